From an optimization exercise on the open Yosys and OpenROAD flow, aimed at small area; shortcuts taken in it are not production practice.
At most, simulation tests tie the RTL to the original design; equivalence was not proved.
Runs are listed by start time; runs that overlapped did not see each other's results, and the first one shown may already differ from the original design.
Not every run is shown, and edits may drop behaviour that the tests do not exercise.
Only the layout flow was run in runs 3, 4, 9 to 15, 18 and 19; the RTL was not checked for function there.
No driver is modelled on the clock port, so clocking that relies on it looks cheaper here than on a real chip.

File: flow/config.mk
export PLATFORM = sky130hd
export DESIGN_NAME = eqPath
export DESIGN_NICKNAME = eqPath
export VERILOG_FILES = /design/flow/design.v
export SDC_FILE = /design/flow/constraint.sdc
export NUM_CORES = 4
export LEC_CHECK = 0
export CAP_MARGIN = 20
export CORE_MARGIN = 2
export CORE_UTILIZATION = 40
export SLEW_MARGIN = 20
File: flow/constraint.sdc
create_clock -name core_clock -period 10.0 [get_ports {S_AXI_ACLK}]
set_input_delay 2.0000 -clock core_clock [delete_from_list [all_inputs] [get_ports {S_AXI_ACLK}]]
set_output_delay 2.0000 -clock core_clock [all_outputs]
set_load 0.01 [all_outputs]
File: flow/run.sh
#!/bin/bash
# synth_recipe.tcl (not shown) runs the flow's synth.tcl, then flattens the netlist and writes it again
# the make line also repeats each setting of config.mk as NAME=value (left out here)
make -C /OpenROAD-flow-scripts/flow DESIGN_CONFIG=/design/flow/config.mk WORK_HOME=/design/flow/orfs CLKGATE_MAP_FILE= SYNTH_SCRIPT=/design/flow/synth_recipe.tcl finish
File: flow/design.v
package eqPathPkg;
    typedef logic [16-1:0]        sample_t;      
    typedef logic signed [16-1:0] gain_t;        
    typedef logic                            channel_t;
    typedef logic [24-1:0]      dacWord_t;
    typedef logic [9-1:0]     hostAddr_t;
    typedef logic [32-1:0]     hostData_t;
    typedef struct packed {
        channel_t channel;
        sample_t  sample;
    } sampleBeat_t;
    typedef struct packed {
        gain_t ch1;
        gain_t ch0;
    } gainPair_t;
    typedef enum logic [1:0] {
        IDLE,
        SHIFT,
        DONE
    } spiState_t;
endpackage
module gainRegs (
    input  logic      S_AXI_ACLK,
    input  logic      S_AXI_ARESETN,
    input  logic      hostWr,
    input  eqPathPkg::hostAddr_t hostAddr,
    input  eqPathPkg::hostData_t hostData,
    input  logic      frameDone,
    output eqPathPkg::gainPair_t activeGains
);
    eqPathPkg::gainPair_t stagedGains;
    logic      gainHit;                  
    assign gainHit = hostWr && (hostAddr[3:0] == 4'hC);
    always_ff @(posedge S_AXI_ACLK) begin
        if (!S_AXI_ARESETN) begin
            stagedGains.ch0 <= 16'h4000;
            stagedGains.ch1 <= 16'h4000;
        end else if (gainHit) begin
            if (hostAddr[4]) begin       
                stagedGains.ch1 <= hostData[16-1:0];
            end else begin
                stagedGains.ch0 <= hostData[16-1:0];
            end
        end
    end
    always_ff @(posedge S_AXI_ACLK) begin
        if (!S_AXI_ARESETN) begin
            activeGains.ch0 <= 16'h4000;
            activeGains.ch1 <= 16'h4000;
        end else if (frameDone) begin
            activeGains <= stagedGains;
        end
    end
endmodule
module adcReader (
    input  logic        S_AXI_ACLK,
    input  logic        S_AXI_ARESETN,
    input  logic        ADC_SDO,
    output logic        ADC_SCK,
    output logic        ADC_SDI,
    output logic        ADC_CONV_CS,
    output logic        sampleValid,
    output eqPathPkg::sampleBeat_t rawBeat
);
    localparam int PERIOD_W = $clog2(300);
    localparam int DIV_W    = $clog2(2 + 1);
    localparam int BIT_W    = $clog2(16);
    localparam int MSB      = 16 - 1;
    localparam logic [PERIOD_W-1:0] PERIOD_LAST = PERIOD_W'(300 - 1);
    localparam logic [DIV_W-1:0]    DIV_LAST    = DIV_W'(2 - 1);
    localparam logic [BIT_W-1:0]    BIT_LAST    = BIT_W'(16 - 1);
    eqPathPkg::spiState_t             state;
    logic [PERIOD_W-1:0]   periodCnt;
    logic [DIV_W-1:0]      divCnt;
    logic [BIT_W-1:0]      bitCnt;
    eqPathPkg::sample_t               nextCmd;
    eqPathPkg::sample_t               cmdShift;
    eqPathPkg::sample_t               dataShift;
    eqPathPkg::channel_t              lastCh;       
    eqPathPkg::channel_t              dataCh;       
    logic                  frameStart;
    logic                  sckEdge;
    logic                  lastRiseSeen;
    always_ff @(posedge S_AXI_ACLK) begin
        if (!S_AXI_ARESETN) begin
            periodCnt <= '0;
        end else if (periodCnt == PERIOD_LAST) begin
            periodCnt <= '0;
        end else begin
            periodCnt <= periodCnt + 1'b1;
        end
    end
    assign frameStart   = (periodCnt == '0) && (state == eqPathPkg::IDLE);
    assign sckEdge      = (state == eqPathPkg::SHIFT) && (divCnt == DIV_LAST);
    assign nextCmd      = lastCh ? 16'h8000 : 16'hC000;   
    assign lastRiseSeen = (state == eqPathPkg::SHIFT) && ADC_SCK && (bitCnt == BIT_LAST) && (divCnt == '0);
    always_ff @(posedge S_AXI_ACLK) begin
        if (!S_AXI_ARESETN) begin
            state       <= eqPathPkg::IDLE;
            ADC_CONV_CS <= 1'b1;
            ADC_SCK     <= 1'b0;
            ADC_SDI     <= 1'b0;
            divCnt      <= '0;
            bitCnt      <= '0;
            lastCh      <= 1'b1;         
            dataCh      <= 1'b1;
        end else begin
            case (state)
                eqPathPkg::IDLE: begin
                    if (frameStart) begin
                        state       <= eqPathPkg::SHIFT;
                        ADC_CONV_CS <= 1'b0;
                        ADC_SDI     <= nextCmd[MSB];
                        divCnt      <= '0;
                        bitCnt      <= '0;
                        lastCh      <= ~lastCh;
                        dataCh      <= lastCh;   
                    end
                end
                eqPathPkg::SHIFT: begin
                    if (divCnt == DIV_LAST) begin
                        divCnt  <= '0;
                        ADC_SCK <= ~ADC_SCK;
                        if (ADC_SCK) begin       
                            if (bitCnt == BIT_LAST) begin
                                state       <= eqPathPkg::DONE;
                                ADC_CONV_CS <= 1'b1;
                                ADC_SDI     <= 1'b0;
                            end else begin
                                bitCnt  <= bitCnt + 1'b1;
                                ADC_SDI <= cmdShift[MSB];
                            end
                        end
                    end else begin
                        divCnt <= divCnt + 1'b1;
                    end
                end
                eqPathPkg::DONE: begin
                    state <= eqPathPkg::IDLE;
                end
                default: begin
                    state <= eqPathPkg::IDLE;
                end
            endcase
        end
    end
    always_ff @(posedge S_AXI_ACLK) begin
        if (frameStart) begin
            cmdShift <= {nextCmd[MSB-1:0], 1'b0};
        end else if (sckEdge && ADC_SCK) begin
            cmdShift <= {cmdShift[MSB-1:0], 1'b0};
        end
        if (sckEdge && !ADC_SCK) begin
            dataShift <= {dataShift[MSB-1:0], ADC_SDO};
        end
    end
    always_ff @(posedge S_AXI_ACLK) begin
        if (!S_AXI_ARESETN) begin
            sampleValid <= 1'b0;
        end else begin
            sampleValid <= lastRiseSeen;
        end
    end
    always_ff @(posedge S_AXI_ACLK) begin
        if (lastRiseSeen) begin
            rawBeat.channel <= dataCh;
            rawBeat.sample  <= dataShift;    
        end
    end
endmodule
module gainStage (
    input  logic        S_AXI_ACLK,
    input  logic        S_AXI_ARESETN,
    input  logic        sampleValid,
    input  eqPathPkg::sampleBeat_t rawBeat,
    input  eqPathPkg::gainPair_t   activeGains,
    output logic        scaledValid,
    output eqPathPkg::sampleBeat_t scaledBeat
);
    localparam int MSB    = 16 - 1;
    localparam int PROD_W = 2 * 16;
    localparam logic signed [PROD_W-1:0] SAT_MAX = PROD_W'((2 ** MSB) - 1);
    localparam logic signed [PROD_W-1:0] SAT_MIN = PROD_W'(-(2 ** MSB));
    logic signed [MSB:0]      signedSample;
    eqPathPkg::gain_t                    chGain;
    logic signed [PROD_W-1:0] product;
    logic signed [PROD_W-1:0] shifted;
    logic                     prodValid;
    eqPathPkg::channel_t                 prodCh;
    eqPathPkg::sample_t                  saturated;
    assign signedSample = {~rawBeat.sample[MSB], rawBeat.sample[MSB-1:0]};   
    assign chGain       = rawBeat.channel ? activeGains.ch1 : activeGains.ch0;
    always_ff @(posedge S_AXI_ACLK) begin
        if (!S_AXI_ARESETN) begin
            prodValid <= 1'b0;
        end else begin
            prodValid <= sampleValid;
        end
    end
    always_ff @(posedge S_AXI_ACLK) begin
        if (sampleValid) begin
            product <= signedSample * chGain;    
            prodCh  <= rawBeat.channel;
        end
    end
    assign shifted = product >>> 14;
    always_comb begin
        if (shifted > SAT_MAX) begin
            saturated = SAT_MAX[MSB:0];
        end else if (shifted < SAT_MIN) begin
            saturated = SAT_MIN[MSB:0];
        end else begin
            saturated = shifted[MSB:0];
        end
    end
    always_ff @(posedge S_AXI_ACLK) begin
        if (!S_AXI_ARESETN) begin
            scaledValid <= 1'b0;
        end else begin
            scaledValid <= prodValid;
        end
    end
    always_ff @(posedge S_AXI_ACLK) begin
        if (prodValid) begin
            scaledBeat.channel <= prodCh;
            scaledBeat.sample  <= saturated;
        end
    end
endmodule
module dacWriter (
    input  logic        S_AXI_ACLK,
    input  logic        S_AXI_ARESETN,
    input  logic        scaledValid,
    input  eqPathPkg::sampleBeat_t scaledBeat,
    output logic        DAC_SCK,
    output logic        DAC_SDI,
    output logic        DAC_CONV_CS,
    output logic        frameDone
);
    localparam int DIV_W    = $clog2(2 + 1);
    localparam int BIT_W    = $clog2(24);
    localparam int MSB      = 16 - 1;
    localparam int WORD_MSB = 24 - 1;
    localparam logic [DIV_W-1:0] DIV_LAST = DIV_W'(2 - 1);
    localparam logic [BIT_W-1:0] BIT_LAST = BIT_W'(24 - 1);
    eqPathPkg::spiState_t        state;
    logic [DIV_W-1:0] divCnt;
    logic [BIT_W-1:0] bitCnt;
    eqPathPkg::dacWord_t         word;
    eqPathPkg::dacWord_t         wordShift;
    logic             frameStart;
    logic             sckEdge;
    assign word = {4'd3, 3'b000, scaledBeat.channel,
                   ~scaledBeat.sample[MSB], scaledBeat.sample[MSB-1:0]};
    assign frameStart = scaledValid && (state == eqPathPkg::IDLE);     
    assign sckEdge    = (state == eqPathPkg::SHIFT) && (divCnt == DIV_LAST);
    always_ff @(posedge S_AXI_ACLK) begin
        if (!S_AXI_ARESETN) begin
            state       <= eqPathPkg::IDLE;
            DAC_CONV_CS <= 1'b1;
            DAC_SCK     <= 1'b0;
            DAC_SDI     <= 1'b0;
            divCnt      <= '0;
            bitCnt      <= '0;
            frameDone   <= 1'b0;
        end else begin
            frameDone <= 1'b0;
            case (state)
                eqPathPkg::IDLE: begin
                    if (frameStart) begin
                        state       <= eqPathPkg::SHIFT;
                        DAC_CONV_CS <= 1'b0;
                        DAC_SDI     <= word[WORD_MSB];
                        divCnt      <= '0;
                        bitCnt      <= '0;
                    end
                end
                eqPathPkg::SHIFT: begin
                    if (divCnt == DIV_LAST) begin
                        divCnt  <= '0;
                        DAC_SCK <= ~DAC_SCK;
                        if (DAC_SCK) begin       
                            if (bitCnt == BIT_LAST) begin
                                state       <= eqPathPkg::DONE;
                                DAC_CONV_CS <= 1'b1;
                                DAC_SDI     <= 1'b0;
                            end else begin
                                bitCnt  <= bitCnt + 1'b1;
                                DAC_SDI <= wordShift[WORD_MSB];
                            end
                        end
                    end else begin
                        divCnt <= divCnt + 1'b1;
                    end
                end
                eqPathPkg::DONE: begin
                    frameDone <= 1'b1;   
                    state     <= eqPathPkg::IDLE;
                end
                default: begin
                    state <= eqPathPkg::IDLE;
                end
            endcase
        end
    end
    always_ff @(posedge S_AXI_ACLK) begin
        if (frameStart) begin
            wordShift <= {word[WORD_MSB-1:0], 1'b0};
        end else if (sckEdge && DAC_SCK) begin
            wordShift <= {wordShift[WORD_MSB-1:0], 1'b0};
        end
    end
endmodule
module eqPath (
    input  logic      S_AXI_ACLK,
    input  logic      S_AXI_ARESETN,
    input  logic      hostWr,
    input  eqPathPkg::hostAddr_t hostAddr,
    input  eqPathPkg::hostData_t hostData,
    input  logic      ADC_SDO,
    output logic      ADC_SCK,
    output logic      ADC_SDI,
    output logic      ADC_CONV_CS,
    output logic      DAC_SCK,
    output logic      DAC_SDI,
    output logic      DAC_CONV_CS
);
    logic        sampleValid;
    eqPathPkg::sampleBeat_t rawBeat;            
    logic        scaledValid;
    eqPathPkg::sampleBeat_t scaledBeat;         
    logic        frameDone;
    eqPathPkg::gainPair_t   activeGains;
    gainRegs i_gainRegs (
        .S_AXI_ACLK    (S_AXI_ACLK),
        .S_AXI_ARESETN (S_AXI_ARESETN),
        .hostWr        (hostWr),
        .hostAddr      (hostAddr),
        .hostData      (hostData),
        .frameDone     (frameDone),
        .activeGains   (activeGains)
    );
    adcReader i_adcReader (
        .S_AXI_ACLK    (S_AXI_ACLK),
        .S_AXI_ARESETN (S_AXI_ARESETN),
        .ADC_SDO       (ADC_SDO),
        .ADC_SCK       (ADC_SCK),
        .ADC_SDI       (ADC_SDI),
        .ADC_CONV_CS   (ADC_CONV_CS),
        .sampleValid   (sampleValid),
        .rawBeat       (rawBeat)
    );
    gainStage i_gainStage (
        .S_AXI_ACLK    (S_AXI_ACLK),
        .S_AXI_ARESETN (S_AXI_ARESETN),
        .sampleValid   (sampleValid),
        .rawBeat       (rawBeat),
        .activeGains   (activeGains),
        .scaledValid   (scaledValid),
        .scaledBeat    (scaledBeat)
    );
    dacWriter i_dacWriter (
        .S_AXI_ACLK    (S_AXI_ACLK),
        .S_AXI_ARESETN (S_AXI_ARESETN),
        .scaledValid   (scaledValid),
        .scaledBeat    (scaledBeat),
        .DAC_SCK       (DAC_SCK),
        .DAC_SDI       (DAC_SDI),
        .DAC_CONV_CS   (DAC_CONV_CS),
        .frameDone     (frameDone)
    );
endmodule
==> results of run 1 <==
==> final timing paths <==
path	cells after the start	slack [ns]	end
worst max-delay path	20	3.09	i_gainStage.product[31]
worst min register to register	0	0.42	i_adcReader.rawBeat[15]
worst max register to register	20	3.09	i_gainStage.product[31]
worst min-delay path	0	0.42	i_adcReader.rawBeat[15]
==> worst register-to-register path: stages (launching register included) <==
cell and delay, ns:
edfxtp_1 0.33, buf_4 0.33, mux2_2 0.56, nand2b_1 0.19, inv_1 0.11, fa_1 0.65, fa_1 0.93, fa_1 0.55
fa_1 0.51, fa_1 0.49, inv_1 0.05, fa_1 0.48, inv_1 0.05, ha_1 0.37, a21oi_1 0.18, o21ai_0 0.14
o2bb2ai_1 0.15, a21oi_1 0.18, o21ai_2 0.12, a31oi_1 0.21, xnor2_1 0.10
==> routing by layer <==
layer	wire (µm)	part of all wire [%]
met2	17540	50
met5	0	0
met3	698	2.0
met4	475	1.4
met1	16040	46
==> kinds of logic after synthesis <==
kind of cell	synth area share [%]
buf+inv	8.181
xor+xnor	2.210
flops	28.02
simple gates	16.22
compound gates	4.113
mux	4.487
fa+ha+maj	36.76
==> cells in the mapped netlist (3+ instances only) <==
library cell | instances | area [µm²]
mux2_2 | 9 | 101.4
inv_1 | 300 | 1126
nand2_1 | 218 | 818.3
ha_1 | 83 | 1039
nor4_1 | 3 | 18.77
nor2_1 | 151 | 566.8
nor2b_1 | 88 | 550.5
nor3_1 | 8 | 40.04
xnor2_1 | 25 | 219.0
nand3_1 | 21 | 105.1
dfxtp_1 | 108 | 2162
and2_1 | 44 | 275.3
a31oi_1 | 3 | 18.77
fa_1 | 261 | 5225
mux2i_1 | 64 | 640.6
a21oi_1 | 66 | 330.3
nand2b_1 | 20 | 125.1
xor2_1 | 18 | 157.7
and3_1 | 7 | 43.79
a21o_1 | 4 | 30.03
nand4_1 | 10 | 62.56
o21ai_0 | 21 | 105.1
or2_2 | 13 | 81.33
buf_1 | 8 | 30.03
clkbuf_1 | 59 | 221.5
edfxtp_1 | 87 | 2613
==> placed cells by master (no fill, tap or decap), types with 63 or more instances in the layout <==
cell / instances
edfxtp_1: 87
a21oi_1: 66
ha_1: 83
nor2b_1: 88
mux2i_1: 63
nor2_1: 151
nand2_1: 218
fa_1: 261
dfxtp_1: 107
inv_1: 299
==> stage by stage <==
stage | hold slack, ns | cell area [µm²] | setup WS, ns
3_3_place_gp | 0.4007 | 17860 | 3.145
3_5_place_dp | 0.4045 | 17860 | 3.048
2_1_floorplan | 0.4003 | 17040 | 3.539
4_1_cts | 0.4219 | 18430 | 3.028
6_report | 0.4222 | 18430 | 3.085
5_1_grt | 0.4424 | 18430 | 2.711
==> registers in the layout, summed over array words and instances, names as in the netlist, 2 cells and up <==
| name | cells |
|---|---|
| i_dacWriter.wordShift | 23 |
| i_gainStage.product | 18 |
| i_gainStage.scaledBeat | 17 |
| i_adcReader.periodCnt | 9 |
| i_gainRegs.activeGains | 32 |
| i_dacWriter.bitCnt | 5 |
| i_adcReader.dataShift | 16 |
| i_adcReader.rawBeat | 17 |
| i_adcReader.bitCnt | 4 |
| i_adcReader.state | 2 |
| i_adcReader.divCnt | 2 |
| i_gainRegs.stagedGains | 32 |
| i_dacWriter.divCnt | 2 |
| i_dacWriter.state | 2 |
==> layout make-up <==
| type | count | share of cell area, % |
|---|---|---|
| Multi-Input combinational cell | 1171 | 59.06 |
| Sequential cell | 195 | 25.91 |
| Inverter | 300 | 6.110 |
| Tap cell | 539 | 3.659 |
| Clock buffer | 18 | 2.329 |
| Timing Repair Buffer | 43 | 2.159 |
| Clock inverter | 14 | 0.7603 |
| Antenna cell | 1 | 0.01358 |
==> run notes, run 1 <==
Worst setup path
The kind of critical path is reg -> reg. On the worst path, the slowest cell contributes a delay of 0.93 ns. For this design, the slowest cell found on the critical path is fa_1. The gate family responsible for the most delay along the worst path is adder cells.

Walking the worst path, the cells encountered are buf_4 -> mux2_2 -> nand2b_1 -> inv_1 -> fa_1 -> fa_1 -> fa_1 -> fa_1 -> fa_1 -> inv_1 -> fa_1 -> inv_1 -> ha_1 -> a21oi_1 -> o21ai_0 -> o2bb2ai_1 -> a21oi_1 -> o21ai_2 -> a31oi_1 -> xnor2_1. The maximum fanout along the worst path is 18. In this run the worst setup path begins at i_adcReader.rawBeat[16]. The most prevalent standard cell on the critical path is fa_1. The element type at the critical path end is a flip-flop. The critical register-to-register path startpoint is i_adcReader.rawBeat[16]. Data on the critical path arrives at its endpoint at 7.10 ns.

The number of buffer and inverter instances along the worst setup path is 4. For the worst setup path, the data required time is 10.19 ns. The type of element launching the critical path is a flip-flop.

Logic synthesis
The share of synthesized flip-flops with an asynchronous set or reset is 0%. The synthesis warning total is 4. The most used flip-flop cell after synthesis is dfxtp_1. Synthesis produced a netlist with a net count of 2124. A synthesized cell averages 9.820 µm².

The number of distinct library cell variants in the gate-level netlist after synthesis is 55. After technology mapping, the gate count stands at 1735. The cell area that synthesis handed to floorplanning was 0.01704 mm². The synthesized design contains 87 enable-type register cells.

The post-synthesis sequential element count is 195. The portion of the post-synthesis area used by sequential elements is 28.02%.

Worst hold path
The startpoint identified for the worst hold timing path is i_adcReader.dataShift[15]. The kind of path behind the tightest hold check is reg -> reg.

Detailed routing
After detailed routing, the number of vias per cell comes to 4.915. The detailed router finished its first iteration with 611 violations. The length of the first detailed-routing pass in iterations is 4. After detailed routing, the average wire length per cell comes to 15.24 µm.

For this run, design rule violations remaining after detail routing come to 0. The final wirelength is 34750 µm. Once detail routing completed, the nets flagged for antenna violations numbered 0. The via count is 11210.

Cells and area
The multi-input gate area in the final layout is 0.01088 mm². The post-route netlist has 4.538% of its cells at a drive strength greater than 1. Excluding fillers, the count of instances in the completed layout stands at 2281. The sequential cells in the finished layout cover a total of 0.004776 mm².

Compared with the post-synthesis result, the final layout area differs by 8.174%. The final net count is 2117. After filler insertion, the fill cell instance count of the layout stands at 4093. The fraction of the core area covered by cells at the end of the flow is 43.84%.

Floorplan
The floorplan die width is 210.4 µm. The number of cell rows is 75. 51 I/O pins were placed.

The die height is 210.4 µm. The initial utilization of the core area, before any placement, comes to 40.53%. The total area inside the core boundary comes to 0.04204 mm². The floorplan step defined a die boundary enclosing 0.04426 mm².

Clock network
The H-tree generated during clock tree synthesis spans 4 levels. Counting along the longest clock path gives a buffer depth of 2. The latest clock arrival within the worst-skew pair is 0.44 ns.

For this design, the sink count on the clock tree is 195. The count of instances resized after the clock tree is built is 0. The total CTS buffers is 17. The buffer count from post-CTS setup fixing is 0. The CTS clock-pin slew for the worst setup and hold paths is 0.08 ns. The tree is rooted in a clkbuf_16. TritonCTS built the clock tree. Buffers inserted to repair hold after CTS numbered 0.

Placement
At the end of routability-driven placement, the weighted congestion stood at 0.8279. The number of I/O port buffers is 30. The HPWL after detailed placement is 26500 µm. Including well taps, the total number of placed cells is 2248.

Global route
Entering global routing, the biggest net connects 69 pins. The global-route congestion overflow total is 0. The total routing usage reported by global routing is 17.01%. In the global route stage, met3 resource usage came out at 1.788%. After global routing, the most crowded layer is met2.

The first global-routing pass estimated 60230 µm of wire. The met2 usage in global routing is 30.60%. Global routing consumed, on the met1 layer, 22.07% of the routing resources.

The number of antenna violations at the first check in global routing was 0. The via count of the first global-routing pass is 12100.

Timing
The setup TNS is 0 ns. Setup violations remaining at the end of the flow were counted as 0. The number of slew-limit violations in the final report came to 0. Setup repair after global routing left no endpoint under its margin. The slew at the pin with the worst max-slew slack is 1.058 ns.

The worst clock skew is 0.01128 ns. The shortest clock period the worst path allows after layout is 6.915 ns. The final critical path takes up 69.15% of the cycle. The worst pin sits at a relative slew slack of 29.45%. The final count of hold timing violations came to 0. Based on the critical path, the design can be clocked at up to 0.1446 GHz.

Run status
The flow ran to the end and the layout has no timing, DRC or antenna violations.

Job
The tool flagged a number of max-cap violations equal to 0.
Power of run 1 is not shown: the default activity estimate is doubtful for this run.
==> inputs of run 2 (changes only) <==
==> flow/design.v (replaced) <==
package eqPathPkg;
    typedef logic [16-1:0]        sample_t;      
    typedef logic signed [16-1:0] gain_t;        
    typedef logic                            channel_t;
    typedef logic [24-1:0]      dacWord_t;
    typedef logic [9-1:0]     hostAddr_t;
    typedef logic [32-1:0]     hostData_t;
    typedef struct packed {
        channel_t channel;
        sample_t  sample;
    } sampleBeat_t;
    typedef struct packed {
        gain_t ch1;
        gain_t ch0;
    } gainPair_t;
    typedef enum logic [1:0] {
        IDLE,
        SHIFT,
        DONE
    } spiState_t;
endpackage
module eqPath (
    input  logic      S_AXI_ACLK,
    input  logic      S_AXI_ARESETN,
    input  logic      hostWr,
    input  eqPathPkg::hostAddr_t hostAddr,
    input  eqPathPkg::hostData_t hostData,
    input  logic      ADC_SDO,
    output logic      ADC_SCK,
    output logic      ADC_SDI,
    output logic      ADC_CONV_CS,
    output logic      DAC_SCK,
    output logic      DAC_SDI,
    output logic      DAC_CONV_CS
);
    localparam logic [8:0] CNT_RST = 9'd29;
    logic [8:0]  cnt;
    logic        lastCh;         
    logic [15:0] staged0, staged1;
    logic [15:0] gainRot;        
    logic [15:0] sample;         
    logic [17:0] acc;            
    logic adcWin, dacWin, dataWin, mulWin, mulLast, accEn, sampleEn, gainLoad;
    assign adcWin   = (cnt >= 9'd30)  && (cnt <= 9'd93);
    assign dacWin   = (cnt >= 9'd96)  && (cnt <= 9'd191);
    assign dataWin  = (cnt >= 9'd128) && (cnt <= 9'd191);
    assign mulWin   = (cnt >= 9'd93)  && (cnt <= 9'd108);
    assign mulLast  = (cnt == 9'd108);
    assign accEn    = !((cnt >= 9'd109) && (cnt <= 9'd191));
    assign sampleEn = adcWin && (cnt[1:0] == 2'd3);
    assign gainLoad = (cnt == 9'd193);
    always_ff @(posedge S_AXI_ACLK) begin
        if (!S_AXI_ARESETN) begin
            cnt    <= CNT_RST;
            lastCh <= 1'b1;
        end else begin
            cnt <= (cnt == 9'd299) ? 9'd0 : cnt + 9'd1;
            if (cnt == CNT_RST) lastCh <= ~lastCh;
        end
    end
    logic        hit;
    logic [15:0] hostGain;
    assign hit      = hostWr && (hostAddr[3:0] == 4'hC);
    assign hostGain = S_AXI_ARESETN ? hostData[15:0] : 16'h4000;
    always_ff @(posedge S_AXI_ACLK) begin
        if (!S_AXI_ARESETN || (hit && !hostAddr[4])) staged0 <= hostGain;
        if (!S_AXI_ARESETN || (hit &&  hostAddr[4])) staged1 <= hostGain;
    end
    logic [15:0] nextGain;
    assign nextGain = lastCh ? staged1 : staged0;
    always_ff @(posedge S_AXI_ACLK) begin
        if (!S_AXI_ARESETN)  gainRot <= 16'h4000;
        else if (gainLoad)   gainRot <= {nextGain[8:0], nextGain[15:9]};
        else                 gainRot <= {gainRot[0], gainRot[15:1]};
    end
    always_ff @(posedge S_AXI_ACLK) begin
        if (sampleEn) sample <= {sample[14:0], ADC_SDO};
    end
    logic        mulBit, sub;
    logic [16:0] addend, sum;
    assign mulBit = mulWin && gainRot[0];
    assign sub    = mulBit && mulLast;      
    assign addend = ({17{mulBit}} & {~sample[15], ~sample[15], sample[14:0]}) ^ {17{sub}};
    assign sum    = {acc[17], acc[17:2]} + addend + {16'd0, sub};
    always_ff @(posedge S_AXI_ACLK) begin
        if (accEn) acc <= {sum[16] & mulWin, sum[15:0], acc[1]};
    end
    logic       sat;
    logic [3:0] bitIdx;
    logic       dataBit;
    assign sat     = !((acc[17] == acc[16]) && (acc[16] == acc[15]));
    assign bitIdx  = cnt[5:2];
    assign dataBit = sat ? ~acc[17] : (acc[15 - bitIdx] ^ (bitIdx == 4'd0));
    assign ADC_CONV_CS = !adcWin;
    assign ADC_SCK     = adcWin && !cnt[1];
    assign ADC_SDI     = ((cnt >= 9'd30) && (cnt <= 9'd33)) || ((cnt >= 9'd34) && (cnt <= 9'd37) && lastCh);
    assign DAC_CONV_CS = !dacWin;
    assign DAC_SCK     = dacWin && cnt[1];
    assign DAC_SDI     = dataWin ? dataBit
                       : (dacWin && ((cnt[4:3] == 2'b01) || ((cnt[4:2] == 3'b111) && !lastCh)));
endmodule
==> run 2 against run 1 <==
  * Still clean
  * Global-route usage is 2.0 points lower
  * Worst setup slack improved by 1.8 ns
  * Wire length is 74% lower
  * Count of clock-buffer cells in the layout shrank 8
  * Core utilization increased by 3.7 points
  * Sequential share of layout area rose by 20 points
  * First-iteration DRC count down 75%
  * Design area fell by 70%
  * Critical path depth is 12 lower
  * Critical endpoint is now DAC_SDI
==> run notes, run 2 <==
Run status
Result of the run: timing/DRC/antenna clean (unchanged).

Cells and area
The multi-input gate area in the final layout is 0.002113 mm² (was 0.01088 mm²). The number of flip-flops under the largest register name is 18. Ranked by flip-flop count, first place goes to acc. The final net count is 505 (was 2117). The fraction of final layout cells with drive strength greater than 1 is 7.623% (was 4.538%). The sequential cell area is 0.002502 mm² (was 0.004776 mm²).

The final instance area is 0.005479 mm² (was 0.01843 mm²). The antenna diode count is 0 (was 1). Highest-count cells in the layout ignoring fill and taps: edfxtp_1 (66), nor2_1 (43), nand2_1 (38) (was inv_1 (299), fa_1 (261), nand2_1 (218)). The area growth from synthesis to layout was 15.09% (was 8.174%).

The most common cell after layout, fill and taps aside is edfxtp_1 (was inv_1). The filler cell count in the final layout is 1073 (was 4093).

Detailed routing
The via count is 3169 (was 11210). The remaining design rule violation count is 0 (unchanged). The final wirelength came to 8996 µm (was 34750 µm). The number of vias per cell is 5.380 (was 4.915).

The count of routing violations after the opening detailed-route iteration is 154 (was 611). The number of nets with antenna violations after detailed routing is 0 (unchanged). The length of the first detailed-routing pass in iterations is 16 (was 4). The routed length per instance is 15.27 µm (was 15.24 µm).

Worst setup path
The arrival time of the worst setup path is 3.11 ns (was 7.10 ns). The data required time at the worst endpoint is 8.00 ns (was 10.19 ns). The element type at the critical path end is an output pin (was flip-flop). The type of element launching the critical path is a flip-flop (unchanged). The maximum fanout along the worst path came to 17 (was 18). The path depth of the worst reg2reg path is 15 (was 20). The kind of critical path is reg -> out (was reg -> reg).

Floorplan
The starting density of the core came to 41.34% (was 40.53%). The floorplan die area came to 0.01279 mm² (was 0.04426 mm²). The die height is 113.1 µm (was 210.4 µm). The area of the placeable core is 0.01152 mm² (was 0.04204 mm²). The floorplan die width was 113.1 µm (was 210.4 µm).

The number of cell rows came to 39 (was 75). The I/O pin count is 51 (unchanged).

Clock network
The master cell of the clock root buffer is clkbuf_16 (unchanged). The buffer count from post-CTS setup fixing is 0 (unchanged). The CTS tree is built (unchanged).

The CTS clock-pin slew for the worst setup and hold paths is 0.07 ns (was 0.08 ns). The total CTS buffers is 9 (was 17). The H-tree depth is 3 (was 4).

The count of instances resized after the clock tree is built is 0 (unchanged). The latest clock arrival within the worst-skew pair was 0.35 ns (was 0.44 ns). The maximum number of buffers from clock root to sink is 2 (unchanged).

The count of hold-fix buffers inserted at cts is 0 (unchanged). The sink count of the clock tree came to 92 (was 195).

Timing
The worst-case headroom to the max-slew limit is 30.57% (was 29.45%). The peak clock frequency supported by timing is 0.1959 GHz (was 0.1446 GHz). The final count of hold timing violations is 0 (unchanged). The setup TNS is 0 ns (unchanged). The worst clock skew is 0.007926 ns (was 0.01128 ns). The fraction of the cycle the final worst path needs is 51.05% (was 69.15%). The number of slew-limit violations in the final report is 0 (unchanged). The shortest clock period the worst path allows after layout is 5.105 ns (was 6.915 ns). Setup repair after global routing missed its margin: false (unchanged). The total of endpoints with negative setup slack in the final report is 0 (unchanged). The slew at the pin with the worst max-slew slack came to 1.042 ns (was 1.058 ns).

Logic synthesis
The average size of a mapped cell is 11.39 µm² (was 9.820 µm²). The gate count after technology mapping is 418 (was 1735). The number of distinct library cell variants in the gate-level netlist after synthesis was 56 (was 55). The portion of the post-synthesis area used by sequential elements is 52.56% (was 28.02%). The synthesis warning total is 1 (was 4). The net count of the mapped netlist is 482 (was 2124). The most frequent cell after synthesis is edfxtp_1 (was inv_1). Top cells by count, synth: edfxtp_1 (66), nor2_1 (43), nand2_1 (38) (was inv_1 (300), fa_1 (261), nand2_1 (218)). The share of synthesized flip-flops with an asynchronous set or reset is 0% (unchanged).

The most used flip-flop cell after synthesis is edfxtp_1 (was dfxtp_1). The cell type contributing the most total cell area after synthesis is edfxtp_1 (was fa_1). Synth area leaders: edfxtp_1 (42%), dfxtp_1 (11%), ha_1 (4.7%) (was fa_1 (31%), edfxtp_1 (15%), dfxtp_1 (13%)). The post-synthesis instance area is 0.004761 mm² (was 0.01704 mm²). The portion of synthesized cell area occupied by the leading cell type came to 41.63% (was 30.67%). The post-synthesis sequential element count is 92 (was 195). The number of flops mapped to enable cells by yosys came to 66 (was 87).

Job
The reported max-cap violation count is 0 (unchanged).

Worst hold path
The kind of path behind the tightest hold check is reg -> reg (unchanged). The cell depth of the worst hold path was 0 (unchanged).

Global route
The via count of the first global-routing pass came to 3100 (was 12100). The wire length of the first global-routing pass is 15000 µm (was 60230 µm). The largest net degree at the start of global routing was 41 (was 69). The total routing usage reported by global routing is 14.97% (was 17.01%).

The global-route congestion overflow total was 0 (unchanged). The number of antenna violations at the first check in global routing was 0 (unchanged).

Placement
The standard cell area after detailed placement is 0.005174 mm² (was 0.01786 mm²). The placer's final routability congestion estimate is 0.8055 (was 0.8279). The number of I/O port buffers is 30 (unchanged).

The half-perimeter wire length of the detailed placement result was 5922 µm (was 26500 µm).
==> run 2: cell count changes in the layout (fill, tap and decap cells not counted), moves of 56 or more <==
| cell | delta |
|---|---|
| a21oi_1 | -56 |
| dfxtp_1 | -81 |
| fa_1 | -260 |
| ha_1 | -65 |
| inv_1 | -284 |
| nand2_1 | -180 |
| nor2_1 | -108 |
| nor2b_1 | -85 |
==> run 2: layout make-up <==
type	instances	share of cell area (%)
clock inverters	6	1.393
inverters	15	1.028
well taps	143	3.266
clock buffers	10	4.179
flip-flops and latches	92	45.67
repair buffers	33	5.892
multi-input cells	290	38.57
==> run 2: worst paths after layout <==
check	from	endpoint	slack, ns
setup / recovery	cnt[2]	DAC_SDI	4.89
hold / removal	acc[1]	acc[0]	0.46
setup reg to reg	cnt[2]	acc[15]	5.86
hold reg to reg	acc[1]	acc[0]	0.46
==> run 2: per-stage QoR <==
step | instances | utilization (%) | hold WS, ns | setup slack (ns)
2_1_floorplan | 418 | - | 0.4207 | 6.191
3_3_place_gp | 573 | 44.93 | 0.4328 | 5.286
3_5_place_dp | 573 | 44.93 | 0.4464 | 5.293
4_1_cts | 589 | 47.58 | 0.4715 | 4.895
5_1_grt | 589 | 47.58 | 0.4821 | 4.642
6_report | 589 | 47.58 | 0.4640 | 4.895
==> run 2: critical path, cell delays in order (launching register included) <==
cell and delay (ns):
dfxtp_1 0.78, nand2_1 0.15, nor2_1 0.35, nand3_1 0.22
or3_1 0.38, a21boi_1 0.17, nor2_1 0.08, a21boi_1 0.15
clkdlybuf4s50_1 0.48
==> run 2: metal layers <==
metal	wire length, µm	up-vias	global-route usage [%]	part of all wire [%]
met2	4287	58	24.15	48
li1	-	1565	-	-
met4	178	0	6.829	2.0
met5	0	-	0	0
met3	327	13	3.749	3.6
met1	4204	1533	19.03	47
==> run 2: cells by family after synthesis <==
family	synth area share, %
compound gates	12.77
buf+inv	3.206
xor+xnor	6.071
simple gates	14.51
fa+ha+maj	5.151
mux	5.729
flops	52.56
Power of run 2 is not shown: the default activity estimate is doubtful for this run.
==> inputs of run 3 (changes only) <==
==> flow/design.v (replaced) <==
package eqPathPkg;
    typedef logic [16-1:0]        sample_t;      
    typedef logic signed [16-1:0] gain_t;        
    typedef logic                            channel_t;
    typedef logic [24-1:0]      dacWord_t;
    typedef logic [9-1:0]     hostAddr_t;
    typedef logic [32-1:0]     hostData_t;
    typedef struct packed {
        channel_t channel;
        sample_t  sample;
    } sampleBeat_t;
    typedef struct packed {
        gain_t ch1;
        gain_t ch0;
    } gainPair_t;
    typedef enum logic [1:0] {
        IDLE,
        SHIFT,
        DONE
    } spiState_t;
endpackage
module eqPath (
    input  logic      S_AXI_ACLK,
    input  logic      S_AXI_ARESETN,
    input  logic      hostWr,
    input  eqPathPkg::hostAddr_t hostAddr,
    input  eqPathPkg::hostData_t hostData,
    input  logic      ADC_SDO,
    output logic      ADC_SCK,
    output logic      ADC_SDI,
    output logic      ADC_CONV_CS,
    output logic      DAC_SCK,
    output logic      DAC_SDI,
    output logic      DAC_CONV_CS
);
    localparam logic [8:0] CNT_RST = 9'd265;
    logic [8:0] cnt;
    logic       tag;     
    logic adcWin, adcSck, sampleEn, adcSdi0, adcSdi1, dacWin, dacSck, dataWin, dacOne, dacTag, mulWin, mulLast, gainLoad, jump0, jump1;
    assign adcWin   = (cnt[8] && cnt[7] && !cnt[6]);
    assign adcSck   = (cnt[8] && cnt[7] && cnt[1]);
    assign sampleEn = (cnt[7] && !cnt[6] && !cnt[1] && cnt[0]);
    assign adcSdi0  = (cnt[8] && cnt[7] && !cnt[6] && !cnt[5] && !cnt[4] && !cnt[3] && !cnt[2]);
    assign adcSdi1  = (cnt[8] && cnt[7] && !cnt[5] && !cnt[4] && !cnt[3] && cnt[2]);
    assign dacWin   = (!cnt[8] && !cnt[7]);
    assign dacSck   = (!cnt[8] && !cnt[7] && cnt[1]);
    assign dataWin  = (!cnt[7] && cnt[6]);
    assign dacOne   = (!cnt[8] && !cnt[7] && !cnt[4] && cnt[3]);
    assign dacTag   = (!cnt[7] && cnt[4] && cnt[3] && cnt[2]);
    assign mulWin   = (!cnt[7] && cnt[4]);
    assign mulLast  = (cnt[3] && cnt[2] && cnt[1] && cnt[0]);
    assign gainLoad = (!cnt[8] && !cnt[6] && !cnt[5] && !cnt[4] && !cnt[3] && !cnt[2] && !cnt[1] && cnt[0]);
    assign jump0    = (cnt[8] && !cnt[7] && cnt[3] && cnt[0]);
    assign jump1    = (cnt[8] && cnt[6] && cnt[0]);
    always_ff @(posedge S_AXI_ACLK) begin
        if (!S_AXI_ARESETN) begin
            cnt <= CNT_RST;
            tag <= 1'b0;
        end else begin
            cnt <= jump0 ? 9'd384 : (jump1 ? 9'd32 : (cnt + 9'd1));
            if (jump1) tag <= ~tag;
        end
    end
    logic [15:0] staged0, staged1;
    logic [15:0] sample;         
    logic [17:0] acc;            
    logic        hit;
    logic [15:0] hostGain;
    assign hit      = hostWr && (hostAddr[3:0] == 4'hC);
    assign hostGain = S_AXI_ARESETN ? hostData[15:0] : 16'h4000;
    always_ff @(posedge S_AXI_ACLK) begin
        if (!S_AXI_ARESETN || (hit && !hostAddr[4])) staged0 <= hostGain;
        if (!S_AXI_ARESETN || (hit &&  hostAddr[4])) staged1 <= hostGain;
    end
    logic [15:0] nextGain;
    logic [16:0] gainRing;
    logic        afterReset;
    logic        gainNeg;        
    assign nextGain = tag ? staged0 : staged1;
    always_ff @(posedge S_AXI_ACLK) begin
        afterReset <= !S_AXI_ARESETN;
        if (gainLoad || afterReset) begin
            gainRing <= {nextGain[2:0], gainRing[14], nextGain[15:3]};
            gainNeg  <= nextGain[15];
        end else begin
            gainRing <= {gainRing[0], gainRing[16:1]};
        end
    end
    always_ff @(posedge S_AXI_ACLK) begin
        if (sampleEn) sample <= {sample[14:0], ADC_SDO ^ gainNeg};
    end
    logic        negSeen;        
    logic        mulBit;
    logic [16:0] addend, sum;
    assign mulBit = mulWin && (gainRing[0] ^ (gainNeg && negSeen));
    assign addend = {17{mulBit}} & {~sample[15], ~sample[15], sample[14:0]};
    always_ff @(posedge S_AXI_ACLK) begin
        negSeen <= mulWin && (negSeen || gainRing[0]);
    end
    logic [16:0] accExt;
    logic [17:0] carry;
    assign accExt   = {acc[17], acc[17:2]};
    assign carry[0] = mulBit && gainNeg;
    for (genvar i = 0; i < 17; i++) begin : g_add
        assign sum[i]     = accExt[i] ^ addend[i] ^ carry[i];
        assign carry[i+1] = (accExt[i] & addend[i]) | (carry[i] & (accExt[i] ^ addend[i]));
    end
    always_ff @(posedge S_AXI_ACLK) begin
        if (!dataWin) acc <= {sum[16] & mulWin, sum[15:0], acc[1]};
    end
    logic       sat;
    logic [3:0] bitIdx;
    logic       dataBit;
    assign sat     = !((acc[17] == acc[16]) && (acc[16] == acc[15]));
    assign bitIdx  = cnt[5:2];
    assign dataBit = sat ? ~acc[17] : (acc[15 - bitIdx] ^ (bitIdx == 4'd0));
    assign ADC_CONV_CS = !adcWin;
    assign ADC_SCK     = adcSck;
    assign ADC_SDI     = adcSdi0 || (adcSdi1 && tag);
    assign DAC_CONV_CS = !dacWin;
    assign DAC_SCK     = dacSck;
    assign DAC_SDI     = dataWin ? dataBit : (dacOne || (dacTag && tag));
endmodule
==> flow/flow/run.sh (new file) <==
#!/bin/bash
# The standard ORFS layout, with the smallest buffer on the ports and
# downsizing of cells on paths with slack to spare.
set -euo pipefail
bash standard.sh "BUFFER_PORTS_ARGS=-buffer_cell sky130_fd_sc_hd__buf_1" RECOVER_POWER=100 finish > make.log 2>&1
==> flow/standard.sh (new file) <==
#!/bin/bash
# synth_recipe.tcl (not shown) runs the flow's synth.tcl, then flattens the netlist and writes it again
# the make line also repeats each setting of config.mk as NAME=value (left out here)
make -C /OpenROAD-flow-scripts/flow DESIGN_CONFIG=/design/flow/config.mk WORK_HOME=/design/flow/orfs CLKGATE_MAP_FILE= SYNTH_SCRIPT=/design/flow/synth_recipe.tcl "${@:-finish}"
--- a/flow/config.mk
+++ b/flow/config.mk
@@ -8,4 +8,5 @@
 export CAP_MARGIN = 20
 export CORE_MARGIN = 2
-export CORE_UTILIZATION = 40
+export CORE_UTILIZATION = 80
+export CTS_BUF_LIST = sky130_fd_sc_hd__clkbuf_8
 export SLEW_MARGIN = 20
removed: flow/run.sh
==> run 3 against run 2 <==
  * Worst hold slack got worse by 0.12 ns
  * Sequential share of layout area increased by 12 points
  * Design area decreased by 18%
  * Clock skew increased by 0.0040 ns
  * Area after synthesis decreased by 13%
  * Critical path type is now reg -> reg
  * Critical endpoint is now acc[16]
  * Highest routed layer unchanged
==> run notes, run 3 <==
Run status
Result of the run: timing/DRC/antenna clean (unchanged).

Cells and area
The antenna diode count is 0 (unchanged). In the final layout, the registers with the most flip-flops are acc x18, gainRing x17. The number of flip-flops under the largest register name is 18 (unchanged).

The most common cell after layout, fill and taps aside is edfxtp_1 (unchanged). The fraction of final layout cells with drive strength greater than 1 is 7.781% (was 7.623%). The final net count is 405 (was 505). The register ranked first by flip-flop count is acc (unchanged). Highest-count cells in the layout ignoring fill and taps: edfxtp_1 (67), buf_1 (30), nand2_1 (29), dfxtp_1 (29), o21ai_0 (23) (was edfxtp_1 (66), nor2_1 (43), nand2_1 (38)). The area growth from synthesis to layout was 8.283% (was 15.09%). The fraction of the core area covered by cells at the end of the flow is 88.88% (was 47.58%).

Placement
The placer's final routability congestion estimate is 0.8912 (was 0.8055). The half-perimeter wire length of the detailed placement result is 4833 µm (was 5922 µm). The number of I/O port buffers is 30 (unchanged).

Timing
The shortest clock period the worst path allows after layout came to 7.508 ns (was 5.105 ns). The fraction of the cycle the final worst path needs is 75.08% (was 51.05%). The number of slew-limit violations in the final report was 0 (unchanged). The slew at the pin with the worst max-slew slack was 1.384 ns (was 1.042 ns). The final count of hold timing violations is 0 (unchanged).

The worst-case headroom to the max-slew limit was 7.723% (was 30.57%). The worst clock skew is 0.01195 ns (was 0.007926 ns). The setup TNS is 0 ns (unchanged). The peak clock frequency supported by timing came to 0.1332 GHz (was 0.1959 GHz). The total of endpoints with negative setup slack in the final report is 0 (unchanged). Setup repair after global routing missed its margin: false (unchanged).

Floorplan
The floorplan die area is 0.005765 mm² (was 0.01279 mm²). The number of cell rows is 26 (was 39). The I/O pin count is 51 (unchanged). The die height is 75.93 µm (was 113.1 µm). The starting density of the core is 82.08% (was 41.34%). The floorplan die width was 75.93 µm (was 113.1 µm). The area of the placeable core was 0.005042 mm² (was 0.01152 mm²).

Logic synthesis
The average size of a mapped cell is 13.31 µm² (was 11.39 µm²). The portion of the post-synthesis area used by sequential elements was 62.64% (was 52.56%). The synthesis warning total is 1 (unchanged). The number of distinct library cell variants in the gate-level netlist after synthesis is 40 (was 56).

The portion of synthesized cell area occupied by the leading cell type is 48.61% (was 41.63%). The share of synthesized flip-flops with an asynchronous set or reset is 0% (unchanged). The most used flip-flop cell after synthesis is edfxtp_1 (unchanged).

Top cells by count, synth: edfxtp_1 (67), dfxtp_1 (29), nand2_1 (29) (was edfxtp_1 (66), nor2_1 (43), nand2_1 (38)). The number of flops mapped to enable cells by yosys came to 67 (was 66). The net count of the mapped netlist is 374 (was 482). The post-synthesis instance area is 0.004139 mm² (was 0.004761 mm²). The post-synthesis sequential element count came to 96 (was 92). The cell type contributing the most total cell area after synthesis is edfxtp_1 (unchanged). The gate count after technology mapping is 311 (was 418).

Synth area leaders: edfxtp_1 (49%), dfxtp_1 (14%), fa_1 (8.2%) (was edfxtp_1 (42%), dfxtp_1 (11%), ha_1 (4.7%)). The most frequent cell after synthesis is edfxtp_1 (unchanged).

Clock network
The latest clock arrival within the worst-skew pair is 0.36 ns (was 0.35 ns). The total CTS buffers is 9 (unchanged). The CTS clock-pin slew for the worst setup and hold paths is 0.09 ns (was 0.07 ns). The count of instances resized after the clock tree is built is 0 (unchanged). The maximum number of buffers from clock root to sink is 2 (unchanged). The sink count of the clock tree is 96 (was 92). The H-tree depth came to 3 (unchanged).

The buffer count from post-CTS setup fixing is 0 (unchanged). The count of hold-fix buffers inserted at cts is 0 (unchanged). The master cell of the clock root buffer is clkbuf_8 (was clkbuf_16). The CTS tree is built (unchanged).

Global route
The met1 capacity usage during global routing is 36.31% (was 19.03%). The via count of the first global-routing pass is 2461 (was 3100). The peak-usage layer in the global routing report is met2 (unchanged).

The wire length of the first global-routing pass is 11720 µm (was 15000 µm). The met2 usage in global routing is 43.57% (was 24.15%). The total routing usage reported by global routing was 27.19% (was 14.97%). The global-route congestion overflow total is 0 (unchanged). The largest net degree at the start of global routing came to 33 (was 41).

The global-route track usage on met3 is 5.238% (was 3.749%). The number of antenna violations at the first check in global routing was 0 (unchanged).

Detailed routing
The count of routing violations after the opening detailed-route iteration is 225 (was 154). The length of the first detailed-routing pass in iterations is 5 (was 16). The remaining design rule violation count is 0 (unchanged). The number of nets with antenna violations after detailed routing was 0 (unchanged). The via count is 2470 (was 3169). The number of vias per cell is 5.923 (was 5.380). The routed length per instance came to 17.20 µm (was 15.27 µm). The final wirelength is 7171 µm (was 8996 µm).

Worst setup path
The critical register-to-register path startpoint is cnt[7] (was cnt[2]). The type of element launching the critical path is a flip-flop (unchanged). The worst reg2reg path endpoint was acc[16] (was acc[15]). The register-to-register path setup slack was 2.49 ns (was 5.86 ns). The kind of critical path is reg -> reg (was reg -> out).

The maximum fanout along the worst path was 16 (was 17). The arrival time of the worst setup path is 7.61 ns (was 3.11 ns). The element type at the critical path end is a flip-flop (was output pin). The data required time at the worst endpoint is 10.10 ns (was 8.00 ns). The path depth of the worst reg2reg path is 23 (was 15).

Worst hold path
The kind of path behind the tightest hold check is reg -> reg (unchanged). The cell depth of the worst hold path is 0 (unchanged). The worst hold endpoint is gainRing[13] (was acc[0]). The hold path startpoint is gainRing[14] (was acc[1]).

Job
The reported max-cap violation count came to 0 (unchanged).
-- run 3: layout make-up --
class	instances	area, µm²
flip-flops and latches	96	2592
multi-input cells	182	1393
fillers	238	560.5
repair buffers	35	131.4
clock buffers	9	123.9
well taps	70	87.58
clock inverters	7	86.33
inverters	18	67.56
-- run 3: how the worst max path moves through the flow --
stage	startpoint	end	slack [ns]	depth (start not counted)
floorplan	gainNeg	acc[16]	3.18	24
global placement	gainNeg	acc[16]	2.82	23
detailed placement	gainNeg	acc[16]	2.56	23
CTS	gainNeg	acc[16]	2.50	23
global route	cnt[7]	acc[16]	2.15	23
finish	cnt[7]	acc[16]	2.49	23
-- run 3: logic make-up after synthesis --
family | Yosys count | share of synthesized area [%]
fa+ha+maj | 18 | 8.525
compound gates | 39 | 5.744
xor+xnor | 8 | 1.693
buf+inv | 33 | 3.809
flops | 96 | 62.64
simple gates | 96 | 11.82
mux | 21 | 5.774
-- run 3: routing by layer --
metal | share of wire [%] | vias to the layer above
li1 | - | 1139
met3 | 5.0 | 18
met1 | 41 | 1217
met2 | 51 | 96
met5 | 0 | -
met4 | 2.4 | 0
-- run 3: stage by stage --
stage | hold slack (ns) | instance area, µm² | instances | worst slack [ns]
after floorplan | 0.3096 | 4139 | 311 | 3.177
after global placement | 0.3106 | 4290 | 401 | 2.822
after detailed placement | 0.3262 | 4290 | 401 | 2.565
after CTS | 0.3462 | 4501 | 417 | 2.503
after global routing | 0.3565 | 4482 | 417 | 2.152
final | 0.3483 | 4482 | 417 | 2.492
-- run 3: worst max-delay path: stages, from the launching register on --
cell and delay (ns):
dfxtp_1 0.46, inv_1 0.17, nand2_1 0.16, nor2_1 0.22
nand2_1 0.17, fa_1 0.22, fa_1 0.18, inv_1 0.05
fa_1 0.37, fa_1 0.41, fa_1 0.41, fa_1 0.42
fa_1 0.42, fa_1 0.39, fa_1 0.39, fa_1 0.41
fa_1 0.40, fa_1 0.39, fa_1 0.42, fa_1 0.38
inv_1 0.08, fa_1 0.18, inv_1 0.08, fa_1 0.45
Power of run 3 is not shown: the default activity estimate is doubtful for this run.
==> inputs of run 4 (changes only) <==
--- a/flow/config.mk
+++ b/flow/config.mk
@@ -8,5 +8,5 @@
 export CAP_MARGIN = 20
 export CORE_MARGIN = 2
-export CORE_UTILIZATION = 80
+export CORE_UTILIZATION = 65
 export CTS_BUF_LIST = sky130_fd_sc_hd__clkbuf_8
 export SLEW_MARGIN = 20
==> run 4 against run 3 <==
  * Critical path depth stayed put
  * Synthesized cell count stayed put
  * Sequential cell count unchanged
  * Wire length shrank 11%
  * Highest routed layer unchanged
  * Die area rose by 22%
  * Register-to-register slack improved by 0.20 ns
  * Critical path type unchanged
  * Area after synthesis is the same
  * Final cell count is 1.7% higher
  * Clock skew is 0.0013 ns higher
  * Maximum frequency is 2.7% higher
  * Still clean
  * Core utilization is 17 points lower
  * Count of clock-buffer cells in the layout unchanged
==> run notes, run 4 <==
Logic synthesis
The average size of a mapped cell is 13.31 µm² (unchanged). The post-synthesis instance area is 0.004139 mm² (unchanged). The net count of the mapped netlist is 374 (unchanged). The portion of the post-synthesis area used by sequential elements is 62.64% (unchanged). The gate count after technology mapping is 311 (unchanged). The synthesis warning total is 1 (unchanged). The number of flops mapped to enable cells by yosys is 67 (unchanged).

The most used flip-flop cell after synthesis is edfxtp_1 (unchanged). Synth area leaders: edfxtp_1 (49%), dfxtp_1 (14%), fa_1 (8.2%) (unchanged). The number of distinct library cell variants in the gate-level netlist after synthesis is 40 (unchanged). The post-synthesis sequential element count was 96 (unchanged). The cell type contributing the most total cell area after synthesis is edfxtp_1 (unchanged).

Top cells by count, synth: edfxtp_1 (67), dfxtp_1 (29), nand2_1 (29) (unchanged). The portion of synthesized cell area occupied by the leading cell type is 48.61% (unchanged). The most frequent cell after synthesis is edfxtp_1 (unchanged).

The share of synthesized flip-flops with an asynchronous set or reset is 0% (unchanged).

Detailed routing
The number of vias per cell was 5.448 (was 5.923). The routed length per instance came to 15.12 µm (was 17.20 µm). The count of routing violations after the opening detailed-route iteration is 138 (was 225). The final wirelength is 6410 µm (was 7171 µm). The via count came to 2310 (was 2470).

The length of the first detailed-routing pass in iterations came to 4 (was 5). The remaining design rule violation count was 0 (unchanged). The number of nets with antenna violations after detailed routing was 0 (unchanged).

Global route
The largest net degree at the start of global routing is 33 (unchanged). The total routing usage reported by global routing is 20.13% (was 27.19%). The wire length of the first global-routing pass was 10610 µm (was 11720 µm). The via count of the first global-routing pass is 2200 (was 2461). The global-route congestion overflow total is 0 (unchanged). The number of antenna violations at the first check in global routing came to 0 (unchanged).

Timing
The final count of hold timing violations is 0 (unchanged). The slew at the pin with the worst max-slew slack is 1.288 ns (was 1.384 ns). The fraction of the cycle the final worst path needs is 73.12% (was 75.08%).

Setup repair after global routing missed its margin: false (unchanged). The number of slew-limit violations in the final report is 0 (unchanged). The worst-case headroom to the max-slew limit was 14.13% (was 7.723%). The setup TNS was 0 ns (unchanged).

The worst clock skew is 0.01321 ns (was 0.01195 ns). The shortest clock period the worst path allows after layout came to 7.312 ns (was 7.508 ns). The peak clock frequency supported by timing is 0.1368 GHz (was 0.1332 GHz).

The total of endpoints with negative setup slack in the final report is 0 (unchanged).

Worst setup path
The type of element launching the critical path is a flip-flop (unchanged). The maximum fanout along the worst path is 16 (unchanged). The stage delay of the slowest cell on the critical path is 0.48 ns (was 0.46 ns). The element type at the critical path end is a flip-flop (unchanged). The kind of critical path is reg -> reg (unchanged).

The slowest library cell on the worst path is edfxtp_1 (was dfxtp_1). Crit path cell chain: nand2_1 -> xor2_1 -> nor2_1 -> nand2_1 -> fa_1 -> fa_1 -> inv_1 -> fa_1 -> fa_1 -> fa_1 -> fa_1 -> fa_1 -> fa_1 -> fa_1 -> fa_1 -> fa_1 -> fa_1 -> fa_1 -> fa_1 -> inv_1 -> fa_1 -> inv_1 -> fa_1 (was inv_1 -> nand2_1 -> nor2_1 -> nand2_1 -> fa_1 -> fa_1 -> inv_1 -> fa_1 -> fa_1 -> fa_1 -> fa_1 -> fa_1 -> fa_1 -> fa_1 -> fa_1 -> fa_1 -> fa_1 -> fa_1 -> fa_1 -> inv_1 -> fa_1 -> inv_1 -> fa_1). The arrival time of the worst setup path is 7.41 ns (was 7.61 ns). The most prevalent standard cell on the critical path is fa_1 (unchanged).

The data required time at the worst endpoint is 10.10 ns (about the same).

Clock network
The count of instances resized after the clock tree is built is 0 (unchanged). The CTS tree is built (unchanged). The master cell of the clock root buffer was clkbuf_8 (unchanged). The latest clock arrival within the worst-skew pair is 0.36 ns (about the same). The buffer count from post-CTS setup fixing is 0 (unchanged).

The sink count of the clock tree came to 96 (unchanged). The count of hold-fix buffers inserted at cts came to 0 (unchanged). The CTS clock-pin slew for the worst setup and hold paths came to 0.09 ns (about the same). The maximum number of buffers from clock root to sink is 2 (unchanged). The total CTS buffers was 9 (unchanged). The H-tree depth is 3 (unchanged).

Run status
Result of the run: timing/DRC/antenna clean (unchanged).

Worst hold path
The kind of path behind the tightest hold check is reg -> reg (unchanged).

Floorplan
The die height is 83.80 µm (was 75.93 µm). The floorplan die width was 83.80 µm (was 75.93 µm). The I/O pin count is 51 (unchanged). The number of cell rows came to 29 (was 26).

The floorplan die area came to 0.007022 mm² (was 0.005765 mm²). The area of the placeable core was 0.006241 mm² (was 0.005042 mm²). The starting density of the core is 66.32% (was 82.08%).

Cells and area
The fraction of final layout cells with drive strength greater than 1 came to 7.205% (was 7.781%). The register ranked first by flip-flop count is acc (unchanged). The most common cell after layout, fill and taps aside is edfxtp_1 (unchanged). The antenna diode count is 0 (unchanged). Highest-count cells in the layout ignoring fill and taps: edfxtp_1 (67), buf_1 (30), nand2_1 (29), dfxtp_1 (29), o21ai_0 (23) (unchanged).

Largest registers: acc x18, gainRing x17 (unchanged). The final net count came to 405 (unchanged). The area growth from synthesis to layout is 7.648% (was 8.283%). The number of flip-flops under the largest register name came to 18 (unchanged).

Placement
The number of I/O port buffers is 30 (unchanged). The half-perimeter wire length of the detailed placement result came to 4443 µm (was 4833 µm). The placer's final routability congestion estimate is 0.7728 (was 0.8912).

Job
The reported max-cap violation count came to 0 (unchanged).
## run 4: cell types whose count changed in the layout (fill, tap and decap cells not counted), sizes merged
cell / previous run / this run
bufinv: 1 / 0
inv: 22 / 21
clkinvlp: 1 / 2
clkinv: 1 / 2
## run 4: worst max-delay path, delay by kind of cell, from the launching register on
| kind | cells | cell delay, ns |
|---|---|---|
| flops | 1 | 0.48 |
| xor+xnor | 1 | 0.17 |
| buf+inv | 3 | 0.21 |
| fa+ha+maj | 16 | 5.69 |
| simple gates | 3 | 0.49 |
## run 4: area by class of cell
class                   instances  area, µm²
clock inverters                 7      56.30
fillers                       454       1785
multi-input cells             182       1388
repair buffers                 35      131.4
inverters                      18      67.56
well taps                      77      96.34
clock buffers                   9      123.9
flip-flops and latches         96       2592
## run 4: metrics by stage
stage          instances  hold slack (ns)  worst slack (ns)  cell area (µm²)  utilization (%)
4_1_cts              424           0.3412             2.629             4479            71.77
2_1_floorplan        311           0.3096             3.177             4139                -
6_report             424           0.3383             2.688             4456            71.39
3_3_place_gp         408           0.3107             2.775             4299            68.89
5_1_grt              424           0.3466             2.332             4456            71.39
3_5_place_dp         408           0.3242             2.689             4299            68.89
## run 4: worst paths after layout
path	start	end	slack, ns	cells past startpoint
max	gainNeg	acc[16]	2.69	23
min	gainRing[14]	gainRing[13]	0.34	0
max reg2reg	gainNeg	acc[16]	2.69	23
min reg2reg	gainRing[14]	gainRing[13]	0.34	0
## run 4: cells by family (layout without fill, tap and decap cells)
family	Yosys count	in the layout	share of synthesized area, %
AOI/OAI and AO/OA	39	39	5.744
xor gates and xnor gates	8	8	1.693
adders and majority gates	18	18	8.525
buffers and inverters	33	69	3.809
DFF	96	96	62.64
muxes	21	21	5.774
and+or+nand+nor	96	96	11.82
## run 4: routing by layer
| layer | vias to the layer above | share of wire [%] | global-route usage (%) |
|---|---|---|---|
| li1 | 1144 | - | - |
| met1 | 1098 | 47 | 29.18 |
| met2 | 57 | 47 | 29.82 |
| met3 | 11 | 4.2 | 3.858 |
| met4 | 0 | 2.0 | 9.531 |
| met5 | - | 0 | 0 |
Power of run 4 is not shown: the default activity estimate is doubtful for this run.
==> inputs of run 5 (changes only) <==
--- a/flow/design.v
+++ b/flow/design.v
@@ -34,8 +34,8 @@
     output logic      DAC_CONV_CS
 );
-    localparam logic [8:0] CNT_RST = 9'd265;
+    localparam logic [8:0] CNT_RST = 9'd281;
     logic [8:0] cnt;
     logic       tag;     
-    logic adcWin, adcSck, sampleEn, adcSdi0, adcSdi1, dacWin, dacSck, dataWin, dacOne, dacTag, mulWin, mulLast, gainLoad, jump0, jump1;
+    logic adcWin, adcSck, sampleEn, adcSdi0, adcSdi1, dacWin, dacSck, dataWin, dacOne, dacTag, mulWin, gainLoad, jump0, jump1;
     assign adcWin   = (cnt[8] && cnt[7] && !cnt[6]);
     assign adcSck   = (cnt[8] && cnt[7] && cnt[1]);
@@ -48,9 +48,8 @@
     assign dacOne   = (!cnt[8] && !cnt[7] && !cnt[4] && cnt[3]);
     assign dacTag   = (!cnt[7] && cnt[4] && cnt[3] && cnt[2]);
-    assign mulWin   = (!cnt[7] && cnt[4]);
-    assign mulLast  = (cnt[3] && cnt[2] && cnt[1] && cnt[0]);
-    assign gainLoad = (!cnt[8] && !cnt[6] && !cnt[5] && !cnt[4] && !cnt[3] && !cnt[2] && !cnt[1] && cnt[0]);
-    assign jump0    = (cnt[8] && !cnt[7] && cnt[3] && cnt[0]);
-    assign jump1    = (cnt[8] && cnt[6] && cnt[0]);
+    assign mulWin   = (!cnt[7] && cnt[5] && cnt[4]);
+    assign gainLoad = (cnt[8] && !cnt[7] && cnt[4]) || (!cnt[8] && !cnt[6] && !cnt[5] && !cnt[4] && !cnt[3] && !cnt[2] && !cnt[1] && cnt[0]);
+    assign jump0    = (cnt[8] && cnt[6] && cnt[0]);
+    assign jump1    = (cnt[8] && !cnt[7] && cnt[3] && cnt[0]);
     always_ff @(posedge S_AXI_ACLK) begin
         if (!S_AXI_ARESETN) begin
@@ -58,6 +57,6 @@
             tag <= 1'b0;
         end else begin
-            cnt <= jump0 ? 9'd384 : (jump1 ? 9'd32 : (cnt + 9'd1));
-            if (jump1) tag <= ~tag;
+            cnt <= jump0 ? 9'd32 : (jump1 ? 9'd384 : (cnt + 9'd1));
+            if (jump0) tag <= ~tag;
         end
     end
@@ -75,10 +74,8 @@
     logic [15:0] nextGain;
     logic [16:0] gainRing;
-    logic        afterReset;
     logic        gainNeg;        
     assign nextGain = tag ? staged0 : staged1;
     always_ff @(posedge S_AXI_ACLK) begin
-        afterReset <= !S_AXI_ARESETN;
-        if (gainLoad || afterReset) begin
+        if (gainLoad) begin
             gainRing <= {nextGain[2:0], gainRing[14], nextGain[15:3]};
             gainNeg  <= nextGain[15];
==> run 5 against run 4 <==
  * Critical path depth unchanged
  * First-iteration DRC count increased by 53%
  * Worst hold slack improved by 0.0099 ns
  * Clock skew decreased by 0.0063 ns
  * Count of clock-buffer cells in the layout increased by 1
  * Design area about the same
  * Core utilization increased by 2.9 points
  * Area after synthesis decreased by 0.97%
  * Sequential cell count decreased by 1
  * Critical endpoint unchanged
  * Highest routed layer unchanged
==> run notes, run 5 <==
Run status
Result of the run: timing/DRC/antenna clean (unchanged).

Cells and area
The filler cell count in the final layout came to 401 (was 454). The fraction of final layout cells with drive strength greater than 1 is 6.785% (was 7.205%). The final instance area is 0.004452 mm² (was 0.004456 mm²). The antenna diode count is 0 (unchanged). Highest-count cells in the layout ignoring fill and taps: edfxtp_1 (67), buf_1 (30), dfxtp_1 (28) (was edfxtp_1 (67), buf_1 (30), nand2_1 (29), dfxtp_1 (29), o21ai_0 (23)). The area growth from synthesis to layout was 8.608% (was 7.648%).

Largest registers: acc x18, gainRing x17 (unchanged). The final net count is 396 (was 405). The register ranked first by flip-flop count is acc (unchanged). The number of flip-flops under the largest register name is 18 (unchanged). The most common cell after layout, fill and taps aside is edfxtp_1 (unchanged).

Worst setup path
The path depth of the worst reg2reg path is 23 (unchanged). The kind of critical path is reg -> reg (unchanged). The register-to-register path setup slack came to 2.77 ns (was 2.69 ns). The most prevalent standard cell on the critical path is fa_1 (unchanged). Crit path cell chain: nor2b_1 -> nand2_1 -> nor2_1 -> nand2_1 -> fa_1 -> fa_1 -> inv_1 -> fa_1 -> fa_1 -> fa_1 -> fa_1 -> fa_1 -> fa_1 -> fa_1 -> fa_1 -> fa_1 -> fa_1 -> fa_1 -> fa_1 -> inv_1 -> fa_1 -> fa_1 -> inv_1 (was nand2_1 -> xor2_1 -> nor2_1 -> nand2_1 -> fa_1 -> fa_1 -> inv_1 -> fa_1 -> fa_1 -> fa_1 -> fa_1 -> fa_1 -> fa_1 -> fa_1 -> fa_1 -> fa_1 -> fa_1 -> fa_1 -> fa_1 -> inv_1 -> fa_1 -> inv_1 -> fa_1). The data required time at the worst endpoint was 10.23 ns (was 10.10 ns).

The arrival time of the worst setup path came to 7.46 ns (was 7.41 ns). The critical register-to-register path startpoint was cnt[7] (was gainNeg). The stage delay of the slowest cell on the critical path came to 0.56 ns (was 0.48 ns). The slowest library cell on the worst path is dfxtp_1 (was edfxtp_1). The element type at the critical path end is a flip-flop (unchanged). The worst reg2reg path endpoint is acc[16] (unchanged). The type of element launching the critical path is a flip-flop (unchanged). The maximum fanout along the worst path is 16 (unchanged).

Timing
The worst slack on hold paths is 0.3482 ns (was 0.3383 ns). The setup TNS was 0 ns (unchanged). The number of slew-limit violations in the final report is 0 (unchanged). The final count of hold timing violations came to 0 (unchanged). The worst-case headroom to the max-slew limit is 13.44% (was 14.13%). Setup repair after global routing missed its margin: false (unchanged).

The peak clock frequency supported by timing is 0.1383 GHz (was 0.1368 GHz). The fraction of the cycle the final worst path needs is 72.32% (was 73.12%). The worst clock skew came to 0.006929 ns (was 0.01321 ns).

The total of endpoints with negative setup slack in the final report is 0 (unchanged). The slew at the pin with the worst max-slew slack came to 1.298 ns (was 1.288 ns). The shortest clock period the worst path allows after layout is 7.232 ns (was 7.312 ns).

Clock network
The H-tree depth is 3 (unchanged). The total CTS buffers is 9 (unchanged). The latest clock arrival within the worst-skew pair is 0.35 ns (was 0.36 ns). The count of hold-fix buffers inserted at cts was 0 (unchanged). The buffer count from post-CTS setup fixing came to 0 (unchanged). The master cell of the clock root buffer was clkbuf_8 (unchanged). The CTS clock-pin slew for the worst setup and hold paths was 0.09 ns (about the same).

The sink count of the clock tree came to 95 (was 96). The maximum number of buffers from clock root to sink is 2 (unchanged). The CTS tree is built (unchanged). The count of instances resized after the clock tree is built came to 0 (unchanged).

Job
The reported max-cap violation count is 0 (unchanged).

Logic synthesis
The average size of a mapped cell is 13.48 µm² (was 13.31 µm²). The portion of the post-synthesis area used by sequential elements is 62.76% (was 62.64%). The portion of synthesized cell area occupied by the leading cell type was 49.08% (was 48.61%). The post-synthesis instance area is 0.004099 mm² (was 0.004139 mm²).

The post-synthesis sequential element count is 95 (was 96). The most used flip-flop cell after synthesis is edfxtp_1 (unchanged). The cell type contributing the most total cell area after synthesis is edfxtp_1 (unchanged). Synth area leaders: edfxtp_1 (49%), dfxtp_1 (14%), fa_1 (7.8%) (was edfxtp_1 (49%), dfxtp_1 (14%), fa_1 (8.2%)).

The number of distinct library cell variants in the gate-level netlist after synthesis is 43 (was 40). The gate count after technology mapping came to 304 (was 311). The synthesis warning total is 1 (unchanged). The net count of the mapped netlist is 366 (was 374). The most frequent cell after synthesis is edfxtp_1 (unchanged).

The number of flops mapped to enable cells by yosys is 67 (unchanged). The share of synthesized flip-flops with an asynchronous set or reset is 0% (unchanged). Top cells by count, synth: edfxtp_1 (67), and2_1 (29), dfxtp_1 (28) (was edfxtp_1 (67), dfxtp_1 (29), nand2_1 (29)).

Global route
The largest net degree at the start of global routing came to 33 (unchanged). The number of antenna violations at the first check in global routing is 0 (unchanged). The global-route congestion overflow total is 0 (unchanged).

The wire length of the first global-routing pass is 11100 µm (was 10610 µm). The via count of the first global-routing pass came to 2304 (was 2200). The total routing usage reported by global routing came to 20.75% (was 20.13%).

Detailed routing
The number of vias per cell came to 5.587 (was 5.448). The remaining design rule violation count is 0 (unchanged). The final wirelength is 6536 µm (was 6410 µm). The routed length per instance came to 15.79 µm (was 15.12 µm). The via count was 2313 (was 2310). The length of the first detailed-routing pass in iterations is 4 (unchanged). The number of nets with antenna violations after detailed routing was 0 (unchanged).

The count of routing violations after the opening detailed-route iteration is 211 (was 138).

Floorplan
The floorplan die width is 83.41 µm (was 83.80 µm). The floorplan die area is 0.006957 mm² (was 0.007022 mm²). The area of the placeable core came to 0.005991 mm² (was 0.006241 mm²).

The starting density of the core is 68.42% (was 66.32%). The number of cell rows is 28 (was 29). The die height was 83.41 µm (was 83.80 µm). The I/O pin count is 51 (unchanged).

Placement
The number of I/O port buffers is 30 (unchanged). The standard cell area after detailed placement is 0.004267 mm² (was 0.004299 mm²). The half-perimeter wire length of the detailed placement result is 4228 µm (was 4443 µm). The placer's final routability congestion estimate was 0.8256 (was 0.7728).

Worst hold path
The kind of path behind the tightest hold check is reg -> reg (unchanged). The hold path startpoint is gainRing[14] (unchanged). The worst hold endpoint is gainRing[13] (unchanged). The cell depth of the worst hold path is 0 (unchanged).
run 5: cell count changes after synthesis, moves of 3 or more:
cell,previous run,this run
nor2b_1,1,4
and3_1,0,5
xnor2_1,2,5
inv_1,18,14
clkbuf_1,3,6
nor2_1,17,9
xor2_1,6,3
run 5: critical path: cells and delay by family, from the launching register on:
kind,cells,cell delay (ns)
adders and majority gates,16,5.65
and+or+nand+nor,4,0.69
DFF,1,0.56
buffers and inverters,3,0.20
run 5: metal layers:
| metal | global-route usage (%) | part of all wire [%] |
|---|---|---|
| met1 | 29.92 | 48 |
| met2 | 32.11 | 47 |
| met4 | 7.771 | 1.3 |
| met3 | 3.777 | 3.5 |
| met5 | 0 | 0 |
run 5: cells by family after synthesis:
logic type | Yosys count | synth area share (%)
flops | 95 | 62.76
buf+inv | 30 | 3.327
fa+ha+maj | 17 | 8.120
compound gates | 38 | 5.678
xor+xnor | 8 | 1.709
mux | 23 | 6.410
simple gates | 93 | 12.00
run 5: worst max-delay path by stage:
stage	startpoint	end	slack, ns	cells past startpoint
6_report	cnt[7]	acc[16]	2.77	23
5_1_grt	cnt[7]	acc[16]	2.49	23
4_1_cts	cnt[7]	acc[16]	2.77	23
3_5_place_dp	cnt[7]	acc[16]	2.79	23
3_3_place_gp	gainNeg	acc[16]	2.92	23
2_1_floorplan	gainNeg	acc[16]	3.30	24
run 5: layout make-up:
type	count	area [µm²]	area share, %
clock buffer	10	137.6	3.092
inverter	14	52.55	1.180
sequential	95	2572	57.79
multi-input combinational	179	1398	31.39
tap	75	93.84	2.108
timing repair buffer	35	131.4	2.951
clock inverter	6	66.31	1.490
run 5: through the flow:
stage / setup slack [ns] / util (%) / instances
floorplan: 3.297 / - / 304
global placement: 2.919 / 71.22 / 398
detailed placement: 2.789 / 71.22 / 398
CTS: 2.767 / 74.62 / 414
global route: 2.487 / 74.31 / 414
finish: 2.768 / 74.31 / 414
Power of run 5 is not shown: the default activity estimate is doubtful for this run.
==> inputs of run 6 (changes only) <==
==> flow/flow/run.sh (replaced) <==
#!/bin/bash
set -euo pipefail
bash standard.sh "BUFFER_PORTS_ARGS=-buffer_cell sky130_fd_sc_hd__buf_1" RECOVER_POWER=100 "CTS_ARGS=-sink_clustering_enable -repair_clock_nets -buf_list sky130_fd_sc_hd__clkbuf_8 -dont_use_dummy_load" finish > make.log 2>&1
--- a/flow/config.mk
+++ b/flow/config.mk
@@ -9,4 +9,3 @@
 export CORE_MARGIN = 2
 export CORE_UTILIZATION = 65
-export CTS_BUF_LIST = sky130_fd_sc_hd__clkbuf_8
 export SLEW_MARGIN = 20
==> run 6 against run 5 <==
  * Non-clock buffer count did not move
  * Largest cell class unchanged
  * Critical path type unchanged
  * Maximum frequency up 0.12%
  * Die area is the same
  * Still clean on timing, DRC and antenna
  * Worst setup slack improved by 0.0090 ns
==> run notes, run 6 <==
Run status
Result of the run: timing/DRC/antenna clean (unchanged).

Logic synthesis
The portion of synthesized cell area occupied by the leading cell type came to 49.08% (unchanged). Synth area leaders: edfxtp_1 (49%), dfxtp_1 (14%), fa_1 (7.8%) (unchanged). Top cells by count, synth: edfxtp_1 (67), and2_1 (29), dfxtp_1 (28) (unchanged).

The average size of a mapped cell came to 13.48 µm² (unchanged). The cell type contributing the most total cell area after synthesis is edfxtp_1 (unchanged). The portion of the post-synthesis area used by sequential elements is 62.76% (unchanged).

The gate count after technology mapping came to 304 (unchanged). The number of flops mapped to enable cells by yosys is 67 (unchanged). The post-synthesis sequential element count is 95 (unchanged). The post-synthesis instance area is 0.004099 mm² (unchanged).

The synthesis warning total is 1 (unchanged). The net count of the mapped netlist was 366 (unchanged). The most used flip-flop cell after synthesis is edfxtp_1 (unchanged). The share of synthesized flip-flops with an asynchronous set or reset is 0% (unchanged). The most frequent cell after synthesis is edfxtp_1 (unchanged). The number of distinct library cell variants in the gate-level netlist after synthesis is 43 (unchanged).

Detailed routing
The number of vias per cell was 5.668 (was 5.587). The remaining design rule violation count was 0 (unchanged). The final wirelength is 6537 µm (was 6536 µm). The via count came to 2307 (was 2313). The length of the first detailed-routing pass in iterations came to 4 (unchanged).

The routed length per instance was 16.06 µm (was 15.79 µm). The count of routing violations after the opening detailed-route iteration is 168 (was 211). The number of nets with antenna violations after detailed routing is 0 (unchanged).

Worst setup path
The critical register-to-register path startpoint is cnt[7] (unchanged). The capture point of the critical path is acc[16] (unchanged). The arrival time of the worst setup path is 7.43 ns (was 7.46 ns).

The data required time at the worst endpoint is 10.21 ns (was 10.23 ns). The launch point of the worst path is cnt[7] (unchanged). The register-to-register path setup slack was 2.78 ns (was 2.77 ns).

The kind of critical path was reg -> reg (unchanged). The worst reg2reg path endpoint is acc[16] (unchanged). The element type at the critical path end is a flip-flop (unchanged). The type of element launching the critical path is a flip-flop (unchanged).

The maximum fanout along the worst path is 16 (unchanged). The path depth of the worst reg2reg path is 23 (unchanged).

Global route
The global-route congestion overflow total is 0 (unchanged). The wire length of the first global-routing pass is 11110 µm (was 11100 µm). The largest net degree at the start of global routing is 33 (unchanged). The number of antenna violations at the first check in global routing is 0 (unchanged). The total routing usage reported by global routing came to 20.88% (was 20.75%).

The via count of the first global-routing pass is 2306 (was 2304).

Floorplan
The I/O pin count came to 51 (unchanged). The starting density of the core is 68.42% (unchanged). The floorplan die area is 0.006957 mm² (unchanged). The number of cell rows was 28 (unchanged).

The floorplan die width is 83.41 µm (unchanged). The die height is 83.41 µm (unchanged). The area of the placeable core is 0.005991 mm² (unchanged).

Timing
The final count of hold timing violations is 0 (unchanged). The total of endpoints with negative setup slack in the final report was 0 (unchanged). The number of slew-limit violations in the final report is 0 (unchanged). Setup repair after global routing missed its margin: false (unchanged). The worst-case headroom to the max-slew limit is 11.88% (was 13.44%). The shortest clock period the worst path allows after layout is 7.223 ns (was 7.232 ns).

The fraction of the cycle the final worst path needs was 72.23% (was 72.32%). The peak clock frequency supported by timing was 0.1384 GHz (was 0.1383 GHz). The worst clock skew is 0.01804 ns (was 0.006929 ns). The setup TNS is 0 ns (unchanged). The slew at the pin with the worst max-slew slack was 1.322 ns (was 1.298 ns).

Cells and area
The register ranked first by flip-flop count is acc (unchanged). The number of flip-flops under the largest register name came to 18 (unchanged). Largest registers: acc x18, gainRing x17 (unchanged). Highest-count cells in the layout ignoring fill and taps: edfxtp_1 (67), buf_1 (30), dfxtp_1 (28) (unchanged). The most common cell after layout, fill and taps aside is edfxtp_1 (unchanged). The final net count is 396 (unchanged). The fraction of final layout cells with drive strength greater than 1 is 4.819% (was 6.785%). The antenna diode count is 0 (unchanged).

The area growth from synthesis to layout is 6.654% (was 8.608%).

Clock network
The CTS tree is built (unchanged). The total CTS buffers is 9 (unchanged). The CTS clock-pin slew for the worst setup and hold paths is 0.08 ns (was 0.09 ns). The H-tree depth is 3 (unchanged). The sink count of the clock tree is 95 (unchanged). The count of instances resized after the clock tree is built is 0 (unchanged). The count of hold-fix buffers inserted at cts came to 0 (unchanged). The latest clock arrival within the worst-skew pair is 0.35 ns (about the same). The maximum number of buffers from clock root to sink is 2 (unchanged). The master cell of the clock root buffer is clkbuf_8 (unchanged).

The buffer count from post-CTS setup fixing is 0 (unchanged).

Job
The reported max-cap violation count is 0 (unchanged).

Worst hold path
The kind of path behind the tightest hold check is reg -> reg (unchanged).

Placement
The placer's final routability congestion estimate was 0.8256 (unchanged). The half-perimeter wire length of the detailed placement result is 4228 µm (unchanged). The number of I/O port buffers came to 30 (unchanged).
[run 6: cell types whose count changed in the layout (fill, tap and decap cells not counted), sizes merged]
cell	before	now
clkbuf	15	14
clkinv	2	0
bufinv	1	0
clkinvlp	1	0
inv	16	14
[run 6: cells by family after synthesis]
family                   share of synthesized area, %
AO/OA/AOI/OAI                                   5.678
XOR/XNOR                                        1.709
adder cells (fa/ha/maj)                         8.120
buffers and inverters                           3.327
flip-flops                                      62.76
multiplexers                                    6.410
AND/OR/NAND/NOR                                 12.00
[run 6: how the worst min path moves through the flow]
stage / slack [ns] / startpoint / cells past startpoint / to
detailed placement: 0.32 / gainRing[14] / 0 / gainRing[13]
CTS: 0.35 / gainRing[14] / 0 / gainRing[13]
global placement: 0.32 / gainRing[14] / 0 / gainRing[13]
finish: 0.35 / gainRing[14] / 0 / gainRing[13]
floorplan: 0.31 / gainRing[14] / 0 / gainRing[13]
global route: 0.36 / gainRing[14] / 0 / gainRing[13]
[run 6: stage by stage]
stage               hold WS [ns]  utilization (%)  cell area, µm²  worst slack, ns  instances
finish                    0.3525            72.97            4372            2.777        407
global route              0.3604            72.97            4372            2.485        407
global placement          0.3194            71.22            4267            2.919        398
floorplan                 0.3096                -            4099            3.297        304
detailed placement        0.3180            71.22            4267            2.789        398
CTS                       0.3549            73.29            4390            2.773        407
[run 6: critical path, stage by stage, from the launching register on]
cell and delay [ns]:
dfxtp_1 0.56, nor2b_1 0.18, nand2_1 0.14, nor2_1 0.20
nand2_1 0.16, fa_1 0.20, fa_1 0.17, inv_1 0.05
fa_1 0.37, fa_1 0.40, fa_1 0.39, fa_1 0.39
fa_1 0.39, fa_1 0.39, fa_1 0.38, fa_1 0.39
fa_1 0.40, fa_1 0.39, fa_1 0.40, fa_1 0.36
inv_1 0.09, fa_1 0.21, fa_1 0.41, inv_1 0.06
[run 6: layout make-up]
type,instances,area [µm²]
Multi-Input combinational cell,179,1398
Inverter,14,52.55
Sequential cell,95,2572
Fill cell,413,1619
Timing Repair Buffer,35,131.4
Clock buffer,9,123.9
Tap cell,75,93.84
[run 6: routing by layer]
metal / vias to the layer above / wire (µm) / track usage (%)
met1: 1131 / 3198 / 29.76
met4: 0 / 108 / 8.358
met5: - / 0 / 0
met3: 10 / 224 / 3.479
li1: 1124 / - / -
met2: 42 / 3005 / 32.62
Power of run 6 is not shown: the default activity estimate is doubtful for this run.
==> inputs of run 7 (changes only) <==
==> flow/flow/run.sh (replaced) <==
#!/bin/bash
set -euo pipefail
bash standard.sh "BUFFER_PORTS_ARGS=-buffer_cell sky130_fd_sc_hd__buf_1" RECOVER_POWER=100 "CTS_ARGS=-sink_clustering_enable -repair_clock_nets -buf_list sky130_fd_sc_hd__clkbuf_16 -dont_use_dummy_load -sink_clustering_size 48 -sink_clustering_max_diameter 200" finish > make.log 2>&1
--- a/flow/config.mk
+++ b/flow/config.mk
@@ -6,6 +6,6 @@
 export NUM_CORES = 4
 export LEC_CHECK = 0
-export CAP_MARGIN = 20
+export CAP_MARGIN = 0
 export CORE_MARGIN = 2
 export CORE_UTILIZATION = 65
-export SLEW_MARGIN = 20
+export SLEW_MARGIN = 0
==> run 7 against run 6 <==
  * Still clean
  * Critical path type unchanged
  * Count of clock-buffer cells in the layout unchanged
  * Worst hold slack got worse by 0.016 ns
  * Non-clock buffer count unchanged
  * Critical endpoint unchanged
  * Maximum frequency increased by 0.18%
==> run notes, run 7 <==
Global route
The total routing usage reported by global routing is 21.02% (was 20.88%). The largest net degree at the start of global routing is 33 (unchanged). The number of antenna violations at the first check in global routing is 0 (unchanged). The via count of the first global-routing pass is 2320 (was 2306). The wire length of the first global-routing pass is 11160 µm (was 11110 µm). The global-route congestion overflow total is 0 (unchanged).

Floorplan
The floorplan die area came to 0.006957 mm² (unchanged). The number of cell rows is 28 (unchanged). The I/O pin count is 51 (unchanged). The die height is 83.41 µm (unchanged).

The area of the placeable core was 0.005991 mm² (unchanged). The starting density of the core is 68.42% (unchanged). The floorplan die width was 83.41 µm (unchanged).

Cells and area
The fraction of final layout cells with drive strength greater than 1 is 4.819% (unchanged). Highest-count cells in the layout ignoring fill and taps: edfxtp_1 (67), buf_1 (30), dfxtp_1 (28) (unchanged). The most common cell after layout, fill and taps aside is edfxtp_1 (unchanged). The final net count came to 396 (unchanged). The register ranked first by flip-flop count is acc (unchanged).

The antenna diode count was 0 (unchanged). The number of flip-flops under the largest register name is 18 (unchanged). Largest registers: acc x18, gainRing x17 (unchanged). The area growth from synthesis to layout is 9.127% (was 6.654%).

Timing
The slew at the pin with the worst max-slew slack is 1.312 ns (was 1.322 ns). The worst-case headroom to the max-slew limit is 12.52% (was 11.88%). The final count of hold timing violations was 0 (unchanged). The total of endpoints with negative setup slack in the final report was 0 (unchanged). The fraction of the cycle the final worst path needs is 72.10% (was 72.23%). The number of slew-limit violations in the final report came to 0 (unchanged). Setup repair after global routing missed its margin: false (unchanged). The setup TNS is 0 ns (unchanged).

The peak clock frequency supported by timing is 0.1387 GHz (was 0.1384 GHz). The shortest clock period the worst path allows after layout was 7.210 ns (was 7.223 ns). The worst clock skew is 0.009532 ns (was 0.01804 ns).

Job
The reported max-cap violation count is 0 (unchanged).

Worst setup path
Crit path cell chain: nor2b_1 -> nand2_1 -> nor2_1 -> nand2_1 -> fa_1 -> fa_1 -> inv_1 -> fa_1 -> fa_1 -> fa_1 -> fa_1 -> fa_1 -> fa_1 -> fa_1 -> fa_1 -> fa_1 -> fa_1 -> fa_1 -> fa_1 -> inv_1 -> fa_1 -> fa_1 -> inv_1 (unchanged). The stage delay of the slowest cell on the critical path is 0.55 ns (was 0.56 ns). The maximum fanout along the worst path was 16 (unchanged). The arrival time of the worst setup path is 7.41 ns (was 7.43 ns). The kind of critical path is reg -> reg (unchanged).

The slowest library cell on the worst path is dfxtp_1 (unchanged). The most prevalent standard cell on the critical path was fa_1 (unchanged). The data required time at the worst endpoint is 10.20 ns (was 10.21 ns).

The type of element launching the critical path was a flip-flop (unchanged). The element type at the critical path end is a flip-flop (unchanged).

Detailed routing
The final wirelength is 6562 µm (was 6537 µm). The remaining design rule violation count came to 0 (unchanged). The count of routing violations after the opening detailed-route iteration is 194 (was 168).

The number of nets with antenna violations after detailed routing is 0 (unchanged). The via count is 2304 (was 2307). The length of the first detailed-routing pass in iterations is 4 (unchanged). The number of vias per cell came to 5.661 (was 5.668).

The routed length per instance is 16.12 µm (was 16.06 µm).

Worst hold path
The kind of path behind the tightest hold check is reg -> reg (unchanged).

Clock network
The master cell of the clock root buffer is clkbuf_16 (was clkbuf_8). The sink count of the clock tree is 95 (unchanged). The count of instances resized after the clock tree is built is 0 (unchanged). The buffer count from post-CTS setup fixing is 0 (unchanged). The CTS tree is built (unchanged). The latest clock arrival within the worst-skew pair was 0.33 ns (was 0.35 ns). The CTS clock-pin slew for the worst setup and hold paths is 0.06 ns (was 0.08 ns). The maximum number of buffers from clock root to sink came to 2 (unchanged).

The H-tree depth is 3 (unchanged). The total CTS buffers is 9 (unchanged). The count of hold-fix buffers inserted at cts is 0 (unchanged).

Logic synthesis
The number of flops mapped to enable cells by yosys is 67 (unchanged). Top cells by count, synth: edfxtp_1 (67), and2_1 (29), dfxtp_1 (28) (unchanged). The share of synthesized flip-flops with an asynchronous set or reset is 0% (unchanged). The portion of the post-synthesis area used by sequential elements is 62.76% (unchanged).

The number of distinct library cell variants in the gate-level netlist after synthesis is 43 (unchanged). The most frequent cell after synthesis is edfxtp_1 (unchanged). The gate count after technology mapping is 304 (unchanged). The most used flip-flop cell after synthesis is edfxtp_1 (unchanged).

The average size of a mapped cell is 13.48 µm² (unchanged). The cell type contributing the most total cell area after synthesis is edfxtp_1 (unchanged). The portion of synthesized cell area occupied by the leading cell type is 49.08% (unchanged).

The post-synthesis instance area is 0.004099 mm² (unchanged). Synth area leaders: edfxtp_1 (49%), dfxtp_1 (14%), fa_1 (7.8%) (unchanged). The post-synthesis sequential element count is 95 (unchanged). The net count of the mapped netlist is 366 (unchanged).

The synthesis warning total is 1 (unchanged).

Placement
The half-perimeter wire length of the detailed placement result was 4228 µm (unchanged). The placer's final routability congestion estimate is 0.8256 (unchanged). The number of I/O port buffers is 30 (unchanged).

Run status
Result of the run: timing/DRC/antenna clean (unchanged).
[run 7: logic make-up (layout without fill, tap and decap cells)]
group,Yosys count,after routing,share of synthesized area (%)
muxes,23,23,6.410
AOI/OAI and AO/OA,38,38,5.678
adders and majority gates,17,17,8.120
xor gates and xnor gates,8,8,1.709
DFF,95,95,62.76
buffers and inverters,30,58,3.327
and+or+nand+nor,93,93,12.00
[run 7: cell type report]
type	count	area [µm²]
clock buffer	9	225.2
sequential	95	2572
inverter	14	52.55
tap	75	93.84
timing repair buffer	35	131.4
fill	404	1518
multi-input combinational	179	1398
[run 7: worst paths after layout]
| kind | start | endpoint | slack, ns | depth (start not counted) |
|---|---|---|---|---|
| max reg2reg | cnt[7] | acc[16] | 2.79 | 23 |
| min reg2reg | gainRing[14] | gainRing[13] | 0.34 | 0 |
| min | gainRing[14] | gainRing[13] | 0.34 | 0 |
| max | cnt[7] | acc[16] | 2.79 | 23 |
[run 7: through the flow]
stage                     utilization (%)  worst slack (ns)  std cells  hold slack, ns  cell area [µm²]
after floorplan                         -             3.297        304          0.3096             4099
after global placement              71.22             2.919        398          0.3194             4267
after detailed placement            71.22             2.789        398          0.3180             4267
after CTS                           74.98             2.749        407          0.3405             4492
after global routing                74.67             2.465        407          0.3517             4473
final                               74.67             2.790        407          0.3364             4473
[run 7: per-layer routing]
| layer | GRT usage [%] | part of all wire (%) | vias up |
|---|---|---|---|
| met2 | 32.55 | 46 | 56 |
| met3 | 4.970 | 4.5 | 6 |
| met5 | 0 | 0 | - |
| li1 | - | - | 1125 |
| met4 | 7.038 | 1.2 | 0 |
| met1 | 29.84 | 48 | 1117 |
[run 7: critical path, delay by kind of cell, from the launching register on]
family	cells	cell delay (ns)
adders and majority gates	16	5.64
and+or+nand+nor	4	0.67
DFF	1	0.55
buffers and inverters	3	0.20
Power of run 7 is not shown: the default activity estimate is doubtful for this run.
==> inputs of run 8 (changes only) <==
==> flow/flow/run.sh (replaced) <==
#!/bin/bash
set -euo pipefail
bash standard.sh "BUFFER_PORTS_ARGS=-buffer_cell sky130_fd_sc_hd__buf_1" RECOVER_POWER=100 "CTS_ARGS=-sink_clustering_enable -repair_clock_nets -buf_list sky130_fd_sc_hd__clkbuf_8 -dont_use_dummy_load -sink_clustering_size 24 -sink_clustering_max_diameter 150" finish > make.log 2>&1
==> run 8 against run 7 <==
  * Critical path depth unchanged
  * Final cell count unchanged
  * Clock skew up 0.0085 ns
  * First-iteration DRC count down 13%
  * Maximum frequency down 0.18%
  * Via count up 0.13%
  * Die area unchanged
  * Area after synthesis unchanged
  * Register-to-register slack about the same
  * Critical path type unchanged
  * Largest cell class unchanged
==> run notes, run 8 <==
Cells and area
The filler cell count in the final layout is 413 (was 404). The most common cell after layout, fill and taps aside is edfxtp_1 (unchanged). The multi-input gate area in the final layout was 0.001398 mm² (unchanged). The register ranked first by flip-flop count is acc (unchanged).

The sequential cell area is 0.002572 mm² (unchanged). The area growth from synthesis to layout came to 6.654% (was 9.127%). Largest registers: acc x18, gainRing x17 (unchanged).

The number of flip-flops under the largest register name came to 18 (unchanged). The final net count is 396 (unchanged). Highest-count cells in the layout ignoring fill and taps: edfxtp_1 (67), buf_1 (30), dfxtp_1 (28) (unchanged).

The fraction of final layout cells with drive strength greater than 1 is 4.819% (unchanged). The antenna diode count was 0 (unchanged). The fraction of the core area covered by cells at the end of the flow is 72.97% (was 74.67%).

Logic synthesis
The number of flops mapped to enable cells by yosys is 67 (unchanged). The synthesis warning total is 1 (unchanged). Top cells by count, synth: edfxtp_1 (67), and2_1 (29), dfxtp_1 (28) (unchanged). The portion of the post-synthesis area used by sequential elements is 62.76% (unchanged). The post-synthesis sequential element count is 95 (unchanged). The number of distinct library cell variants in the gate-level netlist after synthesis is 43 (unchanged).

The portion of synthesized cell area occupied by the leading cell type is 49.08% (unchanged). The most used flip-flop cell after synthesis is edfxtp_1 (unchanged). The post-synthesis instance area is 0.004099 mm² (unchanged).

The most frequent cell after synthesis is edfxtp_1 (unchanged). The share of synthesized flip-flops with an asynchronous set or reset was 0% (unchanged). Synth area leaders: edfxtp_1 (49%), dfxtp_1 (14%), fa_1 (7.8%) (unchanged).

The cell type contributing the most total cell area after synthesis is edfxtp_1 (unchanged). The net count of the mapped netlist is 366 (unchanged). The average size of a mapped cell is 13.48 µm² (unchanged). The gate count after technology mapping is 304 (unchanged).

Detailed routing
The length of the first detailed-routing pass in iterations was 4 (unchanged). The routed length per instance is 16.06 µm (was 16.12 µm). The via count is 2307 (was 2304). The number of vias per cell was 5.668 (was 5.661). The final wirelength is 6537 µm (was 6562 µm).

The number of nets with antenna violations after detailed routing is 0 (unchanged). The count of routing violations after the opening detailed-route iteration is 168 (was 194). The remaining design rule violation count is 0 (unchanged).

Global route
The total routing usage reported by global routing is 20.88% (was 21.02%). The number of antenna violations at the first check in global routing was 0 (unchanged). The global-route congestion overflow total was 0 (unchanged). The largest net degree at the start of global routing came to 33 (unchanged). The wire length of the first global-routing pass is 11110 µm (was 11160 µm). The via count of the first global-routing pass is 2306 (was 2320).

Worst hold path
The kind of path behind the tightest hold check is reg -> reg (unchanged).

Worst setup path
The element type at the critical path end is a flip-flop (unchanged). The register-to-register path setup slack was 2.78 ns (was 2.79 ns). The kind of critical path is reg -> reg (unchanged).

The type of element launching the critical path is a flip-flop (unchanged). The arrival time of the worst setup path came to 7.43 ns (was 7.41 ns). The stage delay of the slowest cell on the critical path is 0.56 ns (was 0.55 ns).

The path depth of the worst reg2reg path is 23 (unchanged). The worst reg2reg path endpoint is acc[16] (unchanged). The most prevalent standard cell on the critical path is fa_1 (unchanged). The critical register-to-register path startpoint is cnt[7] (unchanged).

The slowest library cell on the worst path is dfxtp_1 (unchanged). Crit path cell chain: nor2b_1 -> nand2_1 -> nor2_1 -> nand2_1 -> fa_1 -> fa_1 -> inv_1 -> fa_1 -> fa_1 -> fa_1 -> fa_1 -> fa_1 -> fa_1 -> fa_1 -> fa_1 -> fa_1 -> fa_1 -> fa_1 -> fa_1 -> inv_1 -> fa_1 -> fa_1 -> inv_1 (unchanged). The launch point of the worst path is cnt[7] (unchanged). The maximum fanout along the worst path came to 16 (unchanged). The data required time at the worst endpoint is 10.21 ns (was 10.20 ns). The capture point of the critical path is acc[16] (unchanged).

Placement
The number of I/O port buffers was 30 (unchanged). The half-perimeter wire length of the detailed placement result was 4228 µm (unchanged). The placer's final routability congestion estimate is 0.8256 (unchanged).

Floorplan
The starting density of the core is 68.42% (unchanged). The floorplan die area is 0.006957 mm² (unchanged). The floorplan die width was 83.41 µm (unchanged).

The area of the placeable core is 0.005991 mm² (unchanged). The die height is 83.41 µm (unchanged). The number of cell rows came to 28 (unchanged). The I/O pin count is 51 (unchanged).

Clock network
The master cell of the clock root buffer is clkbuf_8 (was clkbuf_16). The sink count of the clock tree is 95 (unchanged). The CTS tree is built (unchanged).

The maximum number of buffers from clock root to sink came to 2 (unchanged). The count of instances resized after the clock tree is built is 0 (unchanged). The buffer count from post-CTS setup fixing was 0 (unchanged). The count of hold-fix buffers inserted at cts is 0 (unchanged). The total CTS buffers is 9 (unchanged). The H-tree depth is 3 (unchanged).

The latest clock arrival within the worst-skew pair came to 0.35 ns (was 0.33 ns). The CTS clock-pin slew for the worst setup and hold paths came to 0.08 ns (was 0.06 ns).

Timing
The final count of hold timing violations was 0 (unchanged). Setup repair after global routing missed its margin: false (unchanged). The worst-case headroom to the max-slew limit was 11.88% (was 12.52%). The slew at the pin with the worst max-slew slack is 1.322 ns (was 1.312 ns). The worst clock skew is 0.01804 ns (was 0.009532 ns). The fraction of the cycle the final worst path needs is 72.23% (was 72.10%). The peak clock frequency supported by timing was 0.1384 GHz (was 0.1387 GHz). The number of slew-limit violations in the final report is 0 (unchanged). The shortest clock period the worst path allows after layout is 7.223 ns (was 7.210 ns). The worst slack on hold paths is 0.3525 ns (was 0.3364 ns). The setup TNS is 0 ns (unchanged). The total of endpoints with negative setup slack in the final report was 0 (unchanged).

Run status
Result of the run: timing/DRC/antenna clean (unchanged).

Job
The reported max-cap violation count is 0 (unchanged).
==> run 8: cell counts after synthesis <==
No cell type changed its count.
==> run 8: worst min-delay path by stage <==
stage / slack, ns / to / depth (start not counted) / start
floorplan: 0.31 / gainRing[13] / 0 / gainRing[14]
global placement: 0.32 / gainRing[13] / 0 / gainRing[14]
detailed placement: 0.32 / gainRing[13] / 0 / gainRing[14]
CTS: 0.35 / gainRing[13] / 0 / gainRing[14]
global route: 0.36 / gainRing[13] / 0 / gainRing[14]
finish: 0.35 / gainRing[13] / 0 / gainRing[14]
==> run 8: cell type report <==
type	instances	area share (%)
clock buffer	9	2.833
inverter	14	1.202
multi-input combinational	179	31.97
sequential	95	58.84
tap	75	2.147
timing repair buffer	35	3.005
==> run 8: through the flow <==
step / worst slack, ns / cell area [µm²] / std cells
finish: 2.777 / 4372 / 407
CTS: 2.773 / 4390 / 407
detailed placement: 2.789 / 4267 / 398
global placement: 2.919 / 4267 / 398
global route: 2.485 / 4372 / 407
floorplan: 3.297 / 4099 / 304
==> run 8: logic make-up (layout without fill, tap and decap cells) <==
| group | after synthesis | in the layout | synth area share (%) |
|---|---|---|---|
| adder cells (fa/ha/maj) | 17 | 17 | 8.120 |
| AO/OA/AOI/OAI | 38 | 38 | 5.678 |
| XOR/XNOR | 8 | 8 | 1.709 |
| buffers and inverters | 30 | 58 | 3.327 |
| AND/OR/NAND/NOR | 93 | 93 | 12.00 |
| multiplexers | 23 | 23 | 6.410 |
| flip-flops | 95 | 95 | 62.76 |
==> run 8: routing by layer <==
metal	share of wire, %	up-vias	global-route usage, %
met2	46	42	32.62
li1	-	1124	-
met3	3.4	10	3.479
met4	1.7	0	8.358
met5	0	-	0
met1	49	1131	29.76
==> run 8: critical path, delay by kind of cell (launching register included) <==
family / cells / cell delay, ns
adder cells (fa/ha/maj): 16 / 5.64
buffers and inverters: 3 / 0.20
flip-flops: 1 / 0.56
AND/OR/NAND/NOR: 4 / 0.68
Power of run 8 is not shown: the default activity estimate is doubtful for this run.
==> inputs of run 9 (changes only) <==
--- a/flow/design.v
+++ b/flow/design.v
@@ -64,16 +64,18 @@
     logic [15:0] sample;         
     logic [17:0] acc;            
-    logic        hit;
-    logic [15:0] hostGain;
-    assign hit      = hostWr && (hostAddr[3:0] == 4'hC);
-    assign hostGain = S_AXI_ARESETN ? hostData[15:0] : 16'h4000;
+    logic        hit0, hit1;
+    logic        written0, written1;
+    assign hit0 = hostWr && (hostAddr[3:0] == 4'hC) && !hostAddr[4];
+    assign hit1 = hostWr && (hostAddr[3:0] == 4'hC) &&  hostAddr[4];
     always_ff @(posedge S_AXI_ACLK) begin
-        if (!S_AXI_ARESETN || (hit && !hostAddr[4])) staged0 <= hostGain;
-        if (!S_AXI_ARESETN || (hit &&  hostAddr[4])) staged1 <= hostGain;
+        if (hit0) staged0 <= hostData[15:0];
+        if (hit1) staged1 <= hostData[15:0];
+        written0 <= S_AXI_ARESETN && (written0 || hit0);
+        written1 <= S_AXI_ARESETN && (written1 || hit1);
     end
     logic [15:0] nextGain;
     logic [16:0] gainRing;
     logic        gainNeg;        
-    assign nextGain = tag ? staged0 : staged1;
+    assign nextGain = tag ? (written0 ? staged0 : 16'h4000) : (written1 ? staged1 : 16'h4000);
     always_ff @(posedge S_AXI_ACLK) begin
         if (gainLoad) begin
==> flow/flow/run.sh (replaced) <==
#!/bin/bash
set -euo pipefail
bash standard.sh "BUFFER_PORTS_ARGS=-buffer_cell sky130_fd_sc_hd__buf_1" RECOVER_POWER=100 "CTS_ARGS=-sink_clustering_enable -repair_clock_nets -buf_list sky130_fd_sc_hd__clkbuf_8 -dont_use_dummy_load" finish > make.log 2>&1
--- a/flow/config.mk
+++ b/flow/config.mk
@@ -6,6 +6,6 @@
 export NUM_CORES = 4
 export LEC_CHECK = 0
-export CAP_MARGIN = 0
+export CAP_MARGIN = 20
 export CORE_MARGIN = 2
 export CORE_UTILIZATION = 65
-export SLEW_MARGIN = 0
+export SLEW_MARGIN = 20
==> run 9 against run 8 <==
  * Now fails the layout checks on capacitance limit, slew limit
  * Die area about the same
  * Clock skew up 0.0061 ns
  * Sequential cell count up 2
  * Worst hold slack worse by 0.040 ns
  * Area after synthesis about the same
  * Core utilization down 0.33 points
  * Sequential share of layout area up 1.2 points
  * Largest cell class unchanged
==> run notes, run 9 <==
Run status
Result of the run: failed layout checks (was timing/DRC/antenna clean). The reasons given for failing layout checks are capacitance limit, slew limit.

Clock network
The latest clock arrival within the worst-skew pair was 0.35 ns (about the same). The total CTS buffers came to 9 (unchanged). The buffer count from post-CTS setup fixing was 0 (unchanged). The H-tree depth is 3 (unchanged). The count of hold-fix buffers inserted at cts came to 0 (unchanged).

The sink count of the clock tree came to 97 (was 95). The count of instances resized after the clock tree is built is 0 (unchanged). The CTS tree was built (unchanged). The master cell of the clock root buffer was clkbuf_8 (unchanged). The maximum number of buffers from clock root to sink was 2 (unchanged).

The CTS clock-pin slew for the worst setup and hold paths is 0.09 ns (was 0.08 ns).

Logic synthesis
The post-synthesis sequential element count is 97 (was 95). The share of synthesized flip-flops with an asynchronous set or reset was 0% (unchanged). Synth area leaders: edfxtp_1 (49%), dfxtp_1 (15%), fa_1 (7.8%) (was edfxtp_1 (49%), dfxtp_1 (14%), fa_1 (7.8%)). The simple logic cell fraction of the synthesized area is 10.99% (was 12.00%). The post-synthesis instance area was 0.004098 mm² (was 0.004099 mm²). The number of flops mapped to enable cells by yosys is 67 (unchanged). The number of distinct library cell variants in the gate-level netlist after synthesis was 44 (was 43). The portion of synthesized cell area occupied by the leading cell type came to 49.10% (was 49.08%). The compound-cell area share of the yosys netlist was 9.527% (was 5.678%). The area share of xor/xnor cells in the synthesized design is 1.496% (was 1.709%). The most used flip-flop cell after synthesis is edfxtp_1 (unchanged). The cell type contributing the most total cell area after synthesis is edfxtp_1 (unchanged).

The synthesis warning total is 1 (unchanged). The gate count after technology mapping is 298 (was 304). The net count of the mapped netlist came to 360 (was 366). The main combinational cell family by area after synthesis is simple AND/OR/NAND/NOR gates (unchanged). The adder and majority gate portion of the synthesized area was 8.122% (was 8.120%).

Top cells by count, synth: edfxtp_1 (67), dfxtp_1 (30), nor2_1 (29) (was edfxtp_1 (67), and2_1 (29), dfxtp_1 (28)). The portion of the post-synthesis area used by sequential elements came to 63.76% (was 62.76%). The mux cell area share after synthesis came to 2.443% (was 6.410%). The most frequent cell after synthesis is edfxtp_1 (unchanged).

The average size of a mapped cell was 13.75 µm² (was 13.48 µm²).

Cells and area
The final net count came to 388 (was 396). The register ranked first by flip-flop count is acc (unchanged). The antenna diode count is 0 (unchanged). The number of flip-flops under the largest register name is 18 (unchanged).

Largest registers: acc x18, gainRing x17 (unchanged). The most common cell after layout, fill and taps aside is edfxtp_1 (unchanged). Highest-count cells in the layout ignoring fill and taps: edfxtp_1 (67), dfxtp_1 (30), nor2_1 (29), buf_1 (29), fa_1 (16) (was edfxtp_1 (67), buf_1 (30), dfxtp_1 (28)). The fraction of final layout cells with drive strength greater than 1 is 10.19% (was 4.819%). The area growth from synthesis to layout is 6.198% (was 6.654%).

Worst setup path
The kind of critical path is reg -> reg (unchanged). The maximum fanout along the worst path is 16 (unchanged). The arrival time of the worst setup path is 7.55 ns (was 7.43 ns). The data required time at the worst endpoint is 10.20 ns (was 10.21 ns).

The type of element launching the critical path was a flip-flop (unchanged). The stage delay of the slowest cell on the critical path is 0.47 ns (was 0.56 ns). The slowest library cell on the worst path was edfxtp_1 (was dfxtp_1). Crit path cell chain: nand2_1 -> xor2_1 -> nor3_1 -> clkbuf_1 -> nand2_1 -> fa_1 -> fa_1 -> inv_1 -> fa_1 -> fa_1 -> fa_1 -> fa_1 -> fa_1 -> fa_1 -> fa_1 -> fa_1 -> fa_1 -> fa_1 -> fa_1 -> fa_1 -> inv_1 -> fa_1 -> fa_1 -> inv_1 (was nor2b_1 -> nand2_1 -> nor2_1 -> nand2_1 -> fa_1 -> fa_1 -> inv_1 -> fa_1 -> fa_1 -> fa_1 -> fa_1 -> fa_1 -> fa_1 -> fa_1 -> fa_1 -> fa_1 -> fa_1 -> fa_1 -> fa_1 -> inv_1 -> fa_1 -> fa_1 -> inv_1). The most prevalent standard cell on the critical path is fa_1 (unchanged). The number of buffer and inverter instances along the worst setup path was 4 (was 3). The register-to-register path setup slack is 2.65 ns (was 2.78 ns). The gate family responsible for the most delay along the worst path is adder cells (unchanged). The element type at the critical path end was a flip-flop (unchanged).

Detailed routing
The wire length on met2 is 2986 µm (was 3005 µm). The routed length per instance is 16.08 µm (was 16.06 µm). The highest signal layer in the routed design is met4 (unchanged). The remaining design rule violation count is 0 (unchanged). The number of nets with antenna violations after detailed routing is 0 (unchanged). The met1 routed wirelength after detailed routing is 3129 µm (was 3198 µm).

The number of vias per cell is 5.702 (was 5.668). The length of the first detailed-routing pass in iterations was 5 (was 4). The final wirelength is 6415 µm (was 6537 µm). The count of routing violations after the opening detailed-route iteration came to 110 (was 168). The via count was 2275 (was 2307). The met3 wire length is 254 µm (was 224 µm).

Floorplan
The die height is 83.40 µm (was 83.41 µm). The floorplan die area came to 0.006956 mm² (was 0.006957 mm²). The floorplan die width is 83.40 µm (was 83.41 µm). The number of cell rows came to 28 (unchanged). The starting density of the core was 68.40% (was 68.42%). The I/O pin count came to 51 (unchanged).

The area of the placeable core came to 0.005991 mm² (unchanged).

Placement
The placer's final routability congestion estimate is 0.7792 (was 0.8256). The number of I/O port buffers is 30 (unchanged). The half-perimeter wire length of the detailed placement result came to 4264 µm (was 4228 µm).

Job
The reported max-cap violation count came to 1 (was 0).

Global route
The number of antenna violations at the first check in global routing was 0 (unchanged). The largest net degree at the start of global routing was 33 (unchanged). The via count of the first global-routing pass was 2220 (was 2306). The total routing usage reported by global routing is 20.10% (was 20.88%). The wire length of the first global-routing pass is 10780 µm (was 11110 µm). The global-route congestion overflow total is 0 (unchanged).

Timing
The peak clock frequency supported by timing came to 0.1361 GHz (was 0.1384 GHz). The number of slew-limit violations in the final report is 33 (was 0). The worst-case headroom to the max-slew limit is -7.003% (was 11.88%). The total of endpoints with negative setup slack in the final report is 0 (unchanged). The final count of hold timing violations is 0 (unchanged).

Setup repair after global routing missed its margin: false (unchanged). The setup TNS was 0 ns (unchanged). The shortest clock period the worst path allows after layout is 7.349 ns (was 7.223 ns). The fraction of the cycle the final worst path needs came to 73.49% (was 72.23%). The slew at the pin with the worst max-slew slack is 1.605 ns (was 1.322 ns). The worst clock skew is 0.02416 ns (was 0.01804 ns).

Worst hold path
The kind of path behind the tightest hold check is reg -> reg (unchanged).
==> run 9: cell count changes in the layout (fill, tap and decap cells not counted), moves of 3 or more <==
cell	before	now
nand2_1	27	15
nor2_1	9	29
o211ai_1	1	4
and2_0	17	1
nand3_1	5	9
a21oi_2	0	14
a22oi_1	0	14
mux2i_1	18	1
o21ai_0	23	3
==> run 9: per-stage QoR <==
step	setup slack [ns]	hold WS (ns)	std cells	area [µm²]	util [%]
global route	2.264	0.3328	399	4352	72.64
floorplan	3.259	0.3096	298	4098	-
finish	2.651	0.3126	399	4352	72.64
detailed placement	2.894	0.3207	390	4247	70.89
global placement	2.954	0.3110	390	4244	70.84
CTS	2.849	0.3142	399	4370	72.95
==> run 9: cell type report <==
type | instances | area, µm²
Clock buffer | 9 | 123.9
Fill cell | 421 | 1639
Inverter | 14 | 52.55
Multi-Input combinational cell | 169 | 1338
Sequential cell | 97 | 2613
Tap cell | 75 | 93.84
Timing Repair Buffer | 35 | 131.4
==> run 9: path summary, 6_finish.rpt <==
check            endpoint  cells after the start          from
min reg2reg  gainRing[13]                      0  gainRing[14]
max reg2reg       acc[16]                     24       gainNeg
min          gainRing[13]                      0  gainRing[14]
max               acc[16]                     24       gainNeg
==> run 9: cells by family (layout without fill, tap and decap cells) <==
family / count (synthesis) / in the layout
adder cells (fa/ha/maj): 17 / 17
AND/OR/NAND/NOR: 90 / 90
XOR/XNOR: 7 / 7
multiplexers: 6 / 6
flip-flops: 97 / 97
buffers and inverters: 32 / 58
AO/OA/AOI/OAI: 49 / 49
==> run 9: routing by layer <==
metal	up-vias	track usage, %
met4	0	8.346
met1	1100	29.92
li1	1116	-
met2	54	30.21
met5	-	0
met3	5	2.982
Power of run 9 is not shown: the default activity estimate is doubtful for this run.
==> inputs of run 10 (changes only) <==
--- a/flow/design.v
+++ b/flow/design.v
@@ -77,5 +77,9 @@
     logic [16:0] gainRing;
     logic        gainNeg;        
-    assign nextGain = tag ? (written0 ? staged0 : 16'h4000) : (written1 ? staged1 : 16'h4000);
+    logic        pick0, pick1;
+    assign pick0    = tag && written0;
+    assign pick1    = !tag && written1;
+    assign nextGain = (staged0 & {16{pick0}}) | (staged1 & {16{pick1}})
+                    | (16'h4000 & {16{!pick0 && !pick1}});
     always_ff @(posedge S_AXI_ACLK) begin
         if (gainLoad) begin
==> run 10 against run 9 <==
  * Now clean on timing, DRC and antenna
  * Area after synthesis grew 0.31%
  * Final cell count shrank 1.3%
  * Register-to-register slack is essentially flat
  * Worst setup slack lost 0.012 ns
  * Synthesized cell count shrank 1.3%
  * Die area grew 0.29%
  * Critical path depth is the same
  * Sequential cell count is the same
  * Count of clock-buffer cells in the layout is the same
  * First-iteration DRC count grew 39%
  * Clock skew grew 0.0018 ns
  * Global-route usage shrank 1.2 points
  * Highest routed layer unchanged
==> run notes, run 10 <==
Worst setup path
The worst reg2reg path endpoint is acc[16] (unchanged). The critical register-to-register path startpoint is gainNeg (unchanged). The register-to-register path setup slack is 2.64 ns (was 2.65 ns). The data required time at the worst endpoint came to 10.20 ns (about the same). The type of element launching the critical path is a flip-flop (unchanged).

The kind of critical path was reg -> reg (unchanged). The element type at the critical path end is a flip-flop (unchanged). The arrival time of the worst setup path is 7.56 ns (was 7.55 ns).

The path depth of the worst reg2reg path is 24 (unchanged). The maximum fanout along the worst path is 16 (unchanged).

Detailed routing
The number of nets with antenna violations after detailed routing is 0 (unchanged). The routed length per instance is 15.27 µm (was 16.08 µm). The via count is 2244 (was 2275).

The remaining design rule violation count is 0 (unchanged). The count of routing violations after the opening detailed-route iteration was 153 (was 110). The number of vias per cell was 5.695 (was 5.702). The final wirelength is 6015 µm (was 6415 µm). The length of the first detailed-routing pass in iterations is 4 (was 5).

Worst hold path
The cell depth of the worst hold path is 0 (unchanged). The worst hold endpoint is gainRing[13] (unchanged). The kind of path behind the tightest hold check is reg -> reg (unchanged). The hold path startpoint is gainRing[14] (unchanged).

Logic synthesis
The average size of a mapped cell is 13.98 µm² (was 13.75 µm²). The post-synthesis instance area is 0.004110 mm² (was 0.004098 mm²). The number of distinct library cell variants in the gate-level netlist after synthesis is 45 (was 44). The gate count after technology mapping came to 294 (was 298). The area share of xor/xnor cells in the synthesized design was 1.492% (was 1.496%). The adder and majority gate portion of the synthesized area is 8.097% (was 8.122%).

Top cells by count, synth: edfxtp_1 (67), dfxtp_1 (30), nand2_1 (28) (was edfxtp_1 (67), dfxtp_1 (30), nor2_1 (29)). The most used flip-flop cell after synthesis is edfxtp_1 (unchanged). The synthesis warning total came to 1 (unchanged). The simple logic cell fraction of the synthesized area was 10.59% (was 10.99%). The net count of the mapped netlist came to 356 (was 360). The portion of the post-synthesis area used by sequential elements is 63.56% (was 63.76%).

The cell type contributing the most total cell area after synthesis is edfxtp_1 (unchanged). The portion of synthesized cell area occupied by the leading cell type is 48.95% (was 49.10%). The mux cell area share after synthesis is 3.318% (was 2.443%).

The number of flops mapped to enable cells by yosys is 67 (unchanged). The share of synthesized flip-flops with an asynchronous set or reset is 0% (unchanged). The post-synthesis sequential element count was 97 (unchanged). Synth area leaders: edfxtp_1 (49%), dfxtp_1 (15%), fa_1 (7.8%) (unchanged). The compound-cell area share of the yosys netlist is 9.467% (was 9.527%). The main combinational cell family by area after synthesis is simple AND/OR/NAND/NOR gates (unchanged).

The most frequent cell after synthesis is edfxtp_1 (unchanged).

Cells and area
The register ranked first by flip-flop count is acc (unchanged). The final net count is 383 (was 388). Largest registers: acc x18, gainRing x17 (unchanged). The fraction of final layout cells with drive strength greater than 1 is 6.583% (was 10.19%). The area growth from synthesis to layout was 4.536% (was 6.198%).

The most common cell after layout, fill and taps aside was edfxtp_1 (unchanged). The antenna diode count is 0 (unchanged). Highest-count cells in the layout ignoring fill and taps: edfxtp_1 (67), dfxtp_1 (30), buf_1 (29) (was edfxtp_1 (67), dfxtp_1 (30), nor2_1 (29), buf_1 (29), fa_1 (16)). The number of flip-flops under the largest register name came to 18 (unchanged).

Clock network
The CTS clock-pin slew for the worst setup and hold paths came to 0.08 ns (was 0.09 ns). The master cell of the clock root buffer was clkbuf_8 (unchanged). The total CTS buffers is 9 (unchanged). The buffer count from post-CTS setup fixing came to 0 (unchanged). The latest clock arrival within the worst-skew pair was 0.35 ns (about the same). The count of hold-fix buffers inserted at cts is 0 (unchanged). The CTS tree is built (unchanged). The maximum number of buffers from clock root to sink is 2 (unchanged). The sink count of the clock tree is 97 (unchanged). The H-tree depth was 3 (unchanged). The count of instances resized after the clock tree is built came to 0 (unchanged).

Timing
The peak clock frequency supported by timing is 0.1359 GHz (was 0.1361 GHz). Setup repair after global routing missed its margin: false (unchanged). The shortest clock period the worst path allows after layout was 7.361 ns (was 7.349 ns). The worst clock skew is 0.02594 ns (was 0.02416 ns). The worst-case headroom to the max-slew limit is 19.53% (was -7.003%). The final count of hold timing violations came to 0 (unchanged). The slew at the pin with the worst max-slew slack is 1.203 ns (was 1.605 ns). The total of endpoints with negative setup slack in the final report is 0 (unchanged). The setup TNS came to 0 ns (unchanged).

The number of slew-limit violations in the final report came to 0 (was 33). The fraction of the cycle the final worst path needs is 73.61% (was 73.49%).

Floorplan
The floorplan die area is 0.006976 mm² (was 0.006956 mm²). The starting density of the core is 68.21% (was 68.40%). The I/O pin count is 51 (unchanged).

The area of the placeable core is 0.006026 mm² (was 0.005991 mm²). The die height is 83.52 µm (was 83.40 µm). The floorplan die width was 83.52 µm (was 83.40 µm). The number of cell rows was 28 (unchanged).

Placement
The placer's final routability congestion estimate is 0.7987 (was 0.7792). The half-perimeter wire length of the detailed placement result is 4159 µm (was 4264 µm). The number of I/O port buffers is 30 (unchanged).

Global route
The global-route congestion overflow total came to 0 (unchanged). The wire length of the first global-routing pass came to 10050 µm (was 10780 µm). The via count of the first global-routing pass is 2106 (was 2220). The largest net degree at the start of global routing is 33 (unchanged). The total routing usage reported by global routing was 18.85% (was 20.10%).

The number of antenna violations at the first check in global routing came to 0 (unchanged).

Run status
Result of the run: timing/DRC/antenna clean (was failed layout checks).

Job
The reported max-cap violation count is 0 (was 1).
==> run 10: critical path, cell delays in order (launching register included) <==
cell and delay [ns]:
edfxtp_1 0.45, nand2_1 0.11, xor2_1 0.21, nor3_1 0.08, clkbuf_1 0.29, nand2_1 0.19, fa_1 0.19, fa_1 0.16
inv_1 0.05, fa_1 0.40, fa_1 0.39, fa_1 0.39, fa_1 0.40, fa_1 0.41, fa_1 0.39, fa_1 0.38
fa_1 0.39, fa_1 0.41, fa_1 0.43, fa_1 0.42, fa_1 0.37, inv_1 0.07, fa_1 0.17, fa_1 0.40
inv_1 0.06
==> run 10: layout make-up <==
| class | instances | area [µm²] |
|---|---|---|
| well taps | 75 | 93.84 |
| clock buffers | 9 | 123.9 |
| repair buffers | 33 | 123.9 |
| fillers | 454 | 1729 |
| flip-flops and latches | 97 | 2613 |
| inverters | 14 | 52.55 |
| multi-input cells | 166 | 1290 |
==> run 10: cells by family after synthesis <==
family	count (synthesis)
flip-flops	97
AO/OA/AOI/OAI	49
AND/OR/NAND/NOR	85
multiplexers	8
XOR/XNOR	7
adder cells (fa/ha/maj)	17
buffers and inverters	31
==> run 10: how the worst max path moves through the flow <==
stage            start  endpoint  depth (start not counted)
2_1_floorplan  gainNeg   acc[16]                         24
6_report       gainNeg   acc[16]                         24
3_5_place_dp   gainNeg   acc[16]                         24
3_3_place_gp   gainNeg   acc[16]                         24
4_1_cts        gainNeg   acc[16]                         24
5_1_grt        gainNeg   acc[16]                         24
==> run 10: routing by layer <==
metal  GRT usage, %  share of wire, %
met5              0                 0
met4          7.771               1.2
met3          5.539               5.2
met2          27.86                46
met1          26.72                48
==> run 10: per-stage QoR <==
step / utilization [%] / cells / setup WS, ns / cell area [µm²] / hold WS [ns]
2_1_floorplan: - / 294 / 3.260 / 4110 / 0.3096
3_3_place_gp: 70.52 / 385 / 3.028 / 4249 / 0.3139
3_5_place_dp: 70.56 / 385 / 2.822 / 4252 / 0.3168
4_1_cts: 72.61 / 394 / 2.789 / 4375 / 0.3417
5_1_grt: 71.30 / 394 / 2.374 / 4297 / 0.3516
6_report: 71.30 / 394 / 2.639 / 4297 / 0.3417
Power of run 10 is not shown: the default activity estimate is doubtful for this run.
==> inputs of run 11 (changes only) <==
==> flow/flow/run.sh (replaced) <==
#!/bin/bash
set -euo pipefail
bash standard.sh "BUFFER_PORTS_ARGS=-buffer_cell sky130_fd_sc_hd__buf_1" "CTS_ARGS=-sink_clustering_enable -repair_clock_nets -buf_list sky130_fd_sc_hd__clkbuf_8 -dont_use_dummy_load" finish > make.log 2>&1
==> run 11 against run 10 <==
  * Final cell count unchanged
  * Sequential cell count unchanged
  * Non-clock buffer count unchanged
  * Critical path depth unchanged
  * Global-route usage unchanged
  * Synthesized cell count unchanged
  * Count of clock-buffer cells in the layout unchanged
  * Register-to-register slack better by 0.16 ns
  * Design area up 1.8%
  * Core utilization up 1.3 points
  * First-iteration DRC count down 1.3%
  * Wire length about the same
==> run notes, run 11 <==
Timing
The setup TNS came to 0 ns (unchanged). The final worst slack is 2.803 ns (was 2.639 ns). The number of slew-limit violations in the final report came to 0 (unchanged). The slew at the pin with the worst max-slew slack is 1.079 ns (was 1.203 ns). The total of endpoints with negative setup slack in the final report came to 0 (unchanged).

The peak clock frequency supported by timing is 0.1390 GHz (was 0.1359 GHz). Setup repair after global routing missed its margin: false (unchanged). The final count of hold timing violations is 0 (unchanged).

The worst-case headroom to the max-slew limit came to 27.94% (was 19.53%). The shortest clock period the worst path allows after layout is 7.197 ns (was 7.361 ns). The worst clock skew is 0.02661 ns (was 0.02594 ns). The fraction of the cycle the final worst path needs came to 71.97% (was 73.61%).

Clock network
The CTS tree is built (unchanged). The total CTS buffers is 9 (unchanged). The count of instances resized after the clock tree is built is 0 (unchanged). The maximum number of buffers from clock root to sink is 2 (unchanged). The sink count of the clock tree came to 97 (unchanged). The CTS clock-pin slew for the worst setup and hold paths is 0.09 ns (was 0.08 ns). The master cell of the clock root buffer is clkbuf_8 (unchanged). The latest clock arrival within the worst-skew pair is 0.35 ns (about the same). The H-tree depth is 3 (unchanged). The buffer count from post-CTS setup fixing is 0 (unchanged). The count of hold-fix buffers inserted at cts came to 0 (unchanged).

Logic synthesis
The gate count after technology mapping is 294 (unchanged). The average size of a mapped cell is 13.98 µm² (unchanged). The share of synthesized flip-flops with an asynchronous set or reset is 0% (unchanged).

The most frequent cell after synthesis is edfxtp_1 (unchanged). The number of flops mapped to enable cells by yosys is 67 (unchanged). The area share of xor/xnor cells in the synthesized design was 1.492% (unchanged). The number of distinct library cell variants in the gate-level netlist after synthesis is 45 (unchanged).

The cell type contributing the most total cell area after synthesis is edfxtp_1 (unchanged). The portion of synthesized cell area occupied by the leading cell type is 48.95% (unchanged). The net count of the mapped netlist was 356 (unchanged). Top cells by count, synth: edfxtp_1 (67), dfxtp_1 (30), nand2_1 (28) (unchanged). The most used flip-flop cell after synthesis is edfxtp_1 (unchanged).

The mux cell area share after synthesis came to 3.318% (unchanged). The compound-cell area share of the yosys netlist is 9.467% (unchanged). The post-synthesis sequential element count is 97 (unchanged). The synthesis warning total is 1 (unchanged).

The main combinational cell family by area after synthesis was simple AND/OR/NAND/NOR gates (unchanged). The post-synthesis instance area is 0.004110 mm² (unchanged). The portion of the post-synthesis area used by sequential elements is 63.56% (unchanged). The adder and majority gate portion of the synthesized area is 8.097% (unchanged).

The simple logic cell fraction of the synthesized area is 10.59% (unchanged). Synth area leaders: edfxtp_1 (49%), dfxtp_1 (15%), fa_1 (7.8%) (unchanged).

Worst setup path
The register-to-register path setup slack is 2.80 ns (was 2.64 ns). The data required time at the worst endpoint came to 10.20 ns (about the same). The launch point of the worst path was gainNeg (unchanged). The arrival time of the worst setup path was 7.40 ns (was 7.56 ns). The path depth of the worst reg2reg path came to 24 (unchanged). The kind of critical path is reg -> reg (unchanged). The type of element launching the critical path is a flip-flop (unchanged). The element type at the critical path end is a flip-flop (unchanged).

The worst reg2reg path endpoint is acc[16] (unchanged). The maximum fanout along the worst path is 16 (unchanged). The critical register-to-register path startpoint is gainNeg (unchanged).

Detailed routing
The routed length per instance is 15.26 µm (was 15.27 µm). The number of nets with antenna violations after detailed routing came to 0 (unchanged). The remaining design rule violation count is 0 (unchanged).

The via count is 2252 (was 2244). The number of vias per cell is 5.716 (was 5.695). The final wirelength is 6013 µm (was 6015 µm). The count of routing violations after the opening detailed-route iteration came to 151 (was 153). The length of the first detailed-routing pass in iterations is 4 (unchanged).

Global route
The via count of the first global-routing pass came to 2106 (unchanged). The number of antenna violations at the first check in global routing is 0 (unchanged). The wire length of the first global-routing pass is 10050 µm (unchanged). The total routing usage reported by global routing is 18.85% (unchanged). The global-route congestion overflow total is 0 (unchanged).

The largest net degree at the start of global routing is 33 (unchanged).

Cells and area
Largest registers: acc x18, gainRing x17 (unchanged). The fraction of final layout cells with drive strength greater than 1 came to 12.54% (was 6.583%). The area growth from synthesis to layout is 6.454% (was 4.536%). The number of flip-flops under the largest register name is 18 (unchanged). Highest-count cells in the layout ignoring fill and taps: edfxtp_1 (67), dfxtp_1 (30), buf_1 (30) (was edfxtp_1 (67), dfxtp_1 (30), buf_1 (29)). The antenna diode count came to 0 (unchanged). The most common cell after layout, fill and taps aside is edfxtp_1 (unchanged). The final net count is 383 (unchanged). The number of standard cells in the final layout excluding fillers was 394 (unchanged).

The final instance area came to 0.004375 mm² (was 0.004297 mm²). The register ranked first by flip-flop count is acc (unchanged).

Placement
The number of I/O port buffers is 30 (unchanged). The cell count after placement was 385 (unchanged). The half-perimeter wire length of the detailed placement result is 4159 µm (unchanged). The pre-CTS setup slack is 2.822 ns (unchanged). The placer's final routability congestion estimate is 0.7987 (unchanged).

The standard cell area after detailed placement is 0.004252 mm² (unchanged).

Run status
Result of the run: timing/DRC/antenna clean (unchanged).

Floorplan
The area of the placeable core is 0.006026 mm² (unchanged). The floorplan die width was 83.52 µm (unchanged). The die height came to 83.52 µm (unchanged). The I/O pin count is 51 (unchanged). The starting density of the core is 68.21% (unchanged). The floorplan die area came to 0.006976 mm² (unchanged). The number of cell rows came to 28 (unchanged).

Worst hold path
The hold path startpoint is gainRing[14] (unchanged). The kind of path behind the tightest hold check is reg -> reg (unchanged). The worst hold endpoint is gainRing[13] (unchanged). The cell depth of the worst hold path is 0 (unchanged).

Job
The reported max-cap violation count is 0 (unchanged).
run 11: changes by cell type in the layout (fill, tap and decap cells not counted), sizes merged:
cell,previous run,this run
buf,29,33
clkbuf,13,9
run 11: worst max path at each step:
stage / cells past startpoint / slack, ns / end
6_report: 24 / 2.80 / acc[16]
3_5_place_dp: 24 / 2.82 / acc[16]
3_3_place_gp: 24 / 3.03 / acc[16]
5_1_grt: 23 / 2.57 / acc[16]
4_1_cts: 24 / 2.79 / acc[16]
2_1_floorplan: 24 / 3.26 / acc[16]
run 11: area by class of cell:
| cell class | instances | area, µm² |
|---|---|---|
| inverters | 14 | 52.55 |
| repair buffers | 33 | 135.1 |
| fillers | 435 | 1650 |
| clock buffers | 9 | 123.9 |
| multi-input cells | 166 | 1358 |
| flip-flops and latches | 97 | 2613 |
| well taps | 75 | 93.84 |
run 11: layer usage:
layer / share of wire, % / wire [µm] / global-route usage [%]
met1: 48 / 2882 / 26.72
met4: 2.1 / 129 / 7.771
met3: 4.6 / 278 / 5.539
met2: 45 / 2723 / 27.86
met5: 0 / 0 / 0
run 11: cells by family (layout without fill, tap and decap cells):
group / Yosys count / count (layout)
xor gates and xnor gates: 7 / 7
adders and majority gates: 17 / 17
muxes: 8 / 8
buffers and inverters: 31 / 56
DFF: 97 / 97
and+or+nand+nor: 85 / 85
AOI/OAI and AO/OA: 49 / 49
run 11: critical path: stages, from the launching register on:
cell and delay [ns]:
edfxtp_1 0.45, nand2_1 0.11, xor2_1 0.22, nor3_1 0.08, buf_4 0.20, nand2_1 0.11
fa_1 0.19, fa_1 0.16, inv_1 0.05, fa_1 0.40, fa_1 0.39, fa_1 0.39
fa_1 0.40, fa_1 0.41, fa_1 0.39, fa_1 0.38, fa_1 0.39, fa_1 0.42
fa_1 0.42, fa_1 0.41, fa_1 0.37, inv_1 0.07, fa_1 0.17, fa_1 0.40
inv_1 0.06
run 11: per-stage QoR:
stage	hold slack (ns)	util (%)
2_1_floorplan	0.3096	-
3_3_place_gp	0.3139	70.52
3_5_place_dp	0.3168	70.56
4_1_cts	0.3417	72.61
5_1_grt	0.3516	72.61
6_report	0.3427	72.61
Power of run 11 is not shown: the default activity estimate is doubtful for this run.
==> inputs of run 12 (changes only) <==
--- a/flow/design.v
+++ b/flow/design.v
@@ -77,9 +77,5 @@
     logic [16:0] gainRing;
     logic        gainNeg;        
-    logic        pick0, pick1;
-    assign pick0    = tag && written0;
-    assign pick1    = !tag && written1;
-    assign nextGain = (staged0 & {16{pick0}}) | (staged1 & {16{pick1}})
-                    | (16'h4000 & {16{!pick0 && !pick1}});
+    assign nextGain = tag ? (written0 ? staged0 : 16'h4000) : (written1 ? staged1 : 16'h4000);
     always_ff @(posedge S_AXI_ACLK) begin
         if (gainLoad) begin
==> flow/flow/run.sh (replaced) <==
#!/bin/bash
# The standard ORFS layout (standard.sh) with these changes:
# - the smallest buffer (buf_1) on the ports,
# - a clock tree of clkbuf_8 without dummy loads, whose buffers post_cts.tcl
#   then downsizes where the clock pins keep their slew,
# - power recovery (downsizing of cells with slack), after which
#   post_grt.tcl repairs any slew or capacitance violation it left.
# make's full output goes to make.log; ORFS keeps each step's log in orfs/logs.
set -euo pipefail
F="$PWD/flow"
bash standard.sh \
  "BUFFER_PORTS_ARGS=-buffer_cell sky130_fd_sc_hd__buf_1" \
  "CTS_ARGS=-sink_clustering_enable -repair_clock_nets -buf_list sky130_fd_sc_hd__clkbuf_8 -dont_use_dummy_load" \
  "POST_CTS_TCL=$F/post_cts.tcl" \
  RECOVER_POWER=100 \
  "POST_GLOBAL_ROUTE_TCL=$F/post_grt.tcl" \
  finish > make.log 2>&1
==> flow/flow/post_cts.tcl (new file) <==
set clk_slew_target 0.118
set hold_target 1.0e-10

proc clk_pin_worst_slew {} {
  set worst 0
  foreach pin [get_pins -of_objects [all_registers] -filter "is_clock==1"] {
    foreach rf {rise fall} {
      set s [get_property $pin slew_max_$rf]
      if {$s ne "" && $s > $worst} { set worst $s }
    }
  }
  return $worst
}

proc clk_ok {} {
  global clk_slew_target hold_target
  estimate_parasitics -placement
  set s [clk_pin_worst_slew]
  set h [sta::worst_slack_cmd min]
  return [expr {$s <= $clk_slew_target && $h >= $hold_target}]
}

set bufs {}
foreach inst [[ord::get_db_block] getInsts] {
  set m [[$inst getMaster] getName]
  if {[regexp {^sky130_fd_sc_hd__clkbuf_(\d+)$} $m -> drive] && [string match "clkbuf_*" [$inst getName]]} {
    set n [llength [[[$inst findITerm X] getNet] getITerms]]
    lappend bufs [list $n [$inst getName] $m]
  }
}
puts "post_cts: clock buffers before: $bufs"
puts "post_cts: start worst clock pin slew [clk_pin_worst_slew], hold slack [sta::worst_slack_cmd min]"
if {[clk_ok]} {
  foreach b [lsort -integer -index 0 $bufs] {
    lassign $b n name orig
    foreach smaller {sky130_fd_sc_hd__clkbuf_4 sky130_fd_sc_hd__clkbuf_2} {
      set cur [[[[ord::get_db_block] findInst $name] getMaster] getName]
      replace_cell [get_cells $name] $smaller
      if {![clk_ok]} {
        replace_cell [get_cells $name] $cur
        break
      }
      puts "post_cts: $name ($n pins) -> $smaller"
    }
  }
  estimate_parasitics -placement
}
puts "post_cts: end worst clock pin slew [clk_pin_worst_slew], hold slack [sta::worst_slack_cmd min]"
==> flow/flow/post_grt.tcl (new file) <==
# Power recovery (RECOVER_POWER) can downsize the driver of a high-fanout net
# past its slew or capacitance limit; repair those nets, then refresh the
# global routes and the route guides the detailed router reads.
global_route -start_incremental
repair_design -slew_margin 20 -cap_margin 20
detailed_placement
global_route -end_incremental -congestion_report_file $::env(REPORTS_DIR)/congestion_post_hook.rpt
estimate_parasitics -global_routing
report_check_types -max_slew -max_capacitance -violators
write_guides $::env(RESULTS_DIR)/route.guide
==> run 12 against run 11 <==
  * Area after synthesis is 0.30% lower
  * Synthesized cell count increased by 1.4%
  * The flow now stops in clock tree synthesis (4_1_cts)
==> run notes, run 12 <==
Run status
Result of the run: stopped before the end (was timing/DRC/antenna clean). The stage where the flow stopped is clock tree synthesis (4_1_cts). The first error in the log reads "Error: cts.tcl, 90 can't read ”clk_slew_target”: no such variable".

Logic synthesis
The portion of the post-synthesis area used by sequential elements is 63.76% (was 63.56%). The cell type contributing the most total cell area after synthesis is edfxtp_1 (unchanged). The net count of the mapped netlist came to 360 (was 356). Synth area leaders: edfxtp_1 (49%), dfxtp_1 (15%), fa_1 (7.8%) (unchanged). The share of synthesized flip-flops with an asynchronous set or reset is 0% (unchanged). The most used flip-flop cell after synthesis is edfxtp_1 (unchanged). The synthesis warning total is 1 (unchanged).

The post-synthesis sequential element count is 97 (unchanged). The portion of synthesized cell area occupied by the leading cell type came to 49.10% (was 48.95%). The post-synthesis instance area is 0.004098 mm² (was 0.004110 mm²). The number of flops mapped to enable cells by yosys came to 67 (unchanged). The most frequent cell after synthesis is edfxtp_1 (unchanged). Top cells by count, synth: edfxtp_1 (67), dfxtp_1 (30), nor2_1 (29) (was edfxtp_1 (67), dfxtp_1 (30), nand2_1 (28)).

The gate count after technology mapping was 298 (was 294). The number of distinct library cell variants in the gate-level netlist after synthesis is 44 (was 45). The average size of a mapped cell was 13.75 µm² (was 13.98 µm²).

Floorplan
The starting density of the core is 68.40% (was 68.21%). The die height is 83.40 µm (was 83.52 µm). The floorplan die width is 83.40 µm (was 83.52 µm). The number of cell rows is 28 (unchanged). The I/O pin count is 51 (unchanged).

Clock network
The sink count of the clock tree was 97 (unchanged).

Placement
The standard cell area after detailed placement is 0.004247 mm² (was 0.004252 mm²). The number of I/O port buffers is 30 (unchanged). The half-perimeter wire length of the detailed placement result is 4264 µm (was 4159 µm). The placer's final routability congestion estimate was 0.7792 (was 0.7987).
-- run 12: cell count changes after synthesis, moves of 2 or more --
cell	previous run	this run
nand2_1	28	15
a31oi_1	0	2
nor2_1	11	29
a21oi_2	0	14
o21ai_2	14	0
nand3_1	7	9
nand2b_1	0	2
and3_1	6	3
-- run 12: per-stage QoR --
step                      std cells  setup slack, ns
after floorplan                 298            3.259
after detailed placement        390            2.894
after global placement          390            2.954
-- run 12: worst max-delay path by stage --
stage	to	slack (ns)	from	cells after the start
after detailed placement	acc[16]	2.89	gainNeg	24
after global placement	acc[16]	2.95	gainNeg	24
after floorplan	acc[16]	3.26	gainNeg	24
-- run 12: logic make-up after synthesis --
group	Yosys count	synth area share, %
AOI/OAI and AO/OA	49	9.527
xor gates and xnor gates	7	1.496
adders and majority gates	17	8.122
buffers and inverters	32	3.664
DFF	97	63.76
muxes	6	2.443
and+or+nand+nor	90	10.99
==> inputs of run 13 (changes only) <==
--- a/flow/design.v
+++ b/flow/design.v
@@ -77,5 +77,9 @@
     logic [16:0] gainRing;
     logic        gainNeg;        
-    assign nextGain = tag ? (written0 ? staged0 : 16'h4000) : (written1 ? staged1 : 16'h4000);
+    logic        pick0, pick1;
+    assign pick0    = tag && written0;
+    assign pick1    = !tag && written1;
+    assign nextGain = (staged0 & {16{pick0}}) | (staged1 & {16{pick1}})
+                    | (16'h4000 & {16{!pick0 && !pick1}});
     always_ff @(posedge S_AXI_ACLK) begin
         if (gainLoad) begin
==> run 13 against run 12 <==
  * The run again fails in clock tree synthesis (4_1_cts)
  * Area after synthesis up 0.31%
  * Synthesized cell count decreased by 1.3%
==> run notes, run 13 <==
Run status
Result of the run: stopped before the end (unchanged). The stage where the flow stopped is clock tree synthesis (4_1_cts) (unchanged). Tool error: Error: cts.tcl, 90 can't read ”clk_slew_target”: no such variable (unchanged).

Logic synthesis
The synthesis warning total came to 1 (unchanged). Top cells by count, synth: edfxtp_1 (67), dfxtp_1 (30), nand2_1 (28) (was edfxtp_1 (67), dfxtp_1 (30), nor2_1 (29)). The gate count after technology mapping came to 294 (was 298).

The post-synthesis instance area came to 0.004110 mm² (was 0.004098 mm²). The net count of the mapped netlist is 356 (was 360). Synth area leaders: edfxtp_1 (49%), dfxtp_1 (15%), fa_1 (7.8%) (unchanged). The share of synthesized flip-flops with an asynchronous set or reset came to 0% (unchanged). The most used flip-flop cell after synthesis is edfxtp_1 (unchanged).

The portion of the post-synthesis area used by sequential elements is 63.56% (was 63.76%). The post-synthesis sequential element count is 97 (unchanged). The number of distinct library cell variants in the gate-level netlist after synthesis is 45 (was 44). The most frequent cell after synthesis is edfxtp_1 (unchanged). The cell type contributing the most total cell area after synthesis was edfxtp_1 (unchanged). The portion of synthesized cell area occupied by the leading cell type is 48.95% (was 49.10%).

The number of flops mapped to enable cells by yosys was 67 (unchanged). The average size of a mapped cell is 13.98 µm² (was 13.75 µm²).

Floorplan
The I/O pin count is 51 (unchanged). The die height is 83.52 µm (was 83.40 µm). The number of cell rows is 28 (unchanged). The floorplan die width was 83.52 µm (was 83.40 µm).

The starting density of the core is 68.21% (was 68.40%).

Placement
The placer's final routability congestion estimate came to 0.7987 (was 0.7792). The number of I/O port buffers is 30 (unchanged). The half-perimeter wire length of the detailed placement result was 4159 µm (was 4264 µm).

Clock network
The sink count of the clock tree is 97 (unchanged).
-- run 13: cell types whose count changed after synthesis, moves of 2 or more --
cell and delta:
o21ai_2 +14, nand2b_1 -2, a21oi_2 -14, a31oi_1 -2, and3_1 +3, nor2_1 -18, nand3_1 -2, nand2_1 +13
-- run 13: cell families after synthesis --
family	Yosys count	synth area share, %
flops	97	63.56
simple gates	85	10.59
compound gates	49	9.467
buf+inv	31	3.470
fa+ha+maj	17	8.097
mux	8	3.318
xor+xnor	7	1.492
-- run 13: metrics by stage --
step                      worst slack (ns)  utilization, %  instances  cell area [µm²]
after floorplan                      3.260               -        294             4110
after global placement               3.028           70.52        385             4249
after detailed placement             2.822           70.56        385             4252
-- run 13: worst min path at each step --
stage | start | to | slack, ns | depth (start not counted)
2_1_floorplan | gainRing[14] | gainRing[13] | 0.31 | 0
3_3_place_gp | gainRing[14] | gainRing[13] | 0.31 | 0
3_5_place_dp | gainRing[14] | gainRing[13] | 0.32 | 0
==> inputs of run 14 (changes only) <==
--- a/flow/design.v
+++ b/flow/design.v
@@ -77,9 +77,5 @@
     logic [16:0] gainRing;
     logic        gainNeg;        
-    logic        pick0, pick1;
-    assign pick0    = tag && written0;
-    assign pick1    = !tag && written1;
-    assign nextGain = (staged0 & {16{pick0}}) | (staged1 & {16{pick1}})
-                    | (16'h4000 & {16{!pick0 && !pick1}});
+    assign nextGain = tag ? (written0 ? staged0 : 16'h4000) : (written1 ? staged1 : 16'h4000);
     always_ff @(posedge S_AXI_ACLK) begin
         if (gainLoad) begin
--- a/flow/flow/post_cts.tcl
+++ b/flow/flow/post_cts.tcl
@@ -1,4 +1,4 @@
-set clk_slew_target 0.118
-set hold_target 1.0e-10
+set ::clk_slew_target 0.118
+set ::hold_target 1.0e-10
 
 proc clk_pin_worst_slew {} {
@@ -14,9 +14,8 @@
 
 proc clk_ok {} {
-  global clk_slew_target hold_target
   estimate_parasitics -placement
   set s [clk_pin_worst_slew]
   set h [sta::worst_slack_cmd min]
-  return [expr {$s <= $clk_slew_target && $h >= $hold_target}]
+  return [expr {$s <= $::clk_slew_target && $h >= $::hold_target}]
 }
 
==> run 14 against run 13 <==
  * Now clean on timing, DRC and antenna
  * Synthesized cell count rose by 1.4%
  * Area after synthesis shrank 0.30%
==> run notes, run 14 <==
Worst setup path
The launch point of the worst path is gainNeg. STA classifies the critical path startpoint as a flip-flop. In this run the worst setup path terminates at acc[16]. By startpoint and endpoint, the worst setup path is classified as reg -> reg.

The stage delay of the slowest cell on the critical path is 0.48 ns. The critical register-to-register path startpoint is gainNeg. The worst register-to-register path ends at acc[16]. The element type at the critical path end is a flip-flop. The largest individual stage delay along the critical path comes from the cell edfxtp_1.

At the worst endpoint, the required time is 10.36 ns. The register-to-register path setup slack is 2.64 ns. Walking the worst path, the cells encountered are nand2_1 -> xor2_1 -> nor3_1 -> clkbuf_1 -> nand2_1 -> fa_1 -> fa_1 -> inv_1 -> fa_1 -> fa_1 -> fa_1 -> fa_1 -> fa_1 -> fa_1 -> fa_1 -> fa_1 -> fa_1 -> fa_1 -> fa_1 -> fa_1 -> inv_1 -> fa_1 -> fa_1 -> inv_1. The arrival time of the worst setup path is 7.72 ns.

The path depth of the worst reg2reg path is 24. Among the stages of the critical path, the cell type that occurs most often is fa_1. The maximum fanout along the worst path is 16.

Timing
The number of slew-limit violations in the final report is 0. In this run the tightest slew margin relative to its limit is 33.22%. At the pin with the least slew margin, the transition time is 1.002 ns. Clock skew on the completed layout was measured at 0.04158 ns. Counting I/O delays and the setup requirement, the final critical path takes 7.363 ns. The final count of hold timing violations is 0. The setup TNS is 0 ns. The fraction of the cycle the final worst path needs is 73.63%. The final worst slack is 2.637 ns. Based on the critical path, the design can be clocked at up to 0.1358 GHz. Setup violations remaining at the end of the flow were counted as 0.

Floorplan
The die height is 83.40 µm (was 83.52 µm). The floorplan die area is 0.006956 mm². The floorplan die width is 83.40 µm (was 83.52 µm).

The I/O pin count was 51 (unchanged). The starting density of the core is 68.40% (was 68.21%). The number of cell rows came to 28 (unchanged). The floorplan step defined a core boundary enclosing 0.005991 mm².

Logic synthesis
The portion of the post-synthesis area used by sequential elements is 63.76% (was 63.56%). The number of flops mapped to enable cells by yosys is 67 (unchanged). The post-synthesis instance area came to 0.004098 mm² (was 0.004110 mm²). The portion of synthesized cell area occupied by the leading cell type came to 49.10% (was 48.95%). The most used flip-flop cell after synthesis is edfxtp_1 (unchanged). Top cells by count, synth: edfxtp_1 (67), dfxtp_1 (30), nor2_1 (29) (was edfxtp_1 (67), dfxtp_1 (30), nand2_1 (28)). The most frequent cell after synthesis is edfxtp_1 (unchanged). The net count of the mapped netlist was 360 (was 356). The gate count after technology mapping was 298 (was 294).

Synth area leaders: edfxtp_1 (49%), dfxtp_1 (15%), fa_1 (7.8%) (unchanged). The cell type contributing the most total cell area after synthesis is edfxtp_1 (unchanged). The number of distinct library cell variants in the gate-level netlist after synthesis is 44 (was 45). The average size of a mapped cell is 13.75 µm² (was 13.98 µm²). The share of synthesized flip-flops with an asynchronous set or reset is 0% (unchanged). The post-synthesis sequential element count was 97 (unchanged). The synthesis warning total came to 1 (unchanged).

Cells and area
The fraction of the core area covered by cells at the end of the flow is 71.99%. The library cell used most frequently in the layout, excluding fill and tap cells, is edfxtp_1. In the layout the commonest cells are edfxtp_1 (67), dfxtp_1 (30), nor2_1 (29), buf_1 (29), fa_1 (16). The register with the most flip-flops in the layout has 18 of them.

The final net count is 388. In the final layout, the registers with the most flip-flops are acc x18, gainRing x17. The register ranked first by flip-flop count is acc.

The post-route netlist has 10.49% of its cells at a drive strength greater than 1. The area growth from synthesis to layout is 5.252%. Counting the fill cells in the layout gives 426. The number of standard cells in the final layout excluding fillers is 399.

The repair_antennas step left the layout with diodes totalling 0.

Detailed routing
The via count is 2269. The number of vias per cell is 5.687. Summed over all layers, the routed wires come to 6421 µm. The number of nets with antenna violations after detailed routing is 0.

The count of routing violations after the opening detailed-route iteration is 166. The routed length per instance is 16.09 µm. The remaining design rule violation count is 0.

Before antenna repair, the detailed router went through 4 iterations.

Global route
The total overflow left after global routing is 0. The via count of the first global-routing pass is 2216. Entering global routing, the biggest net connects 33 pins.

The number of antenna violations at the first check in global routing came to 0. In the global route stage, overall resource usage came out at 20.10%. The first global-routing pass estimated 10800 µm of wire.

Clock network
The sink count of the clock tree is 97 (unchanged). TritonCTS built the clock tree. The clock reaches the later pin of the worst-skew pair after 0.50 ns. After clock tree synthesis, the clock-pin slew on the worst setup and hold paths is 0.11 ns.

Job
Max-cap violations in this run came to 0.

Placement
The half-perimeter wire length of the detailed placement result is 4264 µm (was 4159 µm). The number of I/O port buffers was 30 (unchanged). The placer's final routability congestion estimate is 0.7792 (was 0.7987). The cell count after placement is 390 (was 385). The pre-CTS setup slack is 2.894 ns (was 2.822 ns).

Worst hold path
The kind of path behind the tightest hold check is reg -> reg.

Run status
Result of the run: timing/DRC/antenna clean (was stopped before the end).
-- run 14: cell count changes after synthesis, moves of 2 or more --
cell	previous run	this run
nor2_1	11	29
a21oi_2	0	14
nand3_1	7	9
o21ai_2	14	0
and3_1	6	3
nand2b_1	0	2
nand2_1	28	15
a31oi_1	0	2
-- run 14: layer usage --
layer	up-vias	GRT usage (%)	share of wire [%]	wire length (µm)
met5	-	0	0	0
met4	0	8.346	1.7	108
met3	8	2.982	3.7	237
met2	52	30.21	46	2924
met1	1094	29.92	49	3151
li1	1115	-	-	-
-- run 14: layout make-up --
class                   instances  area [µm²]  share of cell area (%)
multi-input cells             169        1338                   31.01
inverters                      14       52.55                   1.218
flip-flops and latches         97        2613                   60.57
repair buffers                 35       132.6                   3.075
clock buffers                   9       83.83                   1.944
well taps                      75       93.84                   2.176
-- run 14: logic make-up after synthesis --
logic type,Yosys count,share of synthesized area (%)
buffers and inverters,32,3.664
DFF,97,63.76
AOI/OAI and AO/OA,49,9.527
xor gates and xnor gates,7,1.496
and+or+nand+nor,90,10.99
muxes,6,2.443
adders and majority gates,17,8.122
-- run 14: critical path: cells and delay by family (launching register included) --
family	cells	cell delay [ns]
xor gates and xnor gates	1	0.19
DFF	1	0.48
and+or+nand+nor	3	0.37
buffers and inverters	4	0.51
adders and majority gates	16	5.70
-- run 14: how the worst min path moves through the flow --
| stage | start | endpoint | slack (ns) | cells past startpoint |
|---|---|---|---|---|
| 2_1_floorplan | gainRing[14] | gainRing[13] | 0.31 | 0 |
| 3_3_place_gp | gainRing[14] | gainRing[13] | 0.31 | 0 |
| 3_5_place_dp | gainRing[14] | gainRing[13] | 0.32 | 0 |
| 6_report | gainRing[14] | gainRing[13] | 0.37 | 0 |
-- run 14: through the flow --
step / cell area (µm²) / hold WS [ns]
finish: 4313 / 0.3655
detailed placement: 4247 / 0.3207
global placement: 4244 / 0.3110
floorplan: 4098 / 0.3096
Power of run 14 is not shown: the default activity estimate is doubtful for this run.
==> inputs of run 15 (changes only) <==
--- a/flow/design.v
+++ b/flow/design.v
@@ -77,5 +77,9 @@
     logic [16:0] gainRing;
     logic        gainNeg;        
-    assign nextGain = tag ? (written0 ? staged0 : 16'h4000) : (written1 ? staged1 : 16'h4000);
+    logic        pick0, pick1;
+    assign pick0    = tag && written0;
+    assign pick1    = !tag && written1;
+    assign nextGain = (staged0 & {16{pick0}}) | (staged1 & {16{pick1}})
+                    | (16'h4000 & {16{!pick0 && !pick1}});
     always_ff @(posedge S_AXI_ACLK) begin
         if (gainLoad) begin
==> run 15 against run 14 <==
  * Sequential share of layout area increased by 0.66 points
  * Largest cell class unchanged
  * Non-clock buffer count fell by 2
  * Count of clock-buffer cells in the layout did not move
  * Via count down 0.93%
  * Critical path depth did not move
  * Final cell count decreased by 1.3%
  * Global-route usage decreased by 1.2 points
==> run notes, run 15 <==
Worst setup path
Crit path cell chain: nand2_1 -> xor2_1 -> nor3_1 -> clkbuf_1 -> nand2_1 -> fa_1 -> fa_1 -> inv_1 -> fa_1 -> fa_1 -> fa_1 -> fa_1 -> fa_1 -> fa_1 -> fa_1 -> fa_1 -> fa_1 -> fa_1 -> fa_1 -> fa_1 -> inv_1 -> fa_1 -> fa_1 -> inv_1 (unchanged). The number of cells on the critical path is 24 (unchanged). The path depth of the worst reg2reg path was 24 (unchanged). The maximum fanout along the worst path was 16 (unchanged). The arrival time of the worst setup path is 7.74 ns (was 7.72 ns). The register-to-register path setup slack is 2.63 ns (was 2.64 ns). The type of element launching the critical path is a flip-flop (unchanged). The most prevalent standard cell on the critical path is fa_1 (unchanged). The data required time at the worst endpoint is 10.37 ns (was 10.36 ns). The critical register-to-register path startpoint is gainNeg (unchanged).

The stage delay of the slowest cell on the critical path came to 0.47 ns (was 0.48 ns). The kind of critical path is reg -> reg (unchanged). The number of buffer and inverter instances along the worst setup path is 4 (unchanged). The gate family responsible for the most delay along the worst path is adder cells (unchanged). The worst reg2reg path endpoint is acc[16] (unchanged). The element type at the critical path end was a flip-flop (unchanged). The slowest library cell on the worst path is edfxtp_1 (unchanged).

Run status
Result of the run: timing/DRC/antenna clean (unchanged).

Placement
The standard cell area after detailed placement is 0.004252 mm² (was 0.004247 mm²). The number of I/O port buffers is 30 (unchanged). The half-perimeter wire length of the detailed placement result was 4159 µm (was 4264 µm).

The cell count after placement is 385 (was 390). The placer's final routability congestion estimate came to 0.7987 (was 0.7792).

Detailed routing
The length of the first detailed-routing pass in iterations is 4 (unchanged). The via count is 2248 (was 2269). The remaining design rule violation count is 0 (unchanged). The highest signal layer in the routed design was met4 (unchanged). The final wirelength is 6000 µm (was 6421 µm).

The met3 wire length came to 306 µm (was 237 µm). The routed length per instance came to 15.23 µm (was 16.09 µm). The wire length on met2 is 2730 µm (was 2924 µm). The count of routing violations after the opening detailed-route iteration is 147 (was 166). The met1 routed wirelength after detailed routing is 2882 µm (was 3151 µm). The number of nets with antenna violations after detailed routing is 0 (unchanged). The number of vias per cell is 5.706 (was 5.687).

Cells and area
The number of standard cells in the final layout excluding fillers is 394 (was 399). The register ranked first by flip-flop count is acc (unchanged). Highest-count cells in the layout ignoring fill and taps: edfxtp_1 (67), dfxtp_1 (30), buf_1 (29) (was edfxtp_1 (67), dfxtp_1 (30), nor2_1 (29), buf_1 (29), fa_1 (16)). The final instance area is 0.004267 mm² (was 0.004313 mm²). The area growth from synthesis to layout is 3.805% (was 5.252%). The most common cell after layout, fill and taps aside is edfxtp_1 (unchanged). The number of flip-flops under the largest register name is 18 (unchanged).

The antenna diode count is 0 (unchanged). The filler cell count in the final layout is 459 (was 426). The final net count is 383 (was 388).

Largest registers: acc x18, gainRing x17 (unchanged). The fraction of final layout cells with drive strength greater than 1 is 7.210% (was 10.49%).

Timing
The worst slack on hold paths was 0.3406 ns (was 0.3655 ns). The number of slew-limit violations in the final report came to 0 (unchanged). The total of endpoints with negative setup slack in the final report is 0 (unchanged). The worst clock skew is 0.03890 ns (was 0.04158 ns). The final count of hold timing violations is 0 (unchanged). The shortest clock period the worst path allows after layout was 7.369 ns (was 7.363 ns). The fraction of the cycle the final worst path needs is 73.69% (was 73.63%). The slew at the pin with the worst max-slew slack is 1.084 ns (was 1.002 ns).

The setup TNS is 0 ns (unchanged). The worst-case headroom to the max-slew limit is 27.61% (was 33.22%). The peak clock frequency supported by timing is 0.1357 GHz (was 0.1358 GHz).

Clock network
The CTS clock-pin slew for the worst setup and hold paths is 0.12 ns (was 0.11 ns). The latest clock arrival within the worst-skew pair came to 0.51 ns (was 0.50 ns). The sink count of the clock tree came to 97 (unchanged). The CTS tree is built (unchanged).

Logic synthesis
The post-synthesis instance area is 0.004110 mm² (was 0.004098 mm²). The net count of the mapped netlist is 356 (was 360). The gate count after technology mapping was 294 (was 298). The portion of the post-synthesis area used by sequential elements is 63.56% (was 63.76%). The number of flops mapped to enable cells by yosys is 67 (unchanged). The synthesis warning total is 1 (unchanged).

Top cells by count, synth: edfxtp_1 (67), dfxtp_1 (30), nand2_1 (28) (was edfxtp_1 (67), dfxtp_1 (30), nor2_1 (29)). The number of distinct library cell variants in the gate-level netlist after synthesis is 45 (was 44). The most used flip-flop cell after synthesis is edfxtp_1 (unchanged). Synth area leaders: edfxtp_1 (49%), dfxtp_1 (15%), fa_1 (7.8%) (unchanged). The share of synthesized flip-flops with an asynchronous set or reset is 0% (unchanged). The post-synthesis sequential element count is 97 (unchanged). The portion of synthesized cell area occupied by the leading cell type is 48.95% (was 49.10%). The most frequent cell after synthesis is edfxtp_1 (unchanged). The cell type contributing the most total cell area after synthesis is edfxtp_1 (unchanged).

The average size of a mapped cell was 13.98 µm² (was 13.75 µm²).

Floorplan
The starting density of the core is 68.21% (was 68.40%). The die height is 83.52 µm (was 83.40 µm). The floorplan die width was 83.52 µm (was 83.40 µm).

The floorplan die area is 0.006976 mm² (was 0.006956 mm²). The I/O pin count is 51 (unchanged). The area of the placeable core was 0.006026 mm² (was 0.005991 mm²). The number of cell rows is 28 (unchanged).

Worst hold path
The worst hold endpoint is gainRing[13] (unchanged). The hold path startpoint is gainRing[14] (unchanged). The kind of path behind the tightest hold check is reg -> reg (unchanged). The cell depth of the worst hold path came to 0 (unchanged).

Global route
The number of antenna violations at the first check in global routing is 0 (unchanged). The total routing usage reported by global routing is 18.85% (was 20.10%). The largest net degree at the start of global routing came to 33 (unchanged). The global-route congestion overflow total was 0 (unchanged). The via count of the first global-routing pass is 2105 (was 2216). The wire length of the first global-routing pass is 10030 µm (was 10800 µm).

Job
The reported max-cap violation count came to 0 (unchanged).
-- run 15: changes by cell type after synthesis, sizes merged, moves of 2 or more --
cell	previous run	this run
nand3	9	7
o21ai	3	18
nor2	29	11
a31oi	2	0
and3	3	6
nand2b	2	0
a21oi	16	3
nand2	15	28
-- run 15: logic make-up (layout without fill, tap and decap cells) --
family,Yosys count,in the layout,synth area share [%]
compound gates,49,49,9.467
xor+xnor,7,7,1.492
fa+ha+maj,17,17,8.097
buf+inv,31,56,3.470
flops,97,97,63.56
mux,8,8,3.318
simple gates,85,85,10.59
-- run 15: per-layer routing --
| layer | GRT usage (%) | vias to the layer above |
|---|---|---|
| met4 | 7.771 | 0 |
| met3 | 5.539 | 7 |
| met1 | 26.79 | 1078 |
| met5 | 0 | - |
| met2 | 27.79 | 51 |
| li1 | - | 1112 |
-- run 15: through the flow --
stage	worst slack [ns]	utilization, %
2_1_floorplan	3.260	-
3_5_place_dp	2.822	70.56
6_report	2.631	70.81
3_3_place_gp	3.028	70.52
-- run 15: worst max-delay path by stage --
stage             from      end  slack (ns)
2_1_floorplan  gainNeg  acc[16]        3.26
6_report       gainNeg  acc[16]        2.63
3_3_place_gp   gainNeg  acc[16]        3.03
3_5_place_dp   gainNeg  acc[16]        2.82
-- run 15: area by class of cell --
class | instances | area [µm²] | share of cell area [%]
inverter | 14 | 52.55 | 1.232
sequential | 97 | 2613 | 61.23
multi-input combinational | 166 | 1294 | 30.32
clock buffer | 9 | 90.09 | 2.111
tap | 75 | 93.84 | 2.199
timing repair buffer | 33 | 123.9 | 2.903
-- run 15: worst register-to-register path: cells and delay by family (launching register included) --
family,cells,cell delay (ns)
buffers and inverters,4,0.46
DFF,1,0.47
and+or+nand+nor,3,0.38
adders and majority gates,16,5.70
xor gates and xnor gates,1,0.20
Power of run 15 is not shown: the default activity estimate is doubtful for this run.
==> inputs of run 16 (changes only) <==
--- a/flow/design.v
+++ b/flow/design.v
@@ -37,8 +37,7 @@
     logic [8:0] cnt;
     logic       tag;     
-    logic adcWin, adcSck, sampleEn, adcSdi0, adcSdi1, dacWin, dacSck, dataWin, dacOne, dacTag, mulWin, gainLoad, jump0, jump1;
+    logic adcWin, adcSck, adcSdi0, adcSdi1, dacWin, dacSck, dataWin, dacOne, dacTag, gainLoad, sampleEn, mulWin, step0, pass, ph0, phHigh, phOdd, ph1, ph0b, satCap, dataMsb, jump0, jump1;
     assign adcWin   = (cnt[8] && cnt[7] && !cnt[6]);
     assign adcSck   = (cnt[8] && cnt[7] && cnt[1]);
-    assign sampleEn = (cnt[7] && !cnt[6] && !cnt[1] && cnt[0]);
     assign adcSdi0  = (cnt[8] && cnt[7] && !cnt[6] && !cnt[5] && !cnt[4] && !cnt[3] && !cnt[2]);
     assign adcSdi1  = (cnt[8] && cnt[7] && !cnt[5] && !cnt[4] && !cnt[3] && cnt[2]);
@@ -48,6 +47,16 @@
     assign dacOne   = (!cnt[8] && !cnt[7] && !cnt[4] && cnt[3]);
     assign dacTag   = (!cnt[7] && cnt[4] && cnt[3] && cnt[2]);
-    assign mulWin   = (!cnt[7] && cnt[5] && cnt[4]);
     assign gainLoad = (cnt[8] && !cnt[7] && cnt[4]) || (!cnt[8] && !cnt[6] && !cnt[5] && !cnt[4] && !cnt[3] && !cnt[2] && !cnt[1] && cnt[0]);
+    assign sampleEn = (!cnt[6] && !cnt[1] && cnt[0]);
+    assign mulWin   = (cnt[7]);
+    assign step0    = (!cnt[6] && !cnt[5] && !cnt[4] && !cnt[3] && !cnt[1]) || (!cnt[6] && !cnt[5] && !cnt[4] && !cnt[3] && !cnt[2]);
+    assign pass     = (!cnt[7] && !cnt[6]);
+    assign ph0      = (!cnt[8] && !cnt[1] && !cnt[0]) || (cnt[7] && cnt[1] && !cnt[0]);
+    assign phHigh   = (!cnt[1]);
+    assign phOdd    = (cnt[0]);
+    assign ph1      = (cnt[1]);
+    assign ph0b     = (cnt[0]);
+    assign satCap   = (!cnt[6] && !cnt[1] && !cnt[0]);
+    assign dataMsb  = (!cnt[5] && !cnt[4] && !cnt[3] && !cnt[2]);
     assign jump0    = (cnt[8] && cnt[6] && cnt[0]);
     assign jump1    = (cnt[8] && !cnt[7] && cnt[3] && cnt[0]);
@@ -62,6 +71,4 @@
     end
     logic [15:0] staged0, staged1;
-    logic [15:0] sample;         
-    logic [17:0] acc;            
     logic        hit0, hit1;
     logic        written0, written1;
@@ -75,6 +82,5 @@
     end
     logic [15:0] nextGain;
-    logic [16:0] gainRing;
-    logic        gainNeg;        
+    logic [15:0] gainSwap;
     logic        pick0, pick1;
     assign pick0    = tag && written0;
@@ -83,39 +89,55 @@
                     | (16'h4000 & {16{!pick0 && !pick1}});
     always_ff @(posedge S_AXI_ACLK) begin
-        if (gainLoad) begin
-            gainRing <= {nextGain[2:0], gainRing[14], nextGain[15:3]};
-            gainNeg  <= nextGain[15];
-        end else begin
-            gainRing <= {gainRing[0], gainRing[16:1]};
+        if (gainLoad) gainSwap <= nextGain;
+        else          gainSwap <= {gainSwap[7:0], gainSwap[15:8]};
+    end
+    logic adcBit;
+    always_ff @(posedge S_AXI_ACLK) begin
+        if (sampleEn) adcBit <= ADC_SDO;
+    end
+    logic [31:0] p;
+    logic        carry;              
+    logic        shiftIn;            
+    logic        addOn, subOn;
+    logic [7:0]  gainByte, addend, byteIn;
+    logic [8:0]  byteSum;
+    logic        gainSign;
+    assign gainSign = phOdd ? gainSwap[7] : gainSwap[15];
+    assign gainByte = phHigh ? {8{gainSign}} : gainSwap[7:0];
+    assign addOn    = mulWin && !step0 && adcBit;
+    assign subOn    = step0 && !adcBit;
+    assign addend   = (gainByte & {8{addOn}}) | (~gainByte & {8{subOn}});
+    assign byteIn   = pass ? p[7:0]
+                    : ({p[6:0], shiftIn && !ph0} & {8{!step0}});
+    logic [8:0] c;
+    assign c[0] = ph0 ? subOn : carry;
+    for (genvar i = 0; i < 8; i++) begin : g_add
+        assign byteSum[i] = byteIn[i] ^ addend[i] ^ c[i];
+        assign c[i+1]     = (byteIn[i] & addend[i]) | (c[i] & (byteIn[i] ^ addend[i]));
+    end
+    assign byteSum[8] = c[8];
+    always_ff @(posedge S_AXI_ACLK) begin
+        p       <= {byteSum[7:0], p[31:8]};
+        carry   <= byteSum[8];
+        shiftIn <= p[7];
+    end
+    logic satOn, satNeg;
+    always_ff @(posedge S_AXI_ACLK) begin
+        if (satCap) begin
+            satOn  <= !((p[31] == p[30]) && (p[30] == p[29]));
+            satNeg <= p[31];
         end
     end
-    always_ff @(posedge S_AXI_ACLK) begin
-        if (sampleEn) sample <= {sample[14:0], ADC_SDO ^ gainNeg};
+    logic       pBit;
+    logic       dataBit;
+    always_comb begin
+        case ({ph1, ph0b})
+            2'd0:    pBit = p[29];
+            2'd1:    pBit = p[21];
+            2'd2:    pBit = p[13];
+            default: pBit = p[5];
+        endcase
     end
-    logic        negSeen;        
-    logic        mulBit;
-    logic [16:0] addend, sum;
-    assign mulBit = mulWin && (gainRing[0] ^ (gainNeg && negSeen));
-    assign addend = {17{mulBit}} & {~sample[15], ~sample[15], sample[14:0]};
-    always_ff @(posedge S_AXI_ACLK) begin
-        negSeen <= mulWin && (negSeen || gainRing[0]);
-    end
-    logic [16:0] accExt;
-    logic [17:0] carry;
-    assign accExt   = {acc[17], acc[17:2]};
-    assign carry[0] = mulBit && gainNeg;
-    for (genvar i = 0; i < 17; i++) begin : g_add
-        assign sum[i]     = accExt[i] ^ addend[i] ^ carry[i];
-        assign carry[i+1] = (accExt[i] & addend[i]) | (carry[i] & (accExt[i] ^ addend[i]));
-    end
-    always_ff @(posedge S_AXI_ACLK) begin
-        if (!dataWin) acc <= {sum[16] & mulWin, sum[15:0], acc[1]};
-    end
-    logic       sat;
-    logic [3:0] bitIdx;
-    logic       dataBit;
-    assign sat     = !((acc[17] == acc[16]) && (acc[16] == acc[15]));
-    assign bitIdx  = cnt[5:2];
-    assign dataBit = sat ? ~acc[17] : (acc[15 - bitIdx] ^ (bitIdx == 4'd0));
+    assign dataBit = satOn ? !satNeg : (pBit ^ dataMsb);
     assign ADC_CONV_CS = !adcWin;
     assign ADC_SCK     = adcSck;
==> run 16 against run 15 <==
  * Still clean
  * Area after synthesis decreased by 9.3%
  * Design area shrank 9.7%
  * Wire length is 3.7% lower
  * Clock skew down 0.0038 ns
  * Count of clock-buffer cells in the layout is the same
  * Critical path type unchanged
  * Largest cell class unchanged
  * Highest routed layer unchanged
==> run notes, run 16 <==
Cells and area
Highest-count cells in the layout ignoring fill and taps: dfxtp_1 (62), edfxtp_1 (35), buf_1 (29) (was edfxtp_1 (67), dfxtp_1 (30), buf_1 (29)). The number of standard cells in the final layout excluding fillers is 401 (was 394). The register ranked first by flip-flop count is p (was acc).

The area growth from synthesis to layout is 3.323% (was 3.805%). The most common cell after layout, fill and taps aside is dfxtp_1 (was edfxtp_1). The fraction of final layout cells with drive strength greater than 1 is 4.863% (was 7.210%). The antenna diode count is 0 (unchanged). The number of flip-flops under the largest register name is 32 (was 18). The final net count is 388 (was 383).

Timing
The peak clock frequency supported by timing is 0.1933 GHz (was 0.1357 GHz). The shortest clock period the worst path allows after layout is 5.175 ns (was 7.369 ns). The worst slack on hold paths was 0.3283 ns (was 0.3406 ns).

The final worst slack came to 4.825 ns (was 2.631 ns). The worst clock skew is 0.03511 ns (was 0.03890 ns). The slew at the pin with the worst max-slew slack is 0.9246 ns (was 1.084 ns). The final count of hold timing violations was 0 (unchanged).

The total of endpoints with negative setup slack in the final report is 0 (unchanged). The setup TNS came to 0 ns (unchanged). The worst-case headroom to the max-slew limit came to 38.28% (was 27.61%). The number of slew-limit violations in the final report is 0 (unchanged). The fraction of the cycle the final worst path needs came to 51.75% (was 73.69%).

Worst hold path
The kind of path behind the tightest hold check was reg -> reg (unchanged). The hold path startpoint is p[22] (was gainRing[14]).

Logic synthesis
Synth area leaders: dfxtp_1 (33%), edfxtp_1 (28%), fa_1 (4.3%) (was edfxtp_1 (49%), dfxtp_1 (15%), fa_1 (7.8%)). The portion of synthesized cell area occupied by the leading cell type was 33.30% (was 48.95%). The post-synthesis instance area is 0.003727 mm² (was 0.004110 mm²). The gate count after technology mapping is 307 (was 294).

The portion of the post-synthesis area used by sequential elements is 61.50% (was 63.56%). The number of flops mapped to enable cells by yosys came to 35 (was 67). Top cells by count, synth: dfxtp_1 (62), edfxtp_1 (35), nand2_1 (24) (was edfxtp_1 (67), dfxtp_1 (30), nand2_1 (28)). The cell type contributing the most total cell area after synthesis is dfxtp_1 (was edfxtp_1).

The post-synthesis sequential element count is 97 (unchanged). The most used flip-flop cell after synthesis is dfxtp_1 (was edfxtp_1). The synthesis warning total is 1 (unchanged).

The most frequent cell after synthesis is dfxtp_1 (was edfxtp_1). The average size of a mapped cell was 12.14 µm² (was 13.98 µm²). The net count of the mapped netlist is 364 (was 356). The number of distinct library cell variants in the gate-level netlist after synthesis was 47 (was 45).

The share of synthesized flip-flops with an asynchronous set or reset is 0% (unchanged).

Worst setup path
The gate family responsible for the most delay along the worst path is adder cells (unchanged). The launch point of the worst path is cnt[3] (was gainNeg). The slowest library cell on the worst path is nor2_1 (was edfxtp_1). The element type at the critical path end is a flip-flop (unchanged). The arrival time of the worst setup path is 5.55 ns (was 7.74 ns). The stage delay of the slowest cell on the critical path was 0.48 ns (was 0.47 ns). The data required time at the worst endpoint came to 10.38 ns (was 10.37 ns). The type of element launching the critical path was a flip-flop (unchanged). The most prevalent standard cell on the critical path was fa_1 (unchanged).

The number of buffer and inverter instances along the worst setup path is 3 (was 4). The maximum fanout along the worst path is 10 (was 16). Crit path cell chain: or3_1 -> a211o_1 -> nor2_1 -> mux2i_1 -> fa_1 -> fa_1 -> fa_1 -> fa_1 -> fa_1 -> inv_1 -> fa_1 -> inv_1 -> fa_1 -> inv_1 -> fa_1 (was nand2_1 -> xor2_1 -> nor3_1 -> clkbuf_1 -> nand2_1 -> fa_1 -> fa_1 -> inv_1 -> fa_1 -> fa_1 -> fa_1 -> fa_1 -> fa_1 -> fa_1 -> fa_1 -> fa_1 -> fa_1 -> fa_1 -> fa_1 -> fa_1 -> inv_1 -> fa_1 -> fa_1 -> inv_1). The kind of critical path is reg -> reg (unchanged). The critical register-to-register path startpoint is cnt[3] (was gainNeg).

Floorplan
The floorplan die area is 0.006356 mm² (was 0.006976 mm²). The number of cell rows was 27 (was 28). The die height is 79.73 µm (was 83.52 µm). The starting density of the core was 67.69% (was 68.21%). The I/O pin count is 51 (unchanged). The floorplan die width is 79.73 µm (was 83.52 µm). The area of the placeable core is 0.005507 mm² (was 0.006026 mm²).

Run status
Result of the run: timing/DRC/antenna clean (unchanged).

Global route
The total routing usage reported by global routing is 21.08% (was 18.85%). The via count of the first global-routing pass was 2200 (was 2105). The wire length of the first global-routing pass is 10010 µm (was 10030 µm).

The largest net degree at the start of global routing is 33 (unchanged). The global-route track usage on met3 is 5.995% (was 5.539%). The number of antenna violations at the first check in global routing is 0 (unchanged). The met2 usage in global routing was 32.94% (was 27.79%).

The peak-usage layer in the global routing report is met2 (unchanged). The global-route congestion overflow total came to 0 (unchanged). The met1 capacity usage during global routing is 27.26% (was 26.79%).

Placement
The half-perimeter wire length of the detailed placement result came to 3908 µm (was 4159 µm). The pre-CTS setup slack is 4.953 ns (was 2.822 ns). The number of I/O port buffers is 30 (unchanged). The placer's final routability congestion estimate was 0.8057 (was 0.7987). The cell count after placement is 392 (was 385).

Detailed routing
The count of routing violations after the opening detailed-route iteration is 161 (was 147). The number of vias per cell is 5.534 (was 5.706). The remaining design rule violation count is 0 (unchanged).

The final wirelength is 5778 µm (was 6000 µm). The routed length per instance came to 14.41 µm (was 15.23 µm). The number of nets with antenna violations after detailed routing is 0 (unchanged). The length of the first detailed-routing pass in iterations is 4 (unchanged). The via count is 2219 (was 2248).

Clock network
The latest clock arrival within the worst-skew pair was 0.51 ns (about the same). The sink count of the clock tree is 97 (unchanged). The CTS clock-pin slew for the worst setup and hold paths is 0.11 ns (was 0.12 ns). The CTS tree is built (unchanged).

Job
The reported max-cap violation count is 0 (unchanged).
## run 16: changes by cell type after synthesis, sizes merged, moves of 4 or more
| cell | delta |
|---|---|
| fa | -8 |
| dfxtp | +32 |
| clkbuf | +4 |
| edfxtp | -32 |
| mux2i | +7 |
| a21oi | +12 |
| nand2 | -4 |
| mux4 | -4 |
| and3 | +4 |
| and2 | -12 |
| nand3 | +4 |
## run 16: worst paths after layout
kind,endpoint,depth (start not counted),slack [ns]
worst min-delay path,p[14],0,0.33
worst max-delay path,p[31],15,4.83
worst max register to register,p[31],15,4.83
worst min register to register,p[14],0,0.33
## run 16: cells by family (layout without fill, tap and decap cells)
logic type	after synthesis	after routing	share of synthesized area, %
AOI/OAI and AO/OA	70	70	13.56
xor gates and xnor gates	5	5	1.175
and+or+nand+nor	77	77	10.67
adders and majority gates	12	12	5.639
DFF	97	97	61.50
muxes	11	11	3.021
buffers and inverters	35	57	4.431
## run 16: layout make-up
type	count	area, µm²
inverter	16	60.06
tap	72	90.09
clock buffer	9	83.83
fill	417	1655
timing repair buffer	32	120.1
sequential	97	2292
multi-input combinational	175	1205
## run 16: per-layer routing
metal,vias up,share of wire (%)
li1,1130,-
met1,1039,47
met2,40,47
met3,10,3.8
met4,0,1.9
met5,-,0
## run 16: metrics by stage
step / util [%] / area [µm²]
2_1_floorplan: - / 3727
3_3_place_gp: 69.73 / 3840
3_5_place_dp: 69.73 / 3840
6_report: 69.94 / 3851
Power of run 16 is not shown: the default activity estimate is doubtful for this run.
==> inputs of run 17 (changes only) <==
--- a/flow/design.v
+++ b/flow/design.v
@@ -34,23 +34,23 @@
     output logic      DAC_CONV_CS
 );
-    localparam logic [8:0] CNT_RST = 9'd281;
+    localparam logic [8:0] CNT_RST = 9'd297;
     logic [8:0] cnt;
     logic       tag;     
     logic adcWin, adcSck, adcSdi0, adcSdi1, dacWin, dacSck, dataWin, dacOne, dacTag, gainLoad, sampleEn, mulWin, step0, pass, ph0, phHigh, phOdd, ph1, ph0b, satCap, dataMsb, jump0, jump1;
-    assign adcWin   = (cnt[8] && cnt[7] && !cnt[6]);
-    assign adcSck   = (cnt[8] && cnt[7] && cnt[1]);
-    assign adcSdi0  = (cnt[8] && cnt[7] && !cnt[6] && !cnt[5] && !cnt[4] && !cnt[3] && !cnt[2]);
-    assign adcSdi1  = (cnt[8] && cnt[7] && !cnt[5] && !cnt[4] && !cnt[3] && cnt[2]);
+    assign adcWin   = (cnt[8] && cnt[6]);
+    assign adcSck   = (cnt[8] && cnt[6] && cnt[1]);
+    assign adcSdi0  = (cnt[8] && cnt[6] && !cnt[5] && !cnt[4] && !cnt[3] && !cnt[2]);
+    assign adcSdi1  = (cnt[8] && cnt[6] && !cnt[5] && !cnt[4] && !cnt[3] && cnt[2]);
     assign dacWin   = (!cnt[8] && !cnt[7]);
     assign dacSck   = (!cnt[8] && !cnt[7] && cnt[1]);
-    assign dataWin  = (!cnt[7] && cnt[6]);
+    assign dataWin  = (!cnt[8] && !cnt[7] && cnt[6]);
     assign dacOne   = (!cnt[8] && !cnt[7] && !cnt[4] && cnt[3]);
-    assign dacTag   = (!cnt[7] && cnt[4] && cnt[3] && cnt[2]);
-    assign gainLoad = (cnt[8] && !cnt[7] && cnt[4]) || (!cnt[8] && !cnt[6] && !cnt[5] && !cnt[4] && !cnt[3] && !cnt[2] && !cnt[1] && cnt[0]);
-    assign sampleEn = (!cnt[6] && !cnt[1] && cnt[0]);
-    assign mulWin   = (cnt[7]);
-    assign step0    = (!cnt[6] && !cnt[5] && !cnt[4] && !cnt[3] && !cnt[1]) || (!cnt[6] && !cnt[5] && !cnt[4] && !cnt[3] && !cnt[2]);
-    assign pass     = (!cnt[7] && !cnt[6]);
-    assign ph0      = (!cnt[8] && !cnt[1] && !cnt[0]) || (cnt[7] && cnt[1] && !cnt[0]);
+    assign dacTag   = (!cnt[8] && !cnt[7] && cnt[4] && cnt[3] && cnt[2]);
+    assign gainLoad = (cnt[8] && !cnt[6] && cnt[5]) || (!cnt[8] && !cnt[6] && !cnt[5] && !cnt[4] && !cnt[3] && !cnt[2] && !cnt[1] && cnt[0]);
+    assign sampleEn = (!cnt[7] && !cnt[1] && cnt[0]);
+    assign mulWin   = (cnt[8]);
+    assign step0    = (cnt[8] && cnt[6] && !cnt[5] && !cnt[4] && !cnt[3] && !cnt[1]) || (cnt[8] && cnt[6] && !cnt[5] && !cnt[4] && !cnt[3] && !cnt[2]);
+    assign pass     = (!cnt[6] && cnt[5]);
+    assign ph0      = (!cnt[8] && !cnt[1] && !cnt[0]) || (cnt[8] && cnt[1] && !cnt[0]);
     assign phHigh   = (!cnt[1]);
     assign phOdd    = (cnt[0]);
@@ -59,6 +59,6 @@
     assign satCap   = (!cnt[6] && !cnt[1] && !cnt[0]);
     assign dataMsb  = (!cnt[5] && !cnt[4] && !cnt[3] && !cnt[2]);
-    assign jump0    = (cnt[8] && cnt[6] && cnt[0]);
-    assign jump1    = (cnt[8] && !cnt[7] && cnt[3] && cnt[0]);
+    assign jump0    = (cnt[8] && cnt[7] && cnt[0]);
+    assign jump1    = (cnt[8] && !cnt[6] && cnt[3] && cnt[0]);
     always_ff @(posedge S_AXI_ACLK) begin
         if (!S_AXI_ARESETN) begin
@@ -66,5 +66,5 @@
             tag <= 1'b0;
         end else begin
-            cnt <= jump0 ? 9'd32 : (jump1 ? 9'd384 : (cnt + 9'd1));
+            cnt <= jump0 ? 9'd32 : (jump1 ? 9'd320 : (cnt + 9'd1));
             if (jump0) tag <= ~tag;
         end
==> run 17 against run 16 <==
  * Still clean on timing, DRC and antenna
  * Global-route usage shrank 0.23 points
  * Final cell count fell by 2.5%
  * First-iteration DRC count decreased by 44%
  * Count of clock-buffer cells in the layout did not move
  * Design area decreased by 1.5%
  * Clock skew increased by 0.0041 ns
  * Worst setup slack improved by 0.15 ns
  * Critical path type unchanged
==> run notes, run 17 <==
Run status
Result of the run: timing/DRC/antenna clean (unchanged).

Clock network
The CTS tree is built (unchanged). The sink count of the clock tree came to 97 (unchanged). The CTS clock-pin slew for the worst setup and hold paths is 0.11 ns (about the same). The latest clock arrival within the worst-skew pair is 0.54 ns (was 0.51 ns).

Worst setup path
The type of element launching the critical path is a flip-flop (unchanged). The number of buffer and inverter instances along the worst setup path is 3 (unchanged). The data required time at the worst endpoint was 10.40 ns (was 10.38 ns). The number of cells on the critical path is 15 (unchanged).

The path depth of the worst reg2reg path came to 15 (unchanged). The most prevalent standard cell on the critical path is fa_1 (unchanged). The kind of critical path is reg -> reg (unchanged). The element type at the critical path end is a flip-flop (unchanged). The maximum fanout along the worst path is 19 (was 10). The gate family responsible for the most delay along the worst path is adder cells (unchanged). Crit path cell chain: nand2_1 -> nand4_1 -> nor2b_1 -> a32oi_1 -> fa_1 -> fa_1 -> fa_1 -> fa_1 -> fa_1 -> inv_1 -> fa_1 -> inv_1 -> fa_1 -> inv_1 -> fa_1 (was or3_1 -> a211o_1 -> nor2_1 -> mux2i_1 -> fa_1 -> fa_1 -> fa_1 -> fa_1 -> fa_1 -> inv_1 -> fa_1 -> inv_1 -> fa_1 -> inv_1 -> fa_1).

The arrival time of the worst setup path is 5.42 ns (was 5.55 ns). The stage delay of the slowest cell on the critical path is 0.77 ns (was 0.48 ns). The slowest library cell on the worst path is dfxtp_1 (was nor2_1).

Worst hold path
The cell depth of the worst hold path is 0 (unchanged). The kind of path behind the tightest hold check is reg -> reg (unchanged).

Placement
The standard cell area after detailed placement is 0.003727 mm² (was 0.003840 mm²). The pre-CTS setup slack is 5.047 ns (was 4.953 ns). The placer's final routability congestion estimate is 0.8014 (was 0.8057). The number of I/O port buffers is 30 (unchanged). The half-perimeter wire length of the detailed placement result came to 3847 µm (was 3908 µm). The cell count after placement is 381 (was 392).

Global route
The number of antenna violations at the first check in global routing is 0 (unchanged). The via count of the first global-routing pass is 2126 (was 2200). The global-route congestion overflow total is 0 (unchanged). The wire length of the first global-routing pass is 9473 µm (was 10010 µm). The total routing usage reported by global routing came to 20.85% (was 21.08%). The largest net degree at the start of global routing came to 33 (unchanged).

Cells and area
The most common cell after layout, fill and taps aside is dfxtp_1 (unchanged). The number of flip-flops under the largest register name is 32 (unchanged). The filler cell count in the final layout is 421 (was 417). The fraction of final layout cells with drive strength greater than 1 came to 5.016% (was 4.863%). Highest-count cells in the layout ignoring fill and taps: dfxtp_1 (62), edfxtp_1 (35), buf_1 (29) (unchanged). The antenna diode count is 0 (unchanged).

The sequential cell area is 0.002292 mm² (unchanged). The area growth from synthesis to layout came to 5.168% (was 3.323%). The final net count is 378 (was 388). The final instance area is 0.003794 mm² (was 0.003851 mm²). The register ranked first by flip-flop count is p (unchanged). The multi-input gate area in the final layout is 0.001130 mm² (was 0.001205 mm²). The number of standard cells in the final layout excluding fillers was 391 (was 401).

Timing
The total of endpoints with negative setup slack in the final report is 0 (unchanged). The slew at the pin with the worst max-slew slack is 0.9515 ns (was 0.9246 ns). The fraction of the cycle the final worst path needs is 50.22% (was 51.75%). The final count of hold timing violations was 0 (unchanged).

The worst clock skew was 0.03916 ns (was 0.03511 ns). The final worst slack is 4.978 ns (was 4.825 ns). The peak clock frequency supported by timing came to 0.1991 GHz (was 0.1933 GHz). The shortest clock period the worst path allows after layout was 5.022 ns (was 5.175 ns). The worst-case headroom to the max-slew limit is 36.56% (was 38.28%).

The setup TNS is 0 ns (unchanged). The number of slew-limit violations in the final report came to 0 (unchanged).

Detailed routing
The number of vias per cell is 5.409 (was 5.534). The length of the first detailed-routing pass in iterations is 4 (unchanged). The final wirelength was 5574 µm (was 5778 µm). The remaining design rule violation count was 0 (unchanged).

The number of nets with antenna violations after detailed routing is 0 (unchanged). The via count is 2115 (was 2219). The count of routing violations after the opening detailed-route iteration was 90 (was 161). The routed length per instance is 14.26 µm (was 14.41 µm).

Floorplan
The I/O pin count is 51 (unchanged). The die height is 78.50 µm (was 79.73 µm). The floorplan die area is 0.006161 mm² (was 0.006356 mm²). The number of cell rows is 27 (unchanged). The starting density of the core is 66.32% (was 67.69%). The floorplan die width is 78.50 µm (was 79.73 µm). The area of the placeable core is 0.005439 mm² (was 0.005507 mm²).

Logic synthesis
The post-synthesis sequential element count is 97 (unchanged). The average size of a mapped cell came to 12.19 µm² (was 12.14 µm²). The portion of synthesized cell area occupied by the leading cell type was 34.41% (was 33.30%).

The gate count after technology mapping is 296 (was 307). The post-synthesis instance area is 0.003607 mm² (was 0.003727 mm²). The number of distinct library cell variants in the gate-level netlist after synthesis came to 44 (was 47).

The portion of the post-synthesis area used by sequential elements is 63.54% (was 61.50%). The most frequent cell after synthesis was dfxtp_1 (unchanged). The net count of the mapped netlist came to 353 (was 364). The number of flops mapped to enable cells by yosys was 35 (unchanged). Synth area leaders: dfxtp_1 (34%), edfxtp_1 (29%), fa_1 (4.4%) (was dfxtp_1 (33%), edfxtp_1 (28%), fa_1 (4.3%)).

The synthesis warning total is 1 (unchanged). The most used flip-flop cell after synthesis is dfxtp_1 (unchanged). The cell type contributing the most total cell area after synthesis is dfxtp_1 (unchanged). Top cells by count, synth: dfxtp_1 (62), edfxtp_1 (35), nand2_1 (25) (was dfxtp_1 (62), edfxtp_1 (35), nand2_1 (24)).

The share of synthesized flip-flops with an asynchronous set or reset was 0% (unchanged).

Job
The reported max-cap violation count is 0 (unchanged).
run 17: cell types whose count changed after synthesis, moves of 4 or more:
cell / before / now
a22oi_1: 16 / 20
and3_1: 9 / 1
a21oi_1: 15 / 10
clkbuf_1: 14 / 7
o21ai_2: 11 / 0
o21ai_0: 5 / 12
buf_2: 0 / 9
run 17: final timing paths:
check,slack [ns],start,endpoint
setup / recovery,4.98,cnt[1],p[31]
hold / removal,0.32,p[24],p[16]
setup reg to reg,4.98,cnt[1],p[31]
hold reg to reg,0.32,p[24],p[16]
run 17: kinds of logic (layout without fill, tap and decap cells):
logic type / count (synthesis) / count (layout) / synth area share [%]
buffers and inverters: 37 / 60 / 4.578
multiplexers: 12 / 12 / 3.399
XOR/XNOR: 7 / 7 / 1.700
AO/OA/AOI/OAI: 62 / 62 / 11.10
adder cells (fa/ha/maj): 12 / 12 / 5.827
flip-flops: 97 / 97 / 63.54
AND/OR/NAND/NOR: 69 / 69 / 9.851
run 17: per-stage QoR:
step / utilization [%] / hold slack, ns
after floorplan: - / 0.3096
after detailed placement: 68.53 / 0.3121
after global placement: 68.53 / 0.3096
final: 69.75 / 0.3209
run 17: worst register-to-register path: stages (launching register included):
cell and delay, ns:
dfxtp_1 0.77, nand2_1 0.15, nand4_1 0.19, nor2b_1 0.46
a32oi_1 0.22, fa_1 0.47, fa_1 0.39, fa_1 0.38
fa_1 0.39, fa_1 0.36, inv_1 0.08, fa_1 0.15
inv_1 0.06, fa_1 0.35, inv_1 0.07, fa_1 0.40
run 17: cell type report:
type                    instances  area share (%)
multi-input cells             162           29.78
repair buffers                 33           3.265
flip-flops and latches         97           60.42
inverters                      18           1.781
well taps                      72           2.375
clock buffers                   9           2.375
run 17: per-layer routing:
| metal | routed length [µm] | up-vias | track usage [%] |
|---|---|---|---|
| li1 | - | 1087 | - |
| met1 | 2489 | 975 | 24.39 |
| met2 | 2749 | 45 | 35.26 |
| met3 | 238 | 8 | 6.207 |
| met4 | 97 | 0 | 10.00 |
| met5 | 0 | - | 0 |
Power of run 17 is not shown: the default activity estimate is doubtful for this run.
==> inputs of run 18 (changes only) <==
--- a/flow/design.v
+++ b/flow/design.v
@@ -37,5 +37,5 @@
     logic [8:0] cnt;
     logic       tag;     
-    logic adcWin, adcSck, adcSdi0, adcSdi1, dacWin, dacSck, dataWin, dacOne, dacTag, gainLoad, sampleEn, mulWin, step0, pass, ph0, phHigh, phOdd, ph1, ph0b, satCap, dataMsb, jump0, jump1;
+    logic adcWin, adcSck, adcSdi0, adcSdi1, dacWin, dacSck, dataWin, dacOne, dacTag, gainLoad, sampleEn, mulWin, step0, ph0, phHigh, phOdd, ph1, ph0b, satCap, dataMsb, jump0, jump1;
     assign adcWin   = (cnt[8] && cnt[6]);
     assign adcSck   = (cnt[8] && cnt[6] && cnt[1]);
@@ -51,5 +51,4 @@
     assign mulWin   = (cnt[8]);
     assign step0    = (cnt[8] && cnt[6] && !cnt[5] && !cnt[4] && !cnt[3] && !cnt[1]) || (cnt[8] && cnt[6] && !cnt[5] && !cnt[4] && !cnt[3] && !cnt[2]);
-    assign pass     = (!cnt[6] && cnt[5]);
     assign ph0      = (!cnt[8] && !cnt[1] && !cnt[0]) || (cnt[8] && cnt[1] && !cnt[0]);
     assign phHigh   = (!cnt[1]);
@@ -57,5 +56,5 @@
     assign ph1      = (cnt[1]);
     assign ph0b     = (cnt[0]);
-    assign satCap   = (!cnt[6] && !cnt[1] && !cnt[0]);
+    assign satCap   = (!cnt[6] && !cnt[4] && !cnt[3] && !cnt[2] && !cnt[1] && !cnt[0]);
     assign dataMsb  = (!cnt[5] && !cnt[4] && !cnt[3] && !cnt[2]);
     assign jump0    = (cnt[8] && cnt[7] && cnt[0]);
@@ -81,15 +80,17 @@
         written1 <= S_AXI_ARESETN && (written1 || hit1);
     end
-    logic [15:0] nextGain;
+    logic [15:0] gainSwapN;
+    logic        load0, load1, loadUnity;
+    assign load0     = gainLoad && tag && written0;
+    assign load1     = gainLoad && !tag && written1;
+    assign loadUnity = gainLoad && !(tag ? written0 : written1);
+    logic [15:0] loadValN;
+    assign loadValN = ~((staged0 & {16{load0}}) | (staged1 & {16{load1}})
+                        | (16'h4000 & {16{loadUnity}}));
+    always_ff @(posedge S_AXI_ACLK) begin
+        gainSwapN <= loadValN & ({gainSwapN[7:0], gainSwapN[15:8]} | {16{gainLoad}});
+    end
     logic [15:0] gainSwap;
-    logic        pick0, pick1;
-    assign pick0    = tag && written0;
-    assign pick1    = !tag && written1;
-    assign nextGain = (staged0 & {16{pick0}}) | (staged1 & {16{pick1}})
-                    | (16'h4000 & {16{!pick0 && !pick1}});
-    always_ff @(posedge S_AXI_ACLK) begin
-        if (gainLoad) gainSwap <= nextGain;
-        else          gainSwap <= {gainSwap[7:0], gainSwap[15:8]};
-    end
+    assign gainSwap = ~gainSwapN;
     logic adcBit;
     always_ff @(posedge S_AXI_ACLK) begin
@@ -108,6 +109,5 @@
     assign subOn    = step0 && !adcBit;
     assign addend   = (gainByte & {8{addOn}}) | (~gainByte & {8{subOn}});
-    assign byteIn   = pass ? p[7:0]
-                    : ({p[6:0], shiftIn && !ph0} & {8{!step0}});
+    assign byteIn   = {p[6:0], ph0 ? (p[31] && !mulWin) : shiftIn} & {8{!step0}};
     logic [8:0] c;
     assign c[0] = ph0 ? subOn : carry;
@@ -133,8 +133,8 @@
     always_comb begin
         case ({ph1, ph0b})
-            2'd0:    pBit = p[29];
-            2'd1:    pBit = p[21];
-            2'd2:    pBit = p[13];
-            default: pBit = p[5];
+            2'd0:    pBit = p[5];
+            2'd1:    pBit = p[30];
+            2'd2:    pBit = p[22];
+            default: pBit = p[14];
         endcase
     end
==> run 18 against run 17 <==
  * Global-route usage is 0.96 points lower
  * Critical path type unchanged
  * Design area is 2.4% higher
  * Largest cell class unchanged
  * Area after synthesis is 1.5% higher
==> run notes, run 18 <==
Worst setup path
The maximum fanout along the worst path came to 11 (was 19). The path depth of the worst reg2reg path was 15 (unchanged). The worst reg2reg path endpoint is p[31] (unchanged).

The data required time at the worst endpoint came to 10.40 ns (about the same). The critical register-to-register path startpoint is cnt[3] (was cnt[1]). The arrival time of the worst setup path came to 5.50 ns (was 5.42 ns). The element type at the critical path end is a flip-flop (unchanged). The kind of critical path is reg -> reg (unchanged). The register-to-register path setup slack is 4.90 ns (was 4.98 ns). The type of element launching the critical path is a flip-flop (unchanged).

Timing
The worst clock skew came to 0.03589 ns (was 0.03916 ns). The total of endpoints with negative setup slack in the final report is 0 (unchanged). The peak clock frequency supported by timing is 0.1960 GHz (was 0.1991 GHz). The number of slew-limit violations in the final report was 0 (unchanged). The final count of hold timing violations is 0 (unchanged). The shortest clock period the worst path allows after layout is 5.102 ns (was 5.022 ns). The setup TNS is 0 ns (unchanged). The fraction of the cycle the final worst path needs is 51.02% (was 50.22%). The slew at the pin with the worst max-slew slack is 0.9175 ns (was 0.9515 ns). The worst-case headroom to the max-slew limit came to 38.83% (was 36.56%).

Cells and area
The area growth from synthesis to layout is 6.081% (was 5.168%). The final net count came to 371 (was 378). The multi-input gate area in the final layout is 0.001217 mm² (was 0.001130 mm²). The most common cell after layout, fill and taps aside was dfxtp_1 (unchanged). Highest-count cells in the layout ignoring fill and taps: dfxtp_1 (62), edfxtp_1 (35), buf_1 (29) (unchanged). The sequential cell area is 0.002292 mm² (unchanged). The antenna diode count is 0 (unchanged).

The register ranked first by flip-flop count is p (unchanged). The number of standard cells in the final layout excluding fillers is 384 (was 391). The number of flip-flops under the largest register name came to 32 (unchanged). The filler cell count in the final layout came to 427 (was 421). The fraction of final layout cells with drive strength greater than 1 is 10.26% (was 5.016%).

Logic synthesis
Top cells by count, synth: dfxtp_1 (62), edfxtp_1 (35), inv_1 (17), nand2_1 (17), nor2_1 (17) (was dfxtp_1 (62), edfxtp_1 (35), nand2_1 (25)). The post-synthesis instance area was 0.003662 mm² (was 0.003607 mm²). The most used flip-flop cell after synthesis is dfxtp_1 (unchanged). The synthesis warning total is 1 (unchanged). The portion of the post-synthesis area used by sequential elements is 62.59% (was 63.54%).

The gate count after technology mapping is 283 (was 296). The portion of synthesized cell area occupied by the leading cell type is 33.89% (was 34.41%). The cell type contributing the most total cell area after synthesis is dfxtp_1 (unchanged). The number of distinct library cell variants in the gate-level netlist after synthesis was 38 (was 44).

The average size of a mapped cell is 12.94 µm² (was 12.19 µm²). The most frequent cell after synthesis is dfxtp_1 (unchanged). The number of flops mapped to enable cells by yosys is 35 (unchanged). Synth area leaders: dfxtp_1 (34%), edfxtp_1 (29%), fa_1 (4.4%) (unchanged). The share of synthesized flip-flops with an asynchronous set or reset is 0% (unchanged).

The post-synthesis sequential element count is 97 (unchanged). The net count of the mapped netlist is 340 (was 353).

Floorplan
The floorplan die width is 79.06 µm (was 78.50 µm). The number of cell rows came to 27 (unchanged). The area of the placeable core is 0.005473 mm² (was 0.005439 mm²). The starting density of the core is 66.92% (was 66.32%). The I/O pin count is 51 (unchanged).

The die height was 79.06 µm (was 78.50 µm). The floorplan die area was 0.006250 mm² (was 0.006161 mm²).

Placement
The number of I/O port buffers came to 30 (unchanged). The half-perimeter wire length of the detailed placement result is 3876 µm (was 3847 µm). The placer's final routability congestion estimate is 0.8368 (was 0.8014). The cell count after placement is 374 (was 381).

Global route
The via count of the first global-routing pass is 2002 (was 2126). The number of antenna violations at the first check in global routing is 0 (unchanged). The global-route congestion overflow total is 0 (unchanged).

The wire length of the first global-routing pass is 9183 µm (was 9473 µm). The largest net degree at the start of global routing is 18 (was 33). The total routing usage reported by global routing is 19.90% (was 20.85%).

Worst hold path
The kind of path behind the tightest hold check is reg -> reg (unchanged). The cell depth of the worst hold path is 0 (unchanged). The hold path startpoint is p[17] (was p[24]). The worst hold endpoint was p[9] (was p[16]).

Detailed routing
The via count came to 2101 (was 2115). The number of nets with antenna violations after detailed routing came to 0 (unchanged). The routed length per instance is 14.47 µm (was 14.26 µm).

The final wirelength was 5558 µm (was 5574 µm). The count of routing violations after the opening detailed-route iteration came to 79 (was 90). The number of vias per cell was 5.471 (was 5.409). The length of the first detailed-routing pass in iterations is 6 (was 4). The remaining design rule violation count is 0 (unchanged).

Clock network
The sink count of the clock tree is 97 (unchanged). The CTS tree is built (unchanged). The latest clock arrival within the worst-skew pair is 0.52 ns (was 0.54 ns).

The CTS clock-pin slew for the worst setup and hold paths is 0.11 ns (about the same).

Run status
Result of the run: timing/DRC/antenna clean (unchanged).

Job
The reported max-cap violation count is 0 (unchanged).
[run 18: worst max path at each step]
| stage | start | to | slack, ns | cells after the start |
|---|---|---|---|---|
| final | cnt[3] | p[31] | 4.90 | 15 |
| after detailed placement | cnt[3] | p[31] | 4.94 | 15 |
| after global placement | cnt[3] | p[31] | 4.93 | 15 |
| after floorplan | cnt[3] | p[31] | 5.40 | 16 |
[run 18: kinds of logic (layout without fill, tap and decap cells)]
family / count (synthesis) / in the layout / share of synthesized area (%)
AOI/OAI and AO/OA: 41 / 41 / 7.619
DFF: 97 / 97 / 62.59
muxes: 29 / 29 / 9.566
buffers and inverters: 30 / 59 / 3.724
adders and majority gates: 12 / 12 / 5.740
xor gates and xnor gates: 6 / 6 / 1.435
and+or+nand+nor: 68 / 68 / 9.327
[run 18: final cells by class]
| type | count | area share, % |
|---|---|---|
| flip-flops and latches | 97 | 59.00 |
| multi-input cells | 156 | 31.34 |
| clock buffers | 9 | 2.319 |
| well taps | 72 | 2.319 |
| inverters | 17 | 1.643 |
| repair buffers | 33 | 3.382 |
[run 18: layer usage]
metal,global-route usage (%),part of all wire (%)
met5,0,0
met4,8.793,1.5
met3,5.795,3.6
met2,32.71,50
met1,24.53,45
[run 18: metrics by stage]
step	util (%)	setup WS [ns]	hold WS (ns)	area (µm²)
6_report	70.99	4.898	0.3340	3885
3_5_place_dp	69.57	4.941	0.3143	3807
2_1_floorplan	-	5.397	0.3096	3662
3_3_place_gp	69.57	4.935	0.3098	3807
[run 18: critical path, cell delays in order (launching register included)]
cell     delay [ns]
dfxtp_1        0.43
nor3_1         0.32
nand4_1        0.37
nor2_1         0.54
mux2i_1        0.20
fa_1           0.46
fa_1           0.39
fa_1           0.38
fa_1           0.39
fa_1           0.38
inv_1          0.08
fa_1           0.15
inv_1          0.05
fa_1           0.35
inv_1          0.08
fa_1           0.40
Power of run 18 is not shown: the default activity estimate is doubtful for this run.
==> inputs of run 19 (changes only) <==
--- a/flow/design.v
+++ b/flow/design.v
@@ -34,22 +34,22 @@
     output logic      DAC_CONV_CS
 );
-    localparam logic [8:0] CNT_RST = 9'd297;
+    localparam logic [8:0] CNT_RST = 9'd281;
     logic [8:0] cnt;
     logic       tag;     
     logic adcWin, adcSck, adcSdi0, adcSdi1, dacWin, dacSck, dataWin, dacOne, dacTag, gainLoad, sampleEn, mulWin, step0, ph0, phHigh, phOdd, ph1, ph0b, satCap, dataMsb, jump0, jump1;
-    assign adcWin   = (cnt[8] && cnt[6]);
-    assign adcSck   = (cnt[8] && cnt[6] && cnt[1]);
-    assign adcSdi0  = (cnt[8] && cnt[6] && !cnt[5] && !cnt[4] && !cnt[3] && !cnt[2]);
-    assign adcSdi1  = (cnt[8] && cnt[6] && !cnt[5] && !cnt[4] && !cnt[3] && cnt[2]);
+    assign adcWin   = (cnt[8] && cnt[7] && !cnt[6]);
+    assign adcSck   = (cnt[8] && cnt[7] && cnt[1]);
+    assign adcSdi0  = (cnt[8] && cnt[7] && !cnt[6] && !cnt[5] && !cnt[4] && !cnt[3] && !cnt[2]);
+    assign adcSdi1  = (cnt[8] && cnt[7] && !cnt[5] && !cnt[4] && !cnt[3] && cnt[2]);
     assign dacWin   = (!cnt[8] && !cnt[7]);
     assign dacSck   = (!cnt[8] && !cnt[7] && cnt[1]);
-    assign dataWin  = (!cnt[8] && !cnt[7] && cnt[6]);
+    assign dataWin  = (!cnt[7] && cnt[6]);
     assign dacOne   = (!cnt[8] && !cnt[7] && !cnt[4] && cnt[3]);
-    assign dacTag   = (!cnt[8] && !cnt[7] && cnt[4] && cnt[3] && cnt[2]);
-    assign gainLoad = (cnt[8] && !cnt[6] && cnt[5]) || (!cnt[8] && !cnt[6] && !cnt[5] && !cnt[4] && !cnt[3] && !cnt[2] && !cnt[1] && cnt[0]);
-    assign sampleEn = (!cnt[7] && !cnt[1] && cnt[0]);
-    assign mulWin   = (cnt[8]);
-    assign step0    = (cnt[8] && cnt[6] && !cnt[5] && !cnt[4] && !cnt[3] && !cnt[1]) || (cnt[8] && cnt[6] && !cnt[5] && !cnt[4] && !cnt[3] && !cnt[2]);
-    assign ph0      = (!cnt[8] && !cnt[1] && !cnt[0]) || (cnt[8] && cnt[1] && !cnt[0]);
+    assign dacTag   = (!cnt[7] && cnt[4] && cnt[3] && cnt[2]);
+    assign gainLoad = (cnt[8] && !cnt[7] && cnt[4]) || (!cnt[8] && !cnt[6] && !cnt[5] && !cnt[4] && !cnt[3] && !cnt[2] && !cnt[1] && cnt[0]);
+    assign sampleEn = (!cnt[6] && !cnt[1] && cnt[0]);
+    assign mulWin   = (cnt[7]);
+    assign step0    = (!cnt[6] && !cnt[5] && !cnt[4] && !cnt[3] && !cnt[1]) || (!cnt[6] && !cnt[5] && !cnt[4] && !cnt[3] && !cnt[2]);
+    assign ph0      = (!cnt[8] && !cnt[1] && !cnt[0]) || (cnt[7] && cnt[1] && !cnt[0]);
     assign phHigh   = (!cnt[1]);
     assign phOdd    = (cnt[0]);
@@ -58,6 +58,6 @@
     assign satCap   = (!cnt[6] && !cnt[4] && !cnt[3] && !cnt[2] && !cnt[1] && !cnt[0]);
     assign dataMsb  = (!cnt[5] && !cnt[4] && !cnt[3] && !cnt[2]);
-    assign jump0    = (cnt[8] && cnt[7] && cnt[0]);
-    assign jump1    = (cnt[8] && !cnt[6] && cnt[3] && cnt[0]);
+    assign jump0    = (cnt[8] && cnt[6] && cnt[0]);
+    assign jump1    = (cnt[8] && !cnt[7] && cnt[3] && cnt[0]);
     always_ff @(posedge S_AXI_ACLK) begin
         if (!S_AXI_ARESETN) begin
@@ -65,5 +65,5 @@
             tag <= 1'b0;
         end else begin
-            cnt <= jump0 ? 9'd32 : (jump1 ? 9'd320 : (cnt + 9'd1));
+            cnt <= jump0 ? 9'd32 : (jump1 ? 9'd384 : (cnt + 9'd1));
             if (jump0) tag <= ~tag;
         end
==> run 19 against run 18 <==
  * Still clean on timing, DRC and antenna
  * Worst hold slack lost 0.030 ns
  * Synthesized cell count grew 6.4%
  * Sequential cell count is the same
  * Core utilization decreased by 0.46 points
  * Worst setup slack improved by 0.26 ns
  * Register-to-register slack improved by 0.26 ns
  * Final cell count is 3.9% higher
  * Via count rose by 5.2%
  * Critical path type unchanged
  * Critical endpoint unchanged
==> run notes, run 19 <==
Run status
Result of the run: timing/DRC/antenna clean (unchanged).

Global route
The peak-usage layer in the global routing report is met2 (unchanged). The met1 capacity usage during global routing is 26.66% (was 24.53%). The total routing usage reported by global routing is 20.72% (was 19.90%). The wire length of the first global-routing pass is 9749 µm (was 9183 µm). The global-route track usage on met3 was 5.455% (was 5.795%). The global-route congestion overflow total was 0 (unchanged). The largest net degree at the start of global routing was 33 (was 18). The via count of the first global-routing pass is 2106 (was 2002). The met2 usage in global routing is 33.64% (was 32.71%).

The number of antenna violations at the first check in global routing is 0 (unchanged).

Logic synthesis
Top cells by count, synth: dfxtp_1 (62), edfxtp_1 (35), nor2_1 (28) (was dfxtp_1 (62), edfxtp_1 (35), inv_1 (17), nand2_1 (17), nor2_1 (17)). The share of synthesized flip-flops with an asynchronous set or reset was 0% (unchanged). The post-synthesis sequential element count is 97 (unchanged). The cell type contributing the most total cell area after synthesis is dfxtp_1 (unchanged). The gate count after technology mapping was 301 (was 283). The portion of the post-synthesis area used by sequential elements came to 62.74% (was 62.59%). The net count of the mapped netlist is 358 (was 340). The number of flops mapped to enable cells by yosys is 35 (unchanged). The portion of synthesized cell area occupied by the leading cell type is 33.97% (was 33.89%). The post-synthesis instance area is 0.003654 mm² (was 0.003662 mm²).

The number of distinct library cell variants in the gate-level netlist after synthesis is 42 (was 38). The most frequent cell after synthesis is dfxtp_1 (unchanged). The most used flip-flop cell after synthesis is dfxtp_1 (unchanged). Synth area leaders: dfxtp_1 (34%), edfxtp_1 (29%), fa_1 (4.4%) (unchanged).

The average size of a mapped cell is 12.14 µm² (was 12.94 µm²). The synthesis warning total is 1 (unchanged).

Timing
The worst-case headroom to the max-slew limit came to 34.79% (was 38.83%). The slew at the pin with the worst max-slew slack is 0.9781 ns (was 0.9175 ns). The setup TNS is 0 ns (unchanged).

The number of slew-limit violations in the final report is 0 (unchanged). The final count of hold timing violations is 0 (unchanged). The worst clock skew was 0.02785 ns (was 0.03589 ns).

The total of endpoints with negative setup slack in the final report is 0 (unchanged). The final worst slack is 5.162 ns (was 4.898 ns). The shortest clock period the worst path allows after layout is 4.838 ns (was 5.102 ns). The fraction of the cycle the final worst path needs came to 48.38% (was 51.02%). The peak clock frequency supported by timing is 0.2067 GHz (was 0.1960 GHz).

Clock network
The CTS tree is built (unchanged). The sink count of the clock tree is 97 (unchanged). The latest clock arrival within the worst-skew pair is 0.52 ns (about the same).

The CTS clock-pin slew for the worst setup and hold paths was 0.10 ns (was 0.11 ns).

Worst setup path
The data required time at the worst endpoint came to 10.38 ns (was 10.40 ns). The maximum fanout along the worst path is 11 (unchanged). The critical register-to-register path startpoint is cnt[4] (was cnt[3]).

The path depth of the worst reg2reg path is 15 (unchanged). The worst reg2reg path endpoint is p[31] (unchanged). The element type at the critical path end is a flip-flop (unchanged). The type of element launching the critical path is a flip-flop (unchanged). The arrival time of the worst setup path is 5.22 ns (was 5.50 ns). The register-to-register path setup slack is 5.16 ns (was 4.90 ns). The kind of critical path is reg -> reg (unchanged).

Cells and area
The number of flip-flops under the largest register name is 32 (unchanged). The area growth from synthesis to layout is 5.651% (was 6.081%). The register ranked first by flip-flop count is p (unchanged). The final instance area is 0.003860 mm² (was 0.003885 mm²).

The most common cell after layout, fill and taps aside is dfxtp_1 (unchanged). The antenna diode count was 0 (unchanged). The fraction of final layout cells with drive strength greater than 1 came to 4.587% (was 10.26%). Highest-count cells in the layout ignoring fill and taps: dfxtp_1 (62), edfxtp_1 (35), buf_1 (29) (unchanged). The final net count is 386 (was 371).

Detailed routing
The count of routing violations after the opening detailed-route iteration was 89 (was 79). The final wirelength was 5801 µm (was 5558 µm). The routed length per instance came to 14.54 µm (was 14.47 µm).

The via count came to 2210 (was 2101). The number of vias per cell is 5.539 (was 5.471). The length of the first detailed-routing pass in iterations came to 4 (was 6). The number of nets with antenna violations after detailed routing is 0 (unchanged). The remaining design rule violation count came to 0 (unchanged).

Floorplan
The die height is 78.97 µm (was 79.06 µm). The floorplan die width is 78.97 µm (was 79.06 µm). The floorplan die area is 0.006236 mm² (was 0.006250 mm²). The I/O pin count was 51 (unchanged). The area of the placeable core was 0.005473 mm² (unchanged).

The starting density of the core was 66.76% (was 66.92%). The number of cell rows is 27 (unchanged).

Job
The reported max-cap violation count is 0 (unchanged).

Placement
The pre-CTS setup slack came to 5.193 ns (was 4.941 ns). The standard cell area after detailed placement came to 0.003784 mm² (was 0.003807 mm²). The number of I/O port buffers was 30 (unchanged). The half-perimeter wire length of the detailed placement result is 3976 µm (was 3876 µm).

The placer's final routability congestion estimate is 0.7884 (was 0.8368).

Worst hold path
The hold path startpoint is p[20] (was p[17]). The worst hold endpoint is p[12] (was p[9]). The kind of path behind the tightest hold check is reg -> reg (unchanged). The cell depth of the worst hold path is 0 (unchanged).
run 19: cell count changes in the layout (fill, tap and decap cells not counted), moves of 5 or more:
cell,previous run,this run
a22o_1,0,16
a21oi_1,3,18
a22oi_1,16,2
nor2_1,17,28
mux2_4,9,0
mux2_2,9,2
nand2_1,17,12
run 19: logic make-up after synthesis:
group | share of synthesized area [%]
simple gates | 9.657
xor+xnor | 1.199
buf+inv | 4.349
flops | 62.74
mux | 3.356
fa+ha+maj | 5.753
compound gates | 12.95
run 19: layer usage:
| metal | vias to the layer above | wire, µm |
|---|---|---|
| met5 | - | 0 |
| met4 | 0 | 103 |
| met3 | 10 | 199 |
| met2 | 37 | 2848 |
| met1 | 1048 | 2649 |
| li1 | 1115 | - |
run 19: cell type report:
type | count | area [µm²]
Timing Repair Buffer | 33 | 123.9
Tap cell | 72 | 90.09
Fill cell | 411 | 1613
Multi-Input combinational cell | 169 | 1186
Clock buffer | 9 | 96.34
Sequential cell | 97 | 2292
Inverter | 19 | 71.32
run 19: stage by stage:
| step | instances | hold slack, ns | utilization (%) |
|---|---|---|---|
| global placement | 389 | 0.3100 | 69.14 |
| finish | 399 | 0.3040 | 70.53 |
| floorplan | 301 | 0.3096 | - |
| detailed placement | 389 | 0.3121 | 69.14 |
run 19: how the worst max path moves through the flow:
| stage | slack [ns] | to | start |
|---|---|---|---|
| 6_report | 5.16 | p[31] | cnt[4] |
| 3_5_place_dp | 5.19 | p[31] | cnt[4] |
| 3_3_place_gp | 5.22 | p[31] | cnt[4] |
| 2_1_floorplan | 5.53 | p[31] | cnt[4] |
run 19: critical path, cell delays in order, from the launching register on:
cell and delay [ns]:
dfxtp_1 0.43, nor3_1 0.27, nand2_1 0.24, nor2_1 0.46
mux2i_1 0.18, fa_1 0.46, fa_1 0.40, fa_1 0.38
fa_1 0.38, fa_1 0.37, inv_1 0.09, fa_1 0.16
inv_1 0.05, fa_1 0.35, inv_1 0.08, fa_1 0.41
Power of run 19 is not shown: the default activity estimate is doubtful for this run.

-- re-timing with driven ports --
The flow's constraints put no driver on any port. The routed layouts listed below were extracted and timed again, unchanged, in two steps.
Step 1: set_driving_cell puts a clkbuf_16 on S_AXI_ACLK and a buf_2 on each other input, an assumption about the parent block.
Step 2, shift: input delay + t, output delay - t, t = (earliest + latest rising clock arrival at the registers) / 2. This alone moves slack from input paths to output paths.
a / b / c = ideal / step 1 / step 2; a / b = the first two.
run	shift t [ns]	slack for setup (ns)	hold slack, ns	worst setup path after step 2	worst register clock-pin slew, ns
run 1	0.484	3.085 / 3.085 / 3.085	0.422 / 0.422 / 0.422	register to register	0.08 / 0.08
run 2	0.382	4.895 / 4.859 / 5.240	0.464 / 0.464 / 0.464	register to output	0.07 / 0.07
run 3	0.374	2.492 / 2.492 / 2.492	0.348 / 0.348 / 0.348	register to register	0.10 / 0.10
run 4	0.381	2.688 / 2.688 / 2.688	0.338 / 0.338 / 0.338	register to register	0.10 / 0.10
run 5	0.376	2.768 / 2.768 / 2.768	0.348 / 0.348 / 0.348	register to register	0.09 / 0.09
run 6	0.370	2.777 / 2.777 / 2.777	0.353 / 0.353 / 0.353	register to register	0.09 / 0.09
run 7	0.360	2.790 / 2.790 / 2.790	0.336 / 0.336 / 0.336	register to register	0.06 / 0.06
run 8	0.370	2.777 / 2.777 / 2.777	0.353 / 0.353 / 0.353	register to register	0.09 / 0.09
run 9	0.362	2.651 / 2.651 / 2.651	0.313 / 0.313 / 0.313	register to register	0.09 / 0.09
run 10	0.366	2.639 / 2.639 / 2.639	0.342 / 0.342 / 0.342	register to register	0.09 / 0.09
run 11	0.367	2.803 / 2.803 / 2.803	0.343 / 0.343 / 0.343	register to register	0.09 / 0.09
run 14	0.504	2.637 / 2.637 / 2.637	0.365 / 0.365 / 0.365	register to register	0.12 / 0.12
run 15	0.522	2.631 / 2.631 / 2.631	0.341 / 0.341 / 0.341	register to register	0.12 / 0.12
run 16	0.520	4.825 / 4.825 / 4.825	0.328 / 0.328 / 0.328	register to register	0.11 / 0.11
run 17	0.547	4.978 / 4.978 / 4.978	0.321 / 0.321 / 0.321	register to register	0.11 / 0.11
run 18	0.532	4.898 / 4.898 / 4.898	0.334 / 0.334 / 0.334	register to register	0.11 / 0.11
run 19	0.535	5.162 / 5.162 / 5.162	0.304 / 0.304 / 0.304	register to register	0.10 / 0.10
